From an optimization exercise on the open Yosys and OpenROAD flow, aimed at small area; shortcuts taken in it are not production practice. At most, simulation tests tie the RTL to the original design; equivalence was not proved. Order is by start time. A run may have started before the one above it ended, and the first run may already hold edits. Some runs may be left out. An edit can pass the tests and still lose a function that they never use. The RTL of run 8 was laid out without a check of its function.

==> design/flow/design.v <==
package fix_pkg;
	typedef logic [4*8-1:0] fix_tag_t;
	typedef logic [32*8-1:0] fix_value_t;
	typedef logic [5:0] fix_len_t;
	typedef enum logic [1:0] {
		kind_tag   = 2'd0,
		kind_sep   = 2'd1,
		kind_value = 2'd2,
		kind_end   = 2'd3
	} fix_byte_kind_e;
endpackage
`timescale 1ns/1ps
module fix_lexer (
	input  logic           clk,
	input  logic           rst,
	input  logic [7:0]     byte_i,
	input  logic           byte_valid_i,
	output logic [7:0]     lex_byte_o,
	output fix_pkg::fix_byte_kind_e lex_kind_o,
	output logic           lex_strobe_o
);
	logic value_mode;
	fix_pkg::fix_byte_kind_e kind;
	logic           next_value_mode;
	always_comb begin
		kind = fix_pkg::kind_tag;
		next_value_mode = value_mode;
		if (byte_i == 8'h01) begin
			kind = fix_pkg::kind_end;
			next_value_mode = 1'b0;
		end else if (!value_mode) begin
			if (byte_i == 8'h3D) begin
				kind = fix_pkg::kind_sep;
				next_value_mode = 1'b1;
			end else begin
				kind = fix_pkg::kind_tag;
			end
		end else begin
			kind = fix_pkg::kind_value;
		end
	end
	always_ff @(posedge clk) begin
		if (rst) begin
			value_mode <= 1'b0;
		end else if (byte_valid_i) begin
			value_mode <= next_value_mode;
		end
	end
	always_ff @(posedge clk) begin
		if (rst) begin
			lex_strobe_o <= 1'b0;
			lex_kind_o <= fix_pkg::kind_tag;
		end else begin
			lex_strobe_o <= byte_valid_i;
			if (byte_valid_i) begin
				lex_kind_o <= kind;
			end
		end
	end
	always_ff @(posedge clk) begin
		if (byte_valid_i) begin
			lex_byte_o <= byte_i;
		end
	end
endmodule
`timescale 1ns/1ps
module fix_field_extractor (
	input  logic           clk,
	input  logic           rst,
	input  logic [7:0]     lex_byte_i,
	input  fix_pkg::fix_byte_kind_e lex_kind_i,
	input  logic           lex_strobe_i,
	output logic           field_valid_o,
	output fix_pkg::fix_tag_t       tag_o,
	output fix_pkg::fix_value_t     value_o,
	output fix_pkg::fix_len_t       value_len_o,
	output logic           overflow_o,
	output logic           start_of_header_o,
	output logic           end_of_body_o
);
	localparam fix_pkg::fix_tag_t tag_begin = fix_pkg::fix_tag_t'(8'h38);
	localparam fix_pkg::fix_tag_t tag_check = fix_pkg::fix_tag_t'(16'h3130);
	localparam fix_pkg::fix_len_t value_max = fix_pkg::fix_len_t'(32);
	fix_pkg::fix_tag_t   work_tag;
	fix_pkg::fix_value_t work_value;
	fix_pkg::fix_len_t   work_len;
	logic       work_ovf;
	logic field_end;
	logic value_full;
	assign field_end = lex_strobe_i && (lex_kind_i == fix_pkg::kind_end);
	assign value_full = (work_len == value_max);
	always_ff @(posedge clk) begin
		if (rst) begin
			work_tag <= '0;
			work_value <= '0;
			work_len <= '0;
			work_ovf <= 1'b0;
		end else if (lex_strobe_i) begin
			case (lex_kind_i)
				fix_pkg::kind_tag: begin
					work_tag <= {work_tag[4*8-9:0], lex_byte_i};
				end
				fix_pkg::kind_value: begin
					if (value_full) begin
						work_ovf <= 1'b1;
					end else begin
						work_value[8*work_len[4:0] +: 8] <= lex_byte_i;
						work_len <= work_len + 6'd1;
					end
				end
				fix_pkg::kind_end: begin
					work_tag <= '0;
					work_value <= '0;
					work_len <= '0;
					work_ovf <= 1'b0;
				end
				default: begin
					work_len <= work_len;
				end
			endcase
		end
	end
	always_ff @(posedge clk) begin
		if (rst) begin
			field_valid_o <= 1'b0;
			start_of_header_o <= 1'b0;
			end_of_body_o <= 1'b0;
			overflow_o <= 1'b0;
			value_len_o <= '0;
		end else begin
			field_valid_o <= field_end;
			start_of_header_o <= field_end && (work_tag == tag_begin);
			end_of_body_o <= field_end && (work_tag == tag_check);
			if (field_end) begin
				overflow_o <= work_ovf;
				value_len_o <= work_len;
			end
		end
	end
	always_ff @(posedge clk) begin
		if (field_end) begin
			tag_o <= work_tag;
			value_o <= work_value;
		end
	end
endmodule
`timescale 1ns/1ps
module fix_checksum (
	input  logic       clk,
	input  logic       rst,
	input  logic [7:0] lex_byte_i,
	input  logic       lex_strobe_i,
	input  logic       field_valid_i,
	input  logic       start_of_header_i,
	input  logic       end_of_body_i,
	input  fix_pkg::fix_value_t value_i,
	input  fix_pkg::fix_len_t   value_len_i,
	output logic       msg_done_o,
	output logic       checksum_ok_o,
	output logic [7:0] checksum_calc_o,
	output logic [7:0] checksum_recv_o
);
	logic [7:0] field_sum;
	logic [7:0] pending_sum;
	logic [7:0] total;
	logic [7:0]  dig_hi;
	logic [7:0]  dig_mid;
	logic [7:0]  dig_lo;
	logic        digits_ok;
	logic [10:0] recv_num;
	always_ff @(posedge clk) begin
		if (rst) begin
			field_sum <= '0;
			pending_sum <= '0;
		end else if (lex_strobe_i) begin
			if (lex_byte_i == 8'h01) begin
				pending_sum <= field_sum + lex_byte_i;
				field_sum <= '0;
			end else begin
				field_sum <= field_sum + lex_byte_i;
			end
		end
	end
	always_ff @(posedge clk) begin
		if (rst) begin
			total <= '0;
		end else if (field_valid_i) begin
			if (start_of_header_i) begin
				total <= pending_sum;
			end else if (!end_of_body_i) begin
				total <= total + pending_sum;
			end
		end
	end
	assign dig_hi = value_i[7:0] - 8'h30;
	assign dig_mid = value_i[15:8] - 8'h30;
	assign dig_lo = value_i[23:16] - 8'h30;
	assign digits_ok = (value_len_i == 6'd3) && (dig_hi < 8'd10) &&
		(dig_mid < 8'd10) && (dig_lo < 8'd10);
	assign recv_num = 11'(dig_hi[3:0]) * 11'd100 + 11'(dig_mid[3:0]) * 11'd10 +
		11'(dig_lo[3:0]);
	always_ff @(posedge clk) begin
		if (rst) begin
			msg_done_o <= 1'b0;
			checksum_ok_o <= 1'b0;
		end else begin
			msg_done_o <= field_valid_i && end_of_body_i;
			if (field_valid_i && end_of_body_i) begin
				checksum_ok_o <= digits_ok && (recv_num == {3'b000, total});
			end
		end
	end
	always_ff @(posedge clk) begin
		if (field_valid_i && end_of_body_i) begin
			checksum_calc_o <= total;
			checksum_recv_o <= recv_num[7:0];
		end
	end
endmodule
`timescale 1ns/1ps
module fix_parser_top (
	input  logic       clk,
	input  logic       rst,
	input  logic [7:0] byte_i,
	input  logic       byte_valid_i,
	output logic       field_valid_o,
	output fix_pkg::fix_tag_t   tag_o,
	output fix_pkg::fix_value_t value_o,
	output fix_pkg::fix_len_t   value_len_o,
	output logic       overflow_o,
	output logic       start_of_header_o,
	output logic       end_of_body_o,
	output logic       msg_done_o,
	output logic       checksum_ok_o,
	output logic [7:0] checksum_calc_o,
	output logic [7:0] checksum_recv_o
);
	logic [7:0]     lex_byte;
	fix_pkg::fix_byte_kind_e lex_kind;
	logic           lex_strobe;
	fix_lexer lexer0 (
		.clk          (clk),
		.rst          (rst),
		.byte_i       (byte_i),
		.byte_valid_i (byte_valid_i),
		.lex_byte_o   (lex_byte),
		.lex_kind_o   (lex_kind),
		.lex_strobe_o (lex_strobe)
	);
	fix_field_extractor extract0 (
		.clk               (clk),
		.rst               (rst),
		.lex_byte_i        (lex_byte),
		.lex_kind_i        (lex_kind),
		.lex_strobe_i      (lex_strobe),
		.field_valid_o     (field_valid_o),
		.tag_o             (tag_o),
		.value_o           (value_o),
		.value_len_o       (value_len_o),
		.overflow_o        (overflow_o),
		.start_of_header_o (start_of_header_o),
		.end_of_body_o     (end_of_body_o)
	);
	fix_checksum check0 (
		.clk               (clk),
		.rst               (rst),
		.lex_byte_i        (lex_byte),
		.lex_strobe_i      (lex_strobe),
		.field_valid_i     (field_valid_o),
		.start_of_header_i (start_of_header_o),
		.end_of_body_i     (end_of_body_o),
		.value_i           (value_o),
		.value_len_i       (value_len_o),
		.msg_done_o        (msg_done_o),
		.checksum_ok_o     (checksum_ok_o),
		.checksum_calc_o   (checksum_calc_o),
		.checksum_recv_o   (checksum_recv_o)
	);
endmodule
==> design/flow/run.sh <==
#!/bin/bash
# synth_recipe.tcl (not shown) runs the flow's synth.tcl, then flattens the netlist and writes it again
# the make line also repeats each setting of config.mk as NAME=value (left out here)
make -C /OpenROAD-flow-scripts/flow DESIGN_CONFIG=/design/flow/config.mk WORK_HOME=/design/flow/orfs CLKGATE_MAP_FILE= SYNTH_SCRIPT=/design/flow/synth_recipe.tcl finish
==> design/flow/config.mk <==
export PLATFORM = sky130hd
export DESIGN_NAME = fix_parser_top
export DESIGN_NICKNAME = fix_parser_top
export VERILOG_FILES = /design/flow/design.v
export SDC_FILE = /design/flow/constraint.sdc
export NUM_CORES = 4
export LEC_CHECK = 0
export CAP_MARGIN = 20
export CORE_MARGIN = 2
export CORE_UTILIZATION = 40
export SLEW_MARGIN = 20
==> design/flow/constraint.sdc <==
create_clock -name core_clock -period 5.0 [get_ports {clk}]
set_input_delay 1.0000 -clock core_clock [delete_from_list [all_inputs] [get_ports {clk}]]
set_output_delay 1.0000 -clock core_clock [all_outputs]
set_load 0.01 [all_outputs]
==> flow_results.xml, run 1 <==
<?xml version="1.0" encoding="UTF-8"?>
<metrics>
  <group name="run_status">
    <metric name="run_status" unit="">no timing/DRC/antenna violations</metric>
  </group>
  <group name="worst_setup_path">
    <metric name="criticalPathCategory" unit="">reg -&gt; reg</metric>
    <metric name="critical_path.cell_chain" unit="">ha_1 -&gt; ha_1 -&gt; fa_1 -&gt; xor2_1 -&gt; ha_1 -&gt; ha_1 -&gt; xnor2_1 -&gt; a21oi_1 -&gt; or4_1 -&gt; a221oi_2 -&gt; o221ai_1 -&gt; o31ai_1</metric>
    <metric name="crit_path_max_fanout" unit="">7</metric>
    <metric name="critPathLaunchType" unit="">register</metric>
    <metric name="crit_top_cell" unit="">sky130_fd_sc_hd__ha_1</metric>
    <metric name="cpMaxStageDelayCell" unit="">sky130_fd_sc_hd__or4_1</metric>
    <metric name="worstPathRequired" unit="ns">5.49</metric>
    <metric name="endpoint_kind" unit="">register</metric>
    <metric name="critical_path.max_stage_delay" unit="ns">0.54</metric>
    <metric name="arrival_time_worst_endpoint" unit="ns">4.41</metric>
    <metric name="setup.worst_path.start" unit="">extract0.value_o[9]</metric>
    <metric name="rrSetupSlack" unit="ns">1.08</metric>
    <metric name="reg2reg_from" unit="">extract0.value_o[9]</metric>
  </group>
  <group name="yosys">
    <metric name="synth.ff_latch_count" unit="">647</metric>
    <metric name="synthMuxAreaShare" unit="">0.00270</metric>
    <metric name="syn_area" unit="um2">22700</metric>
    <metric name="share_of_flip_flops_with_an_asynchronous_set_or_reset_after_synthesis" unit="">0</metric>
    <metric name="synth_comb_area_leader" unit="">compound AO/OA/AOI/OAI gates</metric>
    <metric name="netlist_instances" unit="">1646</metric>
    <metric name="mappedNetlistNets" unit="">1709</metric>
    <metric name="synthesized_area_fraction_occupied_by_ao_oa_aoi_and_oai_cells" unit="">0.139</metric>
    <metric name="synth-edff-count" unit="">312</metric>
    <metric name="dominantRegCellSynth" unit="">sky130_fd_sc_hd__dfxtp_1</metric>
    <metric name="post_synth_and_or_nand_nor_area_fraction" unit="">0.0884</metric>
    <metric name="yosys_cell_types" unit="">74</metric>
    <metric name="yosys.area_share.adder" unit="">0.0310</metric>
    <metric name="yosys.area_share.xor_xnor" unit="">0.0123</metric>
    <metric name="ys_seq_area_frac" unit="">0.708</metric>
    <metric name="postSynthAreaPerCell" unit="um2">13.8</metric>
    <metric name="netlist.top_cell.by_area" unit="">sky130_fd_sc_hd__edfxtp_1</metric>
    <metric name="ys_top_cells_by_area" unit="">sky130_fd_sc_hd__edfxtp_1 41%, sky130_fd_sc_hd__dfxtp_1 30%, sky130_fd_sc_hd__a22o_1 4.9%, sky130_fd_sc_hd__o2bb2ai_1 4.6%, sky130_fd_sc_hd__ha_1 2.5%</metric>
    <metric name="synthesis.yosys.warnings" unit="">3</metric>
    <metric name="post-synth-top-area-fraction" unit="">0.412</metric>
  </group>
  <group name="drt">
    <metric name="route.antenna.remaining_nets" unit="">0</metric>
    <metric name="vias_per_cell" unit="">5.25</metric>
    <metric name="detail_route.drc_violations" unit="">0</metric>
    <metric name="drtPass1Iterations" unit="">5</metric>
    <metric name="drtIter0Drc" unit="">1047</metric>
    <metric name="finalWirelength" unit="mm">61.8</metric>
    <metric name="wl_per_cell" unit="um">22.1</metric>
    <metric name="num_vias" unit="">14704</metric>
  </group>
  <group name="layout">
    <metric name="layout.filler_cells" unit="">4713</metric>
    <metric name="syn2layout_area_growth" unit="%">28.9</metric>
    <metric name="n_antenna_cell" unit="">0</metric>
    <metric name="layout.nets" unit="">2053</metric>
    <metric name="final_cell_mix" unit="">335 x sky130_fd_sc_hd__dfxtp_1, 325 x sky130_fd_sc_hd__clkdlybuf4s50_1, 312 x sky130_fd_sc_hd__edfxtp_1</metric>
    <metric name="most_common_cell_after_layout_fill_and_taps_aside" unit="">sky130_fd_sc_hd__dfxtp_1</metric>
    <metric name="drive_gt1_frac" unit="">0.0894</metric>
    <metric name="final-instance-count-excl-fill" unit="">2802</metric>
  </group>
  <group name="die">
    <metric name="floorplan.rows" unit="">87</metric>
    <metric name="core_area" unit="um2">56300</metric>
    <metric name="floorplan.initialDensity" unit="">0.404</metric>
    <metric name="die-height" unit="um">242</metric>
    <metric name="die_area" unit="um2">58700</metric>
    <metric name="ios" unit="">327</metric>
    <metric name="die-width" unit="um">242</metric>
  </group>
  <group name="timing">
    <metric name="fin_crit_sh" unit="">0.784</metric>
    <metric name="timing.setup.tns" unit="ns">0</metric>
    <metric name="max_transition_viols_final" unit="">0</metric>
    <metric name="worst_pin_slew" unit="ns">1.15</metric>
    <metric name="setup_viol_count_final" unit="">0</metric>
    <metric name="unrepaired_setup_endpoints_after_global_routing" unit="">false</metric>
    <metric name="worst_hold_slack" unit="ns">0.424</metric>
    <metric name="max-slew-margin-rel" unit="">0.227</metric>
    <metric name="hold_viol_final" unit="">0</metric>
    <metric name="final_period_minus_worst_setup_slack" unit="ns">3.92</metric>
    <metric name="max_freq" unit="MHz">255</metric>
    <metric name="finClkSkew" unit="ns">0.0167</metric>
  </group>
  <group name="clocking">
    <metric name="clock_tree.root_cell" unit="">sky130_fd_sc_hd__clkbuf_16</metric>
    <metric name="cts_buffers" unit="">68</metric>
    <metric name="cts-root-to-sink-buffers" unit="">3</metric>
    <metric name="clk-insertion-delay-late" unit="ns">0.60</metric>
    <metric name="holdBufCountCts" unit="">0</metric>
    <metric name="cts-htree-levels" unit="">3</metric>
    <metric name="ctsResizeCount" unit="">0</metric>
    <metric name="clkSlewWorstSetupHoldPaths" unit="ns">0.06</metric>
    <metric name="post_cts.repair.setup_buffers" unit="">0</metric>
    <metric name="sink_count" unit="">647</metric>
    <metric name="cts_tree" unit="">built</metric>
  </group>
  <group name="grt">
    <metric name="antenna_found_initial" unit="">1</metric>
    <metric name="global_route_overflow" unit="">0</metric>
    <metric name="grt_start_max_net_pins" unit="">176</metric>
    <metric name="gr_usage_total" unit="">0.208</metric>
    <metric name="via_count_of_the_first_global_routing_pass" unit="">14574</metric>
    <metric name="first_pass_grt_wire_length" unit="mm">93.0</metric>
  </group>
  <group name="place">
    <metric name="numPlacedInstances" unit="">2676</metric>
    <metric name="gpl.final_weighted_congestion" unit="">0.809</metric>
    <metric name="portBuffers" unit="">326</metric>
    <metric name="dp_hpwl" unit="mm">41.6</metric>
  </group>
  <group name="job">
    <metric name="cap_violations" unit="">0</metric>
  </group>
  <group name="min_path">
    <metric name="hold_path.class" unit="">reg -&gt; reg</metric>
    <metric name="worstHoldStart" unit="">extract0.work_value[33]</metric>
  </group>
</metrics>
[kinds of logic after synthesis]
kind of cell | after synthesis
compound gates | 414
flops | 647
simple gates | 389
fa+ha+maj | 52
buf+inv | 106
mux | 6
xor+xnor | 32
[metrics by stage]
step	setup slack, ns	cell area [um2]	utilization
floorplan	1.34	22700	-
global placement	1.27	26800	0.476
global route	0.951	29300	0.520
CTS	1.14	29300	0.520
finish	1.08	29300	0.520
detailed placement	1.17	26800	0.476
[path summary, 6_finish.rpt]
path	end	cells past startpoint
worst max-delay path	check0.checksum_ok_o	12
worst min-delay path	extract0.value_o[33]	0
worst max register to register	check0.checksum_ok_o	12
worst min register to register	extract0.value_o[33]	0
[critical path, delay by kind of cell, from the launching register on]
kind / cells / cell delay (ns)
DFF: 1 / 0.45
adders and majority gates: 5 / 1.55
and+or+nand+nor: 1 / 0.54
AOI/OAI and AO/OA: 4 / 0.72
xor gates and xnor gates: 2 / 0.55
[layout make-up]
| type | instances | area (um2) | share of cell area |
|---|---|---|---|
| well taps | 756 | 946 | 0.0323 |
| inverters | 34 | 140 | 0.00479 |
| clock inverters | 33 | 497 | 0.0170 |
| flip-flops and latches | 647 | 16100 | 0.549 |
| repair buffers | 346 | 3420 | 0.117 |
| clock buffers | 93 | 1970 | 0.0673 |
| multi-input cells | 893 | 6230 | 0.213 |
[flip-flops by register name, indices dropped and copies added, names as in the netlist, 2 cells and up]
| signal | flops |
|---|---|
| extract0.value_o | 256 |
| extract0.work_value | 256 |
| extract0.tag_o | 32 |
| extract0.work_tag | 32 |
| check0.checksum_calc_o | 8 |
| check0.checksum_recv_o | 8 |
| check0.field_sum | 8 |
| check0.pending_sum | 8 |
| check0.total | 8 |
| lexer0.lex_byte_o | 8 |
| extract0.value_len_o | 6 |
| extract0.work_len | 6 |
| lexer0.lex_kind_o | 2 |
[routing by layer]
layer,vias to the layer above,GRT usage,routed length [um]
met2,491,0.330,28800
met1,7221,0.278,27000
li1,6895,-,-
met5,-,0,0
met4,0,0.0672,1410
met3,97,0.0533,4640
[synthesized netlist by cell type (18+ instances only)]
library cell                  n
sky130_fd_sc_hd__dfxtp_1    335
sky130_fd_sc_hd__edfxtp_1   312
sky130_fd_sc_hd__a22o_1     127
sky130_fd_sc_hd__nand2_1    124
sky130_fd_sc_hd__o2bb2ai_1  120
sky130_fd_sc_hd__a21oi_1    104
sky130_fd_sc_hd__nor2_1      88
sky130_fd_sc_hd__clkbuf_1    46
sky130_fd_sc_hd__ha_1        45
sky130_fd_sc_hd__inv_1       33
sky130_fd_sc_hd__nor2_2      26
sky130_fd_sc_hd__nand3b_1    24
sky130_fd_sc_hd__and3_1      18
sky130_fd_sc_hd__xnor2_1     18
Power of run 1 is not shown: the default activity estimate is doubtful for this run.
==> run 2: changes to the inputs <==
==> design/flow/design.v (replaced) <==
package fix_pkg;
	typedef logic [4*8-1:0] fix_tag_t;
	typedef logic [32*8-1:0] fix_value_t;
	typedef logic [5:0] fix_len_t;
	typedef enum logic [1:0] {
		kind_tag   = 2'd0,
		kind_sep   = 2'd1,
		kind_value = 2'd2,
		kind_end   = 2'd3
	} fix_byte_kind_e;
endpackage
`timescale 1ns/1ps
module fix_parser_top (
	input  logic         clk,
	input  logic         rst,
	input  logic [7:0]   byte_i,
	input  logic         byte_valid_i,
	output logic         field_valid_o,
	output logic [31:0]  tag_o,
	output logic [255:0] value_o,
	output logic [5:0]   value_len_o,
	output logic         overflow_o,
	output logic         start_of_header_o,
	output logic         end_of_body_o,
	output logic         msg_done_o,
	output logic         checksum_ok_o,
	output logic [7:0]   checksum_calc_o,
	output logic [7:0]   checksum_recv_o
);
	logic [7:0] lex_byte;
	logic       lex_strobe;
	logic       value_mode;
	always_ff @(posedge clk) begin
		lex_byte <= byte_i;
		lex_strobe <= byte_valid_i && !rst;
	end
	logic act;
	logic is_soh;
	logic is_eq;
	logic tag_char;
	logic val_char;
	assign act = lex_strobe && !rst;
	assign is_soh = (lex_byte == 8'h01);
	assign is_eq = (lex_byte == 8'h3D);
	assign tag_char = act && !is_soh && !value_mode && !is_eq;
	assign val_char = act && !is_soh && value_mode;
	always_ff @(posedge clk) begin
		if (rst) begin
			value_mode <= 1'b0;
		end else if (lex_strobe) begin
			if (is_soh) begin
				value_mode <= 1'b0;
			end else if (is_eq) begin
				value_mode <= 1'b1;
			end
		end
	end
	logic clr;
	assign clr = field_valid_o || rst;
	always_ff @(posedge clk) begin
		if (tag_char) begin
			tag_o <= {clr ? 24'd0 : tag_o[23:0], lex_byte};
		end else if (clr) begin
			tag_o <= '0;
		end
	end
	logic [7:0] wr_data;
	assign wr_data = clr ? 8'd0 : lex_byte;
	always_ff @(posedge clk) begin
		for (int i = 0; i < 32; i++) begin
			if (clr || (val_char && !value_len_o[5] && value_len_o[4:0] == 5'(i))) begin
				value_o[8*i +: 8] <= wr_data;
			end
		end
	end
	always_ff @(posedge clk) begin
		if (clr) begin
			value_len_o <= '0;
			overflow_o <= 1'b0;
		end else if (val_char) begin
			if (value_len_o[5]) begin
				overflow_o <= 1'b1;
			end else begin
				value_len_o <= value_len_o + 6'd1;
			end
		end
	end
	logic tag_hdr;
	logic tag_trl;
	assign tag_hdr = (tag_o == 32'h00000038);
	assign tag_trl = (tag_o == 32'h00003130);
	always_ff @(posedge clk) begin
		field_valid_o <= act && is_soh;
		msg_done_o <= field_valid_o && tag_trl && !rst;
	end
	assign start_of_header_o = field_valid_o && tag_hdr;
	assign end_of_body_o = field_valid_o && tag_trl;
	logic [7:0] field_sum;
	logic [7:0] total;
	always_ff @(posedge clk) begin
		if (rst) begin
			field_sum <= 8'd1;
			total <= '0;
		end else if (lex_strobe) begin
			if (is_soh) begin
				field_sum <= 8'd1;
				if (field_valid_o || !tag_trl) begin
					total <= (tag_hdr && !field_valid_o) ? field_sum : total + field_sum;
				end
			end else begin
				field_sum <= field_sum + lex_byte;
			end
		end
	end
	assign checksum_calc_o = total - {7'd0, field_valid_o};
	logic [3:0]  d0;
	logic [3:0]  d1;
	logic [3:0]  d2;
	logic        digits_ok;
	logic [10:0] recv_num;
	assign d0 = value_o[3:0];
	assign d1 = value_o[11:8];
	assign d2 = value_o[19:16];
	assign digits_ok = (value_len_o == 6'd3) &&
		(value_o[7:4] == 4'h3) && (d0 < 4'd10) &&
		(value_o[15:12] == 4'h3) && (d1 < 4'd10) &&
		(value_o[23:20] == 4'h3) && (d2 < 4'd10);
	assign recv_num = 11'(d0) * 11'd100 + 11'(d1) * 11'd10 + 11'(d2);
	always_ff @(posedge clk) begin
		checksum_recv_o <= recv_num[7:0];
		checksum_ok_o <= digits_ok && (recv_num == {3'b000, total});
	end
endmodule
==> run 2 against run 1 <==
Sequential share of layout area fell by 0.55 points. Wire length fell by 45%. Cell area fell by 40%. Final cell count fell by 44%. Critical path depth fell by 1. Global-route usage fell by 0.11 points. Area after synthesis fell by 45%. Hold slack improved by 0.052 ns. Utilization rose by 5.1 points. Die area fell by 44%. Worst setup slack improved by 0.36 ns. Via count fell by 46%. Critical endpoint is now checksum_ok_o. Largest cell class unchanged.
==> flow_results.xml, run 2 <==
<?xml version="1.0" encoding="UTF-8"?>
<metrics>
  <group name="yosys">
    <metric name="post-synth-top-area-fraction" unit="">0.693</metric>
    <metric name="syn_area" unit="um2">12500</metric>
    <metric name="mappedNetlistNets" unit="">826</metric>
    <metric name="netlist.top_cell.by_area" unit="">sky130_fd_sc_hd__edfxtp_1</metric>
    <metric name="yosys-top-cells-count" unit="">288 x sky130_fd_sc_hd__edfxtp_1, 56 x sky130_fd_sc_hd__nand2_1, 47 x sky130_fd_sc_hd__ha_1, 44 x sky130_fd_sc_hd__dfxtp_1, 41 x sky130_fd_sc_hd__and2_1</metric>
    <metric name="ys_top_cells_by_area" unit="">sky130_fd_sc_hd__edfxtp_1 69%, sky130_fd_sc_hd__dfxtp_1 7.1%, sky130_fd_sc_hd__ha_1 4.7%, sky130_fd_sc_hd__and2_1 2.1%, sky130_fd_sc_hd__nand2_1 1.7%</metric>
    <metric name="dominantRegCellSynth" unit="">sky130_fd_sc_hd__edfxtp_1</metric>
    <metric name="ys_seq_area_frac" unit="">0.764</metric>
    <metric name="synth-edff-count" unit="">288</metric>
    <metric name="synth.ff_latch_count" unit="">332</metric>
    <metric name="netlist_instances" unit="">761</metric>
    <metric name="yosys_cell_types" unit="">57</metric>
    <metric name="postSynthAreaPerCell" unit="um2">16.4</metric>
    <metric name="share_of_flip_flops_with_an_asynchronous_set_or_reset_after_synthesis" unit="">0</metric>
    <metric name="synthesis.yosys.warnings" unit="">1</metric>
    <metric name="synth.most_common_cell" unit="">sky130_fd_sc_hd__edfxtp_1</metric>
  </group>
  <group name="grt">
    <metric name="via_count_of_the_first_global_routing_pass" unit="">7890</metric>
    <metric name="grt_start_max_net_pins" unit="">41</metric>
    <metric name="first_pass_grt_wire_length" unit="mm">50.4</metric>
    <metric name="antenna_found_initial" unit="">0</metric>
    <metric name="gr-usage-met3" unit="">0.0614</metric>
    <metric name="gr_usage_total" unit="">0.207</metric>
    <metric name="use_met1" unit="">0.270</metric>
    <metric name="global_route_overflow" unit="">0</metric>
    <metric name="globalRouteMet2Util" unit="">0.328</metric>
    <metric name="busiest_layer" unit="">met2</metric>
  </group>
  <group name="die">
    <metric name="core_area" unit="um2">30700</metric>
    <metric name="die_area" unit="um2">32600</metric>
    <metric name="ios" unit="">327</metric>
    <metric name="floorplan.initialDensity" unit="">0.407</metric>
    <metric name="die-width" unit="um">181</metric>
    <metric name="die-height" unit="um">181</metric>
    <metric name="floorplan.rows" unit="">64</metric>
  </group>
  <group name="timing">
    <metric name="setup_viol_count_final" unit="">0</metric>
    <metric name="fin_crit_sh" unit="">0.712</metric>
    <metric name="finClkSkew" unit="ns">0.0184</metric>
    <metric name="timing.setup.tns" unit="ns">0</metric>
    <metric name="max_freq" unit="MHz">281</metric>
    <metric name="worst_pin_slew" unit="ns">0.970</metric>
    <metric name="hold_viol_final" unit="">0</metric>
    <metric name="max_transition_viols_final" unit="">0</metric>
    <metric name="unrepaired_setup_endpoints_after_global_routing" unit="">false</metric>
    <metric name="final_period_minus_worst_setup_slack" unit="ns">3.56</metric>
    <metric name="max-slew-margin-rel" unit="">0.351</metric>
  </group>
  <group name="worst_setup_path">
    <metric name="endpoint_kind" unit="">register</metric>
    <metric name="r2r-end" unit="">checksum_ok_o</metric>
    <metric name="criticalPathCategory" unit="">reg -&gt; reg</metric>
    <metric name="worstPathRequired" unit="ns">5.44</metric>
    <metric name="crit_path_max_fanout" unit="">6</metric>
    <metric name="critPathLaunchType" unit="">register</metric>
    <metric name="rrSetupSlack" unit="ns">1.44</metric>
    <metric name="worstSetupEndpoint" unit="">checksum_ok_o</metric>
    <metric name="reg2reg_from" unit="">value_o[1]</metric>
    <metric name="reg2regPathDepth" unit="">11</metric>
    <metric name="setup.worst_path.start" unit="">value_o[1]</metric>
    <metric name="arrival_time_worst_endpoint" unit="ns">4.00</metric>
  </group>
  <group name="clocking">
    <metric name="holdBufCountCts" unit="">0</metric>
    <metric name="cts_tree" unit="">built</metric>
    <metric name="ctsResizeCount" unit="">0</metric>
    <metric name="clock_tree.root_cell" unit="">sky130_fd_sc_hd__clkbuf_16</metric>
    <metric name="clk-insertion-delay-late" unit="ns">0.51</metric>
    <metric name="clkSlewWorstSetupHoldPaths" unit="ns">0.06</metric>
    <metric name="sink_count" unit="">332</metric>
    <metric name="cts-root-to-sink-buffers" unit="">3</metric>
    <metric name="cts-htree-levels" unit="">2</metric>
    <metric name="post_cts.repair.setup_buffers" unit="">0</metric>
    <metric name="cts_buffers" unit="">36</metric>
  </group>
  <group name="layout">
    <metric name="area.sequential" unit="um2">9530</metric>
    <metric name="drive_gt1_frac" unit="">0.0842</metric>
    <metric name="largest_register" unit="">value_o</metric>
    <metric name="layout.nets" unit="">1202</metric>
    <metric name="final_cell_mix" unit="">326 x sky130_fd_sc_hd__clkdlybuf4s50_1, 288 x sky130_fd_sc_hd__edfxtp_1, 56 x sky130_fd_sc_hd__nand2_1</metric>
    <metric name="largest_register_ffs" unit="">256</metric>
    <metric name="multiInputGateArea" unit="um2">2800</metric>
    <metric name="layout.filler_cells" unit="">2427</metric>
    <metric name="largest_registers" unit="">value_o (256), tag_o (32)</metric>
    <metric name="n_antenna_cell" unit="">0</metric>
    <metric name="most_common_cell_after_layout_fill_and_taps_aside" unit="">sky130_fd_sc_hd__clkdlybuf4s50_1</metric>
    <metric name="finalCoreUtilization" unit="">0.572</metric>
    <metric name="syn2layout_area_growth" unit="%">40.6</metric>
    <metric name="final-instance-count-excl-fill" unit="">1560</metric>
  </group>
  <group name="drt">
    <metric name="finalWirelength" unit="mm">34.2</metric>
    <metric name="drtIter0Drc" unit="">497</metric>
    <metric name="detail_route.drc_violations" unit="">0</metric>
    <metric name="vias_per_cell" unit="">5.05</metric>
    <metric name="num_vias" unit="">7873</metric>
    <metric name="wl_per_cell" unit="um">21.9</metric>
    <metric name="drtPass1Iterations" unit="">4</metric>
    <metric name="route.antenna.remaining_nets" unit="">0</metric>
  </group>
  <group name="run_status">
    <metric name="run_status" unit="">no timing/DRC/antenna violations</metric>
  </group>
  <group name="place">
    <metric name="gpl.final_weighted_congestion" unit="">0.800</metric>
    <metric name="portBuffers" unit="">326</metric>
    <metric name="dp_hpwl" unit="mm">23.1</metric>
    <metric name="numPlacedInstances" unit="">1495</metric>
  </group>
  <group name="min_path">
    <metric name="hold_path.class" unit="">reg -&gt; reg</metric>
  </group>
  <group name="job">
    <metric name="cap_violations" unit="">0</metric>
  </group>
</metrics>
run 2: cell count changes after synthesis, moves of 26 or more:
cell | before | now
sky130_fd_sc_hd__o2bb2ai_1 | 120 | 0
sky130_fd_sc_hd__nor2_2 | 26 | 0
sky130_fd_sc_hd__a21oi_1 | 104 | 15
sky130_fd_sc_hd__nand2_1 | 124 | 56
sky130_fd_sc_hd__dfxtp_1 | 335 | 44
sky130_fd_sc_hd__and2_1 | 3 | 41
sky130_fd_sc_hd__clkbuf_1 | 46 | 13
sky130_fd_sc_hd__a22o_1 | 127 | 6
sky130_fd_sc_hd__nor2_1 | 88 | 34
run 2: cell families after synthesis:
group	after synthesis	synth area share
flip-flops	332	0.764
AND/OR/NAND/NOR	215	0.0933
AO/OA/AOI/OAI	86	0.0478
adder cells (fa/ha/maj)	54	0.0584
buffers and inverters	41	0.0131
XOR/XNOR	30	0.0211
multiplexers	3	0.00241
run 2: worst min-delay path by stage:
stage	to	slack, ns	depth (start not counted)	from
floorplan	checksum_recv_o[0]	0.39	0	value_o[16]
detailed placement	overflow_o	0.47	2	overflow_o
global route	overflow_o	0.53	2	overflow_o
finish	overflow_o	0.48	2	overflow_o
global placement	overflow_o	0.45	2	overflow_o
CTS	overflow_o	0.48	2	overflow_o
run 2: critical path, cell delays in order, from the launching register on:
cell                        delay [ns]
sky130_fd_sc_hd__edfxtp_1         0.49
sky130_fd_sc_hd__ha_1             0.32
sky130_fd_sc_hd__ha_1             0.22
sky130_fd_sc_hd__fa_1             0.44
sky130_fd_sc_hd__ha_1             0.28
sky130_fd_sc_hd__ha_1             0.40
sky130_fd_sc_hd__nand3_1          0.12
sky130_fd_sc_hd__nand4_1          0.11
sky130_fd_sc_hd__nor4b_2          0.30
sky130_fd_sc_hd__o2111ai_1        0.18
sky130_fd_sc_hd__a2111oi_2        0.37
sky130_fd_sc_hd__o2111a_1         0.25
run 2: layer usage:
layer	vias up	share of wire
met1	3891	0.43
met3	59	0.077
met4	0	0.036
met2	311	0.46
li1	3612	-
met5	-	0
run 2: cell type report:
type / instances / share of cell area
Clock buffer: 38 / 0.0518
Clock inverter: 27 / 0.0134
Inverter: 24 / 0.00514
Multi-Input combinational cell: 388 / 0.159
Sequential cell: 332 / 0.543
Tap cell: 396 / 0.0283
Timing Repair Buffer: 355 / 0.199
run 2: metrics by stage:
step                area, um2  hold WS [ns]  setup slack [ns]
detailed placement      16400         0.467              1.20
CTS                     17500         0.479              1.43
global placement        16400         0.450              1.23
finish                  17500         0.476              1.44
floorplan               12500         0.392              1.67
global route            17500         0.527              1.26
Power of run 2 is not shown: the default activity estimate is doubtful for this run.
==> run 3: changes to the inputs <==
--- a/design/flow/config.mk
+++ b/design/flow/config.mk
@@ -7,5 +7,6 @@
 export LEC_CHECK = 0
 export CAP_MARGIN = 20
 export CORE_MARGIN = 2
-export CORE_UTILIZATION = 40
+export CORE_UTILIZATION = 70
+export PLACE_DENSITY = 0.8
 export SLEW_MARGIN = 20
==> run 3 against run 2 <==
The run now fails in clock tree synthesis. Area after synthesis did not move. Synthesized cell count did not move.
==> flow_results.xml, run 3 <==
<?xml version="1.0" encoding="UTF-8"?>
<metrics>
  <group name="clocking">
    <metric name="sink_count" unit="">332</metric>
    <metric name="cts-root-to-sink-buffers" unit="">3</metric>
    <metric name="ctsResizeCount" unit="">0</metric>
    <metric name="post_cts.repair.setup_buffers" unit="">0</metric>
    <metric name="cts-htree-levels" unit="">2</metric>
    <metric name="clock_tree.root_cell" unit="">sky130_fd_sc_hd__clkbuf_16</metric>
    <metric name="cts_buffers" unit="">34</metric>
    <metric name="holdBufCountCts" unit="">0</metric>
  </group>
  <group name="yosys">
    <metric name="ys_seq_area_frac" unit="">0.764</metric>
    <metric name="ys_top_cells_by_area" unit="">sky130_fd_sc_hd__edfxtp_1 69%, sky130_fd_sc_hd__dfxtp_1 7.1%, sky130_fd_sc_hd__ha_1 4.7%, sky130_fd_sc_hd__and2_1 2.1%, sky130_fd_sc_hd__nand2_1 1.7%</metric>
    <metric name="share_of_flip_flops_with_an_asynchronous_set_or_reset_after_synthesis" unit="">0</metric>
    <metric name="synthesis.yosys.warnings" unit="">1</metric>
    <metric name="synth.ff_latch_count" unit="">332</metric>
    <metric name="postSynthAreaPerCell" unit="um2">16.4</metric>
    <metric name="netlist_instances" unit="">761</metric>
    <metric name="yosys_cell_types" unit="">57</metric>
    <metric name="netlist.top_cell.by_area" unit="">sky130_fd_sc_hd__edfxtp_1</metric>
    <metric name="synth-edff-count" unit="">288</metric>
    <metric name="post-synth-top-area-fraction" unit="">0.693</metric>
    <metric name="synth.most_common_cell" unit="">sky130_fd_sc_hd__edfxtp_1</metric>
    <metric name="syn_area" unit="um2">12500</metric>
    <metric name="yosys-top-cells-count" unit="">288 x sky130_fd_sc_hd__edfxtp_1, 56 x sky130_fd_sc_hd__nand2_1, 47 x sky130_fd_sc_hd__ha_1, 44 x sky130_fd_sc_hd__dfxtp_1, 41 x sky130_fd_sc_hd__and2_1</metric>
    <metric name="mappedNetlistNets" unit="">826</metric>
    <metric name="dominantRegCellSynth" unit="">sky130_fd_sc_hd__edfxtp_1</metric>
  </group>
  <group name="die">
    <metric name="die-height" unit="um">137</metric>
    <metric name="ios" unit="">327</metric>
    <metric name="die-width" unit="um">137</metric>
    <metric name="floorplan.rows" unit="">48</metric>
    <metric name="floorplan.initialDensity" unit="">0.719</metric>
  </group>
  <group name="place">
    <metric name="dp_hpwl" unit="mm">27.8</metric>
    <metric name="gpl.final_weighted_congestion" unit="">0.893</metric>
    <metric name="portBuffers" unit="">326</metric>
  </group>
  <group name="run_status">
    <metric name="run_status" unit="">did not finish</metric>
    <metric name="error_message" unit="">[ERROR DPL-0033] detailed placement checks failed during check placement.</metric>
    <metric name="stage_at_which_the_run_stopped" unit="">clock tree synthesis</metric>
  </group>
</metrics>
-- run 3: worst min path at each step --
stage	startpoint	endpoint	depth (start not counted)
floorplan	value_o[16]	checksum_recv_o[0]	0
global placement	value_o[16]	checksum_recv_o[0]	0
detailed placement	value_o[16]	checksum_recv_o[0]	0
-- run 3: stage by stage --
step                      area [um2]   util  setup slack [ns]  cells  hold slack [ns]
after global placement         16100  0.929              1.15   1317            0.467
after floorplan                12500      -              1.67    761            0.392
after detailed placement       16100  0.929             0.798   1317            0.442
-- run 3: cells by family after synthesis --
group	count (synthesis)	synth area share
DFF	332	0.764
and+or+nand+nor	215	0.0933
AOI/OAI and AO/OA	86	0.0478
adders and majority gates	54	0.0584
buffers and inverters	41	0.0131
xor gates and xnor gates	30	0.0211
muxes	3	0.00241
==> run 4: changes to the inputs <==
==> design/flow/flow/run.sh (new file) <==
#!/bin/bash
# standard layout, with the smallest buffer on the ports and no CTS dummy loads
set -euo pipefail
export BUFFER_PORTS_ARGS="-buffer_cell sky130_fd_sc_hd__buf_1"
export CTS_ARGS="-sink_clustering_enable -repair_clock_nets -dont_use_dummy_load -buf_list sky130_fd_sc_hd__clkbuf_4"
bash standard.sh > make_flow.log 2>&1
==> design/flow/standard.sh (new file) <==
#!/bin/bash
# synth_recipe.tcl (not shown) runs the flow's synth.tcl, then flattens the netlist and writes it again
# the make line also repeats each setting of config.mk as NAME=value (left out here)
make -C /OpenROAD-flow-scripts/flow DESIGN_CONFIG=/design/flow/config.mk WORK_HOME=/design/flow/orfs CLKGATE_MAP_FILE= SYNTH_SCRIPT=/design/flow/synth_recipe.tcl "${@:-finish}"
--- a/design/flow/config.mk
+++ b/design/flow/config.mk
@@ -7,6 +7,6 @@
 export LEC_CHECK = 0
 export CAP_MARGIN = 20
 export CORE_MARGIN = 2
-export CORE_UTILIZATION = 70
-export PLACE_DENSITY = 0.8
+export CORE_UTILIZATION = 40
+export CTS_BUF_LIST = sky130_fd_sc_hd__clkbuf_4
 export SLEW_MARGIN = 20
removed: design/flow/run.sh
==> run 4 against run 3 <==
Now clean on timing, DRC and antenna. Synthesized cell count is the same. Area after synthesis is the same.
==> flow_results.xml, run 4 <==
<?xml version="1.0" encoding="UTF-8"?>
<metrics>
  <group name="timing">
    <metric name="final_period_minus_worst_setup_slack" unit="ns">3.54</metric>
    <metric name="fin_crit_sh" unit="">0.708</metric>
    <metric name="worst_pin_slew" unit="ns">0.925</metric>
    <metric name="max_freq" unit="MHz">283</metric>
    <metric name="setup_viol_count_final" unit="">0</metric>
    <metric name="finClkSkew" unit="ns">0.101</metric>
    <metric name="max_transition_viols_final" unit="">0</metric>
    <metric name="worst_setup_slack_after_layout" unit="ns">1.46</metric>
    <metric name="max-slew-margin-rel" unit="">0.379</metric>
    <metric name="timing.setup.tns" unit="ns">0</metric>
    <metric name="hold_viol_final" unit="">0</metric>
    <metric name="unrepaired_setup_endpoints_after_global_routing" unit="">false</metric>
  </group>
  <group name="worst_setup_path">
    <metric name="arrival_time_worst_endpoint" unit="ns">4.12</metric>
    <metric name="critPathLaunchType" unit="">register</metric>
    <metric name="worstPathRequired" unit="ns">5.58</metric>
    <metric name="crit_path_max_fanout" unit="">6</metric>
    <metric name="endpoint_kind" unit="">register</metric>
    <metric name="rrSetupSlack" unit="ns">1.46</metric>
    <metric name="criticalPathCategory" unit="">reg -&gt; reg</metric>
  </group>
  <group name="layout">
    <metric name="layout.filler_cells" unit="">2739</metric>
    <metric name="largest_registers" unit="">value_o (256), tag_o (32)</metric>
    <metric name="drive_gt1_frac" unit="">0.104</metric>
    <metric name="most_common_cell_after_layout_fill_and_taps_aside" unit="">sky130_fd_sc_hd__buf_1</metric>
    <metric name="largest_register_ffs" unit="">256</metric>
    <metric name="final_cell_mix" unit="">326 x sky130_fd_sc_hd__buf_1, 288 x sky130_fd_sc_hd__edfxtp_1, 84 x sky130_fd_sc_hd__clkbuf_4</metric>
    <metric name="largest_register" unit="">value_o</metric>
    <metric name="layout.nets" unit="">1247</metric>
    <metric name="syn2layout_area_growth" unit="%">20.0</metric>
  </group>
  <group name="clocking">
    <metric name="clkSlewWorstSetupHoldPaths" unit="ns">0.06</metric>
    <metric name="cts_buffers" unit="">84</metric>
    <metric name="sink_count" unit="">332</metric>
    <metric name="cts-htree-levels" unit="">3</metric>
    <metric name="ctsResizeCount" unit="">0</metric>
    <metric name="clock_tree.root_cell" unit="">sky130_fd_sc_hd__clkbuf_4</metric>
    <metric name="post_cts.repair.setup_buffers" unit="">0</metric>
    <metric name="holdBufCountCts" unit="">0</metric>
    <metric name="clk-insertion-delay-late" unit="ns">0.69</metric>
    <metric name="cts-root-to-sink-buffers" unit="">3</metric>
    <metric name="cts_tree" unit="">built</metric>
  </group>
  <group name="drt">
    <metric name="drtIter0Drc" unit="">548</metric>
    <metric name="wl_met2" unit="mm">14.8</metric>
    <metric name="num_vias" unit="">7981</metric>
    <metric name="finalWirelength" unit="mm">32.4</metric>
    <metric name="vias_per_cell" unit="">5.06</metric>
    <metric name="detail_route.drc_violations" unit="">0</metric>
    <metric name="drtPass1Iterations" unit="">7</metric>
    <metric name="met1Wirelength" unit="mm">13.7</metric>
    <metric name="routed-wl-met3" unit="mm">2.68</metric>
    <metric name="route.antenna.remaining_nets" unit="">0</metric>
    <metric name="wl_per_cell" unit="um">20.5</metric>
    <metric name="highest-signal-layer" unit="">met4</metric>
  </group>
  <group name="yosys">
    <metric name="synth.ff_latch_count" unit="">332</metric>
    <metric name="synth-edff-count" unit="">288</metric>
    <metric name="yosys-top-cells-count" unit="">288 x sky130_fd_sc_hd__edfxtp_1, 56 x sky130_fd_sc_hd__nand2_1, 47 x sky130_fd_sc_hd__ha_1, 44 x sky130_fd_sc_hd__dfxtp_1, 41 x sky130_fd_sc_hd__and2_1</metric>
    <metric name="netlist.top_cell.by_area" unit="">sky130_fd_sc_hd__edfxtp_1</metric>
    <metric name="ys_top_cells_by_area" unit="">sky130_fd_sc_hd__edfxtp_1 69%, sky130_fd_sc_hd__dfxtp_1 7.1%, sky130_fd_sc_hd__ha_1 4.7%, sky130_fd_sc_hd__and2_1 2.1%, sky130_fd_sc_hd__nand2_1 1.7%</metric>
    <metric name="synth.most_common_cell" unit="">sky130_fd_sc_hd__edfxtp_1</metric>
    <metric name="syn_area" unit="um2">12500</metric>
    <metric name="postSynthAreaPerCell" unit="um2">16.4</metric>
    <metric name="netlist_instances" unit="">761</metric>
    <metric name="mappedNetlistNets" unit="">826</metric>
    <metric name="yosys_cell_types" unit="">57</metric>
    <metric name="dominantRegCellSynth" unit="">sky130_fd_sc_hd__edfxtp_1</metric>
    <metric name="synthesis.yosys.warnings" unit="">1</metric>
    <metric name="share_of_flip_flops_with_an_asynchronous_set_or_reset_after_synthesis" unit="">0</metric>
    <metric name="ys_seq_area_frac" unit="">0.764</metric>
    <metric name="post-synth-top-area-fraction" unit="">0.693</metric>
  </group>
  <group name="grt">
    <metric name="global_route_overflow" unit="">0</metric>
    <metric name="grt_start_max_net_pins" unit="">42</metric>
    <metric name="gr_usage_total" unit="">0.197</metric>
    <metric name="first_pass_grt_wire_length" unit="mm">48.6</metric>
    <metric name="antenna_found_initial" unit="">1</metric>
    <metric name="via_count_of_the_first_global_routing_pass" unit="">8026</metric>
  </group>
  <group name="place">
    <metric name="portBuffers" unit="">326</metric>
    <metric name="placement.setup.worst_slack" unit="ns">1.28</metric>
    <metric name="dp_hpwl" unit="mm">21.6</metric>
    <metric name="gpl.final_weighted_congestion" unit="">0.807</metric>
  </group>
  <group name="die">
    <metric name="floorplan.initialDensity" unit="">0.407</metric>
    <metric name="core_area" unit="um2">30700</metric>
    <metric name="die-width" unit="um">181</metric>
    <metric name="floorplan.rows" unit="">64</metric>
    <metric name="ios" unit="">327</metric>
    <metric name="die-height" unit="um">181</metric>
    <metric name="die_area" unit="um2">32600</metric>
  </group>
  <group name="job">
    <metric name="cap_violations" unit="">0</metric>
  </group>
  <group name="run_status">
    <metric name="run_status" unit="">no timing/DRC/antenna violations</metric>
  </group>
  <group name="min_path">
    <metric name="hold_path.class" unit="">in -&gt; reg</metric>
  </group>
</metrics>
-- run 4: cell counts after synthesis --
No cell type changed its count.
-- run 4: area by class of cell --
| class | instances | area (um2) | area share |
|---|---|---|---|
| sequential | 332 | 9530 | 0.636 |
| timing repair buffer | 352 | 1420 | 0.0948 |
| clock buffer | 84 | 631 | 0.0421 |
| tap | 396 | 495 | 0.0331 |
| inverter | 24 | 90.1 | 0.00602 |
| antenna | 2 | 5.00 | 0.000334 |
| multi-input combinational | 388 | 2800 | 0.187 |
-- run 4: cell families (layout without fill, tap and decap cells) --
family                     after synthesis  after routing  synth area share
buffers and inverters                   41            460            0.0131
xor gates and xnor gates                30             30            0.0211
muxes                                    3              3           0.00241
and+or+nand+nor                        215            215            0.0933
AOI/OAI and AO/OA                       86             86            0.0478
other                                    0              2                 0
adders and majority gates               54             54            0.0584
DFF                                    332            332             0.764
-- run 4: final timing paths --
kind,startpoint,end,depth (start not counted)
hold / removal,byte_i[0],lex_byte[0],1
setup reg to reg,value_o[1],checksum_ok_o,11
hold reg to reg,overflow_o,overflow_o,2
setup / recovery,value_o[1],checksum_ok_o,11
-- run 4: stage by stage --
stage / std cells / instance area (um2) / hold slack [ns] / utilization
final: 1578 / 15000 / 0.456 / 0.488
after global routing: 1577 / 15000 / 0.386 / 0.488
after CTS: 1576 / 15000 / 0.377 / 0.488
after detailed placement: 1492 / 14300 / 0.470 / 0.467
after global placement: 1492 / 14300 / 0.452 / 0.467
after floorplan: 761 / 12500 / 0.392 / -
-- run 4: worst max-delay path, cell delays in order (launching register included) --
cell and delay, ns:
sky130_fd_sc_hd__edfxtp_1 0.50, sky130_fd_sc_hd__ha_1 0.33, sky130_fd_sc_hd__ha_1 0.23, sky130_fd_sc_hd__fa_1 0.44
sky130_fd_sc_hd__ha_1 0.29, sky130_fd_sc_hd__ha_1 0.39, sky130_fd_sc_hd__nand3_1 0.12, sky130_fd_sc_hd__nand4_1 0.10
sky130_fd_sc_hd__nor4b_2 0.30, sky130_fd_sc_hd__o2111ai_1 0.16, sky130_fd_sc_hd__a2111oi_2 0.38, sky130_fd_sc_hd__o2111a_1 0.24
-- run 4: routing by layer --
metal	track usage	vias to the layer above
li1	-	3692
met1	0.260	3872
met2	0.300	341
met3	0.0631	76
met4	0.0865	0
met5	0	-
Power of run 4 is not shown: the default activity estimate is doubtful for this run.
==> run 5: changes to the inputs <==
==> design/flow/run.sh (new file) <==
#!/bin/bash
# synth_recipe.tcl (not shown) runs the flow's synth.tcl, then flattens the netlist and writes it again
# the make line also repeats each setting of config.mk as NAME=value (left out here)
make -C /OpenROAD-flow-scripts/flow DESIGN_CONFIG=/design/flow/config.mk WORK_HOME=/design/flow/orfs CLKGATE_MAP_FILE= SYNTH_SCRIPT=/design/flow/synth_recipe.tcl finish
removed: design/flow/flow/run.sh
removed: design/flow/standard.sh
==> run 5 against run 4 <==
Critical path depth fell by 5. Worst setup slack got worse by 0.10 ns. Wire length rose by 7.2%. Synthesized cell count did not move. Global-route usage rose by 1.5 points. Register-to-register slack got worse by 0.03 ns. Clock skew fell by 0.046 ns. Via count rose by 2.7%. Sequential share of layout area fell by 9.2 points. Non-clock buffer count rose by 3. Die area did not move. Critical endpoint is now start_of_header_o. Highest routed layer unchanged. Area after synthesis did not move.
==> flow_results.xml, run 5 <==
<?xml version="1.0" encoding="UTF-8"?>
<metrics>
  <group name="drt">
    <metric name="vias_per_cell" unit="">4.97</metric>
    <metric name="route.antenna.remaining_nets" unit="">0</metric>
    <metric name="finalWirelength" unit="mm">34.7</metric>
    <metric name="num_vias" unit="">8193</metric>
    <metric name="detail_route.drc_violations" unit="">0</metric>
    <metric name="drtIter0Drc" unit="">526</metric>
    <metric name="wl_per_cell" unit="um">21.0</metric>
    <metric name="drtPass1Iterations" unit="">5</metric>
  </group>
  <group name="yosys">
    <metric name="synth.ff_latch_count" unit="">332</metric>
    <metric name="synth.most_common_cell" unit="">sky130_fd_sc_hd__edfxtp_1</metric>
    <metric name="ys_top_cells_by_area" unit="">sky130_fd_sc_hd__edfxtp_1 69%, sky130_fd_sc_hd__dfxtp_1 7.1%, sky130_fd_sc_hd__ha_1 4.7%, sky130_fd_sc_hd__and2_1 2.1%, sky130_fd_sc_hd__nand2_1 1.7%</metric>
    <metric name="synthesis.yosys.warnings" unit="">1</metric>
    <metric name="synth-edff-count" unit="">288</metric>
    <metric name="netlist_instances" unit="">761</metric>
    <metric name="mappedNetlistNets" unit="">826</metric>
    <metric name="yosys_cell_types" unit="">57</metric>
    <metric name="share_of_flip_flops_with_an_asynchronous_set_or_reset_after_synthesis" unit="">0</metric>
    <metric name="syn_area" unit="um2">12500</metric>
    <metric name="netlist.top_cell.by_area" unit="">sky130_fd_sc_hd__edfxtp_1</metric>
    <metric name="post-synth-top-area-fraction" unit="">0.693</metric>
    <metric name="postSynthAreaPerCell" unit="um2">16.4</metric>
    <metric name="dominantRegCellSynth" unit="">sky130_fd_sc_hd__edfxtp_1</metric>
    <metric name="yosys-top-cells-count" unit="">288 x sky130_fd_sc_hd__edfxtp_1, 56 x sky130_fd_sc_hd__nand2_1, 47 x sky130_fd_sc_hd__ha_1, 44 x sky130_fd_sc_hd__dfxtp_1, 41 x sky130_fd_sc_hd__and2_1</metric>
    <metric name="ys_seq_area_frac" unit="">0.764</metric>
  </group>
  <group name="place">
    <metric name="portBuffers" unit="">326</metric>
    <metric name="placement.cell_area" unit="um2">16400</metric>
    <metric name="gpl.final_weighted_congestion" unit="">0.800</metric>
    <metric name="dp_hpwl" unit="mm">23.1</metric>
  </group>
  <group name="clocking">
    <metric name="cts-htree-levels" unit="">3</metric>
    <metric name="ctsResizeCount" unit="">0</metric>
    <metric name="sink_count" unit="">332</metric>
    <metric name="clock_tree.root_cell" unit="">sky130_fd_sc_hd__clkbuf_4</metric>
    <metric name="cts_tree" unit="">built</metric>
    <metric name="cts_buffers" unit="">85</metric>
    <metric name="post_cts.repair.setup_buffers" unit="">0</metric>
    <metric name="clk-insertion-delay-late" unit="ns">0.69</metric>
    <metric name="holdBufCountCts" unit="">0</metric>
    <metric name="clkSlewWorstSetupHoldPaths" unit="ns">0.07</metric>
    <metric name="cts-root-to-sink-buffers" unit="">3</metric>
  </group>
  <group name="run_status">
    <metric name="run_status" unit="">no timing/DRC/antenna violations</metric>
  </group>
  <group name="die">
    <metric name="core_area" unit="um2">30700</metric>
    <metric name="ios" unit="">327</metric>
    <metric name="die-height" unit="um">181</metric>
    <metric name="floorplan.rows" unit="">64</metric>
    <metric name="die_area" unit="um2">32600</metric>
    <metric name="die-width" unit="um">181</metric>
    <metric name="floorplan.initialDensity" unit="">0.407</metric>
  </group>
  <group name="grt">
    <metric name="gr_usage_total" unit="">0.212</metric>
    <metric name="antenna_found_initial" unit="">1</metric>
    <metric name="first_pass_grt_wire_length" unit="mm">51.5</metric>
    <metric name="via_count_of_the_first_global_routing_pass" unit="">8363</metric>
    <metric name="grt_start_max_net_pins" unit="">41</metric>
    <metric name="global_route_overflow" unit="">0</metric>
  </group>
  <group name="layout">
    <metric name="final_design_area_no_fill" unit="um2">17500</metric>
    <metric name="largest_register" unit="">value_o</metric>
    <metric name="multiInputGateArea" unit="um2">2800</metric>
    <metric name="largest_register_ffs" unit="">256</metric>
    <metric name="layout.nets" unit="">1251</metric>
    <metric name="area.sequential" unit="um2">9530</metric>
    <metric name="largest_registers" unit="">value_o (256), tag_o (32)</metric>
    <metric name="drive_gt1_frac" unit="">0.141</metric>
    <metric name="syn2layout_area_growth" unit="%">40.3</metric>
    <metric name="final_cell_mix" unit="">326 x sky130_fd_sc_hd__clkdlybuf4s50_1, 288 x sky130_fd_sc_hd__edfxtp_1, 122 x sky130_fd_sc_hd__clkbuf_4</metric>
    <metric name="layout.filler_cells" unit="">2490</metric>
    <metric name="most_common_cell_after_layout_fill_and_taps_aside" unit="">sky130_fd_sc_hd__clkdlybuf4s50_1</metric>
    <metric name="finalCoreUtilization" unit="">0.571</metric>
  </group>
  <group name="worst_setup_path">
    <metric name="crit_path_max_fanout" unit="">4</metric>
    <metric name="arrival_time_worst_endpoint" unit="ns">2.64</metric>
    <metric name="worstPathRequired" unit="ns">4.00</metric>
    <metric name="criticalPathCategory" unit="">reg -&gt; out</metric>
    <metric name="endpoint_kind" unit="">output pin</metric>
    <metric name="critPathLaunchType" unit="">register</metric>
  </group>
  <group name="timing">
    <metric name="max-slew-margin-rel" unit="">0.358</metric>
    <metric name="hold_viol_final" unit="">0</metric>
    <metric name="finClkSkew" unit="ns">0.0553</metric>
    <metric name="worst_hold_slack" unit="ns">0.475</metric>
    <metric name="max_transition_viols_final" unit="">0</metric>
    <metric name="timing.setup.tns" unit="ns">0</metric>
    <metric name="final_period_minus_worst_setup_slack" unit="ns">3.64</metric>
    <metric name="unrepaired_setup_endpoints_after_global_routing" unit="">false</metric>
    <metric name="fin_crit_sh" unit="">0.728</metric>
    <metric name="setup_viol_count_final" unit="">0</metric>
    <metric name="max_freq" unit="MHz">275</metric>
    <metric name="worst_pin_slew" unit="ns">0.959</metric>
  </group>
  <group name="min_path">
    <metric name="hold_path.class" unit="">reg -&gt; reg</metric>
  </group>
  <group name="job">
    <metric name="cap_violations" unit="">0</metric>
  </group>
</metrics>
## run 5: cell counts after synthesis
No cell type changed its count.
## run 5: metrics by stage
stage          worst slack, ns  instances
2_1_floorplan             1.67        761
3_3_place_gp              1.23       1495
3_5_place_dp              1.20       1495
4_1_cts                   1.23       1647
5_1_grt                   1.02       1648
6_report                  1.36       1648
## run 5: path summary, 6_finish.rpt
path	from	end	slack (ns)	cells after the start
worst max-delay path	tag_o[10]	start_of_header_o	1.36	6
worst min register to register	overflow_o	overflow_o	0.47	2
worst max register to register	value_o[1]	checksum_ok_o	1.43	11
worst min-delay path	overflow_o	overflow_o	0.47	2
## run 5: kinds of logic after synthesis
kind of cell / after synthesis / share of synthesized area
DFF: 332 / 0.764
and+or+nand+nor: 215 / 0.0933
AOI/OAI and AO/OA: 86 / 0.0478
adders and majority gates: 54 / 0.0584
buffers and inverters: 41 / 0.0131
xor gates and xnor gates: 30 / 0.0211
muxes: 3 / 0.00241
## run 5: worst max-delay path, stage by stage, from the launching register on
cell and delay [ns]:
sky130_fd_sc_hd__edfxtp_1 0.42, sky130_fd_sc_hd__nor4_1 0.32, sky130_fd_sc_hd__nand4_1 0.28, sky130_fd_sc_hd__nor2_1 0.16
sky130_fd_sc_hd__nand2_1 0.09, sky130_fd_sc_hd__nor2_1 0.13, sky130_fd_sc_hd__clkdlybuf4s50_1 0.54
## run 5: cell type report
type	count	area share
Sequential cell	332	0.545
Timing Repair Buffer	355	0.199
Multi-Input combinational cell	388	0.160
Clock buffer	122	0.0523
Tap cell	396	0.0283
Clock inverter	30	0.0109
Inverter	24	0.00515
Antenna cell	1	0.000143
## run 5: per-layer routing
metal | up-vias | wire, um | track usage
li1 | 3770 | - | -
met1 | 3984 | 14400 | 0.268
met2 | 363 | 15900 | 0.330
met3 | 76 | 3010 | 0.0697
met4 | 0 | 1380 | 0.102
met5 | - | 0 | 0
Power of run 5 is not shown: the default activity estimate is doubtful for this run.
==> run 6: changes to the inputs <==
--- a/design/flow/design.v
+++ b/design/flow/design.v
@@ -97,6 +97,10 @@
 	assign end_of_body_o = field_valid_o && tag_trl;
 	logic [7:0] field_sum;
 	logic [7:0] total;
+	logic [7:0] sum_in;
+	logic [7:0] sum_out;
+	assign sum_in = is_soh ? total : lex_byte;
+	assign sum_out = field_sum + sum_in;
 	always_ff @(posedge clk) begin
 		if (rst) begin
 			field_sum <= 8'd1;
@@ -105,10 +109,10 @@
 			if (is_soh) begin
 				field_sum <= 8'd1;
 				if (field_valid_o || !tag_trl) begin
-					total <= (tag_hdr && !field_valid_o) ? field_sum : total + field_sum;
+					total <= (tag_hdr && !field_valid_o) ? field_sum : sum_out;
 				end
 			end else begin
-				field_sum <= field_sum + lex_byte;
+				field_sum <= sum_out;
 			end
 		end
 	end
@@ -125,9 +129,13 @@
 		(value_o[7:4] == 4'h3) && (d0 < 4'd10) &&
 		(value_o[15:12] == 4'h3) && (d1 < 4'd10) &&
 		(value_o[23:20] == 4'h3) && (d2 < 4'd10);
-	assign recv_num = 11'(d0) * 11'd100 + 11'(d1) * 11'd10 + 11'(d2);
+	logic [7:0] tens;
+	assign tens = {d0, 3'b000} + {3'b000, d0, 1'b0} + {4'b0000, d1};
+	logic below_256;
+	assign below_256 = (d0 < 4'd2) || (d0 == 4'd2 && (d1 < 4'd5 || (d1 == 4'd5 && d2 < 4'd6)));
+	assign recv_num = {tens, 3'b000} + {2'b00, tens, 1'b0} + {7'd0, d2};
 	always_ff @(posedge clk) begin
 		checksum_recv_o <= recv_num[7:0];
-		checksum_ok_o <= digits_ok && (recv_num == {3'b000, total});
+		checksum_ok_o <= digits_ok && below_256 && (recv_num[7:0] == total);
 	end
 endmodule
==> design/flow/flow/run.sh (new file) <==
#!/bin/bash
# standard layout, with the smallest buffer on the ports and a lighter clock tree
set -euo pipefail
export BUFFER_PORTS_ARGS="-buffer_cell sky130_fd_sc_hd__buf_1"
export CTS_ARGS="-sink_clustering_enable -repair_clock_nets -dont_use_dummy_load -buf_list sky130_fd_sc_hd__clkbuf_16 -sink_clustering_size 25 -sink_clustering_max_diameter 100"
bash standard.sh > make_flow.log 2>&1
==> design/flow/standard.sh (new file) <==
#!/bin/bash
# synth_recipe.tcl (not shown) runs the flow's synth.tcl, then flattens the netlist and writes it again
# the make line also repeats each setting of config.mk as NAME=value (left out here)
make -C /OpenROAD-flow-scripts/flow DESIGN_CONFIG=/design/flow/config.mk WORK_HOME=/design/flow/orfs CLKGATE_MAP_FILE= SYNTH_SCRIPT=/design/flow/synth_recipe.tcl "${@:-finish}"
--- a/design/flow/config.mk
+++ b/design/flow/config.mk
@@ -7,6 +7,5 @@
 export LEC_CHECK = 0
 export CAP_MARGIN = 20
 export CORE_MARGIN = 2
-export CORE_UTILIZATION = 40
-export CTS_BUF_LIST = sky130_fd_sc_hd__clkbuf_4
+export CORE_UTILIZATION = 55
 export SLEW_MARGIN = 20
removed: design/flow/run.sh
==> run 6 against run 5 <==
Via count is 10% lower. First-iteration DRC count down 13%. Non-clock buffer count is 15 lower. Critical path type is now reg -> reg. Still clean. Hold slack got worse by 0.011 ns. Utilization increased by 8.4 points. Area after synthesis is 1.6% lower.
==> flow_results.xml, run 6 <==
<?xml version="1.0" encoding="UTF-8"?>
<metrics>
  <group name="run_status">
    <metric name="run_status" unit="">no timing/DRC/antenna violations</metric>
  </group>
  <group name="worst_setup_path">
    <metric name="critical_path.n_buffers_inverters" unit="">2</metric>
    <metric name="path_delay_family" unit="">adder cells</metric>
    <metric name="arrival_time_worst_endpoint" unit="ns">3.76</metric>
    <metric name="critical_path.max_stage_delay" unit="ns">0.53</metric>
    <metric name="endpoint_kind" unit="">register</metric>
    <metric name="cpMaxStageDelayCell" unit="">sky130_fd_sc_hd__fa_1</metric>
    <metric name="reg2reg_from" unit="">value_o[0]</metric>
    <metric name="criticalPathCategory" unit="">reg -&gt; reg</metric>
    <metric name="worstPathRequired" unit="ns">5.40</metric>
    <metric name="critical_path.cell_chain" unit="">inv_1 -&gt; fa_1 -&gt; inv_1 -&gt; fa_1 -&gt; xor2_1 -&gt; ha_1 -&gt; ha_1 -&gt; o21ai_0 -&gt; o21bai_1 -&gt; a21oi_1 -&gt; xnor3_1 -&gt; and4_1</metric>
    <metric name="crit_path_max_fanout" unit="">4</metric>
    <metric name="reg2regPathDepth" unit="">12</metric>
    <metric name="r2r-end" unit="">checksum_ok_o</metric>
    <metric name="critPathLaunchType" unit="">register</metric>
    <metric name="rrSetupSlack" unit="ns">1.64</metric>
  </group>
  <group name="grt">
    <metric name="antenna_found_initial" unit="">1</metric>
    <metric name="via_count_of_the_first_global_routing_pass" unit="">7340</metric>
    <metric name="global_route_overflow" unit="">0</metric>
    <metric name="first_pass_grt_wire_length" unit="mm">45.0</metric>
    <metric name="gr_usage_total" unit="">0.256</metric>
    <metric name="grt_start_max_net_pins" unit="">33</metric>
  </group>
  <group name="timing">
    <metric name="worst_pin_slew" unit="ns">1.01</metric>
    <metric name="max-slew-margin-rel" unit="">0.324</metric>
    <metric name="max_freq" unit="MHz">298</metric>
    <metric name="finClkSkew" unit="ns">0.0543</metric>
    <metric name="fin_crit_sh" unit="">0.672</metric>
    <metric name="timing.setup.tns" unit="ns">0</metric>
    <metric name="max_transition_viols_final" unit="">0</metric>
    <metric name="unrepaired_setup_endpoints_after_global_routing" unit="">false</metric>
    <metric name="final_period_minus_worst_setup_slack" unit="ns">3.36</metric>
    <metric name="setup_viol_count_final" unit="">0</metric>
    <metric name="hold_viol_final" unit="">0</metric>
  </group>
  <group name="die">
    <metric name="floorplan.initialDensity" unit="">0.561</metric>
    <metric name="die-width" unit="um">153</metric>
    <metric name="ios" unit="">327</metric>
    <metric name="floorplan.rows" unit="">54</metric>
    <metric name="die-height" unit="um">153</metric>
    <metric name="die_area" unit="um2">23500</metric>
    <metric name="core_area" unit="um2">21900</metric>
  </group>
  <group name="clocking">
    <metric name="post_cts.repair.setup_buffers" unit="">0</metric>
    <metric name="clkSlewWorstSetupHoldPaths" unit="ns">0.10</metric>
    <metric name="cts-htree-levels" unit="">1</metric>
    <metric name="clk-insertion-delay-late" unit="ns">0.50</metric>
    <metric name="clock_tree.root_cell" unit="">sky130_fd_sc_hd__clkbuf_16</metric>
    <metric name="ctsResizeCount" unit="">0</metric>
    <metric name="holdBufCountCts" unit="">0</metric>
    <metric name="sink_count" unit="">332</metric>
    <metric name="cts_tree" unit="">built</metric>
    <metric name="cts_buffers" unit="">17</metric>
    <metric name="cts-root-to-sink-buffers" unit="">3</metric>
  </group>
  <group name="layout">
    <metric name="layout.nets" unit="">1114</metric>
    <metric name="largest_register_ffs" unit="">256</metric>
    <metric name="largest_registers" unit="">value_o (256), tag_o (32)</metric>
    <metric name="final_cell_mix" unit="">326 x sky130_fd_sc_hd__buf_1, 288 x sky130_fd_sc_hd__edfxtp_1, 44 x sky130_fd_sc_hd__dfxtp_1</metric>
    <metric name="most_common_cell_after_layout_fill_and_taps_aside" unit="">sky130_fd_sc_hd__buf_1</metric>
    <metric name="syn2layout_area_growth" unit="%">16.7</metric>
    <metric name="final_design_area_no_fill" unit="um2">14300</metric>
    <metric name="largest_register" unit="">value_o</metric>
    <metric name="drive_gt1_frac" unit="">0.0498</metric>
  </group>
  <group name="drt">
    <metric name="met1Wirelength" unit="mm">12.1</metric>
    <metric name="routed-wl-met3" unit="mm">2.77</metric>
    <metric name="vias_per_cell" unit="">5.47</metric>
    <metric name="wl_met2" unit="mm">14.8</metric>
    <metric name="drtPass1Iterations" unit="">5</metric>
    <metric name="drtIter0Drc" unit="">460</metric>
    <metric name="wl_per_cell" unit="um">22.7</metric>
    <metric name="detail_route.drc_violations" unit="">0</metric>
    <metric name="finalWirelength" unit="mm">30.6</metric>
    <metric name="highest-signal-layer" unit="">met4</metric>
    <metric name="num_vias" unit="">7361</metric>
    <metric name="route.antenna.remaining_nets" unit="">0</metric>
  </group>
  <group name="yosys">
    <metric name="synthesis.yosys.warnings" unit="">1</metric>
    <metric name="netlist.top_cell.by_area" unit="">sky130_fd_sc_hd__edfxtp_1</metric>
    <metric name="yosys-top-cells-count" unit="">288 x sky130_fd_sc_hd__edfxtp_1, 46 x sky130_fd_sc_hd__nor2_1, 44 x sky130_fd_sc_hd__dfxtp_1, 40 x sky130_fd_sc_hd__and2_1</metric>
    <metric name="share_of_flip_flops_with_an_asynchronous_set_or_reset_after_synthesis" unit="">0</metric>
    <metric name="dominantRegCellSynth" unit="">sky130_fd_sc_hd__edfxtp_1</metric>
    <metric name="synth.ff_latch_count" unit="">332</metric>
    <metric name="syn_area" unit="um2">12300</metric>
    <metric name="netlist_instances" unit="">725</metric>
    <metric name="synth-edff-count" unit="">288</metric>
    <metric name="postSynthAreaPerCell" unit="um2">16.9</metric>
    <metric name="yosys_cell_types" unit="">65</metric>
    <metric name="ys_top_cells_by_area" unit="">sky130_fd_sc_hd__edfxtp_1 70%, sky130_fd_sc_hd__dfxtp_1 7.2%, sky130_fd_sc_hd__ha_1 3.3%, sky130_fd_sc_hd__and2_1 2.0%, sky130_fd_sc_hd__nor2_1 1.4%</metric>
    <metric name="synth.most_common_cell" unit="">sky130_fd_sc_hd__edfxtp_1</metric>
    <metric name="mappedNetlistNets" unit="">773</metric>
    <metric name="post-synth-top-area-fraction" unit="">0.704</metric>
    <metric name="ys_seq_area_frac" unit="">0.776</metric>
  </group>
  <group name="place">
    <metric name="gpl.final_weighted_congestion" unit="">0.818</metric>
    <metric name="dp_hpwl" unit="mm">21.3</metric>
    <metric name="placement.cell_area" unit="um2">13900</metric>
    <metric name="portBuffers" unit="">326</metric>
  </group>
  <group name="min_path">
    <metric name="min_to" unit="">checksum_recv_o[0]</metric>
    <metric name="hold_path.class" unit="">reg -&gt; reg</metric>
    <metric name="worstHoldStart" unit="">value_o[16]</metric>
    <metric name="worst_hold_path.num_cells" unit="">0</metric>
  </group>
  <group name="job">
    <metric name="cap_violations" unit="">0</metric>
  </group>
</metrics>
## run 6: layout make-up
| class | count | area, um2 |
|---|---|---|
| Sequential cell | 332 | 9530 |
| Clock buffer | 17 | 425 |
| Tap cell | 280 | 350 |
| Fill cell | 1664 | 7570 |
| Antenna cell | 1 | 2.50 |
| Multi-Input combinational cell | 344 | 2570 |
| Inverter | 31 | 116 |
| Timing Repair Buffer | 340 | 1330 |
## run 6: layer usage
layer	vias to the layer above	GRT usage
li1	3375	-
met1	3627	0.332
met2	309	0.423
met3	50	0.0768
met4	0	0.0756
met5	-	0
## run 6: cells by family after synthesis
| family | Yosys count | synth area share |
|---|---|---|
| DFF | 332 | 0.776 |
| and+or+nand+nor | 175 | 0.0848 |
| AOI/OAI and AO/OA | 93 | 0.0516 |
| buffers and inverters | 49 | 0.0154 |
| adders and majority gates | 37 | 0.0408 |
| xor gates and xnor gates | 30 | 0.0237 |
| muxes | 9 | 0.00754 |
## run 6: stage by stage
step                      hold slack [ns]  setup WS, ns  cells  utilization
after floorplan                     0.392          1.78    725            -
after global placement              0.462          1.57   1327        0.635
after detailed placement            0.456          1.50   1327        0.635
after CTS                           0.472          1.64   1344        0.654
after global routing                0.488          1.40   1345        0.654
final                               0.464          1.64   1345        0.654
## run 6: worst max-delay path by stage
stage               slack [ns]  depth (start not counted)        start       endpoint
finish                    1.64                         12   value_o[0]  checksum_ok_o
global route              1.40                         11  lex_byte[0]       total[6]
CTS                       1.64                         12   value_o[0]  checksum_ok_o
detailed placement        1.50                          7          rst     value_o[3]
global placement          1.57                          7          rst     value_o[3]
floorplan                 1.78                         12   value_o[0]  checksum_ok_o
Power of run 6 is not shown: the default activity estimate is doubtful for this run.
==> run 7: changes to the inputs <==
==> design/flow/flow/run.sh (replaced) <==
#!/bin/bash
# standard layout, with the smallest buffer on the ports and a lighter clock tree
set -euo pipefail
export BUFFER_PORTS_ARGS="-buffer_cell sky130_fd_sc_hd__buf_1"
export CTS_ARGS="-sink_clustering_enable -repair_clock_nets -dont_use_dummy_load -buf_list sky130_fd_sc_hd__clkbuf_8 -sink_clustering_size 16 -sink_clustering_max_diameter 100"
bash standard.sh > make_flow.log 2>&1
--- a/design/flow/config.mk
+++ b/design/flow/config.mk
@@ -7,5 +7,5 @@
 export LEC_CHECK = 0
 export CAP_MARGIN = 20
 export CORE_MARGIN = 2
-export CORE_UTILIZATION = 55
+export CORE_UTILIZATION = 40
 export SLEW_MARGIN = 20
==> run 7 against run 6 <==
Still clean. Via count is 1.8% higher. Critical endpoint unchanged. First-iteration DRC count is 11% higher. Global-route usage is 5.7 points lower. Final cell count is 8.8% higher. Non-clock buffer count is 3 lower. Largest cell class unchanged. Wire length is 8.7% higher. Cell area is 0.31% higher. Synthesized cell count stayed put. Critical path type unchanged. Sequential cell count stayed put. Clock skew is 0.011 ns higher.
==> flow_results.xml, run 7 <==
<?xml version="1.0" encoding="UTF-8"?>
<metrics>
  <group name="clocking">
    <metric name="holdBufCountCts" unit="">0</metric>
    <metric name="clkSlewWorstSetupHoldPaths" unit="ns">0.10</metric>
    <metric name="ctsResizeCount" unit="">0</metric>
    <metric name="clock_tree.root_cell" unit="">sky130_fd_sc_hd__clkbuf_8</metric>
    <metric name="post_cts.repair.setup_buffers" unit="">0</metric>
    <metric name="cts-htree-levels" unit="">1</metric>
    <metric name="clk-insertion-delay-late" unit="ns">0.58</metric>
    <metric name="cts_buffers" unit="">24</metric>
    <metric name="sink_count" unit="">332</metric>
    <metric name="cts-root-to-sink-buffers" unit="">3</metric>
    <metric name="cts_tree" unit="">built</metric>
  </group>
  <group name="yosys">
    <metric name="mappedNetlistNets" unit="">773</metric>
    <metric name="share_of_flip_flops_with_an_asynchronous_set_or_reset_after_synthesis" unit="">0</metric>
    <metric name="netlist.top_cell.by_area" unit="">sky130_fd_sc_hd__edfxtp_1</metric>
    <metric name="yosys_cell_types" unit="">65</metric>
    <metric name="yosys-top-cells-count" unit="">288 x sky130_fd_sc_hd__edfxtp_1, 46 x sky130_fd_sc_hd__nor2_1, 44 x sky130_fd_sc_hd__dfxtp_1, 40 x sky130_fd_sc_hd__and2_1</metric>
    <metric name="synthesis.yosys.warnings" unit="">1</metric>
    <metric name="syn_area" unit="um2">12300</metric>
    <metric name="ys_top_cells_by_area" unit="">sky130_fd_sc_hd__edfxtp_1 70%, sky130_fd_sc_hd__dfxtp_1 7.2%, sky130_fd_sc_hd__ha_1 3.3%, sky130_fd_sc_hd__and2_1 2.0%, sky130_fd_sc_hd__nor2_1 1.4%</metric>
    <metric name="dominantRegCellSynth" unit="">sky130_fd_sc_hd__edfxtp_1</metric>
    <metric name="postSynthAreaPerCell" unit="um2">16.9</metric>
    <metric name="synth.most_common_cell" unit="">sky130_fd_sc_hd__edfxtp_1</metric>
    <metric name="synth-edff-count" unit="">288</metric>
    <metric name="post-synth-top-area-fraction" unit="">0.704</metric>
    <metric name="netlist_instances" unit="">725</metric>
    <metric name="ys_seq_area_frac" unit="">0.776</metric>
    <metric name="synth.ff_latch_count" unit="">332</metric>
  </group>
  <group name="drt">
    <metric name="detail_route.drc_violations" unit="">0</metric>
    <metric name="wl_per_cell" unit="um">22.7</metric>
    <metric name="vias_per_cell" unit="">5.12</metric>
    <metric name="drtIter0Drc" unit="">511</metric>
    <metric name="drtPass1Iterations" unit="">5</metric>
    <metric name="finalWirelength" unit="mm">33.2</metric>
    <metric name="num_vias" unit="">7496</metric>
    <metric name="route.antenna.remaining_nets" unit="">0</metric>
  </group>
  <group name="run_status">
    <metric name="run_status" unit="">no timing/DRC/antenna violations</metric>
  </group>
  <group name="worst_setup_path">
    <metric name="worstPathRequired" unit="ns">5.44</metric>
    <metric name="setup.worst_path.start" unit="">value_o[0]</metric>
    <metric name="rrSetupSlack" unit="ns">1.50</metric>
    <metric name="reg2reg_from" unit="">value_o[0]</metric>
    <metric name="arrival_time_worst_endpoint" unit="ns">3.94</metric>
    <metric name="criticalPathCategory" unit="">reg -&gt; reg</metric>
    <metric name="crit_path_max_fanout" unit="">4</metric>
    <metric name="endpoint_kind" unit="">register</metric>
    <metric name="critPathLaunchType" unit="">register</metric>
  </group>
  <group name="grt">
    <metric name="busiest_layer" unit="">met2</metric>
    <metric name="global_route_overflow" unit="">0</metric>
    <metric name="grt_start_max_net_pins" unit="">33</metric>
    <metric name="via_count_of_the_first_global_routing_pass" unit="">7343</metric>
    <metric name="first_pass_grt_wire_length" unit="mm">46.7</metric>
    <metric name="gr-usage-met3" unit="">0.0598</metric>
    <metric name="antenna_found_initial" unit="">1</metric>
    <metric name="globalRouteMet2Util" unit="">0.322</metric>
    <metric name="gr_usage_total" unit="">0.199</metric>
    <metric name="use_met1" unit="">0.256</metric>
  </group>
  <group name="place">
    <metric name="portBuffers" unit="">326</metric>
    <metric name="gpl.final_weighted_congestion" unit="">0.826</metric>
    <metric name="dp_hpwl" unit="mm">22.9</metric>
  </group>
  <group name="die">
    <metric name="core_area" unit="um2">30400</metric>
    <metric name="die_area" unit="um2">32100</metric>
    <metric name="die-height" unit="um">179</metric>
    <metric name="die-width" unit="um">179</metric>
    <metric name="floorplan.rows" unit="">64</metric>
    <metric name="floorplan.initialDensity" unit="">0.403</metric>
    <metric name="ios" unit="">327</metric>
  </group>
  <group name="job">
    <metric name="cap_violations" unit="">0</metric>
  </group>
  <group name="layout">
    <metric name="area.sequential" unit="um2">9530</metric>
    <metric name="drive_gt1_frac" unit="">0.0534</metric>
    <metric name="largest_register" unit="">value_o</metric>
    <metric name="most_common_cell_after_layout_fill_and_taps_aside" unit="">sky130_fd_sc_hd__buf_1</metric>
    <metric name="layout.nets" unit="">1118</metric>
    <metric name="final_cell_mix" unit="">326 x sky130_fd_sc_hd__buf_1, 288 x sky130_fd_sc_hd__edfxtp_1, 44 x sky130_fd_sc_hd__dfxtp_1</metric>
    <metric name="largest_register_ffs" unit="">256</metric>
    <metric name="syn2layout_area_growth" unit="%">17.0</metric>
    <metric name="largest_registers" unit="">value_o (256), tag_o (32)</metric>
    <metric name="layout.filler_cells" unit="">2742</metric>
    <metric name="multiInputGateArea" unit="um2">2590</metric>
    <metric name="n_antenna_cell" unit="">0</metric>
  </group>
  <group name="timing">
    <metric name="setup_viol_count_final" unit="">0</metric>
    <metric name="unrepaired_setup_endpoints_after_global_routing" unit="">false</metric>
    <metric name="final_period_minus_worst_setup_slack" unit="ns">3.50</metric>
    <metric name="hold_viol_final" unit="">0</metric>
    <metric name="max_freq" unit="MHz">286</metric>
    <metric name="finClkSkew" unit="ns">0.0650</metric>
    <metric name="worst_pin_slew" unit="ns">1.05</metric>
    <metric name="max-slew-margin-rel" unit="">0.296</metric>
    <metric name="fin_crit_sh" unit="">0.699</metric>
    <metric name="max_transition_viols_final" unit="">0</metric>
    <metric name="timing.setup.tns" unit="ns">0</metric>
  </group>
  <group name="min_path">
    <metric name="hold_path.class" unit="">reg -&gt; reg</metric>
    <metric name="worstHoldStart" unit="">value_o[16]</metric>
  </group>
</metrics>
[run 7: cell counts after synthesis]
Identical to the previous run, type by type.
[run 7: path summary, 6_finish.rpt]
kind | end | cells after the start
max reg2reg | checksum_ok_o | 12
max | checksum_ok_o | 12
min | checksum_recv_o[0] | 0
min reg2reg | checksum_recv_o[0] | 0
[run 7: cell type report]
type,instances,area share
sequential,332,0.663
multi-input combinational,344,0.180
timing repair buffer,337,0.0909
tap,396,0.0345
clock buffer,24,0.0230
inverter,31,0.00810
[run 7: cells by family (layout without fill, tap and decap cells)]
| group | Yosys count | after routing | share of synthesized area |
|---|---|---|---|
| flops | 332 | 332 | 0.776 |
| simple gates | 175 | 175 | 0.0848 |
| compound gates | 93 | 93 | 0.0516 |
| buf+inv | 49 | 392 | 0.0154 |
| fa+ha+maj | 37 | 37 | 0.0408 |
| xor+xnor | 30 | 30 | 0.0237 |
| mux | 9 | 9 | 0.00754 |
[run 7: layer usage]
layer  vias to the layer above  part of all wire  wire length, um
met4                         0             0.032             1070
met3                        54             0.088             2940
met1                      3755              0.40            13500
met2                       301              0.47            15800
met5                         -                 0                0
li1                       3386                 -                -
[run 7: worst max-delay path: stages, from the launching register on]
cell                       delay (ns)
sky130_fd_sc_hd__edfxtp_1        0.43
sky130_fd_sc_hd__inv_1           0.08
sky130_fd_sc_hd__fa_1            0.53
sky130_fd_sc_hd__inv_1           0.07
sky130_fd_sc_hd__fa_1            0.47
sky130_fd_sc_hd__xor2_1          0.29
sky130_fd_sc_hd__ha_1            0.30
sky130_fd_sc_hd__ha_1            0.36
sky130_fd_sc_hd__o21ai_0         0.10
sky130_fd_sc_hd__o21bai_1        0.08
sky130_fd_sc_hd__a21oi_1         0.24
sky130_fd_sc_hd__xnor3_1         0.25
sky130_fd_sc_hd__and4_1          0.15
[run 7: metrics by stage]
step	setup WS [ns]	utilization	hold slack (ns)	area [um2]	std cells
5_1_grt	1.33	0.472	0.490	14400	1464
6_report	1.50	0.472	0.457	14400	1464
3_5_place_dp	1.58	0.461	0.449	14000	1440
4_1_cts	1.52	0.472	0.473	14400	1464
2_1_floorplan	1.78	-	0.392	12300	725
3_3_place_gp	1.63	0.461	0.448	14000	1440
Power of run 7 is not shown: the default activity estimate is doubtful for this run.
==> run 8: changes to the inputs <==
--- a/design/flow/design.v
+++ b/design/flow/design.v
@@ -117,25 +117,21 @@
 		end
 	end
 	assign checksum_calc_o = total - {7'd0, field_valid_o};
-	logic [3:0]  d0;
-	logic [3:0]  d1;
-	logic [3:0]  d2;
-	logic        digits_ok;
-	logic [10:0] recv_num;
+	logic [3:0] d0, d1, d2;
 	assign d0 = value_o[3:0];
 	assign d1 = value_o[11:8];
 	assign d2 = value_o[19:16];
-	assign digits_ok = (value_len_o == 6'd3) &&
+	logic digits_ok;
+	assign digits_ok = (value_len_o[5:2] == 4'd0) &&
 		(value_o[7:4] == 4'h3) && (d0 < 4'd10) &&
 		(value_o[15:12] == 4'h3) && (d1 < 4'd10) &&
 		(value_o[23:20] == 4'h3) && (d2 < 4'd10);
-	logic [7:0] tens;
-	assign tens = {d0, 3'b000} + {3'b000, d0, 1'b0} + {4'b0000, d1};
+	logic [7:0] r;
+	assign r = {d0, 6'd0} + {d0, 5'd0} + {d0, 2'd0} + {d1, 3'd0} + {d1, 1'd0} + d2;
 	logic below_256;
 	assign below_256 = (d0 < 4'd2) || (d0 == 4'd2 && (d1 < 4'd5 || (d1 == 4'd5 && d2 < 4'd6)));
-	assign recv_num = {tens, 3'b000} + {2'b00, tens, 1'b0} + {7'd0, d2};
 	always_ff @(posedge clk) begin
-		checksum_recv_o <= recv_num[7:0];
-		checksum_ok_o <= digits_ok && below_256 && (recv_num[7:0] == total);
+		checksum_recv_o <= r;
+		checksum_ok_o <= digits_ok && below_256 && (r == total);
 	end
 endmodule
==> design/flow/flow/run.sh (replaced) <==
#!/bin/bash
# standard layout with: an area-oriented ABC script in synthesis, the smallest
# buffer on the ports, and a lighter clock tree
set -euo pipefail
here=$(pwd)
export FLOW_SYNTH_TCL="$here/synth_recipe.tcl"
export AREA_ABC_SCRIPT="$here/flow/area.abc"
export BUFFER_PORTS_ARGS="-buffer_cell sky130_fd_sc_hd__buf_1"
export CTS_ARGS="-sink_clustering_enable -repair_clock_nets -dont_use_dummy_load -buf_list sky130_fd_sc_hd__clkbuf_8 -sink_clustering_size 16 -sink_clustering_max_diameter 100"
sed "s#SYNTH_SCRIPT=[^ ]*#SYNTH_SCRIPT=$here/flow/synth_area.tcl#" standard.sh > my_standard.sh
grep -q "SYNTH_SCRIPT=$here/flow/synth_area.tcl" my_standard.sh
bash my_standard.sh > make_flow.log 2>&1
==> design/flow/flow/area.abc (new file) <==
&get -n
&st
&dch -f
&nf -R 1000
&put
==> design/flow/flow/synth_area.tcl (new file) <==
# The standard synthesis script, with an area-oriented ABC script for
# the combinational mapping; registers and names are left as they are
proc abc {args} {
  set i [lsearch -exact $args -script]
  if {$i >= 0} { lset args [expr {$i + 1}] $::env(AREA_ABC_SCRIPT) }
  yosys abc {*}$args
}
source $::env(FLOW_SYNTH_TCL)
==> run 8 against run 7 <==
Utilization up 1.9 points. Non-clock buffer count up 37. Register-to-register slack worse by 0.03 ns. Still clean.
==> flow_results.xml, run 8 <==
<?xml version="1.0" encoding="UTF-8"?>
<metrics>
  <group name="clocking">
    <metric name="cts_buffers" unit="">24</metric>
    <metric name="post_cts.repair.setup_buffers" unit="">0</metric>
    <metric name="clkSlewWorstSetupHoldPaths" unit="ns">0.10</metric>
    <metric name="clk-insertion-delay-late" unit="ns">0.58</metric>
    <metric name="cts-htree-levels" unit="">1</metric>
    <metric name="cts-root-to-sink-buffers" unit="">3</metric>
    <metric name="holdBufCountCts" unit="">0</metric>
    <metric name="cts_tree" unit="">built</metric>
    <metric name="sink_count" unit="">332</metric>
    <metric name="clock_tree.root_cell" unit="">sky130_fd_sc_hd__clkbuf_8</metric>
    <metric name="ctsResizeCount" unit="">0</metric>
  </group>
  <group name="yosys">
    <metric name="ys_seq_area_frac" unit="">0.810</metric>
    <metric name="syn_area" unit="um2">11800</metric>
    <metric name="mappedNetlistNets" unit="">721</metric>
    <metric name="synth.most_common_cell" unit="">sky130_fd_sc_hd__edfxtp_1</metric>
    <metric name="yosys-top-cells-count" unit="">288 x sky130_fd_sc_hd__edfxtp_1, 46 x sky130_fd_sc_hd__o21ai_0, 44 x sky130_fd_sc_hd__dfxtp_1, 29 x sky130_fd_sc_hd__nand2_1, 27 x sky130_fd_sc_hd__clkinv_1</metric>
    <metric name="synth-edff-count" unit="">288</metric>
    <metric name="share_of_flip_flops_with_an_asynchronous_set_or_reset_after_synthesis" unit="">0</metric>
    <metric name="postSynthAreaPerCell" unit="um2">17.4</metric>
    <metric name="netlist_instances" unit="">676</metric>
    <metric name="yosys_cell_types" unit="">40</metric>
    <metric name="post-synth-top-area-fraction" unit="">0.735</metric>
    <metric name="dominantRegCellSynth" unit="">sky130_fd_sc_hd__edfxtp_1</metric>
    <metric name="netlist.top_cell.by_area" unit="">sky130_fd_sc_hd__edfxtp_1</metric>
    <metric name="synth.ff_latch_count" unit="">332</metric>
    <metric name="synthesis.yosys.warnings" unit="">1</metric>
    <metric name="ys_top_cells_by_area" unit="">sky130_fd_sc_hd__edfxtp_1 73%, sky130_fd_sc_hd__dfxtp_1 7.5%, sky130_fd_sc_hd__ha_1 2.8%, sky130_fd_sc_hd__o21ai_0 2.0%, sky130_fd_sc_hd__fa_1 1.4%</metric>
  </group>
  <group name="drt">
    <metric name="route.antenna.remaining_nets" unit="">0</metric>
    <metric name="detail_route.drc_violations" unit="">0</metric>
    <metric name="finalWirelength" unit="mm">31.2</metric>
    <metric name="drtPass1Iterations" unit="">5</metric>
    <metric name="drtIter0Drc" unit="">666</metric>
    <metric name="wl_per_cell" unit="um">21.4</metric>
    <metric name="vias_per_cell" unit="">4.97</metric>
    <metric name="num_vias" unit="">7246</metric>
  </group>
  <group name="grt">
    <metric name="antenna_found_initial" unit="">1</metric>
    <metric name="gr_usage_total" unit="">0.197</metric>
    <metric name="via_count_of_the_first_global_routing_pass" unit="">7176</metric>
    <metric name="gr-usage-met3" unit="">0.0385</metric>
    <metric name="first_pass_grt_wire_length" unit="mm">45.1</metric>
    <metric name="globalRouteMet2Util" unit="">0.340</metric>
    <metric name="use_met1" unit="">0.259</metric>
    <metric name="global_route_overflow" unit="">0</metric>
    <metric name="busiest_layer" unit="">met2</metric>
    <metric name="grt_start_max_net_pins" unit="">48</metric>
  </group>
  <group name="die">
    <metric name="floorplan.initialDensity" unit="">0.408</metric>
    <metric name="die-width" unit="um">176</metric>
    <metric name="die-height" unit="um">176</metric>
    <metric name="core_area" unit="um2">28900</metric>
    <metric name="floorplan.rows" unit="">62</metric>
    <metric name="die_area" unit="um2">30800</metric>
    <metric name="ios" unit="">327</metric>
  </group>
  <group name="worst_setup_path">
    <metric name="criticalPathCategory" unit="">reg -&gt; out</metric>
    <metric name="reg2regPathDepth" unit="">11</metric>
    <metric name="worstPathRequired" unit="ns">4.00</metric>
    <metric name="arrival_time_worst_endpoint" unit="ns">2.52</metric>
    <metric name="critPathLaunchType" unit="">register</metric>
    <metric name="crit_path_max_fanout" unit="">10</metric>
    <metric name="endpoint_kind" unit="">output pin</metric>
  </group>
  <group name="place">
    <metric name="placement.cell_area" unit="um2">13800</metric>
    <metric name="placement.setup.worst_slack" unit="ns">1.52</metric>
    <metric name="portBuffers" unit="">326</metric>
    <metric name="dp_hpwl" unit="mm">22.0</metric>
    <metric name="gpl.final_weighted_congestion" unit="">0.850</metric>
  </group>
  <group name="job">
    <metric name="cap_violations" unit="">0</metric>
  </group>
  <group name="timing">
    <metric name="max_freq" unit="MHz">284</metric>
    <metric name="setup_viol_count_final" unit="">0</metric>
    <metric name="max-slew-margin-rel" unit="">0.368</metric>
    <metric name="fin_crit_sh" unit="">0.705</metric>
    <metric name="final_period_minus_worst_setup_slack" unit="ns">3.52</metric>
    <metric name="unrepaired_setup_endpoints_after_global_routing" unit="">false</metric>
    <metric name="max_transition_viols_final" unit="">0</metric>
    <metric name="worst_setup_slack_after_layout" unit="ns">1.48</metric>
    <metric name="timing.setup.tns" unit="ns">0</metric>
    <metric name="hold_viol_final" unit="">0</metric>
    <metric name="finClkSkew" unit="ns">0.0678</metric>
    <metric name="worst_pin_slew" unit="ns">0.948</metric>
  </group>
  <group name="layout">
    <metric name="largest_registers" unit="">value_o (256), tag_o (32)</metric>
    <metric name="syn2layout_area_growth" unit="%">20.4</metric>
    <metric name="n_antenna_cell" unit="">0</metric>
    <metric name="largest_register_ffs" unit="">256</metric>
    <metric name="drive_gt1_frac" unit="">0.0699</metric>
    <metric name="final_cell_mix" unit="">326 x sky130_fd_sc_hd__buf_1, 288 x sky130_fd_sc_hd__edfxtp_1, 48 x sky130_fd_sc_hd__buf_4</metric>
    <metric name="most_common_cell_after_layout_fill_and_taps_aside" unit="">sky130_fd_sc_hd__buf_1</metric>
    <metric name="layout.nets" unit="">1120</metric>
    <metric name="final_design_area_no_fill" unit="um2">14200</metric>
    <metric name="largest_register" unit="">value_o</metric>
  </group>
  <group name="run_status">
    <metric name="run_status" unit="">no timing/DRC/antenna violations</metric>
  </group>
  <group name="min_path">
    <metric name="hold_path.class" unit="">reg -&gt; reg</metric>
    <metric name="worst_hold_path.num_cells" unit="">0</metric>
  </group>
</metrics>
## run 8: changes by cell type after synthesis, sizes merged, moves of 6 or more
cell and change:
nand3 +7, o21ai +10, nor3 +6, inv -31
clkinv +27, nand2 +13, ha -6, and3 +24
clkbuf -13, and2 -22, nor2 -20, xor2 -6
## run 8: stage by stage
step | hold WS, ns | utilization | instances
finish | 0.468 | 0.491 | 1457
global route | 0.482 | 0.491 | 1457
CTS | 0.470 | 0.491 | 1457
detailed placement | 0.446 | 0.480 | 1433
global placement | 0.445 | 0.480 | 1433
floorplan | 0.392 | - | 676
## run 8: kinds of logic after synthesis
family,share of synthesized area
buffers and inverters,0.00925
adder cells (fa/ha/maj),0.0412
AO/OA/AOI/OAI,0.0410
flip-flops,0.810
multiplexers,0.00510
XOR/XNOR,0.0179
AND/OR/NAND/NOR,0.0758
## run 8: worst paths after layout
| check | startpoint | slack [ns] | endpoint |
|---|---|---|---|
| worst max register to register | value_o[1] | 1.48 | checksum_ok_o |
| worst max-delay path | field_valid_o | 1.48 | checksum_calc_o[7] |
| worst min-delay path | value_o[16] | 0.47 | checksum_recv_o[0] |
| worst min register to register | value_o[16] | 0.47 | checksum_recv_o[0] |
## run 8: cell type report
type	count	area [um2]
fillers	2559	14700
well taps	384	480
multi-input cells	316	2140
flip-flops and latches	332	9530
inverters	27	101
clock buffers	24	330
repair buffers	374	1580
## run 8: worst max-delay path: stages (launching register included)
cell,delay [ns]
sky130_fd_sc_hd__dfxtp_1,0.65
sky130_fd_sc_hd__ha_1,0.26
sky130_fd_sc_hd__nand2_1,0.08
sky130_fd_sc_hd__or3_1,0.35
sky130_fd_sc_hd__or3_1,0.33
sky130_fd_sc_hd__xnor2_1,0.15
sky130_fd_sc_hd__buf_1,0.17
## run 8: metal layers
metal  vias to the layer above  wire length [um]
met5                         -                 0
met4                         0               606
met3                        44              2130
met2                       282             15300
met1                      3580             13100
li1                       3340                 -
Power of run 8 is not shown: the default activity estimate is doubtful for this run.
==> run 9: changes to the inputs <==
--- a/design/flow/design.v
+++ b/design/flow/design.v
@@ -57,20 +57,25 @@
 	end
 	logic clr;
 	assign clr = field_valid_o || rst;
+	logic tag_hold;
+	logic tag_move;
+	assign tag_hold = !tag_char && !clr;
+	assign tag_move = tag_char && !clr;
 	always_ff @(posedge clk) begin
-		if (tag_char) begin
-			tag_o <= {clr ? 24'd0 : tag_o[23:0], lex_byte};
-		end else if (clr) begin
-			tag_o <= '0;
-		end
+		tag_o[31:8] <= (tag_o[31:8] & {24{tag_hold}}) | (tag_o[23:0] & {24{tag_move}});
+		tag_o[7:0] <= (tag_o[7:0] & {8{tag_hold}}) | (lex_byte & {8{tag_char}});
 	end
 	logic [7:0] wr_data;
 	assign wr_data = clr ? 8'd0 : lex_byte;
+	logic [31:0] byte_we;
+	always_comb begin
+		for (int i = 0; i < 32; i++) begin
+			byte_we[i] = val_char && !value_len_o[5] && value_len_o[4:0] == 5'(i);
+		end
+	end
 	always_ff @(posedge clk) begin
 		for (int i = 0; i < 32; i++) begin
-			if (clr || (val_char && !value_len_o[5] && value_len_o[4:0] == 5'(i))) begin
-				value_o[8*i +: 8] <= wr_data;
-			end
+			value_o[8*i +: 8] <= (value_o[8*i +: 8] & {8{!clr}}) | (lex_byte & {8{byte_we[i]}});
 		end
 	end
 	always_ff @(posedge clk) begin
==> run 9 against run 8 <==
Still clean on timing, DRC and antenna. Fmax fell by 5.5%. Cell area fell by 6.1%. Clock skew decreased by 0.021 ns. Utilization shrank 0.80 points. Critical path type is now reg -> reg. Highest routed layer unchanged.
==> flow_results.xml, run 9 <==
<?xml version="1.0" encoding="UTF-8"?>
<metrics>
  <group name="yosys">
    <metric name="synth-edff-count" unit="">0</metric>
    <metric name="yosys_cell_types" unit="">36</metric>
    <metric name="ys_top_cells_by_area" unit="">sky130_fd_sc_hd__dfxtp_1 60%, sky130_fd_sc_hd__a22o_1 22%, sky130_fd_sc_hd__ha_1 2.9%, sky130_fd_sc_hd__nor2_1 1.9%, sky130_fd_sc_hd__nand2_1 1.6%</metric>
    <metric name="synthesized_area_fraction_occupied_by_ao_oa_aoi_and_oai_cells" unit="">0.250</metric>
    <metric name="yosys.area_share.adder" unit="">0.0437</metric>
    <metric name="yosys.area_share.xor_xnor" unit="">0.0221</metric>
    <metric name="netlist_instances" unit="">929</metric>
    <metric name="synth_comb_area_leader" unit="">compound AO/OA/AOI/OAI gates</metric>
    <metric name="synthesis.yosys.warnings" unit="">1</metric>
    <metric name="synth.ff_latch_count" unit="">332</metric>
    <metric name="yosys-top-cells-count" unit="">332 x sky130_fd_sc_hd__dfxtp_1, 281 x sky130_fd_sc_hd__a22o_1, 55 x sky130_fd_sc_hd__nor2_1, 46 x sky130_fd_sc_hd__nand2_1, 28 x sky130_fd_sc_hd__clkinv_1</metric>
    <metric name="syn_area" unit="um2">11100</metric>
    <metric name="mappedNetlistNets" unit="">974</metric>
    <metric name="netlist.top_cell.by_area" unit="">sky130_fd_sc_hd__dfxtp_1</metric>
    <metric name="share_of_flip_flops_with_an_asynchronous_set_or_reset_after_synthesis" unit="">0</metric>
    <metric name="post-synth-top-area-fraction" unit="">0.598</metric>
    <metric name="ys_seq_area_frac" unit="">0.598</metric>
    <metric name="dominantRegCellSynth" unit="">sky130_fd_sc_hd__dfxtp_1</metric>
    <metric name="postSynthAreaPerCell" unit="um2">12.0</metric>
    <metric name="post_synth_and_or_nand_nor_area_fraction" unit="">0.0706</metric>
    <metric name="synth.most_common_cell" unit="">sky130_fd_sc_hd__dfxtp_1</metric>
    <metric name="synthMuxAreaShare" unit="">0.00541</metric>
  </group>
  <group name="clocking">
    <metric name="ctsResizeCount" unit="">0</metric>
    <metric name="cts_buffers" unit="">24</metric>
    <metric name="clock_tree.root_cell" unit="">sky130_fd_sc_hd__clkbuf_8</metric>
    <metric name="cts_tree" unit="">built</metric>
    <metric name="cts-htree-levels" unit="">1</metric>
    <metric name="clkSlewWorstSetupHoldPaths" unit="ns">0.11</metric>
    <metric name="holdBufCountCts" unit="">0</metric>
    <metric name="clk-insertion-delay-late" unit="ns">0.57</metric>
    <metric name="post_cts.repair.setup_buffers" unit="">0</metric>
    <metric name="sink_count" unit="">332</metric>
    <metric name="cts-root-to-sink-buffers" unit="">3</metric>
  </group>
  <group name="drt">
    <metric name="finalWirelength" unit="mm">34.5</metric>
    <metric name="vias_per_cell" unit="">5.42</metric>
    <metric name="num_vias" unit="">9061</metric>
    <metric name="detail_route.drc_violations" unit="">0</metric>
    <metric name="wl_per_cell" unit="um">20.6</metric>
    <metric name="drtIter0Drc" unit="">694</metric>
    <metric name="drtPass1Iterations" unit="">7</metric>
    <metric name="route.antenna.remaining_nets" unit="">0</metric>
  </group>
  <group name="layout">
    <metric name="largest_register" unit="">value_o</metric>
    <metric name="n_antenna_cell" unit="">0</metric>
    <metric name="finalCoreUtilization" unit="">0.483</metric>
    <metric name="largest_register_ffs" unit="">256</metric>
    <metric name="most_common_cell_after_layout_fill_and_taps_aside" unit="">sky130_fd_sc_hd__buf_1</metric>
    <metric name="final_cell_mix" unit="">326 x sky130_fd_sc_hd__buf_1, 324 x sky130_fd_sc_hd__dfxtp_1, 281 x sky130_fd_sc_hd__a22o_1</metric>
    <metric name="layout.nets" unit="">1342</metric>
    <metric name="largest_registers" unit="">value_o (256), tag_o (32)</metric>
    <metric name="syn2layout_area_growth" unit="%">19.8</metric>
    <metric name="drive_gt1_frac" unit="">0.0402</metric>
    <metric name="layout.filler_cells" unit="">2660</metric>
  </group>
  <group name="timing">
    <metric name="timing.setup.tns" unit="ns">0</metric>
    <metric name="final_period_minus_worst_setup_slack" unit="ns">3.73</metric>
    <metric name="max_transition_viols_final" unit="">0</metric>
    <metric name="fin_crit_sh" unit="">0.746</metric>
    <metric name="max-slew-margin-rel" unit="">0.291</metric>
    <metric name="worst_pin_slew" unit="ns">1.06</metric>
    <metric name="unrepaired_setup_endpoints_after_global_routing" unit="">false</metric>
    <metric name="hold_viol_final" unit="">0</metric>
    <metric name="worst_setup_slack_after_layout" unit="ns">1.27</metric>
    <metric name="worst_hold_slack" unit="ns">0.418</metric>
    <metric name="finClkSkew" unit="ns">0.0464</metric>
    <metric name="setup_viol_count_final" unit="">0</metric>
    <metric name="max_freq" unit="MHz">268</metric>
  </group>
  <group name="job">
    <metric name="cap_violations" unit="">0</metric>
  </group>
  <group name="worst_setup_path">
    <metric name="criticalPathCategory" unit="">reg -&gt; reg</metric>
    <metric name="worstPathRequired" unit="ns">5.46</metric>
    <metric name="critPathLaunchType" unit="">register</metric>
    <metric name="rrSetupSlack" unit="ns">1.27</metric>
    <metric name="endpoint_kind" unit="">register</metric>
    <metric name="crit_path_max_fanout" unit="">5</metric>
    <metric name="arrival_time_worst_endpoint" unit="ns">4.19</metric>
    <metric name="reg2regPathDepth" unit="">11</metric>
  </group>
  <group name="die">
    <metric name="core_area" unit="um2">27600</metric>
    <metric name="die-height" unit="um">171</metric>
    <metric name="floorplan.initialDensity" unit="">0.403</metric>
    <metric name="ios" unit="">327</metric>
    <metric name="die-width" unit="um">171</metric>
    <metric name="die_area" unit="um2">29100</metric>
    <metric name="floorplan.rows" unit="">61</metric>
  </group>
  <group name="grt">
    <metric name="first_pass_grt_wire_length" unit="mm">51.2</metric>
    <metric name="via_count_of_the_first_global_routing_pass" unit="">8310</metric>
    <metric name="antenna_found_initial" unit="">0</metric>
    <metric name="gr_usage_total" unit="">0.225</metric>
    <metric name="global_route_overflow" unit="">0</metric>
    <metric name="grt_start_max_net_pins" unit="">92</metric>
  </group>
  <group name="place">
    <metric name="dp_hpwl" unit="mm">22.6</metric>
    <metric name="placement.setup.worst_slack" unit="ns">1.27</metric>
    <metric name="portBuffers" unit="">326</metric>
    <metric name="gpl.final_weighted_congestion" unit="">0.820</metric>
  </group>
  <group name="min_path">
    <metric name="worst_hold_path.num_cells" unit="">0</metric>
    <metric name="hold_path.class" unit="">reg -&gt; reg</metric>
  </group>
  <group name="run_status">
    <metric name="run_status" unit="">no timing/DRC/antenna violations</metric>
  </group>
</metrics>
-- run 9: changes by cell type after synthesis, sizes merged, moves of 5 or more --
| cell | delta |
|---|---|
| a22o | +280 |
| and2 | -14 |
| and3 | -22 |
| dfxtp | +288 |
| edfxtp | -288 |
| nand2 | +17 |
| nand3 | -8 |
| nand4 | -5 |
| nor2 | +29 |
| nor3 | -5 |
| o21ai | -23 |
-- run 9: through the flow --
stage               instances  instance area [um2]
global route             1673                13300
floorplan                 929                11100
detailed placement       1649                13000
CTS                      1673                13300
global placement         1649                13000
finish                   1673                13300
-- run 9: area by class of cell --
class                           instances  area [um2]  share of cell area
Clock buffer                           24         330              0.0248
Inverter                               28         105             0.00790
Multi-Input combinational cell        568        4370               0.328
Sequential cell                       332        6660               0.500
Tap cell                              378         473              0.0355
Timing Repair Buffer                  343        1380               0.103
-- run 9: logic make-up (layout without fill, tap and decap cells) --
| kind of cell | count (synthesis) | count (layout) |
|---|---|---|
| compound gates | 335 | 335 |
| xor+xnor | 28 | 28 |
| fa+ha+maj | 34 | 34 |
| buf+inv | 29 | 395 |
| flops | 332 | 332 |
| mux | 6 | 6 |
| simple gates | 165 | 165 |
-- run 9: worst paths after layout --
kind                        endpoint         from
setup / recovery       checksum_ok_o   value_o[1]
hold / removal    checksum_recv_o[0]  value_o[16]
setup reg to reg       checksum_ok_o   value_o[1]
hold reg to reg   checksum_recv_o[0]  value_o[16]
-- run 9: critical path, stage by stage, from the launching register on --
cell and delay [ns]:
sky130_fd_sc_hd__dfxtp_1 0.44, sky130_fd_sc_hd__clkinv_1 0.20, sky130_fd_sc_hd__fa_1 0.54, sky130_fd_sc_hd__fa_1 0.51
sky130_fd_sc_hd__clkinv_1 0.07, sky130_fd_sc_hd__ha_1 0.21, sky130_fd_sc_hd__fa_1 0.60, sky130_fd_sc_hd__xnor2_1 0.15
sky130_fd_sc_hd__nand3_1 0.13, sky130_fd_sc_hd__nor4_1 0.35, sky130_fd_sc_hd__o2111ai_1 0.18, sky130_fd_sc_hd__nor3_1 0.23
-- run 9: routing by layer --
metal	part of all wire	track usage
met1	0.44	0.311
met2	0.46	0.353
met3	0.072	0.0483
met4	0.030	0.0661
met5	0	0
Power of run 9 is not shown: the default activity estimate is doubtful for this run.
==> run 10: changes to the inputs <==
==> design/flow/flow/area.abc (replaced) <==
&get -n
&st
&deepsyn -T 30 -S 1
&dch -f
&nf -R 1000
&put
--- a/design/flow/config.mk
+++ b/design/flow/config.mk
@@ -5,7 +5,8 @@
 export SDC_FILE = /design/flow/constraint.sdc
 export NUM_CORES = 4
 export LEC_CHECK = 0
-export CAP_MARGIN = 20
+export CAP_MARGIN = 10
 export CORE_MARGIN = 2
 export CORE_UTILIZATION = 40
-export SLEW_MARGIN = 20
+export GPL_TIMING_DRIVEN = 0
+export SLEW_MARGIN = 10
==> run 10 against run 9 <==
Still clean on timing, DRC and antenna. Synthesized cell count down 1.8%. First-iteration DRC count decreased by 17%. Wire length decreased by 2.3%. Area after synthesis decreased by 0.89%.
==> flow_results.xml, run 10 <==
<?xml version="1.0" encoding="UTF-8"?>
<metrics>
  <group name="worst_setup_path">
    <metric name="worstPathRequired" unit="ns">5.42</metric>
    <metric name="critical_path.max_stage_delay" unit="ns">0.94</metric>
    <metric name="criticalPathCategory" unit="">reg -&gt; reg</metric>
    <metric name="critical_path.n_buffers_inverters" unit="">1</metric>
    <metric name="reg2regPathDepth" unit="">14</metric>
    <metric name="critical_path.cell_chain" unit="">buf_12 -&gt; nor4b_1 -&gt; nand2_1 -&gt; nor3_1 -&gt; a21o_1 -&gt; ha_1 -&gt; a21o_1 -&gt; a21oi_1 -&gt; o21bai_1 -&gt; a21oi_1 -&gt; o21bai_1 -&gt; a21oi_1 -&gt; xnor2_1 -&gt; a22o_1</metric>
    <metric name="r2r-end" unit="">field_sum[7]</metric>
    <metric name="endpoint_kind" unit="">register</metric>
    <metric name="path_delay_family" unit="">compound AO/OA/AOI/OAI gates</metric>
    <metric name="rrSetupSlack" unit="ns">0.95</metric>
    <metric name="critPathLaunchType" unit="">register</metric>
    <metric name="crit_top_cell" unit="">sky130_fd_sc_hd__a21oi_1</metric>
    <metric name="crit_path_max_fanout" unit="">26</metric>
    <metric name="reg2reg_from" unit="">lex_byte[0]</metric>
    <metric name="arrival_time_worst_endpoint" unit="ns">4.47</metric>
    <metric name="cpMaxStageDelayCell" unit="">sky130_fd_sc_hd__nor3_1</metric>
  </group>
  <group name="yosys">
    <metric name="netlist.top_cell.by_area" unit="">sky130_fd_sc_hd__dfxtp_1</metric>
    <metric name="yosys-top-cells-count" unit="">332 x sky130_fd_sc_hd__dfxtp_1, 285 x sky130_fd_sc_hd__a22o_1, 48 x sky130_fd_sc_hd__nor2_1, 47 x sky130_fd_sc_hd__nand2_1, 35 x sky130_fd_sc_hd__clkinv_1</metric>
    <metric name="dominantRegCellSynth" unit="">sky130_fd_sc_hd__dfxtp_1</metric>
    <metric name="postSynthAreaPerCell" unit="um2">12.1</metric>
    <metric name="ys_seq_area_frac" unit="">0.604</metric>
    <metric name="synth.ff_latch_count" unit="">332</metric>
    <metric name="synth-edff-count" unit="">0</metric>
    <metric name="yosys_cell_types" unit="">38</metric>
    <metric name="post-synth-top-area-fraction" unit="">0.604</metric>
    <metric name="mappedNetlistNets" unit="">957</metric>
    <metric name="netlist_instances" unit="">912</metric>
    <metric name="share_of_flip_flops_with_an_asynchronous_set_or_reset_after_synthesis" unit="">0</metric>
    <metric name="synthesis.yosys.warnings" unit="">1</metric>
    <metric name="ys_top_cells_by_area" unit="">sky130_fd_sc_hd__dfxtp_1 60%, sky130_fd_sc_hd__a22o_1 23%, sky130_fd_sc_hd__ha_1 3.0%, sky130_fd_sc_hd__nor2_1 1.6%, sky130_fd_sc_hd__nand2_1 1.6%</metric>
    <metric name="synth.most_common_cell" unit="">sky130_fd_sc_hd__dfxtp_1</metric>
    <metric name="syn_area" unit="um2">11000</metric>
  </group>
  <group name="clocking">
    <metric name="ctsResizeCount" unit="">0</metric>
    <metric name="clock_tree.root_cell" unit="">sky130_fd_sc_hd__clkbuf_8</metric>
    <metric name="clkSlewWorstSetupHoldPaths" unit="ns">0.11</metric>
    <metric name="cts-htree-levels" unit="">1</metric>
    <metric name="clk-insertion-delay-late" unit="ns">0.58</metric>
    <metric name="cts_buffers" unit="">24</metric>
    <metric name="cts-root-to-sink-buffers" unit="">3</metric>
    <metric name="holdBufCountCts" unit="">0</metric>
    <metric name="sink_count" unit="">332</metric>
    <metric name="post_cts.repair.setup_buffers" unit="">0</metric>
    <metric name="cts_tree" unit="">built</metric>
  </group>
  <group name="grt">
    <metric name="first_pass_grt_wire_length" unit="mm">50.8</metric>
    <metric name="gr_usage_total" unit="">0.223</metric>
    <metric name="grt_start_max_net_pins" unit="">38</metric>
    <metric name="antenna_found_initial" unit="">0</metric>
    <metric name="via_count_of_the_first_global_routing_pass" unit="">8395</metric>
    <metric name="global_route_overflow" unit="">0</metric>
  </group>
  <group name="drt">
    <metric name="wl_met2" unit="mm">15.1</metric>
    <metric name="drtIter0Drc" unit="">575</metric>
    <metric name="met1Wirelength" unit="mm">15.2</metric>
    <metric name="detail_route.drc_violations" unit="">0</metric>
    <metric name="num_vias" unit="">8858</metric>
    <metric name="vias_per_cell" unit="">5.47</metric>
    <metric name="finalWirelength" unit="mm">33.7</metric>
    <metric name="routed-wl-met3" unit="mm">2.58</metric>
    <metric name="highest-signal-layer" unit="">met4</metric>
    <metric name="wl_per_cell" unit="um">20.8</metric>
    <metric name="drtPass1Iterations" unit="">5</metric>
    <metric name="route.antenna.remaining_nets" unit="">0</metric>
  </group>
  <group name="timing">
    <metric name="unrepaired_setup_endpoints_after_global_routing" unit="">false</metric>
    <metric name="hold_viol_final" unit="">0</metric>
    <metric name="max-slew-margin-rel" unit="">0.175</metric>
    <metric name="max_freq" unit="MHz">247</metric>
    <metric name="worst_pin_slew" unit="ns">1.23</metric>
    <metric name="setup_viol_count_final" unit="">0</metric>
    <metric name="max_transition_viols_final" unit="">0</metric>
    <metric name="fin_crit_sh" unit="">0.810</metric>
    <metric name="finClkSkew" unit="ns">0.0612</metric>
    <metric name="final_period_minus_worst_setup_slack" unit="ns">4.05</metric>
  </group>
  <group name="layout">
    <metric name="largest_register_ffs" unit="">256</metric>
    <metric name="finalCoreUtilization" unit="">0.495</metric>
    <metric name="largest_register" unit="">value_o</metric>
    <metric name="most_common_cell_after_layout_fill_and_taps_aside" unit="">sky130_fd_sc_hd__buf_1</metric>
    <metric name="syn2layout_area_growth" unit="%">21.5</metric>
    <metric name="largest_registers" unit="">value_o (256), tag_o (32)</metric>
    <metric name="n_antenna_cell" unit="">0</metric>
    <metric name="drive_gt1_frac" unit="">0.0407</metric>
    <metric name="layout.nets" unit="">1325</metric>
    <metric name="final_cell_mix" unit="">326 x sky130_fd_sc_hd__buf_1, 324 x sky130_fd_sc_hd__dfxtp_1, 285 x sky130_fd_sc_hd__a22o_1</metric>
  </group>
  <group name="run_status">
    <metric name="run_status" unit="">no timing/DRC/antenna violations</metric>
  </group>
  <group name="die">
    <metric name="core_area" unit="um2">27000</metric>
    <metric name="ios" unit="">327</metric>
    <metric name="die-height" unit="um">170</metric>
    <metric name="floorplan.rows" unit="">60</metric>
    <metric name="floorplan.initialDensity" unit="">0.407</metric>
    <metric name="die_area" unit="um2">28900</metric>
    <metric name="die-width" unit="um">170</metric>
  </group>
  <group name="min_path">
    <metric name="worstHoldStart" unit="">value_o[16]</metric>
    <metric name="min_to" unit="">checksum_recv_o[0]</metric>
    <metric name="hold_path.class" unit="">reg -&gt; reg</metric>
    <metric name="worst_hold_path.num_cells" unit="">0</metric>
  </group>
  <group name="job">
    <metric name="cap_violations" unit="">0</metric>
  </group>
  <group name="place">
    <metric name="portBuffers" unit="">326</metric>
    <metric name="gpl.final_weighted_congestion" unit="">0.781</metric>
    <metric name="dp_hpwl" unit="mm">23.9</metric>
  </group>
</metrics>
-- run 10: per-stage QoR --
step                      TNS, ns  instance area [um2]  hold slack (ns)  setup slack [ns]  std cells
after detailed placement        0                13000            0.432              1.02       1595
after CTS                       0                13400            0.408             0.980       1619
after global routing            0                13400            0.425             0.606       1619
after floorplan                 0                11000            0.376             0.226        912
after global placement    -288.87                12700            0.432             -1.78       1579
final                           0                13400            0.412             0.950       1619
-- run 10: logic make-up (layout without fill, tap and decap cells) --
| logic type | count (synthesis) | in the layout | synth area share |
|---|---|---|---|
| AO/OA/AOI/OAI | 342 | 342 | 0.260 |
| XOR/XNOR | 23 | 23 | 0.0183 |
| buffers and inverters | 36 | 402 | 0.0126 |
| AND/OR/NAND/NOR | 145 | 145 | 0.0617 |
| adder cells (fa/ha/maj) | 34 | 34 | 0.0441 |
| flip-flops | 332 | 332 | 0.604 |
-- run 10: area by class of cell --
type                            count  area [um2]
Buffer                              1        7.51
Clock buffer                       24         330
Fill cell                        2607       13600
Inverter                           35         131
Multi-Input combinational cell    544        4240
Sequential cell                   332        6660
Tap cell                          341         427
Timing Repair Buffer              342        1580
-- run 10: worst reg2reg max path, stage by stage (launching register included) --
cell,delay [ns]
sky130_fd_sc_hd__dfxtp_2,0.52
sky130_fd_sc_hd__buf_12,0.25
sky130_fd_sc_hd__nor4b_1,0.35
sky130_fd_sc_hd__nand2_1,0.09
sky130_fd_sc_hd__nor3_1,0.94
sky130_fd_sc_hd__a21o_1,0.27
sky130_fd_sc_hd__ha_1,0.23
sky130_fd_sc_hd__a21o_1,0.18
sky130_fd_sc_hd__a21oi_1,0.23
sky130_fd_sc_hd__o21bai_1,0.09
sky130_fd_sc_hd__a21oi_1,0.23
sky130_fd_sc_hd__o21bai_1,0.09
sky130_fd_sc_hd__a21oi_1,0.18
sky130_fd_sc_hd__xnor2_1,0.11
sky130_fd_sc_hd__a22o_1,0.18
-- run 10: how the worst max path moves through the flow --
stage | slack (ns) | from | cells past startpoint | to
after floorplan | 0.23 | rst | 3 | tag_o[10]
after global placement | -1.78 | rst | 4 | tag_o[18]
after detailed placement | 1.02 | lex_byte[0] | 14 | field_sum[7]
after CTS | 0.98 | lex_byte[0] | 14 | field_sum[7]
after global routing | 0.61 | lex_byte[0] | 15 | total[7]
final | 0.95 | lex_byte[0] | 14 | field_sum[7]
-- run 10: layer usage --
metal  vias up  track usage
met3        45       0.0574
met4         0       0.0494
met1      4317        0.303
met5         -            0
li1       4202            -
met2       294        0.357
Power of run 10 is not shown: the default activity estimate is doubtful for this run.
==> run 11: changes to the inputs <==
==> design/flow/config.mk (replaced) <==
export PLATFORM = sky130hd
export DESIGN_NAME = fix_parser_top
export DESIGN_NICKNAME = fix_parser_top
export VERILOG_FILES = /design/flow/design.v
export SDC_FILE = /design/flow/constraint.sdc
export NUM_CORES = 4
export LEC_CHECK = 0
export CAP_MARGIN = 20
export CORE_MARGIN = 2
export CORE_UTILIZATION = 40
export SLEW_MARGIN = 20
==> run 11 against run 10 <==
Fmax grew 20%. Cell area shrank 1.9%. Hold slack gained 0.0090 ns. Still clean on timing, DRC and antenna. Sequential cell count is the same. Clock-buffer cell count is the same. Die area is the same. Synthesized cell count is the same. Via count grew 1.3%. Wire length grew 2.6%. Final cell count shrank 0.19%. Critical path depth is the same. First-iteration DRC count shrank 9.7%.
==> flow_results.xml, run 11 <==
<?xml version="1.0" encoding="UTF-8"?>
<metrics>
  <group name="worst_setup_path">
    <metric name="critical_path.cell_chain" unit="">nor4b_1 -&gt; nand2_1 -&gt; nor3_2 -&gt; buf_4 -&gt; a21o_1 -&gt; ha_1 -&gt; a21o_1 -&gt; a21oi_1 -&gt; o21bai_1 -&gt; a21oi_1 -&gt; o21bai_1 -&gt; a21oi_1 -&gt; xnor2_1 -&gt; a22o_1</metric>
    <metric name="cpMaxStageDelayCell" unit="">sky130_fd_sc_hd__nor4b_1</metric>
    <metric name="arrival_time_worst_endpoint" unit="ns">3.81</metric>
    <metric name="criticalPathCategory" unit="">reg -&gt; reg</metric>
    <metric name="critical_path.max_stage_delay" unit="ns">0.79</metric>
    <metric name="rrSetupSlack" unit="ns">1.63</metric>
    <metric name="critical_path.n_buffers_inverters" unit="">1</metric>
    <metric name="crit_top_cell" unit="">sky130_fd_sc_hd__a21oi_1</metric>
    <metric name="crit_path_max_fanout" unit="">10</metric>
    <metric name="worstPathRequired" unit="ns">5.43</metric>
    <metric name="critPathLaunchType" unit="">register</metric>
    <metric name="endpoint_kind" unit="">register</metric>
    <metric name="path_delay_family" unit="">compound AO/OA/AOI/OAI gates</metric>
  </group>
  <group name="clocking">
    <metric name="cts-htree-levels" unit="">1</metric>
    <metric name="cts_buffers" unit="">24</metric>
    <metric name="holdBufCountCts" unit="">0</metric>
    <metric name="ctsResizeCount" unit="">0</metric>
    <metric name="clock_tree.root_cell" unit="">sky130_fd_sc_hd__clkbuf_8</metric>
    <metric name="cts_tree" unit="">built</metric>
    <metric name="post_cts.repair.setup_buffers" unit="">0</metric>
    <metric name="clkSlewWorstSetupHoldPaths" unit="ns">0.10</metric>
    <metric name="sink_count" unit="">332</metric>
    <metric name="cts-root-to-sink-buffers" unit="">3</metric>
    <metric name="clk-insertion-delay-late" unit="ns">0.57</metric>
  </group>
  <group name="timing">
    <metric name="unrepaired_setup_endpoints_after_global_routing" unit="">false</metric>
    <metric name="max-slew-margin-rel" unit="">0.386</metric>
    <metric name="hold_viol_final" unit="">0</metric>
    <metric name="max_freq" unit="MHz">296</metric>
    <metric name="worst_pin_slew" unit="ns">0.909</metric>
    <metric name="timing.setup.tns" unit="ns">0</metric>
    <metric name="finClkSkew" unit="ns">0.0525</metric>
    <metric name="max_transition_viols_final" unit="">0</metric>
    <metric name="setup_viol_count_final" unit="">0</metric>
    <metric name="final_period_minus_worst_setup_slack" unit="ns">3.37</metric>
    <metric name="fin_crit_sh" unit="">0.675</metric>
  </group>
  <group name="run_status">
    <metric name="run_status" unit="">no timing/DRC/antenna violations</metric>
  </group>
  <group name="grt">
    <metric name="gr_usage_total" unit="">0.226</metric>
    <metric name="global_route_overflow" unit="">0</metric>
    <metric name="globalRouteMet2Util" unit="">0.369</metric>
    <metric name="grt_start_max_net_pins" unit="">201</metric>
    <metric name="use_met1" unit="">0.297</metric>
    <metric name="busiest_layer" unit="">met2</metric>
    <metric name="via_count_of_the_first_global_routing_pass" unit="">8350</metric>
    <metric name="first_pass_grt_wire_length" unit="mm">51.2</metric>
    <metric name="gr-usage-met3" unit="">0.0586</metric>
    <metric name="antenna_found_initial" unit="">0</metric>
  </group>
  <group name="place">
    <metric name="portBuffers" unit="">326</metric>
    <metric name="gpl.final_weighted_congestion" unit="">0.802</metric>
    <metric name="dp_hpwl" unit="mm">22.8</metric>
    <metric name="numPlacedInstances" unit="">1592</metric>
  </group>
  <group name="die">
    <metric name="floorplan.rows" unit="">60</metric>
    <metric name="die-width" unit="um">170</metric>
    <metric name="die-height" unit="um">170</metric>
    <metric name="core_area" unit="um2">27000</metric>
    <metric name="die_area" unit="um2">28900</metric>
    <metric name="floorplan.initialDensity" unit="">0.407</metric>
    <metric name="ios" unit="">327</metric>
  </group>
  <group name="yosys">
    <metric name="yosys-top-cells-count" unit="">332 x sky130_fd_sc_hd__dfxtp_1, 285 x sky130_fd_sc_hd__a22o_1, 48 x sky130_fd_sc_hd__nor2_1, 47 x sky130_fd_sc_hd__nand2_1, 35 x sky130_fd_sc_hd__clkinv_1</metric>
    <metric name="ys_top_cells_by_area" unit="">sky130_fd_sc_hd__dfxtp_1 60%, sky130_fd_sc_hd__a22o_1 23%, sky130_fd_sc_hd__ha_1 3.0%, sky130_fd_sc_hd__nor2_1 1.6%, sky130_fd_sc_hd__nand2_1 1.6%</metric>
    <metric name="share_of_flip_flops_with_an_asynchronous_set_or_reset_after_synthesis" unit="">0</metric>
    <metric name="synth-edff-count" unit="">0</metric>
    <metric name="synthesis.yosys.warnings" unit="">1</metric>
    <metric name="netlist.top_cell.by_area" unit="">sky130_fd_sc_hd__dfxtp_1</metric>
    <metric name="ys_seq_area_frac" unit="">0.604</metric>
    <metric name="dominantRegCellSynth" unit="">sky130_fd_sc_hd__dfxtp_1</metric>
    <metric name="synth.ff_latch_count" unit="">332</metric>
    <metric name="yosys_cell_types" unit="">38</metric>
    <metric name="synth.most_common_cell" unit="">sky130_fd_sc_hd__dfxtp_1</metric>
    <metric name="mappedNetlistNets" unit="">957</metric>
    <metric name="postSynthAreaPerCell" unit="um2">12.1</metric>
    <metric name="netlist_instances" unit="">912</metric>
    <metric name="syn_area" unit="um2">11000</metric>
    <metric name="post-synth-top-area-fraction" unit="">0.604</metric>
  </group>
  <group name="job">
    <metric name="cap_violations" unit="">0</metric>
  </group>
  <group name="layout">
    <metric name="largest_registers" unit="">value_o (256), tag_o (32)</metric>
    <metric name="n_antenna_cell" unit="">0</metric>
    <metric name="most_common_cell_after_layout_fill_and_taps_aside" unit="">sky130_fd_sc_hd__buf_1</metric>
    <metric name="final_cell_mix" unit="">326 x sky130_fd_sc_hd__buf_1, 324 x sky130_fd_sc_hd__dfxtp_1, 285 x sky130_fd_sc_hd__a22o_1</metric>
    <metric name="layout.nets" unit="">1322</metric>
    <metric name="largest_register_ffs" unit="">256</metric>
    <metric name="drive_gt1_frac" unit="">0.0384</metric>
    <metric name="largest_register" unit="">value_o</metric>
    <metric name="final-instance-count-excl-fill" unit="">1616</metric>
    <metric name="syn2layout_area_growth" unit="%">19.2</metric>
  </group>
  <group name="drt">
    <metric name="route.antenna.remaining_nets" unit="">0</metric>
    <metric name="finalWirelength" unit="mm">34.5</metric>
    <metric name="drtIter0Drc" unit="">519</metric>
    <metric name="drtPass1Iterations" unit="">7</metric>
    <metric name="wl_per_cell" unit="um">21.4</metric>
    <metric name="num_vias" unit="">8972</metric>
    <metric name="detail_route.drc_violations" unit="">0</metric>
    <metric name="vias_per_cell" unit="">5.55</metric>
  </group>
  <group name="min_path">
    <metric name="hold_path.class" unit="">reg -&gt; reg</metric>
  </group>
</metrics>
-- run 11: cell counts after synthesis --
Identical to the previous run, type by type.
-- run 11: path summary, 6_finish.rpt --
| path | endpoint | cells after the start | from |
|---|---|---|---|
| worst max register to register | field_sum[7] | 14 | lex_byte[6] |
| worst min-delay path | checksum_recv_o[0] | 0 | value_o[16] |
| worst min register to register | checksum_recv_o[0] | 0 | value_o[16] |
| worst max-delay path | field_sum[7] | 14 | lex_byte[6] |
-- run 11: logic make-up (layout without fill, tap and decap cells) --
logic type / after synthesis / after routing / synth area share
AOI/OAI and AO/OA: 342 / 342 / 0.260
DFF: 332 / 332 / 0.604
and+or+nand+nor: 145 / 145 / 0.0617
buffers and inverters: 36 / 399 / 0.0126
adders and majority gates: 34 / 34 / 0.0441
xor gates and xnor gates: 23 / 23 / 0.0183
-- run 11: metrics by stage --
stage	hold slack, ns	worst slack [ns]	utilization	cell area (um2)
floorplan	0.376	0.226	-	11000
global placement	0.438	1.53	0.474	12800
detailed placement	0.440	1.48	0.474	12800
CTS	0.431	1.57	0.486	13100
global route	0.436	1.45	0.486	13100
finish	0.421	1.63	0.486	13100
-- run 11: area by class of cell --
| type | instances | area [um2] |
|---|---|---|
| inverters | 35 | 131 |
| clock buffers | 24 | 330 |
| flip-flops and latches | 332 | 6660 |
| multi-input cells | 544 | 4240 |
| fillers | 2582 | 13900 |
| repair buffers | 340 | 1340 |
| well taps | 341 | 427 |
-- run 11: metal layers --
metal  up-vias  share of wire  routed length [um]
met5         -              0                   0
met4         0          0.029                 987
li1       4195              -                   -
met3        56          0.081                2790
met2       373           0.45               15700
met1      4348           0.44               15100
Power of run 11 is not shown: the default activity estimate is doubtful for this run.
==> run 12: changes to the inputs <==
==> design/flow/flow/area.abc (replaced) <==
&get -n
&st
&deepsyn -T 60 -S 2
&dch -f
&nf -R 1000
&put
==> design/flow/flow/synth_area.tcl (replaced) <==
# The standard synthesis script, with the adders left to ABC (no
# extract_fa) and an area-oriented ABC script for the combinational mapping;
# registers and their names are left as they are
proc extract_fa {args} { puts "extract_fa skipped: adders are mapped by ABC" }
proc abc {args} {
  set i [lsearch -exact $args -script]
  if {$i >= 0} { lset args [expr {$i + 1}] $::env(AREA_ABC_SCRIPT) }
  yosys abc {*}$args
}
source $::env(FLOW_SYNTH_TCL)
==> run 12 against run 11 <==
Utilization decreased by 0.28 points. Highest routed layer unchanged. Sequential cell count unchanged. Final cell count decreased by 0.87%. Die area decreased by 1.9%. Area after synthesis decreased by 1.9%. Fmax decreased by 1.6%. Non-clock buffer count increased by 1. Largest cell class unchanged. Cell area decreased by 1.7%. Still clean. Hold slack got worse by 0.0057 ns. Critical path type is now reg -> out.
==> flow_results.xml, run 12 <==
<?xml version="1.0" encoding="UTF-8"?>
<metrics>
  <group name="run_status">
    <metric name="run_status" unit="">no timing/DRC/antenna violations</metric>
  </group>
  <group name="worst_setup_path">
    <metric name="critPathLaunchType" unit="">register</metric>
    <metric name="crit_path_max_fanout" unit="">9</metric>
    <metric name="endpoint_kind" unit="">output pin</metric>
    <metric name="rrSetupSlack" unit="ns">1.63</metric>
    <metric name="reg2reg_from" unit="">lex_byte[5]</metric>
    <metric name="criticalPathCategory" unit="">reg -&gt; out</metric>
    <metric name="worstPathRequired" unit="ns">4.00</metric>
    <metric name="r2r-end" unit="">field_sum[7]</metric>
    <metric name="arrival_time_worst_endpoint" unit="ns">2.43</metric>
    <metric name="reg2regPathDepth" unit="">14</metric>
  </group>
  <group name="timing">
    <metric name="finClkSkew" unit="ns">0.0480</metric>
    <metric name="fin_crit_sh" unit="">0.686</metric>
    <metric name="worst_setup_slack_after_layout" unit="ns">1.57</metric>
    <metric name="timing.setup.tns" unit="ns">0</metric>
    <metric name="hold_viol_final" unit="">0</metric>
    <metric name="max_freq" unit="MHz">292</metric>
    <metric name="final_period_minus_worst_setup_slack" unit="ns">3.43</metric>
    <metric name="max_transition_viols_final" unit="">0</metric>
    <metric name="setup_viol_count_final" unit="">0</metric>
    <metric name="worst_pin_slew" unit="ns">1.06</metric>
    <metric name="max-slew-margin-rel" unit="">0.293</metric>
    <metric name="unrepaired_setup_endpoints_after_global_routing" unit="">false</metric>
    <metric name="worst_hold_slack" unit="ns">0.415</metric>
  </group>
  <group name="layout">
    <metric name="syn2layout_area_growth" unit="%">19.5</metric>
    <metric name="finalCoreUtilization" unit="">0.483</metric>
    <metric name="drive_gt1_frac" unit="">0.0389</metric>
    <metric name="largest_registers" unit="">value_o (256), tag_o (32)</metric>
    <metric name="final_cell_mix" unit="">326 x sky130_fd_sc_hd__buf_1, 324 x sky130_fd_sc_hd__dfxtp_1, 292 x sky130_fd_sc_hd__a22o_1</metric>
    <metric name="layout.filler_cells" unit="">2561</metric>
    <metric name="largest_register_ffs" unit="">256</metric>
    <metric name="n_antenna_cell" unit="">0</metric>
    <metric name="layout.nets" unit="">1274</metric>
    <metric name="largest_register" unit="">value_o</metric>
    <metric name="most_common_cell_after_layout_fill_and_taps_aside" unit="">sky130_fd_sc_hd__buf_1</metric>
  </group>
  <group name="min_path">
    <metric name="min_to" unit="">checksum_recv_o[0]</metric>
    <metric name="worst_hold_path.num_cells" unit="">0</metric>
    <metric name="hold_path.class" unit="">reg -&gt; reg</metric>
    <metric name="worstHoldStart" unit="">value_o[16]</metric>
  </group>
  <group name="yosys">
    <metric name="synthesis.yosys.warnings" unit="">1</metric>
    <metric name="synth-edff-count" unit="">0</metric>
    <metric name="synth.most_common_cell" unit="">sky130_fd_sc_hd__dfxtp_1</metric>
    <metric name="ys_top_cells_by_area" unit="">sky130_fd_sc_hd__dfxtp_1 62%, sky130_fd_sc_hd__a22o_1 24%, sky130_fd_sc_hd__xnor2_1 2.4%, sky130_fd_sc_hd__nor2_1 1.7%, sky130_fd_sc_hd__o21ai_0 1.2%</metric>
    <metric name="yosys-top-cells-count" unit="">332 x sky130_fd_sc_hd__dfxtp_1, 292 x sky130_fd_sc_hd__a22o_1, 49 x sky130_fd_sc_hd__nor2_1, 30 x sky130_fd_sc_hd__xnor2_1, 27 x sky130_fd_sc_hd__nand2_1</metric>
    <metric name="netlist_instances" unit="">897</metric>
    <metric name="yosys_cell_types" unit="">39</metric>
    <metric name="share_of_flip_flops_with_an_asynchronous_set_or_reset_after_synthesis" unit="">0</metric>
    <metric name="dominantRegCellSynth" unit="">sky130_fd_sc_hd__dfxtp_1</metric>
    <metric name="post-synth-top-area-fraction" unit="">0.615</metric>
    <metric name="ys_seq_area_frac" unit="">0.615</metric>
    <metric name="postSynthAreaPerCell" unit="um2">12.0</metric>
    <metric name="netlist.top_cell.by_area" unit="">sky130_fd_sc_hd__dfxtp_1</metric>
    <metric name="post_synth_and_or_nand_nor_area_fraction" unit="">0.0689</metric>
    <metric name="yosys.area_share.adder" unit="">0.00463</metric>
    <metric name="syn_area" unit="um2">10800</metric>
    <metric name="synthMuxAreaShare" unit="">0</metric>
    <metric name="yosys.area_share.xor_xnor" unit="">0.0349</metric>
    <metric name="synth.ff_latch_count" unit="">332</metric>
    <metric name="synth_comb_area_leader" unit="">compound AO/OA/AOI/OAI gates</metric>
    <metric name="mappedNetlistNets" unit="">908</metric>
    <metric name="synthesized_area_fraction_occupied_by_ao_oa_aoi_and_oai_cells" unit="">0.270</metric>
  </group>
  <group name="grt">
    <metric name="grt_start_max_net_pins" unit="">105</metric>
    <metric name="global_route_overflow" unit="">0</metric>
    <metric name="antenna_found_initial" unit="">0</metric>
    <metric name="via_count_of_the_first_global_routing_pass" unit="">8506</metric>
    <metric name="gr_usage_total" unit="">0.232</metric>
    <metric name="first_pass_grt_wire_length" unit="mm">51.7</metric>
  </group>
  <group name="place">
    <metric name="dp_hpwl" unit="mm">21.6</metric>
    <metric name="gpl.final_weighted_congestion" unit="">0.818</metric>
    <metric name="placement.setup.worst_slack" unit="ns">1.54</metric>
    <metric name="portBuffers" unit="">326</metric>
  </group>
  <group name="drt">
    <metric name="route.antenna.remaining_nets" unit="">0</metric>
    <metric name="wl_per_cell" unit="um">21.3</metric>
    <metric name="drtPass1Iterations" unit="">5</metric>
    <metric name="vias_per_cell" unit="">5.53</metric>
    <metric name="drtIter0Drc" unit="">532</metric>
    <metric name="num_vias" unit="">8862</metric>
    <metric name="detail_route.drc_violations" unit="">0</metric>
    <metric name="finalWirelength" unit="mm">34.2</metric>
  </group>
  <group name="clocking">
    <metric name="cts_tree" unit="">built</metric>
    <metric name="clk-insertion-delay-late" unit="ns">0.58</metric>
    <metric name="cts-root-to-sink-buffers" unit="">3</metric>
    <metric name="ctsResizeCount" unit="">0</metric>
    <metric name="post_cts.repair.setup_buffers" unit="">0</metric>
    <metric name="cts_buffers" unit="">24</metric>
    <metric name="sink_count" unit="">332</metric>
    <metric name="clock_tree.root_cell" unit="">sky130_fd_sc_hd__clkbuf_8</metric>
    <metric name="clkSlewWorstSetupHoldPaths" unit="ns">0.11</metric>
    <metric name="cts-htree-levels" unit="">1</metric>
    <metric name="holdBufCountCts" unit="">0</metric>
  </group>
  <group name="die">
    <metric name="die-height" unit="um">168</metric>
    <metric name="core_area" unit="um2">26700</metric>
    <metric name="ios" unit="">327</metric>
    <metric name="floorplan.initialDensity" unit="">0.404</metric>
    <metric name="die_area" unit="um2">28300</metric>
    <metric name="die-width" unit="um">168</metric>
    <metric name="floorplan.rows" unit="">60</metric>
  </group>
  <group name="job">
    <metric name="cap_violations" unit="">0</metric>
  </group>
</metrics>
==> run 12: final cells by class <==
cell class / instances / area [um2] / area share
Inverter: 15 / 56.3 / 0.00436
Clock buffer: 24 / 330 / 0.0256
Sequential cell: 332 / 6660 / 0.516
Timing Repair Buffer: 341 / 1340 / 0.104
Multi-Input combinational cell: 549 / 4100 / 0.318
Tap cell: 341 / 427 / 0.0331
==> run 12: worst max path at each step <==
stage | start | endpoint | slack, ns | cells past startpoint
2_1_floorplan | rst | value_len_o[2] | 0.62 | 3
3_3_place_gp | rst | value_o[0] | 1.59 | 7
6_report | field_valid_o | checksum_calc_o[7] | 1.57 | 6
4_1_cts | field_valid_o | checksum_calc_o[7] | 1.51 | 6
3_5_place_dp | rst | value_o[15] | 1.54 | 8
5_1_grt | lex_byte[5] | field_sum[7] | 1.30 | 14
==> run 12: cell families (layout without fill, tap and decap cells) <==
| group | after synthesis | in the layout |
|---|---|---|
| compound gates | 354 | 354 |
| xor+xnor | 43 | 43 |
| fa+ha+maj | 5 | 5 |
| buf+inv | 16 | 380 |
| flops | 332 | 332 |
| simple gates | 147 | 147 |
==> run 12: worst max-delay path: stages, from the launching register on <==
cell and delay (ns):
sky130_fd_sc_hd__dfxtp_1 0.59, sky130_fd_sc_hd__nand2_1 0.18, sky130_fd_sc_hd__nor3_1 0.30, sky130_fd_sc_hd__nand2b_1 0.18, sky130_fd_sc_hd__nor4_1 0.25, sky130_fd_sc_hd__xor2_1 0.18
sky130_fd_sc_hd__buf_1 0.16
==> run 12: layer usage <==
metal  track usage  wire, um  vias up
met5             0         0        -
met4        0.0611       718        0
met3        0.0588      2610       42
met2         0.365     15200      304
met1         0.317     15700     4341
li1              -         -     4175
==> run 12: metrics by stage <==
stage	area, um2	std cells
floorplan	10800	897
global placement	12600	1578
detailed placement	12600	1578
CTS	12900	1602
global route	12900	1602
finish	12900	1602
Power of run 12 is not shown: the default activity estimate is doubtful for this run.
==> run 13: changes to the inputs <==
--- a/design/flow/config.mk
+++ b/design/flow/config.mk
@@ -7,5 +7,5 @@
 export LEC_CHECK = 0
 export CAP_MARGIN = 20
 export CORE_MARGIN = 2
-export CORE_UTILIZATION = 40
+export CORE_UTILIZATION = 50
 export SLEW_MARGIN = 20
==> run 13 against run 12 <==
Still clean. Final cell count down 4.2%. Sequential share of layout area up 0.31 points. Die area down 20%. Sequential cell count unchanged.
==> flow_results.xml, run 13 <==
<?xml version="1.0" encoding="UTF-8"?>
<metrics>
  <group name="yosys">
    <metric name="post-synth-top-area-fraction" unit="">0.615</metric>
    <metric name="share_of_flip_flops_with_an_asynchronous_set_or_reset_after_synthesis" unit="">0</metric>
    <metric name="syn_area" unit="um2">10800</metric>
    <metric name="yosys_cell_types" unit="">39</metric>
    <metric name="ys_seq_area_frac" unit="">0.615</metric>
    <metric name="netlist_instances" unit="">897</metric>
    <metric name="synthesis.yosys.warnings" unit="">1</metric>
    <metric name="yosys-top-cells-count" unit="">332 x sky130_fd_sc_hd__dfxtp_1, 292 x sky130_fd_sc_hd__a22o_1, 49 x sky130_fd_sc_hd__nor2_1, 30 x sky130_fd_sc_hd__xnor2_1, 27 x sky130_fd_sc_hd__nand2_1</metric>
    <metric name="mappedNetlistNets" unit="">908</metric>
    <metric name="dominantRegCellSynth" unit="">sky130_fd_sc_hd__dfxtp_1</metric>
    <metric name="synth-edff-count" unit="">0</metric>
    <metric name="synth.most_common_cell" unit="">sky130_fd_sc_hd__dfxtp_1</metric>
    <metric name="postSynthAreaPerCell" unit="um2">12.0</metric>
    <metric name="synth.ff_latch_count" unit="">332</metric>
    <metric name="netlist.top_cell.by_area" unit="">sky130_fd_sc_hd__dfxtp_1</metric>
    <metric name="ys_top_cells_by_area" unit="">sky130_fd_sc_hd__dfxtp_1 62%, sky130_fd_sc_hd__a22o_1 24%, sky130_fd_sc_hd__xnor2_1 2.4%, sky130_fd_sc_hd__nor2_1 1.7%, sky130_fd_sc_hd__o21ai_0 1.2%</metric>
  </group>
  <group name="layout">
    <metric name="layout.nets" unit="">1273</metric>
    <metric name="drive_gt1_frac" unit="">0.0381</metric>
    <metric name="area.sequential" unit="um2">6660</metric>
    <metric name="syn2layout_area_growth" unit="%">18.8</metric>
    <metric name="largest_registers" unit="">value_o (256), tag_o (32)</metric>
    <metric name="finalCoreUtilization" unit="">0.608</metric>
    <metric name="largest_register_ffs" unit="">256</metric>
    <metric name="layout.filler_cells" unit="">1868</metric>
    <metric name="most_common_cell_after_layout_fill_and_taps_aside" unit="">sky130_fd_sc_hd__buf_1</metric>
    <metric name="n_antenna_cell" unit="">0</metric>
    <metric name="largest_register" unit="">value_o</metric>
    <metric name="final_cell_mix" unit="">326 x sky130_fd_sc_hd__buf_1, 324 x sky130_fd_sc_hd__dfxtp_1, 292 x sky130_fd_sc_hd__a22o_1</metric>
    <metric name="multiInputGateArea" unit="um2">4100</metric>
  </group>
  <group name="drt">
    <metric name="drtIter0Drc" unit="">519</metric>
    <metric name="vias_per_cell" unit="">5.78</metric>
    <metric name="route.antenna.remaining_nets" unit="">0</metric>
    <metric name="finalWirelength" unit="mm">32.9</metric>
    <metric name="drtPass1Iterations" unit="">5</metric>
    <metric name="num_vias" unit="">8878</metric>
    <metric name="wl_per_cell" unit="um">21.4</metric>
    <metric name="detail_route.drc_violations" unit="">0</metric>
  </group>
  <group name="place">
    <metric name="portBuffers" unit="">326</metric>
    <metric name="gpl.final_weighted_congestion" unit="">0.802</metric>
    <metric name="dp_hpwl" unit="mm">21.1</metric>
  </group>
  <group name="worst_setup_path">
    <metric name="endpoint_kind" unit="">output pin</metric>
    <metric name="r2r-end" unit="">field_sum[7]</metric>
    <metric name="critPathLaunchType" unit="">register</metric>
    <metric name="arrival_time_worst_endpoint" unit="ns">2.44</metric>
    <metric name="crit_path_max_fanout" unit="">9</metric>
    <metric name="criticalPathCategory" unit="">reg -&gt; out</metric>
    <metric name="reg2reg_from" unit="">lex_byte[5]</metric>
    <metric name="worstPathRequired" unit="ns">4.00</metric>
    <metric name="rrSetupSlack" unit="ns">1.78</metric>
    <metric name="reg2regPathDepth" unit="">14</metric>
  </group>
  <group name="clocking">
    <metric name="ctsResizeCount" unit="">0</metric>
    <metric name="cts-htree-levels" unit="">1</metric>
    <metric name="cts-root-to-sink-buffers" unit="">3</metric>
    <metric name="clk-insertion-delay-late" unit="ns">0.56</metric>
    <metric name="clkSlewWorstSetupHoldPaths" unit="ns">0.10</metric>
    <metric name="cts_tree" unit="">built</metric>
    <metric name="clock_tree.root_cell" unit="">sky130_fd_sc_hd__clkbuf_8</metric>
    <metric name="holdBufCountCts" unit="">0</metric>
    <metric name="sink_count" unit="">332</metric>
    <metric name="cts_buffers" unit="">24</metric>
    <metric name="post_cts.repair.setup_buffers" unit="">0</metric>
  </group>
  <group name="die">
    <metric name="floorplan.initialDensity" unit="">0.512</metric>
    <metric name="die-width" unit="um">151</metric>
    <metric name="die-height" unit="um">151</metric>
    <metric name="ios" unit="">327</metric>
    <metric name="floorplan.rows" unit="">53</metric>
    <metric name="die_area" unit="um2">22800</metric>
    <metric name="core_area" unit="um2">21100</metric>
  </group>
  <group name="grt">
    <metric name="gr_usage_total" unit="">0.273</metric>
    <metric name="grt_start_max_net_pins" unit="">132</metric>
    <metric name="globalRouteMet2Util" unit="">0.430</metric>
    <metric name="global_route_overflow" unit="">0</metric>
    <metric name="antenna_found_initial" unit="">0</metric>
    <metric name="gr-usage-met3" unit="">0.0590</metric>
    <metric name="use_met1" unit="">0.384</metric>
    <metric name="via_count_of_the_first_global_routing_pass" unit="">8035</metric>
    <metric name="busiest_layer" unit="">met2</metric>
    <metric name="first_pass_grt_wire_length" unit="mm">48.5</metric>
  </group>
  <group name="timing">
    <metric name="worst_pin_slew" unit="ns">0.924</metric>
    <metric name="unrepaired_setup_endpoints_after_global_routing" unit="">false</metric>
    <metric name="hold_viol_final" unit="">0</metric>
    <metric name="max_freq" unit="MHz">290</metric>
    <metric name="finClkSkew" unit="ns">0.0316</metric>
    <metric name="setup_viol_count_final" unit="">0</metric>
    <metric name="final_period_minus_worst_setup_slack" unit="ns">3.44</metric>
    <metric name="max-slew-margin-rel" unit="">0.379</metric>
    <metric name="fin_crit_sh" unit="">0.689</metric>
    <metric name="timing.setup.tns" unit="ns">0</metric>
    <metric name="max_transition_viols_final" unit="">0</metric>
  </group>
  <group name="min_path">
    <metric name="hold_path.class" unit="">reg -&gt; reg</metric>
    <metric name="worst_hold_path.num_cells" unit="">0</metric>
    <metric name="min_to" unit="">checksum_recv_o[0]</metric>
    <metric name="worstHoldStart" unit="">value_o[16]</metric>
  </group>
  <group name="job">
    <metric name="cap_violations" unit="">0</metric>
  </group>
  <group name="run_status">
    <metric name="run_status" unit="">no timing/DRC/antenna violations</metric>
  </group>
</metrics>
-- run 13: stage by stage --
| stage | instances | setup slack (ns) | cell area [um2] | hold slack [ns] |
|---|---|---|---|---|
| after floorplan | 897 | 0.621 | 10800 | 0.376 |
| after global placement | 1511 | 1.70 | 12500 | 0.403 |
| after detailed placement | 1511 | 1.69 | 12500 | 0.406 |
| after CTS | 1535 | 1.57 | 12800 | 0.421 |
| after global routing | 1535 | 1.38 | 12800 | 0.429 |
| final | 1535 | 1.56 | 12800 | 0.421 |
-- run 13: worst max path at each step --
stage               slack, ns     startpoint  cells past startpoint                  to
global route             1.38  field_valid_o                      6  checksum_calc_o[6]
global placement         1.70            rst                      7          value_o[0]
floorplan                0.62            rst                      3      value_len_o[2]
finish                   1.56  field_valid_o                      6  checksum_calc_o[6]
CTS                      1.57  field_valid_o                      6  checksum_calc_o[6]
detailed placement       1.69            rst                      8        value_o[106]
-- run 13: cell type report --
type	count	share of cell area
Clock buffer	24	0.0257
Inverter	15	0.00439
Sequential cell	332	0.519
Multi-Input combinational cell	549	0.320
Timing Repair Buffer	340	0.105
Tap cell	275	0.0268
-- run 13: kinds of logic (layout without fill, tap and decap cells) --
kind of cell	after synthesis	count (layout)	share of synthesized area
adders and majority gates	5	5	0.00463
xor gates and xnor gates	43	43	0.0349
AOI/OAI and AO/OA	354	354	0.270
and+or+nand+nor	147	147	0.0689
buffers and inverters	16	379	0.00591
DFF	332	332	0.615
-- run 13: layer usage --
metal	routed length, um	vias up
li1	-	4169
met1	14600	4348
met2	15200	315
met3	2390	46
met4	686	0
met5	0	-
-- run 13: critical path: stages, from the launching register on --
cell,delay [ns]
sky130_fd_sc_hd__dfxtp_1,0.60
sky130_fd_sc_hd__nand2_1,0.17
sky130_fd_sc_hd__nor3_1,0.29
sky130_fd_sc_hd__nand2b_1,0.18
sky130_fd_sc_hd__nor3_1,0.30
sky130_fd_sc_hd__xnor2_1,0.16
sky130_fd_sc_hd__buf_1,0.17
Power of run 13 is not shown: the default activity estimate is doubtful for this run.
==> run 14: changes to the inputs <==
==> design/flow/config.mk (replaced) <==
export PLATFORM = sky130hd
export DESIGN_NAME = fix_parser_top
export DESIGN_NICKNAME = fix_parser_top
export VERILOG_FILES = /design/flow/design.v
export SDC_FILE = /design/flow/constraint.sdc
export NUM_CORES = 4
export LEC_CHECK = 0
export CAP_MARGIN = 5
export CORE_MARGIN = 2
export CORE_UTILIZATION = 40
export SLEW_MARGIN = 5
==> run 14 against run 13 <==
Die area rose by 24%. Non-clock buffer count rose by 1. Area after synthesis unchanged. Via count decreased by 0.18%. Largest cell class unchanged. Clock-buffer cell count unchanged. Critical endpoint is now checksum_calc_o[7].
==> flow_results.xml, run 14 <==
<?xml version="1.0" encoding="UTF-8"?>
<metrics>
  <group name="run_status">
    <metric name="run_status" unit="">no timing/DRC/antenna violations</metric>
  </group>
  <group name="place">
    <metric name="portBuffers" unit="">326</metric>
    <metric name="gpl.final_weighted_congestion" unit="">0.818</metric>
    <metric name="dp_hpwl" unit="mm">21.6</metric>
  </group>
  <group name="worst_setup_path">
    <metric name="worstPathRequired" unit="ns">4.00</metric>
    <metric name="endpoint_kind" unit="">output pin</metric>
    <metric name="arrival_time_worst_endpoint" unit="ns">2.43</metric>
    <metric name="crit_path_max_fanout" unit="">9</metric>
    <metric name="criticalPathCategory" unit="">reg -&gt; out</metric>
    <metric name="critPathLaunchType" unit="">register</metric>
  </group>
  <group name="clocking">
    <metric name="clk-insertion-delay-late" unit="ns">0.58</metric>
    <metric name="clkSlewWorstSetupHoldPaths" unit="ns">0.11</metric>
    <metric name="post_cts.repair.setup_buffers" unit="">0</metric>
    <metric name="cts-root-to-sink-buffers" unit="">3</metric>
    <metric name="holdBufCountCts" unit="">0</metric>
    <metric name="cts_buffers" unit="">24</metric>
    <metric name="sink_count" unit="">332</metric>
    <metric name="cts-htree-levels" unit="">1</metric>
    <metric name="ctsResizeCount" unit="">0</metric>
    <metric name="clock_tree.root_cell" unit="">sky130_fd_sc_hd__clkbuf_8</metric>
    <metric name="cts_tree" unit="">built</metric>
  </group>
  <group name="layout">
    <metric name="n_antenna_cell" unit="">0</metric>
    <metric name="layout.filler_cells" unit="">2561</metric>
    <metric name="multiInputGateArea" unit="um2">4100</metric>
    <metric name="most_common_cell_after_layout_fill_and_taps_aside" unit="">sky130_fd_sc_hd__buf_1</metric>
    <metric name="largest_register_ffs" unit="">256</metric>
    <metric name="largest_register" unit="">value_o</metric>
    <metric name="drive_gt1_frac" unit="">0.0389</metric>
    <metric name="layout.nets" unit="">1274</metric>
    <metric name="largest_registers" unit="">value_o (256), tag_o (32)</metric>
    <metric name="syn2layout_area_growth" unit="%">19.5</metric>
    <metric name="final_cell_mix" unit="">326 x sky130_fd_sc_hd__buf_1, 324 x sky130_fd_sc_hd__dfxtp_1, 292 x sky130_fd_sc_hd__a22o_1</metric>
    <metric name="area.sequential" unit="um2">6660</metric>
  </group>
  <group name="drt">
    <metric name="drtIter0Drc" unit="">532</metric>
    <metric name="detail_route.drc_violations" unit="">0</metric>
    <metric name="finalWirelength" unit="mm">34.2</metric>
    <metric name="drtPass1Iterations" unit="">5</metric>
    <metric name="wl_per_cell" unit="um">21.3</metric>
    <metric name="num_vias" unit="">8862</metric>
    <metric name="vias_per_cell" unit="">5.53</metric>
    <metric name="route.antenna.remaining_nets" unit="">0</metric>
  </group>
  <group name="yosys">
    <metric name="synth-edff-count" unit="">0</metric>
    <metric name="postSynthAreaPerCell" unit="um2">12.0</metric>
    <metric name="synth.ff_latch_count" unit="">332</metric>
    <metric name="netlist.top_cell.by_area" unit="">sky130_fd_sc_hd__dfxtp_1</metric>
    <metric name="mappedNetlistNets" unit="">908</metric>
    <metric name="yosys_cell_types" unit="">39</metric>
    <metric name="share_of_flip_flops_with_an_asynchronous_set_or_reset_after_synthesis" unit="">0</metric>
    <metric name="yosys-top-cells-count" unit="">332 x sky130_fd_sc_hd__dfxtp_1, 292 x sky130_fd_sc_hd__a22o_1, 49 x sky130_fd_sc_hd__nor2_1, 30 x sky130_fd_sc_hd__xnor2_1, 27 x sky130_fd_sc_hd__nand2_1</metric>
    <metric name="syn_area" unit="um2">10800</metric>
    <metric name="synth.most_common_cell" unit="">sky130_fd_sc_hd__dfxtp_1</metric>
    <metric name="netlist_instances" unit="">897</metric>
    <metric name="ys_top_cells_by_area" unit="">sky130_fd_sc_hd__dfxtp_1 62%, sky130_fd_sc_hd__a22o_1 24%, sky130_fd_sc_hd__xnor2_1 2.4%, sky130_fd_sc_hd__nor2_1 1.7%, sky130_fd_sc_hd__o21ai_0 1.2%</metric>
    <metric name="ys_seq_area_frac" unit="">0.615</metric>
    <metric name="post-synth-top-area-fraction" unit="">0.615</metric>
    <metric name="dominantRegCellSynth" unit="">sky130_fd_sc_hd__dfxtp_1</metric>
    <metric name="synthesis.yosys.warnings" unit="">1</metric>
  </group>
  <group name="min_path">
    <metric name="hold_path.class" unit="">reg -&gt; reg</metric>
  </group>
  <group name="die">
    <metric name="ios" unit="">327</metric>
    <metric name="floorplan.initialDensity" unit="">0.404</metric>
    <metric name="die_area" unit="um2">28300</metric>
    <metric name="core_area" unit="um2">26700</metric>
    <metric name="floorplan.rows" unit="">60</metric>
    <metric name="die-height" unit="um">168</metric>
    <metric name="die-width" unit="um">168</metric>
  </group>
  <group name="timing">
    <metric name="unrepaired_setup_endpoints_after_global_routing" unit="">false</metric>
    <metric name="timing.setup.tns" unit="ns">0</metric>
    <metric name="fin_crit_sh" unit="">0.686</metric>
    <metric name="max_freq" unit="MHz">292</metric>
    <metric name="hold_viol_final" unit="">0</metric>
    <metric name="setup_viol_count_final" unit="">0</metric>
    <metric name="max-slew-margin-rel" unit="">0.293</metric>
    <metric name="final_period_minus_worst_setup_slack" unit="ns">3.43</metric>
    <metric name="max_transition_viols_final" unit="">0</metric>
    <metric name="finClkSkew" unit="ns">0.0480</metric>
    <metric name="worst_pin_slew" unit="ns">1.06</metric>
  </group>
  <group name="grt">
    <metric name="grt_start_max_net_pins" unit="">105</metric>
    <metric name="global_route_overflow" unit="">0</metric>
    <metric name="first_pass_grt_wire_length" unit="mm">51.7</metric>
    <metric name="via_count_of_the_first_global_routing_pass" unit="">8506</metric>
    <metric name="gr_usage_total" unit="">0.232</metric>
    <metric name="antenna_found_initial" unit="">0</metric>
  </group>
  <group name="job">
    <metric name="cap_violations" unit="">0</metric>
  </group>
</metrics>
run 14: cell counts after synthesis:
No cell type changed its count.
run 14: critical path, stage by stage (launching register included):
cell                       delay (ns)
sky130_fd_sc_hd__dfxtp_1         0.59
sky130_fd_sc_hd__nand2_1         0.18
sky130_fd_sc_hd__nor3_1          0.30
sky130_fd_sc_hd__nand2b_1        0.18
sky130_fd_sc_hd__nor4_1          0.25
sky130_fd_sc_hd__xor2_1          0.18
sky130_fd_sc_hd__buf_1           0.16
run 14: layout make-up:
| type | instances | area share |
|---|---|---|
| inverter | 15 | 0.00436 |
| multi-input combinational | 549 | 0.318 |
| sequential | 332 | 0.516 |
| tap | 341 | 0.0331 |
| clock buffer | 24 | 0.0256 |
| timing repair buffer | 341 | 0.104 |
run 14: metal layers:
layer	wire (um)	part of all wire	vias to the layer above	global-route usage
met5	0	0	-	0
li1	-	-	4175	-
met3	2610	0.076	42	0.0588
met2	15200	0.44	304	0.365
met4	718	0.021	0	0.0611
met1	15700	0.46	4341	0.317
run 14: per-stage QoR:
| stage | std cells | utilization | worst slack (ns) | hold WS (ns) | cell area, um2 |
|---|---|---|---|---|---|
| 6_report | 1602 | 0.483 | 1.57 | 0.415 | 12900 |
| 5_1_grt | 1602 | 0.483 | 1.30 | 0.449 | 12900 |
| 2_1_floorplan | 897 | - | 0.621 | 0.376 | 10800 |
| 4_1_cts | 1602 | 0.483 | 1.51 | 0.415 | 12900 |
| 3_5_place_dp | 1578 | 0.471 | 1.54 | 0.400 | 12600 |
| 3_3_place_gp | 1578 | 0.471 | 1.59 | 0.401 | 12600 |
run 14: path summary, 6_finish.rpt:
| kind | slack (ns) | startpoint | endpoint | cells after the start |
|---|---|---|---|---|
| worst max-delay path | 1.57 | field_valid_o | checksum_calc_o[7] | 6 |
| worst min-delay path | 0.41 | value_o[16] | checksum_recv_o[0] | 0 |
| worst max register to register | 1.63 | lex_byte[5] | field_sum[7] | 14 |
| worst min register to register | 0.41 | value_o[16] | checksum_recv_o[0] | 0 |
run 14: cell families (layout without fill, tap and decap cells):
kind of cell	count (synthesis)	count (layout)	share of synthesized area
AOI/OAI and AO/OA	354	354	0.270
xor gates and xnor gates	43	43	0.0349
adders and majority gates	5	5	0.00463
buffers and inverters	16	380	0.00591
DFF	332	332	0.615
and+or+nand+nor	147	147	0.0689
Power of run 14 is not shown: the default activity estimate is doubtful for this run.

## separate check: timing with driven ports
In the flow no input, the clock included, has a driving cell. The finished layouts below were timed again as built, in two steps.
Step 1, drivers: a clkbuf_16 drives clk and a buf_2 each remaining input, both assumed.
Step 2, shift: input delay + t, output delay - t, t = (earliest + latest rising clock arrival at the registers) / 2. This alone moves slack from input paths to output paths.
a / b / c = no drivers / after step 1 / after step 2; a / b = the first two.
run | t (ns) | slack for setup (ns) | worst setup path at the end
run 1 | 0.653 | 1.080 / 1.080 / 1.080 | register to register
run 2 | 0.551 | 1.442 / 1.442 / 1.171 | input to register
run 4 | 0.685 | 1.460 / 1.460 / 1.286 | input to register
run 5 | 0.704 | 1.358 / 1.315 / 1.185 | input to register
run 6 | 0.524 | 1.642 / 1.642 / 1.497 | input to register
run 7 | 0.597 | 1.503 / 1.503 / 1.503 | register to register
run 8 | 0.589 | 1.476 / 1.437 / 1.481 | register to register
run 9 | 0.594 | 1.271 / 1.271 / 1.217 | input to register
run 10 | 0.596 | 0.950 / 0.950 / 0.950 | register to register
run 11 | 0.583 | 1.625 / 1.625 / 1.446 | input to register
run 12 | 0.612 | 1.571 / 1.520 / 1.523 | input to register
run 13 | 0.593 | 1.557 / 1.512 / 1.641 | input to register
run 14 | 0.612 | 1.571 / 1.520 / 1.523 | input to register
After both steps setup and hold are still met in every run listed. The setup slack of run 2, which loses most, moves by 0.000 ns with the drivers and by -0.271 ns with both steps.
